This is an optimization exercise on Yosys and OpenROAD, whose aim is small area and a short achievable clock period, not a production implementation. Where RTL was checked, it was by simulation tests only, not by an equivalence proof against the original. Runs are listed by start time; runs that overlapped did not see each other's results, and the first one shown may already differ from the original design. Some runs may be left out. An edit can pass the tests and still lose a function that they never use. The RTL of runs 3 to 6, 8, 9, 11 and 13 was laid out without a check of its function. Power is estimated from default activity; no workload was simulated.

$ cat flow/design.v
module fault_mem_cfg #(
  parameter int DATA_WIDTH = 8,
  parameter int ADDR_WIDTH = 4,
  parameter int CAPACITY   = 16,
  parameter int NUM_FAULTS = 4,
  parameter int IDX_WIDTH  = 2,
  parameter int BIT_WIDTH  = 3
) (
  input  logic                  clk,
  input  logic                  rst,
  input  logic                  write_read,
  input  logic [ADDR_WIDTH-1:0] address,
  input  logic [DATA_WIDTH-1:0] wdata,
  output logic [DATA_WIDTH-1:0] rdata,
  input  logic                  cfg_we,
  input  logic [IDX_WIDTH-1:0]  cfg_idx,
  input  logic [2:0]            cfg_type,
  input  logic [ADDR_WIDTH-1:0] cfg_vaddr,
  input  logic [BIT_WIDTH-1:0]  cfg_vbit,
  input  logic [ADDR_WIDTH-1:0] cfg_aaddr,
  input  logic [BIT_WIDTH-1:0]  cfg_abit,
  output logic                  fault_hit
);
  localparam int NF = 4;
  localparam int NW = 16;
  localparam int DW = 8;
  logic [NF-1:0][2:0] type_q;
  logic [NF-1:0][3:0] vaddr_q;
  logic [NF-1:0][2:0] vbit_q;
  logic [NF-1:0][3:0] aaddr_q;
  logic [NF-1:0][2:0] abit_q;
  logic [NW-1:0][DW-1:0] mem_q;
  logic [NW-1:0][DW-1:0] mem_d;
  logic [NW-1:0][DW-1:0] golden_q;
  logic [NW-1:0][DW-1:0] golden_d;
  logic [DW-1:0] wdata1_q;
  logic [DW-1:0] rdata1_q;
  logic [DW-1:0] rdata1_d;
  logic [DW-1:0] rdata_q;
  logic          fault_hit_q;
  logic          fault_hit_d;
  assign rdata     = rdata_q;
  assign fault_hit = fault_hit_q;
  logic [NF-1:0][NW-1:0] vw1h;    
  logic [NF-1:0][DW-1:0] vb1h;    
  logic [NF-1:0][NW-1:0] col;     
  logic [NF-1:0]         vv;      
  logic [NF-1:0]         up;      
  logic [NF-1:0]         dn;      
  logic [NF-1:0]         wdv;     
  logic [NF-1:0]         wda;     
  logic [NF-1:0][NF-1:0] same;    
  logic [NF-1:0]         d;       
  logic [NF-1:0]         sa_on;   
  logic [NF-1:0]         sa_val;  
  logic [NF-1:0]         cf_ok;   
  logic [NF-1:0]         tog;     
  always_comb begin
    for (int i = 0; i < NF; i++) begin
      logic [3:0] nu;
      logic [3:0] nd;
      logic       v;
      for (int w = 0; w < NW; w++) begin
        vw1h[i][w] = (vaddr_q[i] == 4'(w));
        col[i][w]  = mem_q[w][vbit_q[i]];
      end
      for (int b = 0; b < DW; b++) vb1h[i][b] = (vbit_q[i] == 3'(b));
      nu     = vaddr_q[i] + 4'd1;
      nd     = vaddr_q[i] - 4'd1;
      vv[i]  = col[i][vaddr_q[i]];
      up[i]  = col[i][nu];
      dn[i]  = col[i][nd];
      wdv[i] = wdata1_q[vbit_q[i]];
      wda[i] = wdata1_q[abit_q[i]];
      for (int j = 0; j < NF; j++)
        same[i][j] = (vaddr_q[i] == vaddr_q[j]) && (vbit_q[i] == vbit_q[j]);
      v         = wdv[i];
      sa_on[i]  = 1'b0;
      sa_val[i] = 1'b0;
      for (int j = 0; j < NF; j++) begin
        if (same[i][j]) begin
          case (type_q[j])
            3'd1: begin v = 1'b0; sa_on[i] = 1'b1; sa_val[i] = 1'b0; end
            3'd2: begin v = 1'b1; sa_on[i] = 1'b1; sa_val[i] = 1'b1; end
            3'd3: if (!vv[i] && wdv[i]) v = 1'b0;
            3'd4: if (vv[i] && !wdv[i]) v = 1'b1;
            3'd7: if (up[i] && !dn[i]) v = 1'b0;
            default: ;
          endcase
        end
      end
      d[i]     = v ^ wdv[i];
      cf_ok[i] = ((type_q[i] == 3'd5) || (type_q[i] == 3'd6)) &&
                 (aaddr_q[i] != vaddr_q[i]);
      tog[i]   = (type_q[i] == 3'd5) || (wda[i] ^ vv[i]);
    end
  end
  logic          wr_op;
  logic          rd_op;
  logic [NW-1:0] wsel;
  logic [DW-1:0] r0;
  logic [DW-1:0] ga;
  logic [NF-1:0] vm;
  logic [NF-1:0] fire;
  logic [NF-1:0] etog;
  logic [DW-1:0] corr;
  logic [DW-1:0] ovr;
  logic [DW-1:0] setb;
  logic [DW-1:0] rd_eff;
  logic [DW-1:0] wr_eff;
  logic          wr_hit;
  logic          rd_hit;
  always_comb begin
    wr_op = write_read && !rst;
    rd_op = !write_read && !rst;
    for (int w = 0; w < NW; w++) wsel[w] = (address == 4'(w));
    r0 = mem_q[address];
    ga = golden_q[address];
    for (int i = 0; i < NF; i++) begin
      vm[i]   = (vaddr_q[i] == address);
      fire[i] = wr_op && cf_ok[i] && (aaddr_q[i] == address) &&
                (r0[abit_q[i]] ^ wda[i]);
    end
    for (int i = 0; i < NF; i++) begin
      etog[i] = fire[i] && tog[i];
      for (int j = i + 1; j < NF; j++)
        if (same[i][j] && fire[j]) etog[i] = 1'b0;
    end
    for (int b = 0; b < DW; b++) begin
      corr[b] = 1'b0;
      ovr[b]  = 1'b0;
      setb[b] = 1'b0;
      for (int i = 0; i < NF; i++) begin
        corr[b] = corr[b] | (vm[i] & vb1h[i][b] & d[i]);
        ovr[b]  = ovr[b]  | (vm[i] & vb1h[i][b] & sa_on[i]);
        setb[b] = setb[b] | (vm[i] & vb1h[i][b] & sa_on[i] & sa_val[i]);
      end
    end
    wr_eff = wdata1_q ^ corr;
    rd_eff = (r0 & ~ovr) | setb;
    wr_hit = |(vm & d) || |(fire & tog);
    rd_hit = |(rd_eff ^ ga);
    for (int w = 0; w < NW; w++) begin
      for (int b = 0; b < DW; b++) begin
        logic t;
        t = 1'b0;
        for (int i = 0; i < NF; i++) t = t | (vw1h[i][w] & vb1h[i][b] & etog[i]);
        mem_d[w][b] = (wr_op && wsel[w]) ? wr_eff[b] : (mem_q[w][b] ^ t);
      end
      golden_d[w] = (wr_op && wsel[w]) ? wdata1_q : golden_q[w];
    end
    rdata1_d    = rd_op ? rd_eff : rdata1_q;
    fault_hit_d = wr_op ? wr_hit : (rd_op && rd_hit);
  end
  always_ff @(posedge clk) begin
    if (rst) begin
      wdata1_q    <= '0;
      rdata1_q    <= '0;
      rdata_q     <= '0;
      fault_hit_q <= 1'b0;
      type_q      <= '0;
    end else begin
      wdata1_q    <= wdata;
      rdata1_q    <= rdata1_d;
      rdata_q     <= rdata1_q;
      fault_hit_q <= fault_hit_d;
      if (cfg_we) begin
        type_q[cfg_idx]  <= cfg_type;
        vaddr_q[cfg_idx] <= cfg_vaddr;
        vbit_q[cfg_idx]  <= cfg_vbit;
        aaddr_q[cfg_idx] <= cfg_aaddr;
        abit_q[cfg_idx]  <= cfg_abit;
      end
    end
  end
  always_ff @(posedge clk) begin
    mem_q    <= mem_d;
    golden_q <= golden_d;
  end
endmodule
$ cat flow/run.sh
#!/bin/bash
# synth_recipe.tcl (not shown) runs the flow's synth.tcl, then flattens the netlist and writes it again
# the make line also repeats each setting of config.mk as NAME=value (left out here)
make -C /OpenROAD-flow-scripts/flow DESIGN_CONFIG=/design/flow/config.mk WORK_HOME=/design/flow/orfs CLKGATE_MAP_FILE= SYNTH_SCRIPT=/design/flow/synth_recipe.tcl finish
$ cat flow/config.mk
export PLATFORM = sky130hd
export DESIGN_NAME = fault_mem_cfg
export DESIGN_NICKNAME = fault_mem_cfg
export VERILOG_FILES = /design/flow/design.v
export SDC_FILE = /design/flow/constraint.sdc
export NUM_CORES = 4
export LEC_CHECK = 0
export CAP_MARGIN = 20
export CELL_PAD_IN_SITES_DETAIL_PLACEMENT = 2
export CELL_PAD_IN_SITES_GLOBAL_PLACEMENT = 4
export CORE_MARGIN = 2
export CORE_UTILIZATION = 25
export PLACE_DENSITY = 0.35
export SLEW_MARGIN = 20
$ cat flow/constraint.sdc
create_clock -name core_clock -period 24.0 [get_ports {clk}]
set_input_delay 4.8000 -clock core_clock [delete_from_list [all_inputs] [get_ports {clk}]]
set_output_delay 4.8000 -clock core_clock [all_outputs]
set_load 0.01 [all_outputs]
==> flow_summary.ini, run 1 <==
[outcome]
status = timing/DRC/antenna clean

[yosys]
syn_inst = 3138
syn_area_um2 = 29500
ys_top_cells_by_count = nand2_1, clkbuf_1, nor2_1
synth-async-reset-ratio = 0
yosysTopAreaCell = edfxtp_1
syn_nets = 3197
yosys.cell_types.count = 90
yosysSeqAreaShare = 0.299
synth_edf_count = 184
synthFlopType = edfxtp_1
synthTopCellsByArea = edfxtp_1, mux4_2, dfxtp_1
synth-seq-cells = 349
synth_top_cell_area_share = 0.187
syn_area_per_cell_um2 = 9.41
yosysWarnings = 1
yosysMostFrequentCell = nand2_1

[global_route]
grt_max_degree = 79
antenna_found_initial = 13
grt_pass1_wl_um = 269000
grt_use_total = 0.319
grt_overflow = 0
grt_pass1_vias = 29900

[detailed_routing]
dr.pass1.iters = 6
routed_wl_um = 196000
route.antenna.remaining_nets = 0
num_vias = 28900
drc = 0
wl_per_cell_um = 42.2
drtIter0Drc = 3218
viasPerCell = 6.21

[critical_path]
critPathCaptureType = flip-flop
critPathRequiredTime_ns = 24.51
cp_slowest_stage_delay_ns = 0.96
cp.arrival_ns = 10.82
critPathMostFrequentCell = mux4_2
cp_cell_sequence = buf_6, buf_4, mux4_2, mux4_2, mux4_2, mux2i_1, xnor2_1, nor4_1, o211ai_1, nor3_4, a222oi_1, o21ai_0, xor2_1, mux2_2
cp_top_family = multiplexers
crit_start = address[0]
worst-path-max-fanout = 45
r2r-start = vbit_q[6]$_DFFE_PP_
critPathLaunchType = input pin
worst-setup-path-type = in2reg
worst-path-buf-inv = 2
cpMaxStageDelayCell = nor3_4

[layout]
drive_above_1_share = 0.183
area_growth_pct = 13.6
nets = 3139
final_core_util = 0.285
final_area_um2 = 33500
num-fill-cells = 13000

[timing]
max_slew_margin = 0.128
fmax_mhz = 97.0
tns_ns = 0
worst_pin_slew_ns = 1.30
final_max_slew_viol_count = 0
rsz0062_at_grt = no
whs_ns = 0.468
clock_skew_ns = 0.0474
final.period_utilization = 0.430
setup_viol = 0
period_needed_ns = 10.31
hold_viol_final = 0

[clock_tree]
ctsHoldBuffers = 0
cts_buffer_depth = 3
worstSkewPairLatency_ns = 0.66
postCtsSetupBuffers = 0
ctsHtreeMaxLevel = 2
numCtsBuffers = 48
cts_tree = done
cts_resized = 0
clk_pin_slew_ns = 0.06
root_buffer = clkbuf_16
clock_sinks = 349

[min_path]
hold_path.class = reg2reg
holdCritStartpoint = rdata1_q[4]$_SDFFE_PP0P_

[power_and_ir_drop]
p_leak_uw = 0.0122
vdd_drop_max_v = 0.0000524
p_per_area_nw_per_um2 = 63.7

[floorplanning]
fp.dieH_um = 348
rows = 126
io-pin-count = 44
fp.dieArea_um2 = 121000
core_area_um2 = 118000
die_x_um = 348
start_util = 0.251

[placement]
globalplace.congestion = 0.922
dp_hpwl_um = 146000
postPlaceCellArea_um2 = 31900
place.port_buffers = 43

[flow_run]
cap_violations = 0
[kinds of logic (layout without fill, tap and decap cells)]
family / count (synthesis) / after routing / synth area share
AO/OA/AOI/OAI: 803 / 803 / 0.198
XOR/XNOR: 266 / 266 / 0.0799
adder cells (fa/ha/maj): 24 / 24 / 0.0102
buffers and inverters: 386 / 366 / 0.0523
flip-flops: 349 / 349 / 0.299
multiplexers: 433 / 433 / 0.217
other: 0 / 4 / 0
AND/OR/NAND/NOR: 877 / 877 / 0.144
[layout by cell type, fill, tap and decap left out, drive strengths merged, types with 25 or more instances in the layout]
cell type      netlist  final
a22oi               83     83
a221oi              40     40
o21ai              186    186
nor2               191    191
and3                49     49
inv                 88     89
o211ai              25     25
clkinv               8     29
xnor2              121    121
nor4                26     26
nor3                50     50
nor2b               44     44
edfxtp             184    184
buf                 80    144
nand3               70     70
a222oi              52     52
xor2               145    145
and2                42     42
mux2i              148    148
mux4               152    152
clkdlybuf4s50        0     38
o221ai              66     66
mux2               133    133
nand2b              30     30
dfxtp              165    165
a21oi               55     55
o22ai               76     76
nand4               30     30
nand2              282    282
clkbuf             210     61
[layout make-up]
cell class	count	area, µm²	share of cell area
Clock inverter	27	244	0.00727
Inverter	96	360	0.0107
Tap cell	1536	1920	0.0573
Multi-Input combinational cell	2403	19400	0.577
Timing Repair Buffer	182	1470	0.0438
Sequential cell	349	8830	0.263
Clock buffer	61	1340	0.0400
Antenna cell	4	10.0	0.000298
[routing by layer]
layer / wire [µm] / up-vias / track usage
met4: 12000 / 2 / 0.162
li1: - / 12000 / -
met1: 84800 / 15500 / 0.417
met2: 89300 / 1131 / 0.511
met3: 10400 / 326 / 0.0470
met5: 13 / - / 0
[sequential cells by signal, indices dropped and copies added (netlist names)]
signal,count
golden_q,128
mem_q,128
aaddr_q,16
vaddr_q,16
abit_q,12
type_q,12
vbit_q,12
rdata1_q,8
rdata_q,8
wdata1_q,8
fault_hit_q,1
[stage by stage]
step | worst slack [ns] | std cells | total power (µW)
after floorplan | 14.72 | 3138 | 1070
after global placement | 12.99 | 4566 | 1380
after detailed placement | 12.87 | 4566 | 1390
after CTS | 13.55 | 4654 | 2140
after global routing | 13.34 | 4654 | 2200
final | 13.69 | 4658 | 2140
[path summary, 6_finish.rpt]
check	to	slack, ns	cells after the start
max	mem_q[120]$_DFF_P_	13.69	14
min	rdata_q[4]$_SDFF_PP0_	0.47	1
max reg2reg	mem_q[114]$_DFF_P_	15.74	15
min reg2reg	rdata_q[4]$_SDFF_PP0_	0.47	1
[where the power goes]
part	internal [µW]	switching [µW]	total (µW)
combinational	224	386	610
clock	427	314	741
sequential	675	113	787
total	1330	813	2140
==> run 2, diff against run 1 <==
==> flow/flow/run.sh (new file) <==
#!/bin/bash
# Standard ORFS layout; repair_timing aims for a larger setup slack than the
# default so that paths far shorter than the clock period are still tightened.
set -euo pipefail
bash standard.sh SETUP_SLACK_MARGIN=16 finish > standard_flow.log 2>&1
==> flow/standard.sh (new file) <==
#!/bin/bash
# synth_recipe.tcl (not shown) runs the flow's synth.tcl, then flattens the netlist and writes it again
# the make line also repeats each setting of config.mk as NAME=value (left out here)
make -C /OpenROAD-flow-scripts/flow DESIGN_CONFIG=/design/flow/config.mk WORK_HOME=/design/flow/orfs CLKGATE_MAP_FILE= SYNTH_SCRIPT=/design/flow/synth_recipe.tcl "${@:-finish}"
removed: flow/run.sh
==> run 2 against run 1 <==
Against the previous run: synthesized area is the same; still clean; setup slack gained 1.8 ns; largest power group unchanged; die area is the same; critical path type unchanged.
==> flow_summary.ini, run 2 <==
[yosys]
synth_edf_count = 184
syn_inst = 3138
synth-async-reset-ratio = 0
yosysWarnings = 1
synth-seq-cells = 349
synth_comb_area_leader = multiplexers
synth_top_cell_area_share = 0.187
yosysSeqAreaShare = 0.299
syn_area_per_cell_um2 = 9.41
yosys.cell_types.count = 90
yosysTopAreaCell = edfxtp_1
yosys-mux-area-fraction = 0.217
synthTopCellsByArea = edfxtp_1, mux4_2, dfxtp_1
yosys.area_share.simple = 0.144
synth_xor_area_frac = 0.0799
synthAdderAreaFrac = 0.0102
syn_nets = 3197
synthFlopType = edfxtp_1
yosysMostFrequentCell = nand2_1
ys_top_cells_by_count = nand2_1, clkbuf_1, nor2_1
syn_area_um2 = 29500
synth_compound_area_frac = 0.198

[detailed_routing]
wl_per_cell_um = 42.8
viasPerCell = 6.24
drtIter0Drc = 3105
dr.pass1.iters = 7
drc = 0
num_vias = 29400
route.antenna.remaining_nets = 0
routed_wl_um = 201000

[min_path]
hold_path.class = reg2reg

[clock_tree]
ctsHoldBuffers = 0
clock_sinks = 349
clk_pin_slew_ns = 0.06
root_buffer = clkbuf_16
worstSkewPairLatency_ns = 0.67
cts_buffer_depth = 3
cts_tree = done
numCtsBuffers = 48
ctsHtreeMaxLevel = 2

[floorplanning]
start_util = 0.251
core_area_um2 = 118000
die_x_um = 348
io-pin-count = 44
fp.dieArea_um2 = 121000
fp.dieH_um = 348
rows = 126

[power_and_ir_drop]
p_leak_uw = 0.0129
p_per_area_nw_per_um2 = 61.1
vdd_drop_max_v = 0.0000524

[outcome]
status = timing/DRC/antenna clean

[layout]
final_cell_mix = nand2_1, edfxtp_1, nor2_1
fin_cells = 4701
area_growth_pct = 21.2
nets = 3180
final_common_cell = nand2_1
drive_above_1_share = 0.239
top_regs = golden_q: 128 flops, mem_q: 128 flops

[critical_path]
critPathLaunchType = input pin
critPathRequiredTime_ns = 24.54
worst-path-max-fanout = 16
worst-setup-path-type = in2reg
cp.arrival_ns = 9.08
critPathCaptureType = flip-flop

[timing]
final.period_utilization = 0.356
max_slew_margin = 0.164
setup_viol = 0
tns_ns = 0
period_needed_ns = 8.54
fmax_mhz = 117
clock_skew_ns = 0.0331
rsz0062_at_grt = yes
hold_viol_final = 0
whs_ns = 0.469
final_max_slew_viol_count = 0
worst_pin_slew_ns = 1.25

[placement]
globalplace.congestion = 0.908
place.port_buffers = 43
dp_hpwl_um = 146000
dp_cells = 4553

[global_route]
grt_max_degree = 79
grt_use_total = 0.325
antenna_found_initial = 15
grt_pass1_vias = 30400
grt_pass1_wl_um = 274000
grt_overflow = 0

[flow_run]
cap_violations = 0
run 2: cell families (layout without fill, tap and decap cells):
family                   after synthesis  count (layout)
AO/OA/AOI/OAI                        803             803
adder cells (fa/ha/maj)               24              24
flip-flops                           349             349
AND/OR/NAND/NOR                      877             879
multiplexers                         433             433
XOR/XNOR                             266             266
buffers and inverters                386             407
other                                  0               4
run 2: layout make-up:
class | instances | area (µm²)
fill | 12800 | 81800
clock buffer | 58 | 1310
antenna | 4 | 10.0
clock inverter | 32 | 373
sequential | 349 | 8830
tap | 1536 | 1920
timing repair buffer | 221 | 2280
multi-input combinational | 2405 | 20700
inverter | 96 | 360
run 2: worst max-delay path, stage by stage:
cell and delay [ns]:
buf_16 0.13, mux4_2 0.64, mux4_2 0.62, mux4_2 0.52, mux2i_1 0.18, xnor2_1 0.10
nor3_2 0.18, buf_4 0.16, a22oi_2 0.11, nand3_4 0.18, buf_8 0.14, buf_4 0.12
nor2_4 0.03, buf_12 0.15, a222oi_1 0.35, o21ai_1 0.15, xor2_1 0.16, mux2_2 0.28
run 2: final timing paths:
path                       startpoint               endpoint  slack [ns]  depth (start not counted)
max                        address[0]     mem_q[101]$_DFF_P_       15.46                         18
min          rdata1_q[4]$_SDFFE_PP0P_  rdata_q[4]$_SDFF_PP0_        0.47                          1
max reg2reg       vbit_q[0]$_DFFE_PP_      mem_q[69]$_DFF_P_       16.20                         16
min reg2reg  rdata1_q[4]$_SDFFE_PP0P_  rdata_q[4]$_SDFF_PP0_        0.47                          1
run 2: routing by layer:
layer / up-vias / global-route usage / part of all wire
li1: 12100 / - / -
met1: 15700 / 0.426 / 0.43
met2: 1190 / 0.525 / 0.46
met3: 377 / 0.0506 / 0.055
met4: 12 / 0.152 / 0.056
met5: - / 0 / 0.00046
run 2: timing repair:
| item | CTS | global route |
|---|---|---|
| gates resized for setup | 196 | 66 |
| pin swaps | 99 | 56 |
| setup buffers | 32 | 9 |
| cloned | 11 | 2 |
| endpoints found under the hold margin | 0 | 0 |
| endpoints found under the setup margin | 129 | 129 |
run 2: stage by stage:
stage | cell area [µm²] | setup WS (ns) | power [µW] | utilization
after floorplan | 30200 | 15.29 | 1080 | -
after global placement | 32100 | 13.28 | 1380 | 0.273
after detailed placement | 32100 | 13.13 | 1390 | 0.273
after CTS | 35300 | 15.63 | 2190 | 0.300
after global routing | 35800 | 15.34 | 2250 | 0.304
final | 35800 | 15.46 | 2190 | 0.304
run 2: power by group:
group / internal [µW] / leakage, µW / switching [µW] / total, µW
logic: 229 / 0.00885 / 377 / 606
clock network: 447 / 0.000834 / 327 / 774
registers: 675 / 0.00322 / 132 / 807
total: 1350 / 0.0129 / 837 / 2190
==> run 3, diff against run 2 <==
--- a/flow/design.v
+++ b/flow/design.v
@@ -31,2 +31,6 @@
   logic [NF-1:0][2:0] abit_q;
+  logic       ld_q;
+  logic [1:0] ldi_q;
+  logic [NF-1:0] cvv_q, cup_q, cdn_q, cag_q;
+  logic [NF-1:0] cvv_d, cup_d, cdn_d, cag_d;
   logic [NW-1:0][DW-1:0] mem_q;
@@ -43,8 +47,31 @@
   assign fault_hit = fault_hit_q;
+  logic [NF-1:0] vv, up, dn, ag;
+  always_comb begin
+    logic [3:0]    lv, la;
+    logic [2:0]    lb, lab;
+    logic [NW-1:0] lcv, lca;
+    logic          lvv, lup, ldn, lag;
+    lv  = vaddr_q[ldi_q];
+    lb  = vbit_q[ldi_q];
+    la  = aaddr_q[ldi_q];
+    lab = abit_q[ldi_q];
+    for (int w = 0; w < NW; w++) begin
+      lcv[w] = mem_q[w][lb];
+      lca[w] = mem_q[w][lab];
+    end
+    lvv = lcv[lv];
+    lup = lcv[lv + 4'd1];
+    ldn = lcv[lv - 4'd1];
+    lag = lca[la];
+    for (int i = 0; i < NF; i++) begin
+      if (ld_q && (ldi_q == 2'(i))) begin
+        vv[i] = lvv; up[i] = lup; dn[i] = ldn; ag[i] = lag;
+      end else begin
+        vv[i] = cvv_q[i]; up[i] = cup_q[i]; dn[i] = cdn_q[i]; ag[i] = cag_q[i];
+      end
+    end
+  end
   logic [NF-1:0][NW-1:0] vw1h;    
   logic [NF-1:0][DW-1:0] vb1h;    
-  logic [NF-1:0][NW-1:0] col;     
-  logic [NF-1:0]         vv;      
-  logic [NF-1:0]         up;      
-  logic [NF-1:0]         dn;      
+  logic [NF-1:0][3:0]    nu, nd;  
   logic [NF-1:0]         wdv;     
@@ -52,2 +79,5 @@
   logic [NF-1:0][NF-1:0] same;    
+  logic [NF-1:0][NF-1:0] rup;     
+  logic [NF-1:0][NF-1:0] rdn;     
+  logic [NF-1:0][NF-1:0] rag;     
   logic [NF-1:0]         d;       
@@ -55,23 +85,25 @@
   logic [NF-1:0]         sa_val;  
-  logic [NF-1:0]         cf_ok;   
   logic [NF-1:0]         tog;     
+  logic [NF-1:0]         cfs;     
+  logic [NF-1:0]         hcf;     
+  logic [NF-1:0]         e;       
   always_comb begin
     for (int i = 0; i < NF; i++) begin
-      logic [3:0] nu;
-      logic [3:0] nd;
-      logic       v;
-      for (int w = 0; w < NW; w++) begin
-        vw1h[i][w] = (vaddr_q[i] == 4'(w));
-        col[i][w]  = mem_q[w][vbit_q[i]];
-      end
+      for (int w = 0; w < NW; w++) vw1h[i][w] = (vaddr_q[i] == 4'(w));
       for (int b = 0; b < DW; b++) vb1h[i][b] = (vbit_q[i] == 3'(b));
-      nu     = vaddr_q[i] + 4'd1;
-      nd     = vaddr_q[i] - 4'd1;
-      vv[i]  = col[i][vaddr_q[i]];
-      up[i]  = col[i][nu];
-      dn[i]  = col[i][nd];
+      nu[i]  = vaddr_q[i] + 4'd1;
+      nd[i]  = vaddr_q[i] - 4'd1;
       wdv[i] = wdata1_q[vbit_q[i]];
       wda[i] = wdata1_q[abit_q[i]];
-      for (int j = 0; j < NF; j++)
-        same[i][j] = (vaddr_q[i] == vaddr_q[j]) && (vbit_q[i] == vbit_q[j]);
+    end
+    for (int i = 0; i < NF; i++) begin
+      for (int j = 0; j < NF; j++) begin
+        same[i][j] = (vaddr_q[j] == vaddr_q[i]) && (vbit_q[j] == vbit_q[i]);
+        rup[i][j]  = (vaddr_q[j] == nu[i]) && (vbit_q[j] == vbit_q[i]);
+        rdn[i][j]  = (vaddr_q[j] == nd[i]) && (vbit_q[j] == vbit_q[i]);
+        rag[i][j]  = (vaddr_q[j] == aaddr_q[i]) && (vbit_q[j] == abit_q[i]);
+      end
+    end
+    for (int i = 0; i < NF; i++) begin
+      logic v;
       v         = wdv[i];
@@ -84,5 +116,5 @@
             3'd2: begin v = 1'b1; sa_on[i] = 1'b1; sa_val[i] = 1'b1; end
-            3'd3: if (!vv[i] && wdv[i]) v = 1'b0;
-            3'd4: if (vv[i] && !wdv[i]) v = 1'b1;
-            3'd7: if (up[i] && !dn[i]) v = 1'b0;
+            3'd3: if (!vv[j] && wdv[i]) v = 1'b0;
+            3'd4: if (vv[j] && !wdv[i]) v = 1'b1;
+            3'd7: if (up[j] && !dn[j]) v = 1'b0;
             default: ;
@@ -91,6 +123,12 @@
       end
-      d[i]     = v ^ wdv[i];
-      cf_ok[i] = ((type_q[i] == 3'd5) || (type_q[i] == 3'd6)) &&
-                 (aaddr_q[i] != vaddr_q[i]);
-      tog[i]   = (type_q[i] == 3'd5) || (wda[i] ^ vv[i]);
+      d[i]   = v ^ wdv[i];
+      tog[i] = (type_q[i] == 3'd5) || (wda[i] ^ vv[i]);
+      cfs[i] = ((type_q[i] == 3'd5) || (type_q[i] == 3'd6)) &&
+               (aaddr_q[i] != vaddr_q[i]) && (ag[i] ^ wda[i]);
+      hcf[i] = cfs[i] && tog[i];
+    end
+    for (int i = 0; i < NF; i++) begin
+      e[i] = hcf[i];
+      for (int j = i + 1; j < NF; j++)
+        if (same[i][j] && cfs[j] && (aaddr_q[j] == aaddr_q[i])) e[i] = 1'b0;
     end
@@ -102,4 +140,3 @@
   logic [DW-1:0] ga;
-  logic [NF-1:0] vm;
-  logic [NF-1:0] fire;
+  logic [NF-1:0] vm, am, um, dm;
   logic [NF-1:0] etog;
@@ -120,9 +157,6 @@
       vm[i]   = (vaddr_q[i] == address);
-      fire[i] = wr_op && cf_ok[i] && (aaddr_q[i] == address) &&
-                (r0[abit_q[i]] ^ wda[i]);
-    end
-    for (int i = 0; i < NF; i++) begin
-      etog[i] = fire[i] && tog[i];
-      for (int j = i + 1; j < NF; j++)
-        if (same[i][j] && fire[j]) etog[i] = 1'b0;
+      am[i]   = (aaddr_q[i] == address);
+      um[i]   = (nu[i] == address);
+      dm[i]   = (nd[i] == address);
+      etog[i] = wr_op && am[i] && e[i];
     end
@@ -140,3 +174,3 @@
     rd_eff = (r0 & ~ovr) | setb;
-    wr_hit = |(vm & d) || |(fire & tog);
+    wr_hit = |(vm & d) || |(am & hcf);
     rd_hit = |(rd_eff ^ ga);
@@ -151,2 +185,20 @@
     end
+    for (int i = 0; i < NF; i++) begin
+      logic tv, tu, tn, ta, cu, cn, ca;
+      tv = 1'b0; tu = 1'b0; tn = 1'b0; ta = 1'b0;
+      cu = 1'b0; cn = 1'b0; ca = 1'b0;
+      for (int j = 0; j < NF; j++) begin
+        tv = tv | (same[i][j] & etog[j]);
+        tu = tu | (rup[i][j] & etog[j]);
+        tn = tn | (rdn[i][j] & etog[j]);
+        ta = ta | (rag[i][j] & etog[j]);
+        cu = cu | (rup[i][j] & d[j]);
+        cn = cn | (rdn[i][j] & d[j]);
+        ca = ca | (rag[i][j] & d[j]);
+      end
+      cvv_d[i] = (wr_op && vm[i]) ? (wdv[i] ^ d[i]) : (vv[i] ^ tv);
+      cup_d[i] = (wr_op && um[i]) ? (wdv[i] ^ cu)   : (up[i] ^ tu);
+      cdn_d[i] = (wr_op && dm[i]) ? (wdv[i] ^ cn)   : (dn[i] ^ tn);
+      cag_d[i] = (wr_op && am[i]) ? (wda[i] ^ ca)   : (ag[i] ^ ta);
+    end
     rdata1_d    = rd_op ? rd_eff : rdata1_q;
@@ -161,2 +213,3 @@
       type_q      <= '0;
+      ld_q        <= 1'b0;
     end else begin
@@ -166,2 +219,3 @@
       fault_hit_q <= fault_hit_d;
+      ld_q        <= cfg_we;
       if (cfg_we) begin
@@ -178,2 +232,7 @@
     golden_q <= golden_d;
+    ldi_q    <= cfg_idx;
+    cvv_q    <= cvv_d;
+    cup_q    <= cup_d;
+    cdn_q    <= cdn_d;
+    cag_q    <= cag_d;
   end
==> flow/run.sh (new file) <==
#!/bin/bash
# synth_recipe.tcl (not shown) runs the flow's synth.tcl, then flattens the netlist and writes it again
# the make line also repeats each setting of config.mk as NAME=value (left out here)
make -C /OpenROAD-flow-scripts/flow DESIGN_CONFIG=/design/flow/config.mk WORK_HOME=/design/flow/orfs CLKGATE_MAP_FILE= SYNTH_SCRIPT=/design/flow/synth_recipe.tcl finish
removed: flow/flow/run.sh
removed: flow/standard.sh
==> run 3 against run 2 <==
Against the previous run: sequential share of layout area is 2.1 points higher; wire length is 4.1% lower; utilization is 1.7 points lower; synthesized area is 2.1% higher; cell count is 2.0% higher; first-iteration DRC count is 31% lower; register-to-register slack worse by 1.1 ns; sequential power is 1% lower; largest power group is now clock.
==> flow_summary.ini, run 3 <==
[outcome]
status = timing/DRC/antenna clean

[floorplanning]
rows = 127
fp.dieH_um = 351
die_x_um = 351
start_util = 0.252
core_area_um2 = 120000
io-pin-count = 44
fp.dieArea_um2 = 123000

[detailed_routing]
routed_wl_um = 193000
route.antenna.remaining_nets = 0
dr.pass1.iters = 5
drc = 0
num_vias = 28500
wl_per_cell_um = 40.2
drtIter0Drc = 2150
viasPerCell = 5.94

[power_and_ir_drop]
vdd_drop_max_v = 0.0000599
p_per_area_nw_per_um2 = 64.4
p_leak_uw = 0.0119

[timing]
fmax_mhz = 112
final_max_slew_viol_count = 0
rsz0062_at_grt = no
tns_ns = 0
final.period_utilization = 0.371
setup_viol = 0
worst_pin_slew_ns = 1.27
period_needed_ns = 8.90
hold_viol_final = 0
max_slew_margin = 0.155
clock_skew_ns = 0.0501
layout_setup_ws_ns = 15.10

[layout]
final_common_cell = xor2_1
final_cell_mix = xor2_1, nand2_1, xnor2_1
top_regs = golden_q: 128 flops, mem_q: 128 flops
drive_above_1_share = 0.141
num-fill-cells = 13400
area_growth_pct = 14.1
nets = 3199
final_area_um2 = 34400
fin_cells = 4797

[clock_tree]
ctsHoldBuffers = 0
worstSkewPairLatency_ns = 0.68
cts_tree = done
numCtsBuffers = 51
ctsHtreeMaxLevel = 2
clock_sinks = 368
clk_pin_slew_ns = 0.06
root_buffer = clkbuf_16
postCtsSetupBuffers = 0
cts_resized = 0
cts_buffer_depth = 3

[placement]
dp_hpwl_um = 141000
dp_cells = 4695
place.port_buffers = 43
postPlaceCellArea_um2 = 32600
globalplace.congestion = 0.889
preCtsSetupSlack_ns = 14.49

[global_route]
grt_use_total = 0.310
grt_pass1_vias = 30200
antenna_found_initial = 3
grt_overflow = 0
grt_max_degree = 50
grt_pass1_wl_um = 265000

[min_path]
hold_path.class = reg2reg
whs_path_depth = 1

[critical_path]
critPathLaunchType = flip-flop
worst-path-max-fanout = 33
cp.arrival_ns = 9.38
critPathRequiredTime_ns = 24.49
path_depth = 17
cp_top_family = simple AND/OR/NAND/NOR gates
cpMaxStageDelayCell = mux4_4
critPathCaptureType = flip-flop
worst-setup-path-type = reg2reg
cp_slowest_stage_delay_ns = 1.10
r2r_cells = 17
cp_cell_sequence = buf_4, mux4_4, buf_4, mux2i_1, o22ai_1, nor3_1, nor4_1, nand4_1, nand2_1, a31oi_1, nor4_1, or2_1, o221a_2, nand3_2, o221ai_1, a221o_2, mux2i_1
worst-path-buf-inv = 2

[yosys]
yosysWarnings = 1
yosysTopAreaCell = edfxtp_1
synth_top_cell_area_share = 0.183
yosysMostFrequentCell = xor2_1
synth_edf_count = 184
synthFlopType = edfxtp_1
yosys.cell_types.count = 98
syn_nets = 3253
synth-async-reset-ratio = 0
synthTopCellsByArea = edfxtp_1, dfxtp_1, mux4_2
syn_area_um2 = 30200
ys_top_cells_by_count = xor2_1, nand2_1, xnor2_1
synth-seq-cells = 368
yosysSeqAreaShare = 0.305
syn_inst = 3192
syn_area_per_cell_um2 = 9.45

[flow_run]
cap_violations = 0
-- run 3: cell types whose count changed in the layout (fill, tap and decap cells not counted), moves of 52 or more --
cell and change:
o21ai_1 -72, mux2_2 -103, o22ai_1 +127, mux2i_1 +56, a221oi_1 +105, a222oi_1 -52, xor2_1 +123, xnor2_1 +94
-- run 3: power breakdown --
group          leakage (µW)  internal (µW)  switching, µW  total, µW
combinational       0.00770            211            381        592
sequential          0.00338            713           83.4        796
clock              0.000863            479            346        826
total                0.0119           1400            811       2210
-- run 3: layer usage --
| metal | routed length (µm) | GRT usage | vias up |
|---|---|---|---|
| met4 | 8710 | 0.125 | 0 |
| li1 | - | - | 11900 |
| met2 | 93300 | 0.530 | 979 |
| met1 | 81200 | 0.393 | 15300 |
| met3 | 9660 | 0.0403 | 309 |
| met5 | 0 | 0 | - |
-- run 3: cells by family after synthesis --
group / Yosys count / synth area share
xor+xnor: 476 / 0.138
simple gates: 869 / 0.142
mux: 359 / 0.181
flops: 368 / 0.305
fa+ha+maj: 26 / 0.0108
buf+inv: 377 / 0.0513
compound gates: 717 / 0.172
-- run 3: final timing paths --
check / start / endpoint / slack (ns)
min reg2reg: rdata1_q[1]$_SDFFE_PP0P_ / rdata_q[1]$_SDFF_PP0_ / 0.47
max reg2reg: ldi_q[0]$_DFF_P_ / mem_q[120]$_DFF_P_ / 15.10
min: rdata1_q[1]$_SDFFE_PP0P_ / rdata_q[1]$_SDFF_PP0_ / 0.47
max: ldi_q[0]$_DFF_P_ / mem_q[120]$_DFF_P_ / 15.10
-- run 3: through the flow --
step | power (µW) | utilization | hold WS [ns]
floorplan | 1120 | - | 0.438
global placement | 1390 | 0.271 | 0.469
detailed placement | 1390 | 0.272 | 0.464
CTS | 2230 | 0.287 | 0.473
global route | 2290 | 0.287 | 0.491
finish | 2210 | 0.287 | 0.473
-- run 3: final cells by class --
cell class	instances	area [µm²]	area share
well taps	1612	2020	0.0586
repair buffers	172	1430	0.0416
flip-flops and latches	368	9210	0.268
clock inverters	24	328	0.00953
multi-input cells	2447	19600	0.569
clock buffers	70	1450	0.0421
diodes	6	15.0	0.000436
inverters	98	368	0.0107
==> run 4, diff against run 3 <==
--- a/flow/design.v
+++ b/flow/design.v
@@ -33,2 +33,4 @@
   logic [1:0] ldi_q;
+  logic [3:0] ld_vaddr_q, ld_aaddr_q;
+  logic [2:0] ld_vbit_q, ld_abit_q;
   logic [NF-1:0] cvv_q, cup_q, cdn_q, cag_q;
@@ -43,24 +45,30 @@
   logic [DW-1:0] rdata_q;
-  logic          fault_hit_q;
-  logic          fault_hit_d;
+  logic          fhw_q;           
+  logic          fhw_d;
+  logic [DW-1:0] fhr_q;           
+  logic [DW-1:0] fhr_d;
   assign rdata     = rdata_q;
-  assign fault_hit = fault_hit_q;
+  assign fault_hit = fhw_q | (|fhr_q);
   logic [NF-1:0] vv, up, dn, ag;
   always_comb begin
-    logic [3:0]    lv, la;
-    logic [2:0]    lb, lab;
+    logic [NW-1:0] lv1h, la1h;
+    logic [DW-1:0] lb1h, lab1h;
     logic [NW-1:0] lcv, lca;
     logic          lvv, lup, ldn, lag;
-    lv  = vaddr_q[ldi_q];
-    lb  = vbit_q[ldi_q];
-    la  = aaddr_q[ldi_q];
-    lab = abit_q[ldi_q];
     for (int w = 0; w < NW; w++) begin
-      lcv[w] = mem_q[w][lb];
-      lca[w] = mem_q[w][lab];
-    end
-    lvv = lcv[lv];
-    lup = lcv[lv + 4'd1];
-    ldn = lcv[lv - 4'd1];
-    lag = lca[la];
+      lv1h[w] = (ld_vaddr_q == 4'(w));
+      la1h[w] = (ld_aaddr_q == 4'(w));
+    end
+    for (int b = 0; b < DW; b++) begin
+      lb1h[b]  = (ld_vbit_q == 3'(b));
+      lab1h[b] = (ld_abit_q == 3'(b));
+    end
+    for (int w = 0; w < NW; w++) begin
+      lcv[w] = |(mem_q[w] & lb1h);
+      lca[w] = |(mem_q[w] & lab1h);
+    end
+    lvv = |(lcv & lv1h);
+    lup = |(lcv & {lv1h[NW-2:0], lv1h[NW-1]});
+    ldn = |(lcv & {lv1h[0], lv1h[NW-1:1]});
+    lag = |(lca & la1h);
     for (int i = 0; i < NF; i++) begin
@@ -75,2 +83,3 @@
   logic [NF-1:0][DW-1:0] vb1h;    
+  logic [NF-1:0][DW-1:0] ab1h;    
   logic [NF-1:0][3:0]    nu, nd;  
@@ -78,2 +87,3 @@
   logic [NF-1:0]         wda;     
+  logic [NF-1:0][NF-1:0] beq;     
   logic [NF-1:0][NF-1:0] same;    
@@ -82,2 +92,3 @@
   logic [NF-1:0][NF-1:0] rag;     
+  logic [NF-1:0][NF-1:0] aeq;     
   logic [NF-1:0]         d;       
@@ -95,4 +106,18 @@
       nd[i]  = vaddr_q[i] - 4'd1;
-      wdv[i] = wdata1_q[vbit_q[i]];
-      wda[i] = wdata1_q[abit_q[i]];
+      for (int b = 0; b < DW; b++) ab1h[i][b] = (abit_q[i] == 3'(b));
+      wdv[i] = |(wdata1_q & vb1h[i]);
+      wda[i] = |(wdata1_q & ab1h[i]);
+    end
+    for (int i = 0; i < NF; i++) begin
+      beq[i][i]  = 1'b1;
+      same[i][i] = 1'b1;
+      rup[i][i]  = 1'b0;
+      rdn[i][i]  = 1'b0;
+      for (int j = i + 1; j < NF; j++) begin
+        beq[i][j]  = (vbit_q[j] == vbit_q[i]);
+        beq[j][i]  = beq[i][j];
+        same[i][j] = (vaddr_q[j] == vaddr_q[i]) && beq[i][j];
+        same[j][i] = same[i][j];
+        aeq[i][j]  = (aaddr_q[j] == aaddr_q[i]);
+      end
     end
@@ -100,6 +125,7 @@
       for (int j = 0; j < NF; j++) begin
-        same[i][j] = (vaddr_q[j] == vaddr_q[i]) && (vbit_q[j] == vbit_q[i]);
-        rup[i][j]  = (vaddr_q[j] == nu[i]) && (vbit_q[j] == vbit_q[i]);
-        rdn[i][j]  = (vaddr_q[j] == nd[i]) && (vbit_q[j] == vbit_q[i]);
-        rag[i][j]  = (vaddr_q[j] == aaddr_q[i]) && (vbit_q[j] == abit_q[i]);
+        if (j != i) begin
+          rup[i][j] = (vaddr_q[j] == nu[i]) && beq[i][j];
+          rdn[j][i] = rup[i][j];
+        end
+        rag[i][j] = (vaddr_q[j] == aaddr_q[i]) && (vbit_q[j] == abit_q[i]);
       end
@@ -126,3 +152,3 @@
       cfs[i] = ((type_q[i] == 3'd5) || (type_q[i] == 3'd6)) &&
-               (aaddr_q[i] != vaddr_q[i]) && (ag[i] ^ wda[i]);
+               !(vaddr_q[i] == aaddr_q[i]) && (ag[i] ^ wda[i]);
       hcf[i] = cfs[i] && tog[i];
@@ -132,3 +158,3 @@
       for (int j = i + 1; j < NF; j++)
-        if (same[i][j] && cfs[j] && (aaddr_q[j] == aaddr_q[i])) e[i] = 1'b0;
+        if (same[i][j] && cfs[j] && aeq[i][j]) e[i] = 1'b0;
     end
@@ -148,3 +174,2 @@
   logic          wr_hit;
-  logic          rd_hit;
   always_comb begin
@@ -153,4 +178,10 @@
     for (int w = 0; w < NW; w++) wsel[w] = (address == 4'(w));
-    r0 = mem_q[address];
-    ga = golden_q[address];
+    for (int b = 0; b < DW; b++) begin
+      r0[b] = 1'b0;
+      ga[b] = 1'b0;
+      for (int w = 0; w < NW; w++) begin
+        r0[b] = r0[b] | (wsel[w] & mem_q[w][b]);
+        ga[b] = ga[b] | (wsel[w] & golden_q[w][b]);
+      end
+    end
     for (int i = 0; i < NF; i++) begin
@@ -175,3 +206,2 @@
     wr_hit = |(vm & d) || |(am & hcf);
-    rd_hit = |(rd_eff ^ ga);
     for (int w = 0; w < NW; w++) begin
@@ -204,3 +234,4 @@
     rdata1_d    = rd_op ? rd_eff : rdata1_q;
-    fault_hit_d = wr_op ? wr_hit : (rd_op && rd_hit);
+    fhw_d = wr_op && wr_hit;
+    fhr_d = rd_op ? (rd_eff ^ ga) : '0;
   end
@@ -211,3 +242,4 @@
       rdata_q     <= '0;
-      fault_hit_q <= 1'b0;
+      fhw_q       <= 1'b0;
+      fhr_q       <= '0;
       type_q      <= '0;
@@ -218,3 +250,4 @@
       rdata_q     <= rdata1_q;
-      fault_hit_q <= fault_hit_d;
+      fhw_q       <= fhw_d;
+      fhr_q       <= fhr_d;
       ld_q        <= cfg_we;
@@ -232,3 +265,7 @@
     golden_q <= golden_d;
-    ldi_q    <= cfg_idx;
+    ldi_q      <= cfg_idx;
+    ld_vaddr_q <= cfg_vaddr;
+    ld_vbit_q  <= cfg_vbit;
+    ld_aaddr_q <= cfg_aaddr;
+    ld_abit_q  <= cfg_abit;
     cvv_q    <= cvv_d;
==> run 4 against run 3 <==
Against the previous run: still clean; first-iteration DRC count rose by 17%; synthesized area is 2.0% lower; hold slack worse by 0.020 ns; combinational power decreased by 22%; largest power group is now registers; sequential power is 8.4% higher; cell count grew 0.21%; clock power decreased by 2%; largest cell class unchanged.
==> flow_summary.ini, run 4 <==
[critical_path]
worst-setup-path-type = in2reg
worst-path-max-fanout = 15
cp_slowest_stage_delay_ns = 0.92
cp_cell_sequence = clkdlybuf4s50_1, xor2_1, nor4_1, nand2_1, or4_2, nor4_4, buf_4, a221oi_1, xor2_1, mux2i_1
r2r_cells = 14
critPathCaptureType = flip-flop
rrSetupSlack_ns = 16.05
critPathMostFrequentCell = xor2_1
critPathRequiredTime_ns = 24.51
critPathLaunchType = input pin
r2r_end = mem_q[83]$_DFF_P_
cpMaxStageDelayCell = clkdlybuf4s50_1
cp.arrival_ns = 9.46
r2r-start = ld_vbit_q[1]$_DFF_P_

[floorplanning]
die_x_um = 348
fp.dieH_um = 348
rows = 126
core_area_um2 = 118000
start_util = 0.251
io-pin-count = 44
fp.dieArea_um2 = 121000

[min_path]
whs_path_depth = 2
hold_path.class = reg2reg
holdPathEnd = rdata1_q[4]$_SDFFE_PP0P_
holdCritStartpoint = rdata1_q[4]$_SDFFE_PP0P_

[yosys]
synth_xor_area_frac = 0.128
yosysSeqAreaShare = 0.327
yosysTopAreaCell = edfxtp_1
synth_compound_area_frac = 0.214
yosysWarnings = 1
yosysMostFrequentCell = nand2_1
synth_top_cell_area_share = 0.187
yosys.cell_types.count = 103
yosys.area_share.simple = 0.170
synthFlopType = dfxtp_1
syn_area_um2 = 29600
ys_top_cells_by_count = nand2_1, xor2_1, dfxtp_1
synth_edf_count = 184
synth-async-reset-ratio = 0
synth-seq-cells = 390
synthAdderAreaFrac = 0.0102
syn_inst = 3288
syn_nets = 3347
synth_comb_area_leader = compound AO/OA/AOI/OAI gates
synthTopCellsByArea = edfxtp_1, dfxtp_1, xor2_1
yosys-mux-area-fraction = 0.0948
syn_area_per_cell_um2 = 8.99

[clock_tree]
numCtsBuffers = 53
ctsHoldBuffers = 0
cts_buffer_depth = 3
clock_sinks = 390
cts_resized = 0
postCtsSetupBuffers = 0
worstSkewPairLatency_ns = 0.70
cts_tree = done
clk_pin_slew_ns = 0.06
root_buffer = clkbuf_16
ctsHtreeMaxLevel = 2

[layout]
final_common_cell = nand2_1
top_regs = golden_q: 128 flops, mem_q: 128 flops
num-fill-cells = 13200
multiInputGateArea_um2 = 18500
nets = 3286
drive_above_1_share = 0.112
fin_cells = 4807
ff_latch_area_um2 = 9660
final_cell_mix = nand2_1, xor2_1, dfxtp_1
area_growth_pct = 13.7

[timing]
final_max_slew_viol_count = 0
tns_ns = 0
worst_pin_slew_ns = 1.25
layout_setup_ws_ns = 15.05
final.period_utilization = 0.373
setup_viol = 0
whs_ns = 0.453
rsz0062_at_grt = no
period_needed_ns = 8.95
clock_skew_ns = 0.0615
fmax_mhz = 112
max_slew_margin = 0.163
hold_viol_final = 0

[power_and_ir_drop]
power.internal_uw = 1360
pwr-share-seq = 0.405
finalPower_uw = 2130
vdd_drop_max_v = 0.0000685
swShare = 0.364
switchingPower_uw = 774
p_leak_uw = 0.0119
power_frac_clock = 0.379
p_per_area_nw_per_um2 = 63.4
pwr-share-comb = 0.215

[placement]
dp_hpwl_um = 146000
place.port_buffers = 43
preCtsSetupSlack_ns = 14.41
globalplace.congestion = 0.930
dp_cells = 4708

[global_route]
antenna_found_initial = 9
grt_max_degree = 57
grt_pass1_vias = 30800
grt_overflow = 0
grt_use_total = 0.323
grt_pass1_wl_um = 271000

[detailed_routing]
viasPerCell = 6.14
drtIter0Drc = 2518
drc = 0
wl_per_cell_um = 41.6
num_vias = 29500
dr.pass1.iters = 5
route.antenna.remaining_nets = 0
routed_wl_um = 200000

[outcome]
status = timing/DRC/antenna clean

[flow_run]
cap_violations = 0
run 4: changes by cell type after synthesis, moves of 21 or more:
cell / previous run / this run
mux4_2: 137 / 33
a22oi_1: 23 / 87
a221oi_1: 111 / 173
o22ai_1: 189 / 140
a22o_1: 2 / 43
xnor2_1: 209 / 171
nor3b_1: 7 / 37
a21oi_1: 54 / 79
mux2i_1: 206 / 183
dfxtp_1: 184 / 206
nand4_1: 36 / 57
run 4: cell type report:
type	instances	area share
Antenna cell	3	0.000223
Clock buffer	74	0.0442
Timing Repair Buffer	178	0.0430
Multi-Input combinational cell	2506	0.551
Sequential cell	390	0.287
Inverter	98	0.0109
Tap cell	1536	0.0572
Clock inverter	22	0.00626
run 4: stage by stage:
stage	cell area [µm²]	util
after CTS	33600	0.286
after detailed placement	31900	0.271
after floorplan	29600	-
after global routing	33600	0.286
after global placement	31900	0.271
final	33600	0.286
run 4: logic make-up after synthesis:
group,count (synthesis)
muxes,234
AOI/OAI and AO/OA,862
buffers and inverters,392
adders and majority gates,24
DFF,390
and+or+nand+nor,960
xor gates and xnor gates,426
run 4: how the worst max path moves through the flow:
stage / startpoint / endpoint / depth (start not counted)
CTS: address[2] / mem_q[48]$_DFF_P_ / 10
detailed placement: address[2] / mem_q[56]$_DFF_P_ / 10
global route: address[2] / fhr_q[6]$_SDFF_PP0_ / 13
floorplan: cfg_we / aaddr_q[0]$_DFFE_PP_ / 2
global placement: address[2] / mem_q[3]$_DFF_P_ / 11
finish: address[2] / mem_q[56]$_DFF_P_ / 10
run 4: metal layers:
metal | up-vias | share of wire | wire length (µm) | track usage
li1 | 12300 | - | - | -
met1 | 15700 | 0.42 | 84000 | 0.407
met2 | 1103 | 0.48 | 95100 | 0.546
met3 | 376 | 0.045 | 8930 | 0.0339
met4 | 6 | 0.059 | 11800 | 0.166
met5 | - | 0.00019 | 38 | 0
run 4: critical path, delay by kind of cell:
kind,cells,cell delay (ns)
AO/OA/AOI/OAI,1,0.14
buffers and inverters,2,1.31
AND/OR/NAND/NOR,4,2.53
XOR/XNOR,2,0.55
multiplexers,1,0.09
run 4: power by group through the flow:
stage	Combinational [µW]	Sequential, µW	Clock [µW]
CTS	456	859	829
finish	459	863	808
global placement	445	873	0
global route	484	865	849
floorplan	282	803	0
detailed placement	454	873	0
==> run 5, diff against run 4 <==
--- a/flow/config.mk
+++ b/flow/config.mk
@@ -8,7 +8,7 @@
 export CAP_MARGIN = 20
-export CELL_PAD_IN_SITES_DETAIL_PLACEMENT = 2
-export CELL_PAD_IN_SITES_GLOBAL_PLACEMENT = 4
+export CELL_PAD_IN_SITES_DETAIL_PLACEMENT = 0
+export CELL_PAD_IN_SITES_GLOBAL_PLACEMENT = 1
 export CORE_MARGIN = 2
-export CORE_UTILIZATION = 25
-export PLACE_DENSITY = 0.35
+export CORE_UTILIZATION = 50
+export PLACE_DENSITY = 0.65
 export SLEW_MARGIN = 20
==> run 5 against run 4 <==
Against the previous run: sequential power about the same; clock power down 13%; first-iteration DRC count up 110%; largest cell class unchanged; die area down 50%; synthesized area unchanged; setup slack better by 0.14 ns; still clean; flip-flop and latch count unchanged; combinational power down 9.8%; clock skew down 0.028 ns; cell count down 17%.
==> flow_summary.ini, run 5 <==
[yosys]
yosys-mux-area-fraction = 0.0948
synth-seq-cells = 390
synth_edf_count = 184
synth_comb_area_leader = compound AO/OA/AOI/OAI gates
syn_nets = 3347
yosys.area_share.simple = 0.170
syn_area_per_cell_um2 = 8.99
syn_area_um2 = 29600
synth-async-reset-ratio = 0
yosys.cell_types.count = 103
synth_compound_area_frac = 0.214
yosysTopAreaCell = edfxtp_1
yosysWarnings = 1
syn_inst = 3288
synthAdderAreaFrac = 0.0102
yosysSeqAreaShare = 0.327
synthFlopType = dfxtp_1
synth_top_cell_area_share = 0.187
synth_xor_area_frac = 0.128
synthTopCellsByArea = edfxtp_1, dfxtp_1, xor2_1
yosysMostFrequentCell = nand2_1
ys_top_cells_by_count = nand2_1, xor2_1, dfxtp_1

[clock_tree]
numCtsBuffers = 45
ctsHoldBuffers = 0
clock_sinks = 390
root_buffer = clkbuf_16
postCtsSetupBuffers = 0
worstSkewPairLatency_ns = 0.63
ctsHtreeMaxLevel = 2
cts_buffer_depth = 3
cts_resized = 0
cts_tree = done
clk_pin_slew_ns = 0.06

[power_and_ir_drop]
p_leak_uw = 0.0115
vdd_drop_max_v = 0.0000606
p_per_area_nw_per_um2 = 61.9
finalPower_uw = 1980

[detailed_routing]
route.antenna.remaining_nets = 0
dr.pass1.iters = 9
viasPerCell = 7.54
drtIter0Drc = 5350
routed_wl_um = 144000
num_vias = 30000
wl_per_cell_um = 36.3
drc = 0

[global_route]
antenna_found_initial = 9
grt_max_degree = 57
grt_pass1_wl_um = 204000
grt_pass1_vias = 28100
grt_use_total = 0.465
grt_overflow = 0

[critical_path]
critPathRequiredTime_ns = 24.47
cp_top_family = simple AND/OR/NAND/NOR gates
critPathLaunchType = input pin
rrSetupSlack_ns = 16.89
critPathMostFrequentCell = xor2_1
crit_end = mem_q[0]$_DFF_P_
cp_slowest_stage_delay_ns = 0.95
critPathCaptureType = flip-flop
worst-setup-path-type = in2reg
path_depth = 11
r2r_end = mem_q[13]$_DFF_P_
worst-path-max-fanout = 16
cp.arrival_ns = 9.29
r2r-start = ld_vbit_q[2]$_DFF_P_
worst-path-buf-inv = 2
cpMaxStageDelayCell = nand3_1
cp_cell_sequence = clkdlybuf4s50_1, xor2_1, nor4_1, nand2_1, a211oi_1, buf_4, nand3_1, o22ai_1, a221oi_1, xor2_1, mux2i_1
r2r_cells = 14
crit_start = address[0]

[timing]
hold_viol_final = 0
period_needed_ns = 8.82
fmax_mhz = 113
tns_ns = 0
max_slew_margin = 0.131
final.period_utilization = 0.367
final_max_slew_viol_count = 0
clock_skew_ns = 0.0335
setup_viol = 0
rsz0062_at_grt = no
worst_pin_slew_ns = 1.30

[flow_run]
cap_violations = 0

[floorplanning]
io-pin-count = 44
fp.dieArea_um2 = 61100
start_util = 0.504
die_x_um = 247
fp.dieH_um = 247
core_area_um2 = 58700
rows = 89

[layout]
top_regs = golden_q: 128 flops, mem_q: 128 flops
area_growth_pct = 8.27
drive_above_1_share = 0.0947
nets = 3223
final_common_cell = nand2_1
final_cell_mix = nand2_1, xor2_1, dfxtp_1

[outcome]
status = timing/DRC/antenna clean

[placement]
place.port_buffers = 43
globalplace.congestion = 1.10
dp_hpwl_um = 102000

[min_path]
hold_path.class = reg2reg
run 5: cell types whose count changed in the layout (fill, tap and decap cells not counted), moves of 4 or more:
cell	before	now
buf_4	135	77
clkbuf_1	14	7
clkbuf_16	54	46
diode_2	3	7
run 5: worst register-to-register path: cells and delay by family, from the launching register on:
kind | cells | cell delay [ns]
and+or+nand+nor | 3 | 1.55
DFF | 1 | 0.83
xor gates and xnor gates | 1 | 0.80
AOI/OAI and AO/OA | 8 | 2.75
muxes | 2 | 1.01
run 5: worst min-delay path by stage:
stage                                   startpoint                       end  slack (ns)  depth (start not counted)
after floorplan           rdata1_q[0]$_SDFFE_PP0P_  rdata1_q[0]$_SDFFE_PP0P_        0.42                          2
after global placement    rdata1_q[0]$_SDFFE_PP0P_  rdata1_q[0]$_SDFFE_PP0P_        0.44                          2
after detailed placement  rdata1_q[4]$_SDFFE_PP0P_  rdata1_q[4]$_SDFFE_PP0P_        0.44                          2
after CTS                 rdata1_q[4]$_SDFFE_PP0P_  rdata1_q[4]$_SDFFE_PP0P_        0.46                          2
after global routing      rdata1_q[4]$_SDFFE_PP0P_  rdata1_q[4]$_SDFFE_PP0P_        0.48                          2
final                     rdata1_q[4]$_SDFFE_PP0P_  rdata1_q[4]$_SDFFE_PP0P_        0.45                          2
run 5: kinds of logic (layout without fill, tap and decap cells):
family                     Yosys count  after routing
buffers and inverters              392            302
and+or+nand+nor                    960            960
xor gates and xnor gates           426            426
AOI/OAI and AO/OA                  862            862
adders and majority gates           24             24
muxes                              234            234
DFF                                390            390
other                                0              7
run 5: per-layer routing:
layer  global-route usage  share of wire  vias to the layer above
met4                0.344          0.095                        8
met3                0.159           0.14                      748
met2                0.681           0.42                     2626
met1                0.563           0.35                    14400
li1                     -              -                    12200
met5              0.00572        0.00050                        -
run 5: area by class of cell:
class | instances | area, µm²
timing repair buffer | 123 | 1050
tap | 773 | 967
inverter | 98 | 368
sequential | 390 | 9660
clock buffer | 59 | 1260
clock inverter | 22 | 213
multi-input combinational | 2506 | 18500
antenna | 7 | 17.5
fill | 5272 | 26700
run 5: power by group:
part	internal [µW]	switching (µW)
Clock	386	315
Sequential	752	114
Combinational	155	259
Total	1290	689
run 5: stage by stage:
step | setup slack (ns) | hold WS (ns) | utilization | cell area [µm²] | cells
CTS | 15.27 | 0.457 | 0.543 | 31900 | 3969
detailed placement | 14.64 | 0.443 | 0.518 | 30400 | 3888
finish | 15.19 | 0.453 | 0.545 | 32000 | 3978
global placement | 14.89 | 0.444 | 0.517 | 30400 | 3887
global route | 15.03 | 0.482 | 0.545 | 32000 | 3972
floorplan | 15.93 | 0.417 | - | 29600 | 3288
==> run 6, diff against run 5 <==
==> flow/flow/run.sh (new file) <==
#!/bin/bash
# Standard ORFS layout; repair_timing aims for a larger setup slack than the
# default so that paths far shorter than the clock period are still tightened.
set -euo pipefail
bash standard.sh SETUP_SLACK_MARGIN=17 finish > standard_flow.log 2>&1
==> flow/standard.sh (new file) <==
#!/bin/bash
# synth_recipe.tcl (not shown) runs the flow's synth.tcl, then flattens the netlist and writes it again
# the make line also repeats each setting of config.mk as NAME=value (left out here)
make -C /OpenROAD-flow-scripts/flow DESIGN_CONFIG=/design/flow/config.mk WORK_HOME=/design/flow/orfs CLKGATE_MAP_FILE= SYNTH_SCRIPT=/design/flow/synth_recipe.tcl "${@:-finish}"
--- a/flow/config.mk
+++ b/flow/config.mk
@@ -8,7 +8,7 @@
 export CAP_MARGIN = 20
-export CELL_PAD_IN_SITES_DETAIL_PLACEMENT = 0
-export CELL_PAD_IN_SITES_GLOBAL_PLACEMENT = 1
+export CELL_PAD_IN_SITES_DETAIL_PLACEMENT = 2
+export CELL_PAD_IN_SITES_GLOBAL_PLACEMENT = 4
 export CORE_MARGIN = 2
-export CORE_UTILIZATION = 50
-export PLACE_DENSITY = 0.65
+export CORE_UTILIZATION = 25
+export PLACE_DENSITY = 0.35
 export SLEW_MARGIN = 20
removed: flow/run.sh
==> run 6 against run 5 <==
Against the previous run: die area grew 98%; non-clock buffer count grew 170; sequential power grew 0.8%; combinational power grew 22%; clock power grew 21%; largest cell class unchanged; utilization shrank 23 points; synthesized cell count is the same; setup slack gained 1.7 ns; highest routed layer unchanged; still clean; register-to-register slack gained 0.33 ns.
==> flow_summary.ini, run 6 <==
[layout]
final_cell_mix = xor2_1, nand2_1, dfxtp_1
area_growth_pct = 26.9
top_regs = golden_q: 128 flops, mem_q: 128 flops
drive_above_1_share = 0.212
nets = 3401
final_core_util = 0.319
final_common_cell = xor2_1

[floorplanning]
fp.dieH_um = 348
core_area_um2 = 118000
die_x_um = 348
start_util = 0.251
rows = 126
fp.dieArea_um2 = 121000
io-pin-count = 44

[detailed_routing]
routed_wl_um = 209000
route.antenna.remaining_nets = 0
viasPerCell = 6.14
drtIter0Drc = 2840
drc = 0
dr.pass1.iters = 8
wl_per_cell_um = 42.5
num_vias = 30300

[global_route]
grt_overflow = 0
grt_use_total = 0.335
grt_max_degree = 57
antenna_found_initial = 9
grt_pass1_wl_um = 281000
grt_pass1_vias = 31500

[critical_path]
cpMaxStageDelayCell = or4_4
cp_cell_sequence = buf_12, buf_12, buf_6, xor2_2, nor4_2, buf_4, nand2_4, or4_4, buf_6, buf_12, buf_4, nor4_4, nor4_2, o21ai_2, nor3b_2
worst-path-buf-inv = 7
worst-path-max-fanout = 5
critPathRequiredTime_ns = 24.60
critPathMostFrequentCell = buf_12
critPathLaunchType = input pin
critPathCaptureType = flip-flop
cp.arrival_ns = 7.75
cp_top_family = simple AND/OR/NAND/NOR gates
worst-setup-path-type = in2reg
cp_slowest_stage_delay_ns = 0.56

[timing]
clock_skew_ns = 0.0485
period_needed_ns = 7.15
max_slew_margin = 0.180
final.period_utilization = 0.298
rsz0062_at_grt = yes
worst_pin_slew_ns = 1.22
setup_viol = 0
final_max_slew_viol_count = 0
fmax_mhz = 140
hold_viol_final = 0
tns_ns = 0

[outcome]
status = timing/DRC/antenna clean

[power_and_ir_drop]
vdd_drop_max_v = 0.0000594
p_leak_uw = 0.0135
p_per_area_nw_per_um2 = 59.4
finalPower_uw = 2230

[yosys]
synth_top_cell_area_share = 0.187
ys_top_cells_by_count = nand2_1, xor2_1, dfxtp_1
synth-async-reset-ratio = 0
synth_edf_count = 184
syn_nets = 3347
yosysSeqAreaShare = 0.327
syn_area_per_cell_um2 = 8.99
synthFlopType = dfxtp_1
syn_area_um2 = 29600
syn_inst = 3288
yosysMostFrequentCell = nand2_1
yosysTopAreaCell = edfxtp_1
synth-seq-cells = 390
yosys.cell_types.count = 103
synthTopCellsByArea = edfxtp_1, dfxtp_1, xor2_1
yosysWarnings = 1

[clock_tree]
root_buffer = clkbuf_16
numCtsBuffers = 53
worstSkewPairLatency_ns = 0.70
clock_sinks = 390
cts_buffer_depth = 3
clk_pin_slew_ns = 0.06
ctsHtreeMaxLevel = 2
cts_tree = done

[placement]
dp_hpwl_um = 146000
place.port_buffers = 43
globalplace.congestion = 0.929

[min_path]
hold_path.class = reg2reg

[flow_run]
cap_violations = 0
[run 6: power by group]
part	internal [µW]	switching, µW	total (µW)
sequential	752	121	873
combinational	181	327	507
clock	480	367	847
total	1410	815	2230
[run 6: cell type report]
class,count,area [µm²]
clock inverter,23,264
inverter,98,382
sequential,390,9660
antenna,5,12.5
clock buffer,74,1530
fill,12800,80100
timing repair buffer,293,3460
tap,1536,1920
multi-input combinational,2506,20300
[run 6: per-stage QoR]
stage          std cells  cell area (µm²)  setup WS, ns  hold slack (ns)
6_report            4925            37500         16.85            0.463
3_3_place_gp        4707            32000         14.75            0.450
4_1_cts             4880            35900         16.92            0.472
5_1_grt             4922            37500         16.89            0.493
2_1_floorplan       3288            30000         16.77            0.417
3_5_place_dp        4707            32100         14.67            0.453
[run 6: final timing paths]
path / startpoint / to / slack (ns) / cells past startpoint
setup / recovery: address[3] / mem_q[75]$_DFF_P_ / 16.85 / 15
hold / removal: rdata1_q[5]$_SDFFE_PP0P_ / rdata1_q[5]$_SDFFE_PP0P_ / 0.46 / 2
setup reg to reg: ld_vbit_q[0]$_DFF_P_ / cup_q[1]$_DFF_P_ / 17.22 / 15
hold reg to reg: rdata1_q[5]$_SDFFE_PP0P_ / rdata1_q[5]$_SDFFE_PP0P_ / 0.46 / 2
[run 6: worst reg2reg max path, delay by kind of cell, from the launching register on]
family	cells	cell delay (ns)
AOI/OAI and AO/OA	8	3.39
muxes	2	1.08
and+or+nand+nor	3	0.83
DFF	1	0.63
buffers and inverters	1	0.46
xor gates and xnor gates	1	0.19
[run 6: cell families (layout without fill, tap and decap cells)]
kind of cell,Yosys count,after routing,synth area share
multiplexers,234,234,0.0948
XOR/XNOR,426,426,0.128
buffers and inverters,392,488,0.0557
flip-flops,390,390,0.327
AND/OR/NAND/NOR,960,960,0.170
other,0,5,0
AO/OA/AOI/OAI,862,862,0.214
adder cells (fa/ha/maj),24,24,0.0102
[run 6: routing by layer]
metal / up-vias / routed length, µm / track usage
li1: 12600 / - / -
met1: 16000 / 86200 / 0.423
met2: 1284 / 97700 / 0.552
met4: 2 / 13700 / 0.187
met5: - / 13 / 0
met3: 455 / 11600 / 0.0443
[run 6: timing repair]
item	CTS	global route
endpoints found under the setup margin	279	155
hold buffers	0	0
pin swaps	36	93
cloned	15	8
resized for setup	242	171
setup buffers	61	32
==> run 7, diff against run 6 <==
--- a/flow/design.v
+++ b/flow/design.v
@@ -35,2 +35,3 @@
   logic [2:0] ld_vbit_q, ld_abit_q;
+  logic [NF-1:0] flip_q, flip_d;
   logic [NF-1:0] cvv_q, cup_q, cdn_q, cag_q;
@@ -51,32 +52,2 @@
   assign fault_hit = fhw_q | (|fhr_q);
-  logic [NF-1:0] vv, up, dn, ag;
-  always_comb begin
-    logic [NW-1:0] lv1h, la1h;
-    logic [DW-1:0] lb1h, lab1h;
-    logic [NW-1:0] lcv, lca;
-    logic          lvv, lup, ldn, lag;
-    for (int w = 0; w < NW; w++) begin
-      lv1h[w] = (ld_vaddr_q == 4'(w));
-      la1h[w] = (ld_aaddr_q == 4'(w));
-    end
-    for (int b = 0; b < DW; b++) begin
-      lb1h[b]  = (ld_vbit_q == 3'(b));
-      lab1h[b] = (ld_abit_q == 3'(b));
-    end
-    for (int w = 0; w < NW; w++) begin
-      lcv[w] = |(mem_q[w] & lb1h);
-      lca[w] = |(mem_q[w] & lab1h);
-    end
-    lvv = |(lcv & lv1h);
-    lup = |(lcv & {lv1h[NW-2:0], lv1h[NW-1]});
-    ldn = |(lcv & {lv1h[0], lv1h[NW-1:1]});
-    lag = |(lca & la1h);
-    for (int i = 0; i < NF; i++) begin
-      if (ld_q && (ldi_q == 2'(i))) begin
-        vv[i] = lvv; up[i] = lup; dn[i] = ldn; ag[i] = lag;
-      end else begin
-        vv[i] = cvv_q[i]; up[i] = cup_q[i]; dn[i] = cdn_q[i]; ag[i] = cag_q[i];
-      end
-    end
-  end
   logic [NF-1:0][NW-1:0] vw1h;    
@@ -132,2 +103,34 @@
     end
+  end
+  logic [NF-1:0] vv, up, dn, ag;
+  always_comb begin
+    logic [NW-1:0] lv1h, la1h;
+    logic [DW-1:0] lb1h, lab1h;
+    logic [NW-1:0] lcv, lca;
+    logic          lvv, lup, ldn, lag;
+    for (int w = 0; w < NW; w++) begin
+      lv1h[w] = (ld_vaddr_q == 4'(w));
+      la1h[w] = (ld_aaddr_q == 4'(w));
+    end
+    for (int b = 0; b < DW; b++) begin
+      lb1h[b]  = (ld_vbit_q == 3'(b));
+      lab1h[b] = (ld_abit_q == 3'(b));
+    end
+    for (int w = 0; w < NW; w++) begin
+      lcv[w] = |(mem_q[w] & lb1h);
+      lca[w] = |(mem_q[w] & lab1h);
+    end
+    lvv = |(lcv & lv1h) ^ (^(flip_q & same[ldi_q]));
+    lup = |(lcv & {lv1h[NW-2:0], lv1h[NW-1]}) ^ (^(flip_q & rup[ldi_q]));
+    ldn = |(lcv & {lv1h[0], lv1h[NW-1:1]}) ^ (^(flip_q & rdn[ldi_q]));
+    lag = |(lca & la1h) ^ (^(flip_q & rag[ldi_q]));
+    for (int i = 0; i < NF; i++) begin
+      if (ld_q && (ldi_q == 2'(i))) begin
+        vv[i] = lvv; up[i] = lup; dn[i] = ldn; ag[i] = lag;
+      end else begin
+        vv[i] = cvv_q[i]; up[i] = cup_q[i]; dn[i] = cdn_q[i]; ag[i] = cag_q[i];
+      end
+    end
+  end
+  always_comb begin
     for (int i = 0; i < NF; i++) begin
@@ -174,2 +177,7 @@
   logic          wr_hit;
+  logic [DW-1:0] fl;
+  logic [NF-1:0] cs;
+  logic          cflag;
+  logic [NW-1:0] cw;
+  logic [DW-1:0] cb;
   always_comb begin
@@ -203,4 +211,21 @@
     end
+    for (int b = 0; b < DW; b++) begin
+      fl[b] = 1'b0;
+      for (int i = 0; i < NF; i++) fl[b] = fl[b] ^ (vm[i] & vb1h[i][b] & flip_q[i]);
+    end
     wr_eff = wdata1_q ^ corr;
-    rd_eff = (r0 & ~ovr) | setb;
+    rd_eff = ((r0 ^ fl) & ~ovr) | setb;
+    for (int i = 0; i < NF; i++) cs[i] = cfg_we && !rst && (cfg_idx == 2'(i));
+    cflag = |(cs & (flip_q ^ etog));
+    for (int w = 0; w < NW; w++) begin
+      cw[w] = 1'b0;
+      for (int i = 0; i < NF; i++) cw[w] = cw[w] | (cs[i] & vw1h[i][w]);
+      cw[w] = cw[w] & cflag;
+    end
+    for (int b = 0; b < DW; b++) begin
+      cb[b] = 1'b0;
+      for (int i = 0; i < NF; i++) cb[b] = cb[b] | (cs[i] & vb1h[i][b]);
+    end
+    for (int i = 0; i < NF; i++)
+      flip_d[i] = (cs[i] || (wr_op && vm[i])) ? 1'b0 : (flip_q[i] ^ etog[i]);
     wr_hit = |(vm & d) || |(am & hcf);
@@ -208,6 +233,3 @@
       for (int b = 0; b < DW; b++) begin
-        logic t;
-        t = 1'b0;
-        for (int i = 0; i < NF; i++) t = t | (vw1h[i][w] & vb1h[i][b] & etog[i]);
-        mem_d[w][b] = (wr_op && wsel[w]) ? wr_eff[b] : (mem_q[w][b] ^ t);
+        mem_d[w][b] = (wr_op && wsel[w]) ? wr_eff[b] : (mem_q[w][b] ^ (cw[w] & cb[b]));
       end
@@ -270,2 +292,3 @@
     ld_abit_q  <= cfg_abit;
+    flip_q   <= flip_d;
     cvv_q    <= cvv_d;
==> run 7 against run 6 <==
Against the previous run: still clean; global-route usage fell by 2.1 points; register-to-register slack got worse by 0.20 ns; critical path depth up 3; synthesized area rose by 5.1%; hold slack improved by 0.0015 ns; clock-buffer cell count is the same; combinational power fell by 4%; cell count rose by 10%; fmax is 3.0% lower; wire length fell by 1.9%; final area up 11%; first-iteration DRC count rose by 18%; critical path type unchanged; critical endpoint is now fhr_q[2]$_SDFF_PP0_; largest power group is now clock.
==> flow_summary.ini, run 7 <==
[outcome]
status = timing/DRC/antenna clean

[timing]
setup_viol = 0
fmax_mhz = 136
rsz0062_at_grt = yes
clock_skew_ns = 0.0548
tns_ns = 0
max_slew_margin = 0.150
period_needed_ns = 7.37
layout_setup_ws_ns = 16.63
worst_pin_slew_ns = 1.27
final.period_utilization = 0.307
hold_viol_final = 0
final_max_slew_viol_count = 0

[power_and_ir_drop]
vdd_drop_max_v = 0.0000574
p_per_area_nw_per_um2 = 52.4
p_leak_uw = 0.0150

[yosys]
synth-async-reset-ratio = 0
synthFlopType = dfxtp_1
synth_edf_count = 184
synthTopCellsByArea = edfxtp_1, dfxtp_1, xnor2_1
synth_top_cell_area_share = 0.178
yosysSeqAreaShare = 0.313
yosysMostFrequentCell = nand2_1
syn_nets = 3638
yosys.cell_types.count = 109
yosysTopAreaCell = edfxtp_1
syn_inst = 3578
synth-seq-cells = 394
syn_area_um2 = 31100
ys_top_cells_by_count = nand2_1, xnor2_1, a21oi_1
yosysWarnings = 1
syn_area_per_cell_um2 = 8.68

[critical_path]
rrSetupSlack_ns = 17.02
r2r_cells = 17
critPathCaptureType = flip-flop
worst-path-max-fanout = 4
worst-setup-path-type = in2reg
r2r_end = mem_q[79]$_DFF_P_
critPathRequiredTime_ns = 24.58
r2r-start = vaddr_q[6]$_DFFE_PP_
cp.arrival_ns = 7.95
critPathLaunchType = input pin

[layout]
nets = 3809
area_growth_pct = 34.4
multiInputGateArea_um2 = 22700
ff_latch_area_um2 = 9730
final_cell_mix = nand2_1, dfxtp_1, xnor2_1
num-fill-cells = 13400
final_common_cell = nand2_1
drive_above_1_share = 0.270
top_regs = golden_q: 128 flops, mem_q: 128 flops

[detailed_routing]
wl_per_cell_um = 37.7
drc = 0
viasPerCell = 6.00
drtIter0Drc = 3342
dr.pass1.iters = 8
routed_wl_um = 205000
num_vias = 32600
route.antenna.remaining_nets = 0

[floorplanning]
io-pin-count = 44
die_x_um = 357
fp.dieArea_um2 = 127000
core_area_um2 = 123000
rows = 129
fp.dieH_um = 357
start_util = 0.252

[global_route]
grt_use_total = 0.314
grt_pass1_wl_um = 282000
grt_overflow = 0
grt_max_degree = 53
grt_pass1_vias = 33700
antenna_found_initial = 11

[placement]
place.port_buffers = 43
globalplace.congestion = 0.915
dp_hpwl_um = 140000
preCtsSetupSlack_ns = 13.77

[min_path]
whs_path_depth = 1
holdPathEnd = rdata_q[5]$_SDFF_PP0_
holdCritStartpoint = rdata1_q[5]$_SDFFE_PP0P_
hold_path.class = reg2reg

[clock_tree]
numCtsBuffers = 56
clock_sinks = 394
cts_tree = done
ctsHtreeMaxLevel = 2
worstSkewPairLatency_ns = 0.71
root_buffer = clkbuf_16
clk_pin_slew_ns = 0.06
cts_buffer_depth = 3

[flow_run]
cap_violations = 0
[run 7: changes by cell type in the layout (fill, tap and decap cells not counted), moves of 36 or more]
cell and change:
a22o_1 +36, xnor2_1 +36, a21oi_1 +36, a21oi_4 +59
a22oi_1 -44, a21oi_2 +52, o22ai_1 -108, mux2i_1 -61
xnor2_2 +36, xor2_1 -86, buf_4 +39, nand2_1 +99
o21ai_0 +37
[run 7: worst max-delay path by stage]
| stage | startpoint | end | slack [ns] | cells after the start |
|---|---|---|---|---|
| after global placement | address[2] | mem_q[108]$_DFF_P_ | 13.88 | 15 |
| final | address[1] | fhr_q[2]$_SDFF_PP0_ | 16.63 | 18 |
| after global routing | address[2] | mem_q[82]$_DFF_P_ | 16.57 | 18 |
| after detailed placement | address[2] | mem_q[116]$_DFF_P_ | 13.77 | 15 |
| after floorplan | address[2] | mem_q[94]$_DFF_P_ | 16.57 | 14 |
| after CTS | address[1] | mem_q[9]$_DFF_P_ | 16.67 | 19 |
[run 7: cell families (layout without fill, tap and decap cells)]
kind of cell / after synthesis / in the layout / share of synthesized area
xor+xnor: 435 / 435 / 0.129
mux: 208 / 208 / 0.0802
other cells: 0 / 2 / 0
simple gates: 1206 / 1209 / 0.197
buf+inv: 392 / 608 / 0.0555
flops: 394 / 394 / 0.313
fa+ha+maj: 25 / 25 / 0.0101
compound gates: 918 / 918 / 0.215
[run 7: through the flow]
stage / instance area, µm² / total power [µW] / utilization / cells / hold slack, ns
2_1_floorplan: 31800 / 1040 / - / 3578 / 0.438
3_3_place_gp: 33800 / 1230 / 0.274 / 5094 / 0.450
3_5_place_dp: 33900 / 1240 / 0.274 / 5095 / 0.467
4_1_cts: 40500 / 2180 / 0.328 / 5396 / 0.473
5_1_grt: 41800 / 2260 / 0.338 / 5434 / 0.496
6_report: 41800 / 2190 / 0.338 / 5436 / 0.465
[run 7: layer usage]
| metal | part of all wire | global-route usage | up-vias |
|---|---|---|---|
| met5 | 0 | 0 | - |
| met4 | 0.031 | 0.0842 | 0 |
| met1 | 0.48 | 0.465 | 17400 |
| met3 | 0.058 | 0.0397 | 283 |
| li1 | - | - | 13700 |
| met2 | 0.43 | 0.474 | 1164 |
[run 7: layout make-up]
class	count	share of cell area
multi-input cells	2795	0.545
well taps	1637	0.0490
clock inverters	32	0.00938
inverters	104	0.00971
diodes	2	0.000120
flip-flops and latches	394	0.233
repair buffers	398	0.117
clock buffers	74	0.0369
[run 7: worst max-delay path, stage by stage]
cell and delay, ns:
buf_8 0.07, buf_12 0.10, buf_12 0.12, buf_6 0.10
nand2b_4 0.20, nor2_4 0.07, buf_6 0.14, buf_6 0.12
a22o_4 0.23, a221oi_4 0.30, nand4_1 0.35, xnor2_2 0.27
xnor2_2 0.24, o32ai_2 0.12, a311oi_2 0.26, buf_4 0.22
xor2_1 0.16, nor2_1 0.06
[run 7: timing repair]
item	CTS	global route
hold buffers	0	0
resized for setup	501	156
setup buffers	158	36
pin swaps	187	121
setup endpoints to repair	323	158
cloned	37	2
[run 7: where the power goes]
group / switching (µW) / internal (µW) / leakage, µW
Sequential: 69.3 / 741 / 0.00358
Combinational: 314 / 175 / 0.0105
Clock: 379 / 510 / 0.000928
==> run 8, diff against run 7 <==
--- a/flow/design.v
+++ b/flow/design.v
@@ -71,2 +71,3 @@
   logic [NF-1:0]         e;       
+  logic [NF-1:0]         first;   
   always_comb begin
@@ -159,2 +160,6 @@
     for (int i = 0; i < NF; i++) begin
+      first[i] = 1'b1;
+      for (int j = 0; j < i; j++) if (same[i][j]) first[i] = 1'b0;
+    end
+    for (int i = 0; i < NF; i++) begin
       e[i] = hcf[i];
@@ -171,3 +176,2 @@
   logic [NF-1:0] etog;
-  logic [DW-1:0] corr;
   logic [DW-1:0] ovr;
@@ -175,3 +179,3 @@
   logic [DW-1:0] rd_eff;
-  logic [DW-1:0] wr_eff;
+  logic [NF-1:0] fn;
   logic          wr_hit;
@@ -202,3 +206,2 @@
     for (int b = 0; b < DW; b++) begin
-      corr[b] = 1'b0;
       ovr[b]  = 1'b0;
@@ -206,3 +209,2 @@
       for (int i = 0; i < NF; i++) begin
-        corr[b] = corr[b] | (vm[i] & vb1h[i][b] & d[i]);
         ovr[b]  = ovr[b]  | (vm[i] & vb1h[i][b] & sa_on[i]);
@@ -215,6 +217,10 @@
     end
-    wr_eff = wdata1_q ^ corr;
     rd_eff = ((r0 ^ fl) & ~ovr) | setb;
-    for (int i = 0; i < NF; i++) cs[i] = cfg_we && !rst && (cfg_idx == 2'(i));
-    cflag = |(cs & (flip_q ^ etog));
+    for (int i = 0; i < NF; i++) begin
+      cs[i] = cfg_we && !rst && (cfg_idx == 2'(i));
+      fn[i] = (wr_op && vm[i]) ? (d[i] & first[i]) : (flip_q[i] ^ etog[i]);
+      flip_d[i] = cs[i] ? 1'b0 : fn[i];
+    end
+    cflag = |(cs & fn);
+    wr_hit = |(vm & d) || |(am & hcf);
     for (int w = 0; w < NW; w++) begin
@@ -228,8 +234,5 @@
     end
-    for (int i = 0; i < NF; i++)
-      flip_d[i] = (cs[i] || (wr_op && vm[i])) ? 1'b0 : (flip_q[i] ^ etog[i]);
-    wr_hit = |(vm & d) || |(am & hcf);
     for (int w = 0; w < NW; w++) begin
       for (int b = 0; b < DW; b++) begin
-        mem_d[w][b] = (wr_op && wsel[w]) ? wr_eff[b] : (mem_q[w][b] ^ (cw[w] & cb[b]));
+        mem_d[w][b] = ((wr_op && wsel[w]) ? wdata1_q[b] : mem_q[w][b]) ^ (cw[w] & cb[b]);
       end
==> flow/flow/run.sh (replaced) <==
#!/bin/bash
# Layout flow: the standard ORFS flow with two changes.
#  1. Technology mapping uses an area-oriented ABC script (flow/area.abc) in
#     place of ORFS's delay-oriented one. Everything else in synthesis is the
#     standard script, so the registers are the standard synthesis's.
#  2. repair_timing aims for a setup slack of SETUP_MARGIN ns, so paths far
#     shorter than the clock period are still tightened.
set -euo pipefail
SETUP_MARGIN=${SETUP_MARGIN:-17}
here=$(pwd)
rm -rf "$here/orfs_scripts"
cp -r "$FLOW_HOME/scripts" "$here/orfs_scripts"
cp "$here/flow/area.abc" "$here/orfs_scripts/abc_speed.script"
bash standard.sh SCRIPTS_DIR="$here/orfs_scripts" SETUP_SLACK_MARGIN=$SETUP_MARGIN finish > standard_flow.log 2>&1
==> flow/flow/area.abc (new file) <==
strash
&get -n
&dch -f
&nf -p
&put
==> run 8 against run 7 <==
Against the previous run: global-route usage fell by 0.94 points; wire length fell by 17%; die area fell by 15%; utilization increased by 1.3 points; hold slack got worse by 0.0085 ns; combinational power is 1% higher; non-clock buffer count down 63; first-iteration DRC count is 26% lower; flip-flop and latch count unchanged; sequential share of layout area increased by 3.4 points; clock skew up 0.0070 ns; critical path type unchanged; highest routed layer unchanged.
==> flow_summary.ini, run 8 <==
[outcome]
status = timing/DRC/antenna clean

[placement]
dp_cells = 4274
dp_hpwl_um = 115000
place.port_buffers = 43
globalplace.congestion = 0.929

[timing]
whs_ns = 0.456
max_slew_margin = 0.231
period_needed_ns = 7.77
final_max_slew_viol_count = 0
worst_pin_slew_ns = 1.15
rsz0062_at_grt = yes
setup_viol = 0
final.period_utilization = 0.324
fmax_mhz = 129
clock_skew_ns = 0.0618
tns_ns = 0
hold_viol_final = 0

[critical_path]
worst-setup-path-type = in2reg
critPathRequiredTime_ns = 24.54
r2r_cells = 27
r2r_end = mem_q[71]$_DFF_P_
critPathLaunchType = input pin
r2r-start = ld_vbit_q[0]$_DFF_P_
worst-path-max-fanout = 4
critPathCaptureType = flip-flop
cp.arrival_ns = 8.30
rrSetupSlack_ns = 16.85

[floorplanning]
fp.dieH_um = 328
core_area_um2 = 104000
fp.dieArea_um2 = 108000
die_x_um = 328
start_util = 0.253
io-pin-count = 44
rows = 118

[detailed_routing]
drtIter0Drc = 2471
drc = 0
wl_per_cell_um = 37.3
route.antenna.remaining_nets = 0
dr.pass1.iters = 7
routed_wl_um = 170000
viasPerCell = 5.96
num_vias = 27200

[yosys]
yosysMostFrequentCell = nand2_1
ys_top_cells_by_count = nand2_1, xor2_1, dfxtp_1
yosysWarnings = 1
yosys.cell_types.count = 68
synth_top_cell_area_share = 0.210
yosysSeqAreaShare = 0.370
syn_area_per_cell_um2 = 9.62
syn_area_um2 = 26300
synth-async-reset-ratio = 0
yosysTopAreaCell = edfxtp_1
synth-seq-cells = 394
syn_inst = 2735
syn_nets = 2797
synth_edf_count = 184
synthFlopType = dfxtp_1
synthTopCellsByArea = edfxtp_1, dfxtp_1, xor2_1

[layout]
final_cell_mix = xor2_1, nand2_1, dfxtp_1
antenna_cells = 0
top_regs = golden_q: 128 flops, mem_q: 128 flops
final_common_cell = xor2_1
fin_cells = 4555
area_growth_pct = 38.8
drive_above_1_share = 0.232
nets = 3195

[clock_tree]
root_buffer = clkbuf_16
worstSkewPairLatency_ns = 0.70
ctsHoldBuffers = 0
clk_pin_slew_ns = 0.06
clock_sinks = 394
numCtsBuffers = 54
ctsHtreeMaxLevel = 2
cts_tree = done
cts_buffer_depth = 3

[global_route]
grt_max_degree = 62
grt_overflow = 0
top_usage_layer = met2
grt_util_met3 = 0.0279
grt_use_total = 0.304
grt.met2_usage = 0.528
met1_usage = 0.381
grt_pass1_vias = 28500
antenna_found_initial = 2
grt_pass1_wl_um = 233000

[min_path]
holdCritStartpoint = rdata1_q[0]$_SDFFE_PP0P_
holdPathEnd = rdata1_q[0]$_SDFFE_PP0P_
hold_path.class = reg2reg
whs_path_depth = 2

[flow_run]
cap_violations = 0

[power_and_ir_drop]
vdd_drop_max_v = 0.0000585
p_per_area_nw_per_um2 = 60.2
p_leak_uw = 0.0122
-- run 8: cell families (layout without fill, tap and decap cells) --
| family | count (synthesis) | in the layout | synth area share |
|---|---|---|---|
| simple gates | 998 | 999 | 0.197 |
| compound gates | 624 | 630 | 0.183 |
| xor+xnor | 482 | 482 | 0.168 |
| flops | 394 | 394 | 0.370 |
| mux | 146 | 146 | 0.0594 |
| buf+inv | 64 | 497 | 0.00914 |
| fa+ha+maj | 27 | 27 | 0.0128 |
-- run 8: worst max path at each step --
stage	startpoint	end	slack (ns)	cells past startpoint
after floorplan	cfg_we	mem_q[100]$_DFF_P_	16.50	6
after global placement	address[1]	mem_q[4]$_DFF_P_	14.49	12
after detailed placement	address[3]	mem_q[82]$_DFF_P_	14.28	12
after CTS	address[1]	fhr_q[6]$_SDFF_PP0_	16.23	18
after global routing	address[1]	fhr_q[6]$_SDFF_PP0_	16.10	18
final	address[1]	fhr_q[6]$_SDFF_PP0_	16.23	18
-- run 8: power by group --
group,internal [µW],total (µW),switching (µW)
logic,185,494,309
clock network,502,862,360
registers,754,841,87.2
-- run 8: final cells by class --
cell class	count	area (µm²)
timing repair buffer	335	3630
fill	11100	67400
multi-input combinational	2284	19300
clock inverter	26	369
clock buffer	72	1490
sequential	394	9740
tap	1380	1730
inverter	64	241
-- run 8: worst max-delay path, cell delays in order --
cell	delay, ns
buf_6	0.10
buf_12	0.13
buf_12	0.14
nand2b_4	0.08
nor3_4	0.06
buf_12	0.13
a222oi_1	0.32
nand4_1	0.13
a221o_1	0.34
a221o_1	0.28
a221o_1	0.32
a221o_1	0.31
a221oi_4	0.29
xnor2_1	0.16
o22ai_1	0.08
or3_4	0.39
xor2_1	0.17
nor2_1	0.06
-- run 8: through the flow --
step	util	worst slack, ns	total power (µW)	area, µm²
final	0.351	16.23	2200	36500
after global routing	0.351	16.10	2270	36500
after CTS	0.328	16.23	2180	34100
after detailed placement	0.285	14.28	1250	29600
after global placement	0.285	14.49	1240	29600
after floorplan	-	16.50	1030	26500
-- run 8: layer usage --
metal  up-vias  part of all wire
li1      11600                 -
met1     14400              0.42
met2       831              0.49
met3       293             0.040
met4         0             0.052
met5         -                 0
-- run 8: what timing repair did --
item | CTS | global route
endpoints found under the hold margin | 0 | 0
gates resized for setup | 350 | 310
setup buffers | 91 | 65
pin swaps | 116 | 152
setup endpoints to repair | 234 | 152
gates cloned | 21 | 6
==> run 9, diff against run 8 <==
==> flow/flow/area.abc (replaced) <==
strash
&get -n
&dch -f
&nf -R 1000 -p
&put
==> run 9 against run 8 <==
Against the previous run: synthesized cell count grew 0.69%; non-clock buffer count shrank 35; clock power shrank 2.9%; setup slack lost 0.23 ns; first-iteration DRC count shrank 9.6%; wire length shrank 8.9%; critical path depth is the same; highest routed layer unchanged.
==> flow_summary.ini, run 9 <==
[min_path]
hold_path.class = reg2reg

[detailed_routing]
wl_met1_um = 63100
drc = 0
wl_per_cell_um = 34.3
num_vias = 25700
wl_met2_um = 78200
routed_wl_um = 155000
wl_met3_um = 5820
top_layer = met4
viasPerCell = 5.68
drtIter0Drc = 2234
dr.pass1.iters = 9
route.antenna.remaining_nets = 0

[floorplanning]
fp.dieH_um = 324
die_x_um = 324
rows = 117
start_util = 0.252
io-pin-count = 44
core_area_um2 = 101000
fp.dieArea_um2 = 105000

[placement]
preCtsSetupSlack_ns = 14.24
place.port_buffers = 43
globalplace.congestion = 0.885
dp_hpwl_um = 109000
postPlaceCellArea_um2 = 29100

[timing]
hold_viol_final = 0
layout_setup_ws_ns = 16.01
clock_skew_ns = 0.0499
worst_pin_slew_ns = 1.22
max_slew_margin = 0.187
setup_viol = 0
tns_ns = 0
fmax_mhz = 125
period_needed_ns = 7.99
final_max_slew_viol_count = 0
final.period_utilization = 0.333
whs_ns = 0.457
rsz0062_at_grt = yes

[critical_path]
critPathMostFrequentCell = a221o_1
critPathCaptureType = flip-flop
cp_slowest_stage_delay_ns = 0.42
critPathRequiredTime_ns = 24.52
worst-setup-path-type = in2reg
cpMaxStageDelayCell = a221o_2
cp_top_family = compound AO/OA/AOI/OAI gates
cp_cell_sequence = buf_6, buf_12, buf_8, nand2_2, nor3_2, buf_4, nand2_1, nand4_1, a221o_2, a221o_1, a221o_1, a221o_1, a221oi_4, xnor2_1, o22ai_1, or3_4, xor2_1, nor2_1
worst-path-buf-inv = 4
critPathLaunchType = input pin
cp.arrival_ns = 8.51
worst-path-max-fanout = 17

[yosys]
yosysMostFrequentCell = nand2_1
syn_area_um2 = 25500
yosys.cell_types.count = 58
yosysSeqAreaShare = 0.381
synth_edf_count = 184
syn_inst = 2754
yosysWarnings = 1
syn_nets = 2816
synth-seq-cells = 394
synthAdderAreaFrac = 0.0132
synthTopCellsByArea = edfxtp_1, dfxtp_1, xor2_1
ys_top_cells_by_count = nand2_1, xor2_1, xnor2_1
synth_comb_area_leader = simple AND/OR/NAND/NOR gates
synth-async-reset-ratio = 0
synth_compound_area_frac = 0.180
synth_xor_area_frac = 0.163
syn_area_per_cell_um2 = 9.27
synth_top_cell_area_share = 0.216
yosys-mux-area-fraction = 0.0592
yosysTopAreaCell = edfxtp_1
yosys.area_share.simple = 0.191
synthFlopType = dfxtp_1

[global_route]
grt_pass1_wl_um = 216000
grt_overflow = 0
antenna_found_initial = 5
grt_max_degree = 41
grt_pass1_vias = 27400
grt_use_total = 0.292

[power_and_ir_drop]
finalPower_uw = 2110
vdd_drop_max_v = 0.0000517
p_leak_uw = 0.0121
p_per_area_nw_per_um2 = 62.4

[layout]
nets = 3172
drive_above_1_share = 0.209
ff_latch_area_um2 = 9740
final_cell_mix = nand2_1, xor2_1, dfxtp_1, buf_4, xnor2_1
top_regs = golden_q: 128 flops, mem_q: 128 flops
multiInputGateArea_um2 = 17300
final_area_um2 = 33900
final_common_cell = nand2_1
area_growth_pct = 32.6
num-fill-cells = 11100

[clock_tree]
cts_tree = done
clock_sinks = 394
worstSkewPairLatency_ns = 0.66
numCtsBuffers = 53
clk_pin_slew_ns = 0.06
cts_buffer_depth = 3
ctsHtreeMaxLevel = 2
root_buffer = clkbuf_16

[flow_run]
cap_violations = 0

[outcome]
status = timing/DRC/antenna clean
==> run 9: worst paths after layout <==
check,slack (ns),cells past startpoint,start,end
worst min register to register,0.46,2,rdata1_q[0]$_SDFFE_PP0P_,rdata1_q[0]$_SDFFE_PP0P_
worst max-delay path,16.01,18,address[1],fhr_q[6]$_SDFF_PP0_
worst max register to register,16.73,34,ld_vbit_q[0]$_DFF_P_,mem_q[97]$_DFF_P_
worst min-delay path,0.46,2,rdata1_q[0]$_SDFFE_PP0P_,rdata1_q[0]$_SDFFE_PP0P_
==> run 9: kinds of logic (layout without fill, tap and decap cells) <==
| family | Yosys count | in the layout |
|---|---|---|
| xor gates and xnor gates | 476 | 476 |
| buffers and inverters | 84 | 483 |
| muxes | 141 | 141 |
| and+or+nand+nor | 1021 | 1022 |
| adders and majority gates | 27 | 27 |
| other | 0 | 1 |
| DFF | 394 | 394 |
| AOI/OAI and AO/OA | 611 | 611 |
==> run 9: stage by stage <==
stage | utilization | instances
2_1_floorplan | - | 2754
3_3_place_gp | 0.286 | 4287
3_5_place_dp | 0.287 | 4287
4_1_cts | 0.322 | 4483
5_1_grt | 0.334 | 4522
6_report | 0.334 | 4523
==> run 9: layout make-up <==
type | instances | share of cell area
Clock inverter | 25 | 0.00850
Clock buffer | 74 | 0.0457
Sequential cell | 394 | 0.288
Timing Repair Buffer | 300 | 0.0856
Inverter | 84 | 0.00957
Multi-Input combinational cell | 2277 | 0.512
Antenna cell | 1 | 0.0000739
Tap cell | 1368 | 0.0506
==> run 9: metal layers <==
layer	global-route usage	vias up
met4	0.133	0
met5	0	-
li1	-	11200
met1	0.348	13500
met2	0.523	726
met3	0.0334	269
==> run 9: where the power goes <==
group	internal (µW)	switching (µW)
Clock	495	342
Combinational	164	284
Sequential	754	74.6
==> run 9: worst register-to-register path, delay by kind of cell (launching register included) <==
kind,cells,cell delay (ns)
AOI/OAI and AO/OA,14,2.82
xor gates and xnor gates,3,0.72
buffers and inverters,7,1.18
DFF,1,0.42
and+or+nand+nor,10,2.04
==> run 9: what timing repair did <==
item,in CTS,in global routing
setup buffers,93,38
setup endpoints to repair,288,164
cloned,4,1
hold buffers,0,0
endpoints found under the hold margin,0,0
resized for setup,224,200
pin swaps,118,112
==> run 10, diff against run 9 <==
--- a/flow/design.v
+++ b/flow/design.v
@@ -71,3 +71,2 @@
   logic [NF-1:0]         e;       
-  logic [NF-1:0]         first;   
   always_comb begin
@@ -160,6 +159,2 @@
     for (int i = 0; i < NF; i++) begin
-      first[i] = 1'b1;
-      for (int j = 0; j < i; j++) if (same[i][j]) first[i] = 1'b0;
-    end
-    for (int i = 0; i < NF; i++) begin
       e[i] = hcf[i];
@@ -176,2 +171,3 @@
   logic [NF-1:0] etog;
+  logic [DW-1:0] corr;
   logic [DW-1:0] ovr;
@@ -179,3 +175,3 @@
   logic [DW-1:0] rd_eff;
-  logic [NF-1:0] fn;
+  logic [DW-1:0] wr_eff;
   logic          wr_hit;
@@ -206,2 +202,3 @@
     for (int b = 0; b < DW; b++) begin
+      corr[b] = 1'b0;
       ovr[b]  = 1'b0;
@@ -209,2 +206,3 @@
       for (int i = 0; i < NF; i++) begin
+        corr[b] = corr[b] | (vm[i] & vb1h[i][b] & d[i]);
         ovr[b]  = ovr[b]  | (vm[i] & vb1h[i][b] & sa_on[i]);
@@ -217,10 +215,6 @@
     end
+    wr_eff = wdata1_q ^ corr;
     rd_eff = ((r0 ^ fl) & ~ovr) | setb;
-    for (int i = 0; i < NF; i++) begin
-      cs[i] = cfg_we && !rst && (cfg_idx == 2'(i));
-      fn[i] = (wr_op && vm[i]) ? (d[i] & first[i]) : (flip_q[i] ^ etog[i]);
-      flip_d[i] = cs[i] ? 1'b0 : fn[i];
-    end
-    cflag = |(cs & fn);
-    wr_hit = |(vm & d) || |(am & hcf);
+    for (int i = 0; i < NF; i++) cs[i] = cfg_we && !rst && (cfg_idx == 2'(i));
+    cflag = |(cs & (flip_q ^ etog));
     for (int w = 0; w < NW; w++) begin
@@ -234,5 +228,8 @@
     end
+    for (int i = 0; i < NF; i++)
+      flip_d[i] = (cs[i] || (wr_op && vm[i])) ? 1'b0 : (flip_q[i] ^ etog[i]);
+    wr_hit = |(vm & d) || |(am & hcf);
     for (int w = 0; w < NW; w++) begin
       for (int b = 0; b < DW; b++) begin
-        mem_d[w][b] = ((wr_op && wsel[w]) ? wdata1_q[b] : mem_q[w][b]) ^ (cw[w] & cb[b]);
+        mem_d[w][b] = (wr_op && wsel[w]) ? wr_eff[b] : (mem_q[w][b] ^ (cw[w] & cb[b]));
       end
==> run 10 against run 9 <==
Against the previous run: die area down 0.20%; still clean; via count up 4.8%; wire length is 2.2% higher; synthesized cell count rose by 6.1%; non-clock buffer count grew 33; clock power increased by 0.6%; clock-buffer cell count up 3; setup slack improved by 0.43 ns.
==> flow_summary.ini, run 10 <==
[global_route]
grt_pass1_wl_um = 223000
antenna_found_initial = 3
grt_pass1_vias = 28400
grt.met2_usage = 0.516
grt_util_met3 = 0.0370
grt_max_degree = 38
grt_overflow = 0
top_usage_layer = met2
met1_usage = 0.381
grt_use_total = 0.300

[placement]
dp_hpwl_um = 111000
place.port_buffers = 43
dp_cells = 4419
postPlaceCellArea_um2 = 28700
globalplace.congestion = 0.856

[timing]
worst_pin_slew_ns = 1.03
final_max_slew_viol_count = 0
rsz0062_at_grt = yes
max_slew_margin = 0.293
tns_ns = 0
fmax_mhz = 132
setup_viol = 0
final.period_utilization = 0.315
period_needed_ns = 7.56
hold_viol_final = 0
clock_skew_ns = 0.0521

[yosys]
syn_area_um2 = 25500
yosysTopAreaCell = edfxtp_1
syn_area_per_cell_um2 = 8.72
syn_nets = 2981
yosysMostFrequentCell = nand2_1
yosysSeqAreaShare = 0.382
synth-seq-cells = 394
synth_edf_count = 184
yosysWarnings = 1
ys_top_cells_by_count = nand2_1, nor2_1, xnor2_1, xor2_1, dfxtp_1
synthFlopType = dfxtp_1
yosys.cell_types.count = 60
synth-async-reset-ratio = 0
syn_inst = 2921
synthTopCellsByArea = edfxtp_1, dfxtp_1, xnor2_1
synth_top_cell_area_share = 0.217

[power_and_ir_drop]
swShare = 0.340
power_frac_clock = 0.386
p_per_area_nw_per_um2 = 63.5
p_leak_uw = 0.0115
vdd_drop_max_v = 0.0000603
pwr-share-comb = 0.220
finalPower_uw = 2180
switchingPower_uw = 740
power.internal_uw = 1440
pwr-share-seq = 0.393

[clock_tree]
clk_pin_slew_ns = 0.06
cts_tree = done
numCtsBuffers = 51
clock_sinks = 394
ctsHtreeMaxLevel = 2
worstSkewPairLatency_ns = 0.69
cts_buffer_depth = 3
root_buffer = clkbuf_16

[critical_path]
worst-setup-path-type = in2reg
cp_cell_sequence = buf_12, buf_16, buf_6, nand2b_4, buf_4, nor2_1, buf_6, nand2_1, nand4_1, a221o_1, a221o_1, a221o_1, a221o_1, a221oi_4, xnor2_2, a32oi_1, nand2_1, xor2_1, nor2_1
cp.arrival_ns = 8.11
critPathMostFrequentCell = a221o_1
critPathLaunchType = input pin
critPathCaptureType = flip-flop
critPathRequiredTime_ns = 24.54
cpMaxStageDelayCell = a221oi_4
cp_slowest_stage_delay_ns = 0.37
worst-path-max-fanout = 17

[layout]
drive_above_1_share = 0.201
fin_cells = 4720
area_growth_pct = 34.6
num-fill-cells = 11200
ff_latch_area_um2 = 9730
final_common_cell = nand2_1
final_cell_mix = nand2_1, xor2_1, nor2_1, buf_4, xnor2_1
nets = 3367
multiInputGateArea_um2 = 17300
final_area_um2 = 34300
top_regs = golden_q: 128 flops, mem_q: 128 flops

[detailed_routing]
route.antenna.remaining_nets = 0
drtIter0Drc = 2335
num_vias = 26900
drc = 0
routed_wl_um = 158000
viasPerCell = 5.70
wl_per_cell_um = 33.6
dr.pass1.iters = 7

[min_path]
hold_path.class = reg2reg

[flow_run]
cap_violations = 0

[floorplanning]
start_util = 0.251
io-pin-count = 44
die_x_um = 323
fp.dieArea_um2 = 104000
fp.dieH_um = 323
core_area_um2 = 101000
rows = 117

[outcome]
status = timing/DRC/antenna clean
run 10: stage by stage:
step	hold slack (ns)	worst slack, ns	util
final	0.468	16.44	0.338
after global routing	0.485	16.23	0.338
after CTS	0.473	16.40	0.329
after detailed placement	0.459	14.18	0.283
after global placement	0.464	14.29	0.283
after floorplan	0.439	16.75	-
run 10: final timing paths:
path	cells past startpoint	from	slack, ns	to
setup / recovery	19	address[0]	16.44	fhr_q[1]$_SDFF_PP0_
hold / removal	1	rdata1_q[5]$_SDFFE_PP0P_	0.47	rdata_q[5]$_SDFF_PP0_
setup reg to reg	25	aaddr_q[1]$_DFFE_PP_	16.97	mem_q[65]$_DFF_P_
hold reg to reg	1	rdata1_q[5]$_SDFFE_PP0P_	0.47	rdata_q[5]$_SDFF_PP0_
run 10: logic make-up after synthesis:
family / after synthesis / synth area share
AOI/OAI and AO/OA: 769 / 0.208
and+or+nand+nor: 1159 / 0.211
xor gates and xnor gates: 484 / 0.166
buffers and inverters: 75 / 0.0111
muxes: 15 / 0.00982
adders and majority gates: 25 / 0.0123
DFF: 394 / 0.382
run 10: critical path, delay by kind of cell:
family	cells	cell delay (ns)
AOI/OAI and AO/OA	6	1.80
xor gates and xnor gates	2	0.29
and+or+nand+nor	6	0.51
buffers and inverters	5	0.65
run 10: what timing repair did:
item | CTS | global route
gates resized for setup | 290 | 155
setup buffers | 143 | 52
gates cloned | 8 | 0
setup endpoints to repair | 280 | 175
endpoints found under the hold margin | 0 | 0
hold buffers | 0 | 0
pin swaps | 59 | 71
run 10: layer usage:
metal	wire, µm	up-vias
met2	77100	733
met4	6400	0
li1	-	11800
met5	0	-
met1	67800	14100
met3	7090	229
run 10: area by class of cell:
| type | instances | area share |
|---|---|---|
| diodes | 2 | 0.000146 |
| multi-input cells | 2452 | 0.505 |
| repair buffers | 333 | 0.0996 |
| clock buffers | 77 | 0.0439 |
| well taps | 1368 | 0.0499 |
| inverters | 75 | 0.00894 |
| flip-flops and latches | 394 | 0.284 |
| clock inverters | 19 | 0.00901 |
run 10: power groups by stage:
stage / Combinational, µW / Sequential (µW) / Clock, µW
after floorplan: 219 / 833 / 0
after global placement: 387 / 872 / 0
after detailed placement: 398 / 874 / 0
after CTS: 459 / 855 / 861
after global routing: 510 / 863 / 886
final: 480 / 857 / 842
==> run 11, diff against run 10 <==
--- a/flow/design.v
+++ b/flow/design.v
@@ -36,2 +36,5 @@
   logic [NF-1:0] flip_q, flip_d;
+  logic       pc_q, pc_d;
+  logic [3:0] pcw_q;
+  logic [2:0] pcb_q;
   logic [NF-1:0] cvv_q, cup_q, cdn_q, cag_q;
@@ -71,2 +74,3 @@
   logic [NF-1:0]         e;       
+  logic [NF-1:0]         first;   
   always_comb begin
@@ -122,6 +126,10 @@
     end
-    lvv = |(lcv & lv1h) ^ (^(flip_q & same[ldi_q]));
-    lup = |(lcv & {lv1h[NW-2:0], lv1h[NW-1]}) ^ (^(flip_q & rup[ldi_q]));
-    ldn = |(lcv & {lv1h[0], lv1h[NW-1:1]}) ^ (^(flip_q & rdn[ldi_q]));
-    lag = |(lca & la1h) ^ (^(flip_q & rag[ldi_q]));
+    lvv = |(lcv & lv1h) ^ (^(flip_q & same[ldi_q])) ^
+          (pc_q && (pcw_q == ld_vaddr_q) && (pcb_q == ld_vbit_q));
+    lup = |(lcv & {lv1h[NW-2:0], lv1h[NW-1]}) ^ (^(flip_q & rup[ldi_q])) ^
+          (pc_q && (pcw_q == ld_vaddr_q + 4'd1) && (pcb_q == ld_vbit_q));
+    ldn = |(lcv & {lv1h[0], lv1h[NW-1:1]}) ^ (^(flip_q & rdn[ldi_q])) ^
+          (pc_q && (pcw_q == ld_vaddr_q - 4'd1) && (pcb_q == ld_vbit_q));
+    lag = |(lca & la1h) ^ (^(flip_q & rag[ldi_q])) ^
+          (pc_q && (pcw_q == ld_aaddr_q) && (pcb_q == ld_abit_q));
     for (int i = 0; i < NF; i++) begin
@@ -159,2 +167,6 @@
     for (int i = 0; i < NF; i++) begin
+      first[i] = 1'b1;
+      for (int j = 0; j < i; j++) if (same[i][j]) first[i] = 1'b0;
+    end
+    for (int i = 0; i < NF; i++) begin
       e[i] = hcf[i];
@@ -171,7 +183,5 @@
   logic [NF-1:0] etog;
-  logic [DW-1:0] corr;
   logic [DW-1:0] ovr;
   logic [DW-1:0] setb;
-  logic [DW-1:0] rd_eff;
-  logic [DW-1:0] wr_eff;
+  logic [NF-1:0] fn;
   logic          wr_hit;
@@ -179,3 +189,4 @@
   logic [NF-1:0] cs;
-  logic          cflag;
+  logic [DW-1:0] rsel;
+  logic [DW-1:0] ralt;
   logic [NW-1:0] cw;
@@ -187,8 +198,9 @@
     for (int b = 0; b < DW; b++) begin
-      r0[b] = 1'b0;
-      ga[b] = 1'b0;
+      logic [NW-1:0] mcol, gcol;
       for (int w = 0; w < NW; w++) begin
-        r0[b] = r0[b] | (wsel[w] & mem_q[w][b]);
-        ga[b] = ga[b] | (wsel[w] & golden_q[w][b]);
+        mcol[w] = mem_q[w][b];
+        gcol[w] = golden_q[w][b];
       end
+      r0[b] = |(wsel & mcol);
+      ga[b] = |(wsel & gcol);
     end
@@ -202,3 +214,2 @@
     for (int b = 0; b < DW; b++) begin
-      corr[b] = 1'b0;
       ovr[b]  = 1'b0;
@@ -206,3 +217,2 @@
       for (int i = 0; i < NF; i++) begin
-        corr[b] = corr[b] | (vm[i] & vb1h[i][b] & d[i]);
         ovr[b]  = ovr[b]  | (vm[i] & vb1h[i][b] & sa_on[i]);
@@ -212,24 +222,17 @@
     for (int b = 0; b < DW; b++) begin
-      fl[b] = 1'b0;
+      fl[b] = pc_q && (pcw_q == address) && (pcb_q == 3'(b));
       for (int i = 0; i < NF; i++) fl[b] = fl[b] ^ (vm[i] & vb1h[i][b] & flip_q[i]);
     end
-    wr_eff = wdata1_q ^ corr;
-    rd_eff = ((r0 ^ fl) & ~ovr) | setb;
-    for (int i = 0; i < NF; i++) cs[i] = cfg_we && !rst && (cfg_idx == 2'(i));
-    cflag = |(cs & (flip_q ^ etog));
-    for (int w = 0; w < NW; w++) begin
-      cw[w] = 1'b0;
-      for (int i = 0; i < NF; i++) cw[w] = cw[w] | (cs[i] & vw1h[i][w]);
-      cw[w] = cw[w] & cflag;
-    end
-    for (int b = 0; b < DW; b++) begin
-      cb[b] = 1'b0;
-      for (int i = 0; i < NF; i++) cb[b] = cb[b] | (cs[i] & vb1h[i][b]);
+    for (int i = 0; i < NF; i++) begin
+      cs[i] = cfg_we && !rst && (cfg_idx == 2'(i));
+      fn[i] = (wr_op && vm[i]) ? (d[i] & first[i]) : (flip_q[i] ^ etog[i]);
+      flip_d[i] = cs[i] ? 1'b0 : fn[i];
     end
-    for (int i = 0; i < NF; i++)
-      flip_d[i] = (cs[i] || (wr_op && vm[i])) ? 1'b0 : (flip_q[i] ^ etog[i]);
+    pc_d = |(cs & fn);
     wr_hit = |(vm & d) || |(am & hcf);
+    for (int w = 0; w < NW; w++) cw[w] = pc_q && (pcw_q == 4'(w));
+    for (int b = 0; b < DW; b++) cb[b] = (pcb_q == 3'(b));
     for (int w = 0; w < NW; w++) begin
       for (int b = 0; b < DW; b++) begin
-        mem_d[w][b] = (wr_op && wsel[w]) ? wr_eff[b] : (mem_q[w][b] ^ (cw[w] & cb[b]));
+        mem_d[w][b] = (wr_op && wsel[w]) ? wdata1_q[b] : (mem_q[w][b] ^ (cw[w] & cb[b]));
       end
@@ -255,5 +258,9 @@
     end
-    rdata1_d    = rd_op ? rd_eff : rdata1_q;
+    for (int b = 0; b < DW; b++) begin
+      rsel[b] = rd_op && !ovr[b];
+      ralt[b] = (rd_op && ovr[b]) ? setb[b] : rdata1_q[b];
+    end
+    rdata1_d = (rsel & (r0 ^ fl)) | (~rsel & ralt);
     fhw_d = wr_op && wr_hit;
-    fhr_d = rd_op ? (rd_eff ^ ga) : '0;
+    fhr_d = (rsel & (r0 ^ ga ^ fl)) | ({DW{rd_op}} & ovr & (setb ^ ga));
   end
@@ -268,2 +275,3 @@
       ld_q        <= 1'b0;
+      pc_q        <= 1'b0;
     end else begin
@@ -275,2 +283,3 @@
       ld_q        <= cfg_we;
+      pc_q        <= pc_d;
       if (cfg_we) begin
@@ -293,2 +302,4 @@
     flip_q   <= flip_d;
+    pcw_q    <= vaddr_q[cfg_idx];
+    pcb_q    <= vbit_q[cfg_idx];
     cvv_q    <= cvv_d;
==> run 11 against run 10 <==
Against the previous run: final area fell by 4.6%; critical path depth fell by 5; largest power group unchanged; non-clock buffer count fell by 46; power rose by 6.3%; synthesized area rose by 0.55%; flip-flop and latch count rose by 8; global-route usage fell by 1.3 points.
==> flow_summary.ini, run 11 <==
[global_route]
grt_max_degree = 41
grt_pass1_wl_um = 215000
antenna_found_initial = 1
grt_use_total = 0.287
grt_overflow = 0
grt_pass1_vias = 27800

[detailed_routing]
dr.pass1.iters = 7
viasPerCell = 5.70
drc = 0
routed_wl_um = 153000
wl_per_cell_um = 32.8
drtIter0Drc = 2173
route.antenna.remaining_nets = 0
num_vias = 26500

[timing]
layout_setup_ws_ns = 17.02
worst_pin_slew_ns = 1.15
tns_ns = 0
setup_viol = 0
max_slew_margin = 0.224
hold_viol_final = 0
fmax_mhz = 143
final_max_slew_viol_count = 0
rsz0062_at_grt = yes
whs_ns = 0.475
final.period_utilization = 0.291
clock_skew_ns = 0.0526
period_needed_ns = 6.98

[layout]
final_common_cell = nand2_1
antenna_cells = 0
final_cell_mix = nand2_1, xnor2_1, nor2_1
num-fill-cells = 11400
drive_above_1_share = 0.150
nets = 3290
area_growth_pct = 27.7
fin_cells = 4652
multiInputGateArea_um2 = 16300
ff_latch_area_um2 = 9900
final_area_um2 = 32700
top_regs = golden_q: 128 flops, mem_q: 128 flops

[clock_tree]
clock_sinks = 402
worstSkewPairLatency_ns = 0.68
clk_pin_slew_ns = 0.06
numCtsBuffers = 54
ctsHoldBuffers = 0
root_buffer = clkbuf_16
cts_buffer_depth = 3
ctsHtreeMaxLevel = 2
cts_tree = done

[yosys]
syn_nets = 2947
syn_area_um2 = 25600
yosys.cell_types.count = 57
yosysMostFrequentCell = nand2_1
synth-seq-cells = 402
syn_area_per_cell_um2 = 8.85
synthFlopType = dfxtp_1
synthTopCellsByArea = edfxtp_1, dfxtp_1, xnor2_1
synth_top_cell_area_share = 0.216
yosysSeqAreaShare = 0.386
yosysTopAreaCell = edfxtp_1
synth_edf_count = 184
ys_top_cells_by_count = nand2_1, xnor2_1, nor2_1
syn_inst = 2895
synth-async-reset-ratio = 0
yosysWarnings = 1

[critical_path]
critPathRequiredTime_ns = 24.56
r2r_cells = 30
cp.arrival_ns = 7.54
r2r-start = vbit_q[8]$_DFFE_PP_
critPathCaptureType = flip-flop
r2r_end = cag_q[3]$_DFF_P_
worst-path-max-fanout = 16
critPathLaunchType = input pin
worst-setup-path-type = in2reg
rrSetupSlack_ns = 17.32
crit_start = address[2]

[placement]
postPlaceCellArea_um2 = 28800
place.port_buffers = 43
preCtsSetupSlack_ns = 14.96
dp_cells = 4415
dp_hpwl_um = 109000
globalplace.congestion = 0.895

[power_and_ir_drop]
vdd_drop_max_v = 0.0000491
p_per_area_nw_per_um2 = 70.8
p_leak_uw = 0.0108

[floorplanning]
io-pin-count = 44
fp.dieArea_um2 = 105000
rows = 117
die_x_um = 324
fp.dieH_um = 324
start_util = 0.252
core_area_um2 = 102000

[outcome]
status = timing/DRC/antenna clean

[flow_run]
cap_violations = 0

[min_path]
hold_path.class = reg2reg
whs_path_depth = 1
run 11: cell count changes in the layout (fill, tap and decap cells not counted), sizes merged, moves of 17 or more:
| cell | change |
|---|---|
| a221o | -19 |
| nor3 | -43 |
| a22oi | -49 |
| xor2 | -45 |
| nor4 | +29 |
| a21oi | -20 |
| buf | -46 |
| nand2 | -17 |
| xnor2 | +79 |
run 11: report_power, final:
part | internal, µW | switching [µW] | total (µW) | leakage (µW)
Clock | 514 | 349 | 863 | 0.000913
Sequential | 800 | 147 | 947 | 0.00369
Combinational | 200 | 307 | 506 | 0.00619
run 11: worst min path at each step:
stage | from | to | slack (ns)
6_report | flip-flop | rdata_q[7]$_SDFF_PP0_ | 0.48
5_1_grt | flip-flop | rdata_q[7]$_SDFF_PP0_ | 0.49
3_5_place_dp | flip-flop | rdata_q[7]$_SDFF_PP0_ | 0.47
4_1_cts | flip-flop | rdata_q[7]$_SDFF_PP0_ | 0.48
3_3_place_gp | flip-flop | rdata_q[7]$_SDFF_PP0_ | 0.46
2_1_floorplan | flip-flop | flip-flop | 0.43
run 11: stage by stage:
| stage | utilization | total power (µW) |
|---|---|---|
| 2_1_floorplan | - | 1160 |
| 3_3_place_gp | 0.283 | 1400 |
| 3_5_place_dp | 0.283 | 1420 |
| 4_1_cts | 0.313 | 2320 |
| 5_1_grt | 0.321 | 2410 |
| 6_report | 0.321 | 2320 |
run 11: critical path, cell delays in order:
cell and delay [ns]:
buf_2 0.20, buf_12 0.20, buf_12 0.13, buf_12 0.10, nor3_2 0.04, buf_4 0.22
a222oi_1 0.36, and3_1 0.33, nand4_1 0.31, xnor2_2 0.34, xnor2_2 0.16, nor2_1 0.09
a221oi_2 0.19, nor2_1 0.06
run 11: per-layer routing:
layer	vias to the layer above	GRT usage	wire length, µm
met1	13900	0.345	62800
met4	0	0.112	6480
met5	-	0	0
li1	11600	-	-
met2	725	0.520	77800
met3	258	0.0310	5730
run 11: kinds of logic (layout without fill, tap and decap cells):
| logic type | after synthesis | count (layout) | share of synthesized area |
|---|---|---|---|
| buf+inv | 74 | 463 | 0.0108 |
| fa+ha+maj | 17 | 17 | 0.00831 |
| simple gates | 1164 | 1164 | 0.214 |
| xor+xnor | 518 | 518 | 0.177 |
| compound gates | 699 | 699 | 0.188 |
| flops | 402 | 402 | 0.386 |
| mux | 21 | 21 | 0.0155 |
run 11: cell type report:
class / instances / share of cell area
Inverter: 74 / 0.00899
Clock buffer: 85 / 0.0489
Multi-Input combinational cell: 2419 / 0.500
Timing Repair Buffer: 287 / 0.0785
Clock inverter: 17 / 0.00888
Tap cell: 1368 / 0.0523
Sequential cell: 402 / 0.303
run 11: timing repair:
| action | CTS | global route |
|---|---|---|
| setup buffers | 66 | 67 |
| pin swaps | 29 | 39 |
| resized for setup | 98 | 71 |
| cloned | 2 | 0 |
| endpoints found under the setup margin | 123 | 48 |
==> run 12, diff against run 11 <==
--- a/flow/design.v
+++ b/flow/design.v
@@ -36,5 +36,2 @@
   logic [NF-1:0] flip_q, flip_d;
-  logic       pc_q, pc_d;
-  logic [3:0] pcw_q;
-  logic [2:0] pcb_q;
   logic [NF-1:0] cvv_q, cup_q, cdn_q, cag_q;
@@ -126,10 +123,6 @@
     end
-    lvv = |(lcv & lv1h) ^ (^(flip_q & same[ldi_q])) ^
-          (pc_q && (pcw_q == ld_vaddr_q) && (pcb_q == ld_vbit_q));
-    lup = |(lcv & {lv1h[NW-2:0], lv1h[NW-1]}) ^ (^(flip_q & rup[ldi_q])) ^
-          (pc_q && (pcw_q == ld_vaddr_q + 4'd1) && (pcb_q == ld_vbit_q));
-    ldn = |(lcv & {lv1h[0], lv1h[NW-1:1]}) ^ (^(flip_q & rdn[ldi_q])) ^
-          (pc_q && (pcw_q == ld_vaddr_q - 4'd1) && (pcb_q == ld_vbit_q));
-    lag = |(lca & la1h) ^ (^(flip_q & rag[ldi_q])) ^
-          (pc_q && (pcw_q == ld_aaddr_q) && (pcb_q == ld_abit_q));
+    lvv = |(lcv & lv1h) ^ (^(flip_q & same[ldi_q]));
+    lup = |(lcv & {lv1h[NW-2:0], lv1h[NW-1]}) ^ (^(flip_q & rup[ldi_q]));
+    ldn = |(lcv & {lv1h[0], lv1h[NW-1:1]}) ^ (^(flip_q & rdn[ldi_q]));
+    lag = |(lca & la1h) ^ (^(flip_q & rag[ldi_q]));
     for (int i = 0; i < NF; i++) begin
@@ -185,2 +178,3 @@
   logic [DW-1:0] setb;
+  logic [DW-1:0] rd_eff;
   logic [NF-1:0] fn;
@@ -189,4 +183,3 @@
   logic [NF-1:0] cs;
-  logic [DW-1:0] rsel;
-  logic [DW-1:0] ralt;
+  logic          cflag;
   logic [NW-1:0] cw;
@@ -222,5 +215,6 @@
     for (int b = 0; b < DW; b++) begin
-      fl[b] = pc_q && (pcw_q == address) && (pcb_q == 3'(b));
+      fl[b] = 1'b0;
       for (int i = 0; i < NF; i++) fl[b] = fl[b] ^ (vm[i] & vb1h[i][b] & flip_q[i]);
     end
+    rd_eff = ((r0 ^ fl) & ~ovr) | setb;
     for (int i = 0; i < NF; i++) begin
@@ -230,9 +224,16 @@
     end
-    pc_d = |(cs & fn);
+    cflag = |(cs & fn);
     wr_hit = |(vm & d) || |(am & hcf);
-    for (int w = 0; w < NW; w++) cw[w] = pc_q && (pcw_q == 4'(w));
-    for (int b = 0; b < DW; b++) cb[b] = (pcb_q == 3'(b));
+    for (int w = 0; w < NW; w++) begin
+      cw[w] = 1'b0;
+      for (int i = 0; i < NF; i++) cw[w] = cw[w] | (cs[i] & vw1h[i][w]);
+      cw[w] = cw[w] & cflag;
+    end
+    for (int b = 0; b < DW; b++) begin
+      cb[b] = 1'b0;
+      for (int i = 0; i < NF; i++) cb[b] = cb[b] | (cs[i] & vb1h[i][b]);
+    end
     for (int w = 0; w < NW; w++) begin
       for (int b = 0; b < DW; b++) begin
-        mem_d[w][b] = (wr_op && wsel[w]) ? wdata1_q[b] : (mem_q[w][b] ^ (cw[w] & cb[b]));
+        mem_d[w][b] = ((wr_op && wsel[w]) ? wdata1_q[b] : mem_q[w][b]) ^ (cw[w] & cb[b]);
       end
@@ -258,9 +259,5 @@
     end
-    for (int b = 0; b < DW; b++) begin
-      rsel[b] = rd_op && !ovr[b];
-      ralt[b] = (rd_op && ovr[b]) ? setb[b] : rdata1_q[b];
-    end
-    rdata1_d = (rsel & (r0 ^ fl)) | (~rsel & ralt);
+    rdata1_d    = rd_op ? rd_eff : rdata1_q;
     fhw_d = wr_op && wr_hit;
-    fhr_d = (rsel & (r0 ^ ga ^ fl)) | ({DW{rd_op}} & ovr & (setb ^ ga));
+    fhr_d = rd_op ? (rd_eff ^ ga) : '0;
   end
@@ -275,3 +272,2 @@
       ld_q        <= 1'b0;
-      pc_q        <= 1'b0;
     end else begin
@@ -283,3 +279,2 @@
       ld_q        <= cfg_we;
-      pc_q        <= pc_d;
       if (cfg_we) begin
@@ -302,4 +297,2 @@
     flip_q   <= flip_d;
-    pcw_q    <= vaddr_q[cfg_idx];
-    pcb_q    <= vbit_q[cfg_idx];
     cvv_q    <= cvv_d;
==> run 12 against run 11 <==
Against the previous run: setup slack worse by 0.29 ns; critical path depth grew 2; utilization rose by 0.99 points; sequential share of layout area down 1.2 points; fmax down 4.0%; register-to-register slack got worse by 0.37 ns; final area up 2.6%; clock-buffer cell count is 14 lower; flip-flop and latch count shrank 8; synthesized cell count fell by 5.0%; power is 8.8% lower; sequential power decreased by 13%; largest power group is now clock; highest routed layer unchanged.
==> flow_summary.ini, run 12 <==
[outcome]
status = timing/DRC/antenna clean

[flow_run]
cap_violations = 0

[yosys]
syn_area_um2 = 25400
ys_top_cells_by_count = nand2_1, xnor2_1, nor2_1
yosys.cell_types.count = 56
syn_inst = 2749
synthFlopType = dfxtp_1
synth-seq-cells = 394
yosysWarnings = 1
synth_top_cell_area_share = 0.217
synth_edf_count = 184
synth-async-reset-ratio = 0
synthTopCellsByArea = edfxtp_1, dfxtp_1, xnor2_1
yosysSeqAreaShare = 0.382
yosysTopAreaCell = edfxtp_1
syn_area_per_cell_um2 = 9.25
syn_nets = 2809
yosysMostFrequentCell = nand2_1

[detailed_routing]
wl_per_cell_um = 34.5
dr.pass1.iters = 7
routed_wl_um = 156000
num_vias = 25800
route.antenna.remaining_nets = 0
drc = 0
drtIter0Drc = 2182
viasPerCell = 5.70

[floorplanning]
io-pin-count = 44
core_area_um2 = 101000
fp.dieH_um = 323
start_util = 0.251
die_x_um = 323
rows = 117
fp.dieArea_um2 = 104000

[clock_tree]
ctsHtreeMaxLevel = 2
worstSkewPairLatency_ns = 0.68
numCtsBuffers = 54
root_buffer = clkbuf_16
cts_buffer_depth = 3
clock_sinks = 394
clk_pin_slew_ns = 0.06
cts_tree = done

[critical_path]
r2r_cells = 26
critPathCaptureType = flip-flop
cp.arrival_ns = 7.79
critPathLaunchType = input pin
r2r-start = ld_abit_q[0]$_DFF_P_
crit_start = address[2]
worst-path-max-fanout = 7
critPathRequiredTime_ns = 24.51
rrSetupSlack_ns = 16.95
worst-setup-path-type = in2reg

[global_route]
grt_use_total = 0.295
grt_overflow = 0
grt_pass1_vias = 27300
antenna_found_initial = 4
grt_max_degree = 62
grt_pass1_wl_um = 218000

[layout]
drive_above_1_share = 0.203
final_cell_mix = nand2_1, xnor2_1, xor2_1
final_core_util = 0.331
ff_latch_area_um2 = 9750
top_regs = golden_q: 128 flops, mem_q: 128 flops
final_common_cell = nand2_1
multiInputGateArea_um2 = 17300
num-fill-cells = 11100
area_growth_pct = 31.9
nets = 3159

[power_and_ir_drop]
vdd_drop_max_v = 0.0000558
pwr-share-comb = 0.210
p_per_area_nw_per_um2 = 62.9
switchingPower_uw = 707
pwr-share-seq = 0.392
power_frac_clock = 0.398
power.internal_uw = 1410
p_leak_uw = 0.0115
swShare = 0.335

[min_path]
whs_path_depth = 2
holdCritStartpoint = rdata1_q[2]$_SDFFE_PP0P_
hold_path.class = reg2reg

[timing]
final_max_slew_viol_count = 0
period_needed_ns = 7.27
rsz0062_at_grt = yes
final.period_utilization = 0.303
fmax_mhz = 138
tns_ns = 0
clock_skew_ns = 0.0471
hold_viol_final = 0
max_slew_margin = 0.246
worst_pin_slew_ns = 1.13
setup_viol = 0

[placement]
place.port_buffers = 43
dp_hpwl_um = 109000
globalplace.congestion = 0.864
[run 12: cell types whose count changed after synthesis, sizes merged, moves of 31 or more]
| cell | before | now |
|---|---|---|
| nor3 | 60 | 91 |
| a21oi | 118 | 69 |
| xnor2 | 321 | 269 |
| mux2i | 6 | 136 |
| a22oi | 57 | 102 |
| nand2 | 397 | 302 |
| o21ai | 179 | 88 |
[run 12: cells by family (layout without fill, tap and decap cells)]
logic type               after synthesis  after routing  synth area share
adder cells (fa/ha/maj)               25             25            0.0123
flip-flops                           394            394             0.382
other                                  0              3                 0
AO/OA/AOI/OAI                        593            593             0.172
XOR/XNOR                             489            489             0.168
multiplexers                         144            144            0.0606
AND/OR/NAND/NOR                     1029           1032             0.193
buffers and inverters                 75            466            0.0111
[run 12: final timing paths]
path / end
worst max-delay path: fhr_q[3]$_SDFF_PP0_
worst min-delay path: rdata1_q[2]$_SDFFE_PP0P_
worst max register to register: mem_q[62]$_DFF_P_
worst min register to register: rdata1_q[2]$_SDFFE_PP0P_
[run 12: stage by stage]
stage / setup slack [ns] / std cells / hold WS, ns / area, µm² / total power (µW)
3_5_place_dp: 14.68 / 4266 / 0.449 / 28700 / 1220
3_3_place_gp: 14.18 / 4265 / 0.440 / 28700 / 1210
2_1_floorplan: 16.90 / 2749 / 0.417 / 25600 / 1020
4_1_cts: 16.76 / 4453 / 0.463 / 32600 / 2110
5_1_grt: 16.70 / 4511 / 0.482 / 33600 / 2190
6_report: 16.73 / 4514 / 0.458 / 33600 / 2110
[run 12: area by class of cell]
| type | count | area share |
|---|---|---|
| Inverter | 75 | 0.00854 |
| Tap cell | 1368 | 0.0510 |
| Clock buffer | 71 | 0.0449 |
| Clock inverter | 29 | 0.00924 |
| Multi-Input combinational cell | 2283 | 0.516 |
| Timing Repair Buffer | 291 | 0.0801 |
| Antenna cell | 3 | 0.000224 |
| Sequential cell | 394 | 0.290 |
[run 12: power groups by stage]
stage | registers (µW) | logic [µW] | clock network, µW
floorplan | 816 | 205 | 0
global placement | 843 | 365 | 0
detailed placement | 845 | 375 | 0
CTS | 829 | 422 | 861
global route | 834 | 470 | 881
finish | 828 | 443 | 842
[run 12: timing repair]
item | CTS | global route
pin swaps | 151 | 102
setup buffers | 80 | 58
setup endpoints to repair | 261 | 150
resized for setup | 324 | 121
hold buffers | 0 | 0
gates cloned | 7 | 0
[run 12: metal layers]
layer / wire (µm) / vias to the layer above / GRT usage
li1: - / 11200 / -
met1: 64600 / 13500 / 0.361
met2: 76100 / 803 / 0.517
met3: 6600 / 282 / 0.0324
met4: 8350 / 0 / 0.140
met5: 0 / - / 0
[run 12: worst max-delay path: stages]
cell and delay (ns):
buf_6 0.07, buf_12 0.13, buf_12 0.16, nand2b_4 0.19
nor3_2 0.06, buf_6 0.14, a222oi_1 0.66, nand4_1 0.42
nor2_4 0.34, xnor2_2 0.14, a21oi_1 0.06, nand4_1 0.12
o21ai_2 0.07, nor2_2 0.18, and3_1 0.17, nor3_1 0.05
==> run 13, diff against run 12 <==
==> flow/design.v: back to that of run 11 <==
--- a/flow/config.mk
+++ b/flow/config.mk
@@ -8,7 +8,7 @@
 export CAP_MARGIN = 20
-export CELL_PAD_IN_SITES_DETAIL_PLACEMENT = 2
-export CELL_PAD_IN_SITES_GLOBAL_PLACEMENT = 4
+export CELL_PAD_IN_SITES_DETAIL_PLACEMENT = 1
+export CELL_PAD_IN_SITES_GLOBAL_PLACEMENT = 2
 export CORE_MARGIN = 2
-export CORE_UTILIZATION = 25
-export PLACE_DENSITY = 0.35
+export CORE_UTILIZATION = 45
+export PLACE_DENSITY = 0.6
 export SLEW_MARGIN = 20
==> run 13 against run 12 <==
Against the previous run: hold slack improved by 0.033 ns; still clean; sequential power increased by 15%; utilization up 22 points; largest cell class unchanged; flip-flop and latch count rose by 8; synthesized cell count up 5.3%; power is 4.4% higher; clock skew decreased by 0.0023 ns; final area fell by 6.8%.
==> flow_summary.ini, run 13 <==
[yosys]
syn_nets = 2947
synth-async-reset-ratio = 0
synthAdderAreaFrac = 0.00831
synth_compound_area_frac = 0.188
synthFlopType = dfxtp_1
syn_area_um2 = 25600
synthTopCellsByArea = edfxtp_1, dfxtp_1, xnor2_1
synth-seq-cells = 402
yosys.area_share.simple = 0.214
syn_area_per_cell_um2 = 8.85
synth_comb_area_leader = simple AND/OR/NAND/NOR gates
synth_edf_count = 184
synth_top_cell_area_share = 0.216
yosys-mux-area-fraction = 0.0155
yosys.cell_types.count = 57
yosysTopAreaCell = edfxtp_1
yosysWarnings = 1
yosysSeqAreaShare = 0.386
ys_top_cells_by_count = nand2_1, xnor2_1, nor2_1
synth_xor_area_frac = 0.177
yosysMostFrequentCell = nand2_1
syn_inst = 2895

[outcome]
status = timing/DRC/antenna clean

[critical_path]
critPathCaptureType = flip-flop
worst-path-buf-inv = 3
r2r_end = cag_q[3]$_DFF_P_
r2r_cells = 30
critPathRequiredTime_ns = 24.52
r2r-start = vbit_q[3]$_DFFE_PP_
rrSetupSlack_ns = 17.22
critPathLaunchType = input pin
cp.arrival_ns = 7.60
worst-setup-path-type = in2reg
cp_slowest_stage_delay_ns = 0.59
critPathMostFrequentCell = nor2_1
cpMaxStageDelayCell = a222oi_1
cp_top_family = simple AND/OR/NAND/NOR gates
cp_cell_sequence = clkdlybuf4s15_2, buf_12, nand2_4, nor3_2, buf_6, a222oi_1, and3_1, nand4_1, xor2_1, xnor2_1, nor2_1, a221oi_2, nor2_1
worst-path-max-fanout = 16

[layout]
final_common_cell = nand2_1
final_area_um2 = 31300
num-fill-cells = 6526
area_growth_pct = 22.1
final_cell_mix = nand2_1, xnor2_1, nor2_1
top_regs = golden_q: 128 flops, mem_q: 128 flops
drive_above_1_share = 0.136
nets = 3250
ff_latch_area_um2 = 9900
fin_cells = 3996
multiInputGateArea_um2 = 16200

[clock_tree]
cts_tree = done
ctsHoldBuffers = 0
cts_buffer_depth = 3
clock_sinks = 402
clk_pin_slew_ns = 0.07
worstSkewPairLatency_ns = 0.64
ctsHtreeMaxLevel = 2
root_buffer = clkbuf_16
numCtsBuffers = 47

[floorplanning]
core_area_um2 = 56300
fp.dieH_um = 243
rows = 87
fp.dieArea_um2 = 58800
io-pin-count = 44
start_util = 0.455
die_x_um = 243

[timing]
clock_skew_ns = 0.0448
layout_setup_ws_ns = 16.91
max_slew_margin = 0.224
fmax_mhz = 141
hold_viol_final = 0
setup_viol = 0
whs_ns = 0.491
tns_ns = 0
period_needed_ns = 7.09
final_max_slew_viol_count = 0
final.period_utilization = 0.295
rsz0062_at_grt = yes
worst_pin_slew_ns = 1.16

[global_route]
antenna_found_initial = 2
grt_overflow = 0
grt_max_degree = 62
grt_pass1_wl_um = 190000
grt_pass1_vias = 27900
grt_use_total = 0.433

[min_path]
whs_path_depth = 2
hold_path.class = reg2reg

[detailed_routing]
routed_wl_um = 132000
drc = 0
viasPerCell = 6.98
drtIter0Drc = 3812
num_vias = 27900
dr.pass1.iters = 10
route.antenna.remaining_nets = 0
wl_per_cell_um = 33.2

[power_and_ir_drop]
vdd_drop_max_v = 0.0000601
p_leak_uw = 0.0104
p_per_area_nw_per_um2 = 70.6

[placement]
dp_cells = 3778
postPlaceCellArea_um2 = 27800
place.port_buffers = 43
dp_hpwl_um = 88600
preCtsSetupSlack_ns = 15.53
globalplace.congestion = 1.03

[flow_run]
cap_violations = 0
run 13: power breakdown:
group | switching, µW | internal, µW
clock network | 334 | 436
logic | 292 | 190
registers | 156 | 799
total | 782 | 1430
run 13: how the worst max path moves through the flow:
stage,from,endpoint,cells past startpoint
2_1_floorplan,rst,mem_q[100]$_DFF_P_,3
6_report,address[2],flip-flop,13
3_3_place_gp,address[0],flip-flop,12
5_1_grt,vaddr_q[9]$_DFFE_PP_,cag_q[0]$_DFF_P_,33
4_1_cts,address[0],flip-flop,13
3_5_place_dp,address[3],flip-flop,12
run 13: logic make-up after synthesis:
group,after synthesis
compound gates,699
xor+xnor,518
fa+ha+maj,17
buf+inv,74
flops,402
mux,21
simple gates,1164
run 13: area by class of cell:
class / instances / share of cell area
multi-input cells: 2420 / 0.519
clock buffers: 60 / 0.0431
inverters: 74 / 0.00888
clock inverters: 28 / 0.0100
diodes: 3 / 0.000240
flip-flops and latches: 402 / 0.317
repair buffers: 253 / 0.0714
well taps: 756 / 0.0302
run 13: routing by layer:
metal | share of wire | global-route usage | vias to the layer above
met3 | 0.096 | 0.0874 | 690
met5 | 0 | 0 | -
li1 | - | - | 11500
met4 | 0.091 | 0.329 | 0
met1 | 0.35 | 0.498 | 13700
met2 | 0.46 | 0.710 | 1929
run 13: worst min-delay path, cell delays in order, from the launching register on:
cell	delay [ns]
dfxtp_1	0.31
nand2_1	0.05
a31oi_1	0.07
run 13: repair_timing:
| item | 4_1_cts | 5_1_grt |
|---|---|---|
| setup buffers | 74 | 47 |
| setup endpoints to repair | 158 | 44 |
| resized for setup | 84 | 62 |
| pin swaps | 18 | 25 |
| endpoints found under the hold margin | 0 | 0 |
| gates cloned | 4 | 2 |
run 13: through the flow:
| stage | utilization | total power (µW) |
|---|---|---|
| 2_1_floorplan | - | 1160 |
| 3_3_place_gp | 0.494 | 1360 |
| 3_5_place_dp | 0.495 | 1370 |
| 4_1_cts | 0.543 | 2160 |
| 5_1_grt | 0.556 | 2260 |
| 6_report | 0.556 | 2210 |
==> run 14, diff against run 13 <==
--- a/flow/design.v
+++ b/flow/design.v
@@ -190,3 +190,3 @@
   logic [DW-1:0] rsel;
-  logic [DW-1:0] ralt;
+  logic [DW-1:0] rval;
   logic [NW-1:0] cw;
@@ -260,5 +260,5 @@
       rsel[b] = rd_op && !ovr[b];
-      ralt[b] = (rd_op && ovr[b]) ? setb[b] : rdata1_q[b];
+      rval[b] = ovr[b] ? setb[b] : (r0[b] ^ fl[b]);
     end
-    rdata1_d = (rsel & (r0 ^ fl)) | (~rsel & ralt);
+    rdata1_d = rd_op ? rval : rdata1_q;
     fhw_d = wr_op && wr_hit;
--- a/flow/config.mk
+++ b/flow/config.mk
@@ -8,7 +8,7 @@
 export CAP_MARGIN = 20
-export CELL_PAD_IN_SITES_DETAIL_PLACEMENT = 1
-export CELL_PAD_IN_SITES_GLOBAL_PLACEMENT = 2
+export CELL_PAD_IN_SITES_DETAIL_PLACEMENT = 2
+export CELL_PAD_IN_SITES_GLOBAL_PLACEMENT = 4
 export CORE_MARGIN = 2
-export CORE_UTILIZATION = 45
-export PLACE_DENSITY = 0.6
+export CORE_UTILIZATION = 25
+export PLACE_DENSITY = 0.35
 export SLEW_MARGIN = 20
==> run 14 against run 13 <==
Against the previous run: final area rose by 1.9%; via count fell by 6.6%; register-to-register slack improved by 0.14 ns; die area rose by 78%.
==> flow_summary.ini, run 14 <==
[floorplanning]
start_util = 0.252
io-pin-count = 44
die_x_um = 324
fp.dieH_um = 324
core_area_um2 = 101000
rows = 117
fp.dieArea_um2 = 105000

[timing]
period_needed_ns = 6.93
final.period_utilization = 0.289
clock_skew_ns = 0.0427
hold_viol_final = 0
max_slew_margin = 0.244
fmax_mhz = 144
setup_viol = 0
tns_ns = 0
final_max_slew_viol_count = 0
worst_pin_slew_ns = 1.13
rsz0062_at_grt = yes

[min_path]
holdCritStartpoint = rdata1_q[7]$_SDFFE_PP0P_
whs_path_depth = 2
holdPathEnd = rdata1_q[7]$_SDFFE_PP0P_
hold_path.class = reg2reg

[layout]
nets = 3219
final_cell_mix = nand2_1, nor2_1, xnor2_1
final_common_cell = nand2_1
num-fill-cells = 11400
final_core_util = 0.314
top_regs = golden_q: 128 flops, mem_q: 128 flops
drive_above_1_share = 0.129
area_growth_pct = 24.8

[yosys]
yosysWarnings = 1
yosysTopAreaCell = edfxtp_1
synth_edf_count = 184
ys_top_cells_by_count = nand2_1, xnor2_1, nor2_1
yosysMostFrequentCell = nand2_1
synthTopCellsByArea = edfxtp_1, dfxtp_1, xnor2_1
syn_area_um2 = 25500
yosys.cell_types.count = 57
synth-seq-cells = 402
syn_inst = 2877
synthFlopType = dfxtp_1
syn_area_per_cell_um2 = 8.87
yosysSeqAreaShare = 0.388
synth-async-reset-ratio = 0
synth_top_cell_area_share = 0.217
syn_nets = 2929

[clock_tree]
ctsHtreeMaxLevel = 2
worstSkewPairLatency_ns = 0.69
cts_tree = done
numCtsBuffers = 53
cts_buffer_depth = 3
clock_sinks = 402
clk_pin_slew_ns = 0.06
root_buffer = clkbuf_16

[critical_path]
cp_cell_sequence = buf_16, nand2b_4, buf_12, nor3_2, buf_6, a222oi_1, and3_1, nand4_1, xnor2_2, xnor2_1, nand4_1, and3_2, xnor2_2, nor2_1
rrSetupSlack_ns = 17.36
r2r_cells = 26
cp.arrival_ns = 7.44
cp_slowest_stage_delay_ns = 0.28
crit_start = address[1]
cpMaxStageDelayCell = and3_1
r2r-start = vaddr_q[8]$_DFFE_PP_
critPathLaunchType = input pin
worst-setup-path-type = in2reg
critPathCaptureType = flip-flop
critPathRequiredTime_ns = 24.51
worst-path-max-fanout = 23
r2r_end = cag_q[1]$_DFF_P_

[detailed_routing]
routed_wl_um = 154000
num_vias = 26000
viasPerCell = 5.68
wl_per_cell_um = 33.7
route.antenna.remaining_nets = 0
drtIter0Drc = 2051
dr.pass1.iters = 9
drc = 0

[power_and_ir_drop]
p_leak_uw = 0.0105
p_per_area_nw_per_um2 = 71.9
vdd_drop_max_v = 0.0000537

[global_route]
grt_max_degree = 55
grt_pass1_vias = 27400
grt_overflow = 0
grt_pass1_wl_um = 216000
antenna_found_initial = 0
grt_use_total = 0.290

[outcome]
status = timing/DRC/antenna clean

[placement]
dp_hpwl_um = 109000
globalplace.congestion = 0.873
place.port_buffers = 43

[flow_run]
cap_violations = 0
-- run 14: changes by cell type after synthesis, moves of 13 or more --
| cell | before | now |
|---|---|---|
| nor4_1 | 57 | 44 |
| xnor2_1 | 321 | 282 |
| nand3_1 | 119 | 104 |
| nand4_1 | 62 | 76 |
| nand2_1 | 397 | 380 |
| xor2_1 | 197 | 244 |
| a222oi_1 | 108 | 95 |
-- run 14: metrics by stage --
step           power (µW)  cells  setup slack (ns)  instance area (µm²)  hold slack, ns
2_1_floorplan        1150   2877             16.48                25600           0.417
3_3_place_gp         1420   4390             15.35                28600           0.446
3_5_place_dp         1430   4391             15.19                28700           0.454
4_1_cts              2300   4547             17.01                31300           0.462
5_1_grt              2380   4580             16.96                31800           0.485
6_report             2290   4583             17.07                31900           0.453
-- run 14: worst max path at each step --
| stage | to | cells past startpoint |
|---|---|---|
| 2_1_floorplan | mem_q[100]$_DFF_P_ | 3 |
| 3_3_place_gp | fhr_q[5]$_SDFF_PP0_ | 12 |
| 3_5_place_dp | fhr_q[6]$_SDFF_PP0_ | 11 |
| 4_1_cts | aaddr_q[15]$_DFFE_PP_ | 8 |
| 5_1_grt | rdata1_q[7]$_SDFFE_PP0P_ | 14 |
| 6_report | fhr_q[5]$_SDFF_PP0_ | 14 |
-- run 14: area by class of cell --
class                      count  area (µm²)  area share
multi-input combinational   2405       16200       0.507
sequential                   402        9900       0.311
timing repair buffer         234        2050      0.0644
tap                         1368        1710      0.0537
clock buffer                  74        1470      0.0460
clock inverter                26         294     0.00923
inverter                      71         267     0.00837
antenna                        3        7.51    0.000236
-- run 14: timing repair --
| item | 4_1_cts | 5_1_grt |
|---|---|---|
| endpoints found under the setup margin | 148 | 39 |
| pin swaps | 21 | 28 |
| cloned | 2 | 1 |
| setup buffers | 54 | 32 |
| hold buffers | 0 | 0 |
| gates resized for setup | 82 | 57 |
-- run 14: logic make-up (layout without fill, tap and decap cells) --
group / after synthesis / in the layout / synth area share
AND/OR/NAND/NOR: 1142 / 1143 / 0.212
AO/OA/AOI/OAI: 698 / 698 / 0.186
XOR/XNOR: 526 / 526 / 0.181
flip-flops: 402 / 402 / 0.388
buffers and inverters: 71 / 405 / 0.0104
multiplexers: 21 / 21 / 0.0156
adder cells (fa/ha/maj): 17 / 17 / 0.00833
other: 0 / 3 / 0
-- run 14: power by group --
group / switching (µW) / internal [µW] / total (µW)
logic: 303 / 191 / 493
registers: 166 / 799 / 965
clock network: 360 / 472 / 833
total: 829 / 1460 / 2290
-- run 14: layer usage --
layer / up-vias / global-route usage / wire [µm]
met4: 0 / 0.123 / 6750
met5: - / 0 / 0
met2: 668 / 0.532 / 79400
li1: 11400 / - / -
met3: 272 / 0.0290 / 5320
met1: 13700 / 0.343 / 62800
-- run 14: critical path: cells and delay by family --
family | cells | cell delay, ns
AOI/OAI and AO/OA | 1 | 0.26
buffers and inverters | 3 | 0.49
xor gates and xnor gates | 3 | 0.60
and+or+nand+nor | 7 | 1.20
==> run 15, diff against run 14 <==
--- a/flow/flow/run.sh
+++ b/flow/flow/run.sh
@@ -8,3 +8,3 @@
 set -euo pipefail
-SETUP_MARGIN=${SETUP_MARGIN:-17}
+SETUP_MARGIN=${SETUP_MARGIN:-17.5}
 here=$(pwd)
==> run 15 against run 14 <==
Against the previous run: synthesized area unchanged; flip-flop and latch count unchanged; largest power group unchanged; sequential share of layout area down 1.8 points; first-iteration DRC count up 6.6%; die area unchanged; final area up 6.0%; critical path depth unchanged; critical endpoint unchanged; critical path type unchanged; still clean; hold slack worse by 0.0018 ns; utilization up 1.9 points; sequential power down 2.3%.
==> flow_summary.ini, run 15 <==
[placement]
place.port_buffers = 43
dp_hpwl_um = 107000
globalplace.congestion = 0.890
postPlaceCellArea_um2 = 28900

[global_route]
grt_pass1_wl_um = 218000
grt_max_degree = 60
antenna_found_initial = 4
grt_use_total = 0.291
grt_pass1_vias = 28100
grt_overflow = 0

[detailed_routing]
viasPerCell = 5.66
drtIter0Drc = 2186
route.antenna.remaining_nets = 0
dr.pass1.iters = 8
drc = 0
wl_per_cell_um = 33.1
num_vias = 26500
routed_wl_um = 155000

[timing]
clock_skew_ns = 0.0571
setup_viol = 0
fmax_mhz = 146
final_max_slew_viol_count = 0
worst_pin_slew_ns = 1.22
rsz0062_at_grt = yes
tns_ns = 0
final.period_utilization = 0.285
whs_ns = 0.452
max_slew_margin = 0.178
hold_viol_final = 0
period_needed_ns = 6.84

[clock_tree]
clk_pin_slew_ns = 0.06
cts_buffer_depth = 3
clock_sinks = 402
ctsHoldBuffers = 0
root_buffer = clkbuf_16
numCtsBuffers = 52
worstSkewPairLatency_ns = 0.68
cts_tree = done
ctsHtreeMaxLevel = 2

[outcome]
status = timing/DRC/antenna clean

[min_path]
hold_path.class = reg2reg

[floorplanning]
die_x_um = 324
fp.dieH_um = 324
rows = 117
fp.dieArea_um2 = 105000
core_area_um2 = 101000
io-pin-count = 44
start_util = 0.252

[yosys]
yosysMostFrequentCell = nand2_1
syn_nets = 2929
synth-seq-cells = 402
synth_top_cell_area_share = 0.217
yosys.cell_types.count = 57
syn_inst = 2877
yosysTopAreaCell = edfxtp_1
synth_edf_count = 184
synth-async-reset-ratio = 0
synthTopCellsByArea = edfxtp_1, dfxtp_1, xnor2_1
synthFlopType = dfxtp_1
syn_area_per_cell_um2 = 8.87
yosysWarnings = 1
ys_top_cells_by_count = nand2_1, xnor2_1, nor2_1
yosysSeqAreaShare = 0.388
syn_area_um2 = 25500

[layout]
final_common_cell = nand2_1
final_area_um2 = 33800
drive_above_1_share = 0.180
top_regs = golden_q: 128 flops, mem_q: 128 flops
area_growth_pct = 32.3
final_cell_mix = nand2_1, nor2_1, xnor2_1
final_core_util = 0.333
num-fill-cells = 11200
nets = 3313

[power_and_ir_drop]
p_leak_uw = 0.0113
vdd_drop_max_v = 0.0000493
finalPower_uw = 2350
p_per_area_nw_per_um2 = 69.7

[critical_path]
worst-setup-path-type = in2reg
critPathRequiredTime_ns = 24.53
cp_cell_sequence = buf_12, buf_12, buf_8, nand2b_4, nor2_4, a222oi_1, and3_1, nand4_1, xnor2_2, xnor2_1, nand4_1, and3_4, xnor2_2, nor2_1
cpMaxStageDelayCell = a222oi_1
worst-path-max-fanout = 8
critPathLaunchType = input pin
cp.arrival_ns = 7.36
critPathCaptureType = flip-flop
cp_slowest_stage_delay_ns = 0.47

[flow_run]
cap_violations = 0
[run 15: cell families after synthesis]
family / after synthesis / synth area share
AND/OR/NAND/NOR: 1142 / 0.212
AO/OA/AOI/OAI: 698 / 0.186
XOR/XNOR: 526 / 0.181
flip-flops: 402 / 0.388
buffers and inverters: 71 / 0.0104
multiplexers: 21 / 0.0156
adder cells (fa/ha/maj): 17 / 0.00833
[run 15: final timing paths]
path | startpoint | slack, ns | cells past startpoint | to
setup reg to reg | vaddr_q[9]$_DFFE_PP_ | 17.74 | 24 | cvv_q[1]$_DFF_P_
hold / removal | rdata1_q[7]$_SDFFE_PP0P_ | 0.45 | 2 | rdata1_q[7]$_SDFFE_PP0P_
hold reg to reg | rdata1_q[7]$_SDFFE_PP0P_ | 0.45 | 2 | rdata1_q[7]$_SDFFE_PP0P_
setup / recovery | address[1] | 17.16 | 14 | fhr_q[5]$_SDFF_PP0_
[run 15: layer usage]
layer	vias to the layer above	track usage	share of wire
li1	11600	-	-
met1	13900	0.351	0.41
met2	675	0.532	0.51
met3	254	0.0293	0.034
met4	0	0.111	0.041
met5	-	0	0
[run 15: stage by stage]
stage          cells  setup WS (ns)
2_1_floorplan   2877          17.30
3_3_place_gp    4375          15.53
3_5_place_dp    4376          15.45
4_1_cts         4623          17.22
5_1_grt         4672          17.07
6_report        4676          17.16
[run 15: report_power, final]
part,switching (µW),total (µW),internal [µW]
Clock,349,871,522
Combinational,325,539,214
Sequential,144,943,799
Total,818,2350,1530
[run 15: area by class of cell]
class	instances	area [µm²]	area share
repair buffers	325	3040	0.0899
multi-input cells	2409	17000	0.503
well taps	1368	1710	0.0507
flip-flops and latches	402	9900	0.293
diodes	4	10.0	0.000296
clock buffers	69	1410	0.0416
clock inverters	28	462	0.0137
inverters	71	272	0.00804
[run 15: what timing repair did]
item / 4_1_cts / 5_1_grt
gates resized for setup: 154 / 100
cloned: 9 / 3
endpoints found under the setup margin: 227 / 100
setup buffers: 141 / 45
pin swaps: 63 / 53
[run 15: critical path, delay by kind of cell]
kind | cells | cell delay [ns]
compound gates | 1 | 0.47
simple gates | 7 | 1.12
buf+inv | 3 | 0.39
xor+xnor | 3 | 0.57
==> run 16, diff against run 15 <==
--- a/flow/flow/run.sh
+++ b/flow/flow/run.sh
@@ -8,3 +8,3 @@
 set -euo pipefail
-SETUP_MARGIN=${SETUP_MARGIN:-17.5}
+SETUP_MARGIN=${SETUP_MARGIN:-17}
 here=$(pwd)
==> flow/flow/area.abc (replaced) <==
strash
&get -n
&dch -f
&nf -R 50 -p
&put
==> run 16 against run 15 <==
Against the previous run: first-iteration DRC count is 13% lower; fmax is 1.3% lower; critical path depth is 2 higher; utilization is 1.7 points lower; combinational power is 9.1% lower; power is 0.96% lower; die area is 0.12% higher; synthesized area is 0.12% higher; cell count is 1.3% lower; critical endpoint is now fhr_q[3]$_SDFF_PP0_; largest power group unchanged.
==> flow_summary.ini, run 16 <==
[yosys]
synth_xor_area_frac = 0.181
synthTopCellsByArea = edfxtp_1, dfxtp_1, xnor2_1
syn_inst = 2887
yosysSeqAreaShare = 0.387
yosysWarnings = 1
syn_area_um2 = 25600
synth_top_cell_area_share = 0.216
syn_nets = 2939
yosys.cell_types.count = 55
syn_area_per_cell_um2 = 8.85
yosys.area_share.simple = 0.213
synth_comb_area_leader = simple AND/OR/NAND/NOR gates
synth_compound_area_frac = 0.184
ys_top_cells_by_count = nand2_1, xnor2_1, nor2_1
synth-async-reset-ratio = 0
yosys-mux-area-fraction = 0.0160
yosysMostFrequentCell = nand2_1
yosysTopAreaCell = edfxtp_1
synth-seq-cells = 402
synth_edf_count = 184
synthFlopType = dfxtp_1
synthAdderAreaFrac = 0.00832

[critical_path]
cp.arrival_ns = 7.46
critPathLaunchType = input pin
r2r-start = ld_vbit_q[0]$_DFF_P_
critPathRequiredTime_ns = 24.53
crit_start = address[1]
cp_cell_sequence = buf_12, buf_12, buf_4, nand2_4, nor2_1, buf_6, buf_12, a222oi_1, and3_4, nand4_1, xnor2_2, xnor2_1, nand4_1, nand3_2, xor2_1, nor2_1
critPathCaptureType = flip-flop
critPathMostFrequentCell = buf_12
worst-path-max-fanout = 7
cp_top_family = simple AND/OR/NAND/NOR gates
worst-path-buf-inv = 5
cp_slowest_stage_delay_ns = 0.32
cpMaxStageDelayCell = xnor2_2
worst-setup-path-type = in2reg

[layout]
final_core_util = 0.316
area_growth_pct = 25.7
num-fill-cells = 11500
top_regs = golden_q: 128 flops, mem_q: 128 flops
final_cell_mix = nand2_1, xnor2_1, nor2_1
drive_above_1_share = 0.131
antenna_cells = 0
nets = 3256
fin_cells = 4617
final_area_um2 = 32100
final_common_cell = nand2_1

[global_route]
grt_overflow = 0
grt_max_degree = 58
antenna_found_initial = 3
grt_use_total = 0.286
grt_pass1_vias = 27400
grt_pass1_wl_um = 214000

[floorplanning]
start_util = 0.252
rows = 117
fp.dieH_um = 324
io-pin-count = 44
core_area_um2 = 102000
die_x_um = 324
fp.dieArea_um2 = 105000

[timing]
final_max_slew_viol_count = 0
worst_pin_slew_ns = 1.07
fmax_mhz = 144
max_slew_margin = 0.288
setup_viol = 0
final.period_utilization = 0.289
clock_skew_ns = 0.0421
hold_viol_final = 0
period_needed_ns = 6.93
tns_ns = 0
layout_setup_ws_ns = 17.07
rsz0062_at_grt = yes

[outcome]
status = timing/DRC/antenna clean

[detailed_routing]
drc = 0
drtIter0Drc = 1895
routed_wl_um = 152000
num_vias = 25800
route.antenna.remaining_nets = 0
viasPerCell = 5.60
wl_per_cell_um = 32.9
dr.pass1.iters = 9

[clock_tree]
ctsHtreeMaxLevel = 2
cts_buffer_depth = 3
worstSkewPairLatency_ns = 0.69
clock_sinks = 402
clk_pin_slew_ns = 0.06
numCtsBuffers = 53
root_buffer = clkbuf_16
cts_tree = done

[placement]
dp_hpwl_um = 110000
place.port_buffers = 43
globalplace.congestion = 0.913
preCtsSetupSlack_ns = 15.30
dp_cells = 4427
postPlaceCellArea_um2 = 28900

[power_and_ir_drop]
p_per_area_nw_per_um2 = 72.5
vdd_drop_max_v = 0.0000562
p_leak_uw = 0.0107

[min_path]
holdCritStartpoint = rdata1_q[0]$_SDFFE_PP0P_
hold_path.class = reg2reg

[flow_run]
cap_violations = 0
-- run 16: kinds of logic after synthesis --
family / Yosys count
mux: 22
flops: 402
fa+ha+maj: 17
xor+xnor: 527
compound gates: 693
simple gates: 1153
buf+inv: 73
-- run 16: worst paths after layout --
| path | to | slack, ns | cells past startpoint |
|---|---|---|---|
| setup / recovery | fhr_q[3]$_SDFF_PP0_ | 17.07 | 16 |
| hold / removal | rdata1_q[0]$_SDFFE_PP0P_ | 0.45 | 1 |
| setup reg to reg | cup_q[1]$_DFF_P_ | 17.33 | 25 |
| hold reg to reg | rdata1_q[0]$_SDFFE_PP0P_ | 0.45 | 1 |
-- run 16: layer usage --
layer	share of wire	wire length [µm]	vias to the layer above	GRT usage
met5	0	0	-	0
met4	0.042	6400	0	0.110
met3	0.034	5160	255	0.0280
met2	0.52	78200	612	0.530
met1	0.41	62000	13500	0.339
li1	-	-	11500	-
-- run 16: cell type report --
class / instances / area [µm²] / share of cell area
multi-input combinational: 2412 / 16000 / 0.498
sequential: 402 / 9900 / 0.308
timing repair buffer: 262 / 2350 / 0.0731
tap: 1368 / 1710 / 0.0533
clock buffer: 64 / 1390 / 0.0432
clock inverter: 36 / 500 / 0.0156
inverter: 73 / 274 / 0.00853
-- run 16: per-stage QoR --
step                      total power (µW)  hold slack, ns
after global routing                  2420           0.471
after global placement                1410           0.444
after detailed placement              1430           0.438
after floorplan                       1150           0.417
final                                 2330           0.449
after CTS                             2340           0.452
-- run 16: repair_timing --
action / in CTS / in global routing
cloned: 3 / 1
setup endpoints to repair: 146 / 43
setup buffers: 51 / 35
pin swaps: 14 / 18
gates resized for setup: 82 / 50
hold buffers: 0 / 0
-- run 16: power breakdown --
group	switching [µW]	internal [µW]
logic	299	190
clock network	364	523
registers	154	799
==> run 17, diff against run 16 <==
--- a/flow/flow/run.sh
+++ b/flow/flow/run.sh
@@ -8,3 +8,3 @@
 set -euo pipefail
-SETUP_MARGIN=${SETUP_MARGIN:-17}
+SETUP_MARGIN=${SETUP_MARGIN:-16.5}
 here=$(pwd)
==> flow/flow/area.abc (replaced) <==
strash
&get -n
&dch -f
&nf -R 1000 -p
&put
==> run 17 against run 16 <==
Against the previous run: clock-buffer cell count grew 12; sequential power grew 0.7%; power grew 0.65%; register-to-register slack lost 0.48 ns; non-clock buffer count shrank 42; largest power group unchanged; highest routed layer unchanged.
==> flow_summary.ini, run 17 <==
[yosys]
synth_edf_count = 184
synth_comb_area_leader = simple AND/OR/NAND/NOR gates
synthTopCellsByArea = edfxtp_1, dfxtp_1, xnor2_1
synthAdderAreaFrac = 0.00833
synth_compound_area_frac = 0.186
yosys.cell_types.count = 57
yosysMostFrequentCell = nand2_1
syn_nets = 2929
synth-seq-cells = 402
yosysWarnings = 1
synthFlopType = dfxtp_1
syn_area_um2 = 25500
yosysTopAreaCell = edfxtp_1
yosys-mux-area-fraction = 0.0156
synth_top_cell_area_share = 0.217
synth-async-reset-ratio = 0
syn_area_per_cell_um2 = 8.87
ys_top_cells_by_count = nand2_1, xnor2_1, nor2_1
yosys.area_share.simple = 0.212
synth_xor_area_frac = 0.181
yosysSeqAreaShare = 0.388
syn_inst = 2877

[global_route]
antenna_found_initial = 1
grt_use_total = 0.284
grt_overflow = 0
grt_max_degree = 53
grt_pass1_wl_um = 212000
grt_pass1_vias = 27000

[clock_tree]
worstSkewPairLatency_ns = 0.70
cts_tree = done
clk_pin_slew_ns = 0.06
numCtsBuffers = 54
ctsHoldBuffers = 0
clock_sinks = 402
ctsHtreeMaxLevel = 2
root_buffer = clkbuf_16
cts_buffer_depth = 3

[power_and_ir_drop]
vdd_drop_max_v = 0.0000552
p_per_area_nw_per_um2 = 74.3
p_leak_uw = 0.0104

[timing]
setup_viol = 0
worst_pin_slew_ns = 1.15
final_max_slew_viol_count = 0
final.period_utilization = 0.305
hold_viol_final = 0
fmax_mhz = 137
period_needed_ns = 7.32
rsz0062_at_grt = yes
tns_ns = 0
max_slew_margin = 0.233
clock_skew_ns = 0.0421

[detailed_routing]
route.antenna.remaining_nets = 0
drc = 0
routed_wl_um = 151000
viasPerCell = 5.65
wl_per_cell_um = 33.0
dr.pass1.iters = 8
num_vias = 25800
drtIter0Drc = 2297

[layout]
area_growth_pct = 23.6
fin_cells = 4569
top_regs = golden_q: 128 flops, mem_q: 128 flops
final_cell_mix = nand2_1, xnor2_1, nor2_1
final_area_um2 = 31600
drive_above_1_share = 0.115
final_common_cell = nand2_1
nets = 3205

[min_path]
hold_path.class = reg2reg
whs_path_depth = 2

[flow_run]
cap_violations = 0

[placement]
dp_hpwl_um = 108000
place.port_buffers = 43
globalplace.congestion = 0.880
dp_cells = 4399
postPlaceCellArea_um2 = 28700

[floorplanning]
fp.dieArea_um2 = 105000
start_util = 0.252
fp.dieH_um = 324
io-pin-count = 44
rows = 117
die_x_um = 324
core_area_um2 = 101000

[critical_path]
cp.arrival_ns = 7.85
critPathRequiredTime_ns = 24.53
r2r_cells = 24
critPathLaunchType = input pin
worst-path-max-fanout = 25
critPathCaptureType = flip-flop
worst-setup-path-type = in2reg

[outcome]
status = timing/DRC/antenna clean
run 17: cell types whose count changed after synthesis, moves of 4 or more:
cell / change
nand4_1: +4
a31oi_1: +4
xnor2_1: -7
nor2_1: -8
nand3b_1: -4
xor2_1: +6
a21oi_1: -9
run 17: what timing repair did:
item                       CTS  global route
setup endpoints to repair   48            31
pin swaps                    5            10
setup buffers               12            53
resized for setup           25            36
cloned                       0             1
run 17: worst paths after layout:
| path | start | end | slack (ns) |
|---|---|---|---|
| max reg2reg | vbit_q[2]$_DFFE_PP_ | cag_q[1]$_DFF_P_ | 16.85 |
| max | address[3] | fhr_q[2]$_SDFF_PP0_ | 16.68 |
| min | rdata1_q[4]$_SDFFE_PP0P_ | rdata1_q[4]$_SDFFE_PP0P_ | 0.45 |
| min reg2reg | rdata1_q[4]$_SDFFE_PP0P_ | rdata1_q[4]$_SDFFE_PP0P_ | 0.45 |
run 17: layout make-up:
class                   instances  area [µm²]
inverters                      71         267
flip-flops and latches        402        9900
multi-input cells            2404       15800
clock inverters                26         420
fillers                     11300       69900
repair buffers                220        1850
diodes                          2        5.00
well taps                    1368        1710
clock buffers                  76        1560
run 17: through the flow:
stage	worst slack, ns	power, µW	hold WS, ns	utilization
floorplan	16.48	1150	0.417	-
global placement	15.32	1410	0.439	0.283
detailed placement	15.19	1430	0.439	0.283
CTS	16.48	2360	0.448	0.305
global route	16.48	2430	0.472	0.311
finish	16.68	2350	0.449	0.311
run 17: critical path: stages:
cell      delay (ns)
buf_2           0.09
buf_6           0.31
nand2b_4        0.28
nor2_1          0.06
buf_4           0.20
a222oi_1        0.59
nand2_1         0.21
nor2_4          0.21
xnor2_2         0.14
xnor2_1         0.14
nor2_1          0.10
nor4_4          0.34
xor2_1          0.22
nor2_1          0.06
run 17: metal layers:
metal  global-route usage  up-vias  routed length [µm]  share of wire
li1                     -    11400                   -              -
met2                0.515      687               76700           0.51
met1                0.341    13500               62000           0.41
met5                    0        -                   0              0
met3               0.0307      258                5370          0.036
met4                0.116        0                6810          0.045
run 17: power by group:
group          switching (µW)  internal [µW]  total, µW
combinational             295            181        476
sequential                160            799        960
clock                     368            542        910
total                     823           1520       2350
run 17: cells by family after synthesis:
family | Yosys count
AO/OA/AOI/OAI | 698
XOR/XNOR | 526
adder cells (fa/ha/maj) | 17
buffers and inverters | 71
flip-flops | 402
multiplexers | 21
AND/OR/NAND/NOR | 1142
==> run 18, diff against run 17 <==
--- a/flow/flow/run.sh
+++ b/flow/flow/run.sh
@@ -8,3 +8,3 @@
 set -euo pipefail
-SETUP_MARGIN=${SETUP_MARGIN:-16.5}
+SETUP_MARGIN=${SETUP_MARGIN:-17}
 here=$(pwd)
--- a/flow/config.mk
+++ b/flow/config.mk
@@ -12,2 +12,4 @@
 export CORE_UTILIZATION = 25
+export CTS_BUF_LIST = sky130_fd_sc_hd__clkbuf_8
+export CTS_CLUSTER_SIZE = 24
 export PLACE_DENSITY = 0.35
==> run 18 against run 17 <==
Against the previous run: still clean on timing, DRC and antenna; synthesized area is the same; non-clock buffer count shrank 9; sequential power grew 0.5%; cell count grew 0.92%; global-route usage grew 0.64 points; synthesized cell count is the same; wire length grew 1.8%; clock skew grew 0.022 ns; fmax grew 5.3%; via count grew 1.5%; sequential share of layout area grew 0.064 points; clock-buffer cell count grew 31; critical path type unchanged; critical endpoint is now aaddr_q[15]$_DFFE_PP_; largest power group unchanged.
==> flow_summary.ini, run 18 <==
[outcome]
status = timing/DRC/antenna clean

[clock_tree]
cts_tree = done
clock_sinks = 402
worstSkewPairLatency_ns = 0.79
ctsHoldBuffers = 0
numCtsBuffers = 84
cts_buffer_depth = 3
clk_pin_slew_ns = 0.06
root_buffer = clkbuf_8
ctsHtreeMaxLevel = 3

[timing]
rsz0062_at_grt = no
fmax_mhz = 144
tns_ns = 0
worst_pin_slew_ns = 1.16
period_needed_ns = 6.96
clock_skew_ns = 0.0645
final_max_slew_viol_count = 0
max_slew_margin = 0.227
setup_viol = 0
final.period_utilization = 0.290
hold_viol_final = 0

[detailed_routing]
wl_met2_um = 79100
wl_met1_um = 62900
drc = 0
routed_wl_um = 154000
top_layer = met4
viasPerCell = 5.68
wl_met3_um = 4850
num_vias = 26200
drtIter0Drc = 2047
route.antenna.remaining_nets = 0
wl_per_cell_um = 33.3
dr.pass1.iters = 9

[power_and_ir_drop]
vdd_drop_max_v = 0.0000453
p_leak_uw = 0.0105
p_per_area_nw_per_um2 = 70.8

[placement]
place.port_buffers = 43
dp_hpwl_um = 109000
globalplace.congestion = 0.873
dp_cells = 4391
postPlaceCellArea_um2 = 28700

[global_route]
antenna_found_initial = 1
grt_pass1_vias = 27700
grt_use_total = 0.291
grt_pass1_wl_um = 216000
grt_max_degree = 55
grt_overflow = 0

[yosys]
synth_top_cell_area_share = 0.217
syn_area_um2 = 25500
yosys.cell_types.count = 57
syn_inst = 2877
synth-seq-cells = 402
yosysMostFrequentCell = nand2_1
syn_nets = 2929
yosysTopAreaCell = edfxtp_1
ys_top_cells_by_count = nand2_1, xnor2_1, nor2_1
synth_edf_count = 184
syn_area_per_cell_um2 = 8.87
synthFlopType = dfxtp_1
yosysSeqAreaShare = 0.388
yosysWarnings = 1
synthTopCellsByArea = edfxtp_1, dfxtp_1, xnor2_1
synth-async-reset-ratio = 0

[critical_path]
critPathLaunchType = input pin
cp.arrival_ns = 7.53
r2r-start = vbit_q[1]$_DFFE_PP_
critPathCaptureType = flip-flop
critPathRequiredTime_ns = 24.57
crit_start = cfg_idx[0]
worst-path-max-fanout = 38
worst-setup-path-type = in2reg

[layout]
final_area_um2 = 31500
area_growth_pct = 23.4
ff_latch_area_um2 = 9900
final_cell_mix = nand2_1, nor2_1, xnor2_1
multiInputGateArea_um2 = 16000
num-fill-cells = 11400
drive_above_1_share = 0.129
nets = 3227
top_regs = golden_q: 128 flops, mem_q: 128 flops
fin_cells = 4611
final_core_util = 0.310
final_common_cell = nand2_1

[floorplanning]
fp.dieArea_um2 = 105000
start_util = 0.252
fp.dieH_um = 324
die_x_um = 324
core_area_um2 = 101000
rows = 117
io-pin-count = 44

[min_path]
holdCritStartpoint = rdata1_q[7]$_SDFFE_PP0P_
hold_path.class = reg2reg

[flow_run]
cap_violations = 0
-- run 18: cell counts after synthesis --
No cell type changed its count.
-- run 18: layer usage --
| layer | global-route usage | vias to the layer above |
|---|---|---|
| li1 | - | 11400 |
| met2 | 0.534 | 702 |
| met4 | 0.124 | 0 |
| met3 | 0.0292 | 279 |
| met5 | 0 | - |
| met1 | 0.342 | 13800 |
-- run 18: critical path, cell delays in order --
cell and delay (ns):
clkdlybuf4s50_1 0.46, buf_4 0.41, clkinv_1 0.34, ha_4 0.40, nor2_4 0.45, buf_4 0.33, nand2_1 0.10, o22ai_1 0.14
-- run 18: worst paths after layout --
kind / slack, ns / cells after the start / end
worst max-delay path: 17.04 / 8 / aaddr_q[15]$_DFFE_PP_
worst min-delay path: 0.46 / 2 / rdata1_q[7]$_SDFFE_PP0P_
worst max register to register: 17.34 / 24 / cag_q[0]$_DFF_P_
worst min register to register: 0.46 / 2 / rdata1_q[7]$_SDFFE_PP0P_
-- run 18: stage by stage --
stage	setup WS [ns]	hold WS (ns)	power, µW
floorplan	16.48	0.417	1150
global placement	15.35	0.446	1420
detailed placement	15.19	0.454	1430
CTS	17.01	0.462	2250
global route	17.00	0.486	2320
finish	17.04	0.456	2230
-- run 18: cell type report --
class	count	share of cell area
well taps	1368	0.0544
repair buffers	211	0.0580
clock inverters	44	0.00882
inverters	71	0.00846
clock buffers	107	0.0468
flip-flops and latches	402	0.314
diodes	3	0.000238
multi-input cells	2405	0.509
-- run 18: power by group --
part | switching [µW] | internal (µW)
combinational | 299 | 186
sequential | 166 | 800
clock | 361 | 416
total | 826 | 1400
-- run 18: what timing repair did --
item                                    in CTS  in global routing
setup buffers                               51                 12
pin swaps                                   18                 13
gates cloned                                 2                  1
resized for setup                           76                 26
endpoints found under the setup margin     121                 21
-- run 18: cell families (layout without fill, tap and decap cells) --
kind of cell | after synthesis | in the layout | share of synthesized area
AO/OA/AOI/OAI | 698 | 698 | 0.186
XOR/XNOR | 526 | 526 | 0.181
adder cells (fa/ha/maj) | 17 | 17 | 0.00833
buffers and inverters | 71 | 433 | 0.0104
flip-flops | 402 | 402 | 0.388
multiplexers | 21 | 21 | 0.0156
other | 0 | 3 | 0
AND/OR/NAND/NOR | 1142 | 1143 | 0.212
==> run 19, diff against run 18 <==
--- a/flow/config.mk
+++ b/flow/config.mk
@@ -12,4 +12,3 @@
 export CORE_UTILIZATION = 25
-export CTS_BUF_LIST = sky130_fd_sc_hd__clkbuf_8
-export CTS_CLUSTER_SIZE = 24
+export CTS_BUF_LIST = sky130_fd_sc_hd__clkbuf_4 sky130_fd_sc_hd__clkbuf_8
 export PLACE_DENSITY = 0.35
==> run 19 against run 18 <==
Against the previous run: still clean; non-clock buffer count up 9; critical path depth stayed put; clock power increased by 4.8%; fmax barely moved; sequential share of layout area shrank 0.17 points; setup slack is essentially flat; highest routed layer unchanged.
==> flow_summary.ini, run 19 <==
[outcome]
status = timing/DRC/antenna clean

[critical_path]
critPathCaptureType = flip-flop
cp_cell_sequence = clkdlybuf4s50_1, buf_4, clkinv_1, ha_4, nor2_4, buf_4, nand2_1, o22ai_1
worst-setup-path-type = in2reg
cp_slowest_stage_delay_ns = 0.46
cp_top_family = buffers and inverters
cp.arrival_ns = 7.52
worst-path-max-fanout = 38
worst-path-buf-inv = 4
critPathMostFrequentCell = buf_4
critPathRequiredTime_ns = 24.57
cpMaxStageDelayCell = clkdlybuf4s50_1
critPathLaunchType = input pin

[timing]
setup_viol = 0
whs_ns = 0.456
final_max_slew_viol_count = 0
period_needed_ns = 6.96
clock_skew_ns = 0.0668
hold_viol_final = 0
tns_ns = 0
final.period_utilization = 0.290
rsz0062_at_grt = yes
fmax_mhz = 144
worst_pin_slew_ns = 1.14
max_slew_margin = 0.241

[power_and_ir_drop]
vdd_drop_max_v = 0.0000447
p_leak_uw = 0.0105
p_per_area_nw_per_um2 = 71.6

[placement]
globalplace.congestion = 0.873
dp_hpwl_um = 109000
place.port_buffers = 43

[clock_tree]
ctsHtreeMaxLevel = 3
clock_sinks = 402
clk_pin_slew_ns = 0.06
cts_buffer_depth = 3
numCtsBuffers = 84
cts_tree = done
root_buffer = clkbuf_8
worstSkewPairLatency_ns = 0.78

[floorplanning]
rows = 117
core_area_um2 = 101000
die_x_um = 324
fp.dieH_um = 324
fp.dieArea_um2 = 105000
start_util = 0.252
io-pin-count = 44

[layout]
drive_above_1_share = 0.139
final_common_cell = nand2_1
top_regs = golden_q: 128 flops, mem_q: 128 flops
nets = 3235
num-fill-cells = 11400
area_growth_pct = 24.1
final_cell_mix = nand2_1, nor2_1, xnor2_1

[yosys]
yosysWarnings = 1
yosys.area_share.simple = 0.212
yosys-mux-area-fraction = 0.0156
yosys.cell_types.count = 57
synth_xor_area_frac = 0.181
synth_top_cell_area_share = 0.217
syn_inst = 2877
synthFlopType = dfxtp_1
synth_edf_count = 184
syn_area_um2 = 25500
yosysMostFrequentCell = nand2_1
synthTopCellsByArea = edfxtp_1, dfxtp_1, xnor2_1
synth-seq-cells = 402
syn_nets = 2929
synthAdderAreaFrac = 0.00833
synth_compound_area_frac = 0.186
yosysSeqAreaShare = 0.388
syn_area_per_cell_um2 = 8.87
ys_top_cells_by_count = nand2_1, xnor2_1, nor2_1
synth-async-reset-ratio = 0
yosysTopAreaCell = edfxtp_1
synth_comb_area_leader = simple AND/OR/NAND/NOR gates

[flow_run]
cap_violations = 0

[detailed_routing]
routed_wl_um = 153000
drc = 0
route.antenna.remaining_nets = 0
num_vias = 26100
drtIter0Drc = 1979
wl_per_cell_um = 33.2
dr.pass1.iters = 6
viasPerCell = 5.65

[global_route]
grt_pass1_wl_um = 216000
grt_max_degree = 55
grt_use_total = 0.291
antenna_found_initial = 1
grt_pass1_vias = 27700
grt_overflow = 0

[min_path]
hold_path.class = reg2reg
-- run 19: cell counts after synthesis --
Identical to the previous run, type by type.
-- run 19: per-layer routing --
| layer | global-route usage | vias up | wire [µm] |
|---|---|---|---|
| met5 | 0 | - | 0 |
| met4 | 0.125 | 0 | 6880 |
| met3 | 0.0296 | 287 | 4800 |
| met2 | 0.534 | 687 | 79000 |
| met1 | 0.342 | 13700 | 62800 |
| li1 | - | 11400 | - |
-- run 19: cell families (layout without fill, tap and decap cells) --
kind of cell | Yosys count | count (layout)
mux | 21 | 21
fa+ha+maj | 17 | 17
xor+xnor | 526 | 526
simple gates | 1142 | 1142
other cells | 0 | 2
buf+inv | 71 | 442
flops | 402 | 402
compound gates | 698 | 698
-- run 19: path summary, 6_finish.rpt --
check                                              start  slack [ns]  cells past startpoint                  endpoint
worst max-delay path                          cfg_idx[0]       17.04                      8     aaddr_q[15]$_DFFE_PP_
worst min-delay path            rdata1_q[7]$_SDFFE_PP0P_        0.46                      2  rdata1_q[7]$_SDFFE_PP0P_
worst max register to register       vbit_q[2]$_DFFE_PP_       17.30                     25          cag_q[0]$_DFF_P_
worst min register to register  rdata1_q[7]$_SDFFE_PP0P_        0.46                      2  rdata1_q[7]$_SDFFE_PP0P_
-- run 19: cell type report --
cell class	count	area, µm²	area share
antenna	2	5.00	0.000158
clock buffer	132	1660	0.0524
clock inverter	19	184	0.00581
inverter	71	267	0.00842
multi-input combinational	2404	16000	0.507
sequential	402	9900	0.313
tap	1368	1710	0.0541
timing repair buffer	220	1890	0.0598
-- run 19: worst reg2reg max path, stage by stage (launching register included) --
cell	delay (ns)
edfxtp_1	0.37
buf_4	0.25
xor2_1	0.20
nor3_2	0.54
and4_1	0.29
buf_4	0.27
clkinv_1	0.27
a22oi_1	0.25
o211ai_1	0.14
xnor2_1	0.22
xnor2_1	0.14
xnor2_2	0.44
a21oi_1	0.27
nor2_1	0.15
a211o_1	0.21
a31oi_1	0.11
o21ai_0	0.32
o21ai_0	0.19
and3_1	0.22
a31oi_2	0.35
xnor2_4	0.26
clkinv_1	0.38
a21oi_1	0.27
o21ai_0	0.18
xor2_1	0.19
a21oi_1	0.16
-- run 19: report_power, final --
part | total, µW | internal [µW] | switching [µW]
registers | 966 | 800 | 166
logic | 486 | 187 | 299
clock network | 814 | 455 | 359
-- run 19: timing repair --
item	CTS	global route
cloned	2	0
gates resized for setup	75	39
pin swaps	18	12
hold buffers	0	0
setup buffers	51	21
setup endpoints to repair	121	22
-- run 19: per-stage QoR --
step | power (µW) | area [µm²] | setup slack, ns | util | cells
after floorplan | 1150 | 25600 | 16.48 | - | 2877
after global placement | 1420 | 28600 | 15.35 | 0.282 | 4390
after detailed placement | 1430 | 28700 | 15.19 | 0.283 | 4391
after CTS | 2280 | 31300 | 17.01 | 0.309 | 4595
after global routing | 2360 | 31700 | 17.00 | 0.312 | 4617
final | 2270 | 31700 | 17.04 | 0.312 | 4618
==> run 20, diff against run 19 <==
--- a/flow/config.mk
+++ b/flow/config.mk
@@ -12,4 +12,4 @@
 export CORE_UTILIZATION = 25
-export CTS_BUF_LIST = sky130_fd_sc_hd__clkbuf_4 sky130_fd_sc_hd__clkbuf_8
 export PLACE_DENSITY = 0.35
 export SLEW_MARGIN = 20
+export TNS_END_PERCENT = 0
==> run 20 against run 19 <==
Against the previous run: setup slack worse by 0.20 ns; first-iteration DRC count rose by 19%; die area unchanged.
==> flow_summary.ini, run 20 <==
[detailed_routing]
dr.pass1.iters = 10
num_vias = 25900
wl_per_cell_um = 33.4
drtIter0Drc = 2349
routed_wl_um = 153000
drc = 0
viasPerCell = 5.68
route.antenna.remaining_nets = 0

[power_and_ir_drop]
vdd_drop_max_v = 0.0000516
p_per_area_nw_per_um2 = 73.1
p_leak_uw = 0.0104
finalPower_uw = 2300

[clock_tree]
cts_tree = done
ctsHtreeMaxLevel = 2
cts_buffer_depth = 3
clk_pin_slew_ns = 0.06
root_buffer = clkbuf_16
worstSkewPairLatency_ns = 0.69
numCtsBuffers = 54
clock_sinks = 402

[placement]
preCtsSetupSlack_ns = 15.25
postPlaceCellArea_um2 = 28700
globalplace.congestion = 0.896
place.port_buffers = 43
dp_hpwl_um = 108000

[yosys]
synthTopCellsByArea = edfxtp_1, dfxtp_1, xnor2_1
synthFlopType = dfxtp_1
synth_top_cell_area_share = 0.217
syn_nets = 2929
syn_area_per_cell_um2 = 8.87
yosysMostFrequentCell = nand2_1
syn_inst = 2877
yosysSeqAreaShare = 0.388
yosys.cell_types.count = 57
yosysWarnings = 1
synth-seq-cells = 402
synth_edf_count = 184
syn_area_um2 = 25500
synth-async-reset-ratio = 0
yosysTopAreaCell = edfxtp_1
ys_top_cells_by_count = nand2_1, xnor2_1, nor2_1

[floorplanning]
fp.dieArea_um2 = 105000
io-pin-count = 44
rows = 117
core_area_um2 = 101000
die_x_um = 324
fp.dieH_um = 324
start_util = 0.252

[global_route]
grt_max_degree = 54
grt_overflow = 0
grt_pass1_wl_um = 214000
antenna_found_initial = 2
grt_pass1_vias = 27500
grt_use_total = 0.286

[layout]
antenna_cells = 0
area_growth_pct = 23.4
drive_above_1_share = 0.117
top_regs = golden_q: 128 flops, mem_q: 128 flops
nets = 3207
final_cell_mix = nand2_1, xnor2_1, nor2_1
final_common_cell = nand2_1
final_area_um2 = 31500

[timing]
setup_viol = 0
final.period_utilization = 0.298
fmax_mhz = 140
rsz0062_at_grt = yes
tns_ns = 0
whs_ns = 0.448
layout_setup_ws_ns = 16.85
worst_pin_slew_ns = 1.16
final_max_slew_viol_count = 0
clock_skew_ns = 0.0446
period_needed_ns = 7.15
hold_viol_final = 0
max_slew_margin = 0.227

[critical_path]
critPathLaunchType = input pin
r2r-start = ld_vbit_q[0]$_DFF_P_
crit_end = fhr_q[1]$_SDFF_PP0_
rrSetupSlack_ns = 16.96
crit_start = address[2]
worst-path-max-fanout = 17
r2r_cells = 25
critPathRequiredTime_ns = 24.53
critPathCaptureType = flip-flop
r2r_end = cag_q[0]$_DFF_P_
worst-setup-path-type = in2reg
cp.arrival_ns = 7.68

[min_path]
hold_path.class = reg2reg

[outcome]
status = timing/DRC/antenna clean

[flow_run]
cap_violations = 0
[run 20: cell type report]
| class | instances | area (µm²) |
|---|---|---|
| Fill cell | 11300 | 69900 |
| Multi-Input combinational cell | 2404 | 15800 |
| Sequential cell | 402 | 9900 |
| Timing Repair Buffer | 222 | 1920 |
| Tap cell | 1368 | 1710 |
| Clock buffer | 80 | 1580 |
| Clock inverter | 22 | 304 |
| Inverter | 71 | 267 |
[run 20: what timing repair did]
item,4_1_cts,5_1_grt
setup endpoints to repair,116,61
setup buffers,38,23
resized for setup,54,26
pin swaps,12,15
cloned,2,2
hold endpoints to repair,0,0
hold buffers,0,0
[run 20: worst min-delay path by stage]
stage	from	to	slack [ns]	depth (start not counted)
after floorplan	rdata1_q[1]$_SDFFE_PP0P_	rdata1_q[1]$_SDFFE_PP0P_	0.42	2
after global placement	rdata1_q[4]$_SDFFE_PP0P_	rdata1_q[4]$_SDFFE_PP0P_	0.44	2
after detailed placement	rdata1_q[7]$_SDFFE_PP0P_	rdata1_q[7]$_SDFFE_PP0P_	0.44	2
after CTS	rdata1_q[7]$_SDFFE_PP0P_	rdata1_q[7]$_SDFFE_PP0P_	0.45	2
after global routing	rdata1_q[7]$_SDFFE_PP0P_	rdata1_q[7]$_SDFFE_PP0P_	0.46	2
final	rdata1_q[7]$_SDFFE_PP0P_	rdata1_q[7]$_SDFFE_PP0P_	0.45	2
[run 20: power breakdown]
| group | total, µW | internal, µW | switching (µW) |
|---|---|---|---|
| Combinational | 478 | 183 | 294 |
| Sequential | 960 | 799 | 161 |
| Clock | 864 | 503 | 361 |
| Total | 2300 | 1490 | 816 |
[run 20: cells by family (layout without fill, tap and decap cells)]
group / count (synthesis) / in the layout / share of synthesized area
AO/OA/AOI/OAI: 698 / 698 / 0.186
XOR/XNOR: 526 / 526 / 0.181
adder cells (fa/ha/maj): 17 / 17 / 0.00833
buffers and inverters: 71 / 395 / 0.0104
flip-flops: 402 / 402 / 0.388
multiplexers: 21 / 21 / 0.0156
AND/OR/NAND/NOR: 1142 / 1142 / 0.212
[run 20: critical path, stage by stage]
cell and delay [ns]:
buf_2 0.17, bufbuf_16 0.33, nand2_2 0.13, nor2_1 0.08, buf_6 0.18, a222oi_1 0.59, nand4_1 0.43, xnor2_1 0.25
xnor2_1 0.27, xor2_1 0.18, nor2_1 0.06, a21oi_1 0.13, nor2_1 0.06
[run 20: layer usage]
layer  up-vias  global-route usage  wire length (µm)
met5         -                   0                 0
met3       249              0.0304              5630
met4         0               0.108              5920
li1      11400                   -                 -
met2       693               0.527             78800
met1     13600               0.339             62300
[run 20: through the flow]
step | util | cells
final | 0.310 | 4569
after global routing | 0.310 | 4569
after CTS | 0.307 | 4543
after detailed placement | 0.283 | 4401
after global placement | 0.283 | 4401
after floorplan | - | 2877
==> run 21, diff against run 20 <==
--- a/flow/config.mk
+++ b/flow/config.mk
@@ -12,4 +12,6 @@
 export CORE_UTILIZATION = 25
+export CTS_BUF_LIST = sky130_fd_sc_hd__clkbuf_16
+export CTS_CLUSTER_DIAMETER = 80
+export CTS_CLUSTER_SIZE = 22
 export PLACE_DENSITY = 0.35
 export SLEW_MARGIN = 20
-export TNS_END_PERCENT = 0
==> run 21 against run 20 <==
Against the previous run: largest power group unchanged; utilization is essentially flat; critical endpoint is now fhr_q[4]$_SDFF_PP0_; global-route usage rose by 0.22 points; still clean on timing, DRC and antenna; cell count is 0.33% lower; final area about the same; die area did not move.
==> flow_summary.ini, run 21 <==
[outcome]
status = timing/DRC/antenna clean

[yosys]
yosysSeqAreaShare = 0.388
synth_top_cell_area_share = 0.217
synth-seq-cells = 402
synthTopCellsByArea = edfxtp_1, dfxtp_1, xnor2_1
yosysTopAreaCell = edfxtp_1
syn_area_um2 = 25500
syn_nets = 2929
ys_top_cells_by_count = nand2_1, xnor2_1, nor2_1
synth_edf_count = 184
syn_inst = 2877
yosysMostFrequentCell = nand2_1
yosysWarnings = 1
synth-async-reset-ratio = 0
yosys.cell_types.count = 57
synthFlopType = dfxtp_1
syn_area_per_cell_um2 = 8.87

[power_and_ir_drop]
power.internal_uw = 1330
vdd_drop_max_v = 0.0000467
p_per_area_nw_per_um2 = 67.6
pwr-share-seq = 0.453
p_leak_uw = 0.0103
swShare = 0.375
pwr-share-comb = 0.233
power_frac_clock = 0.314
switchingPower_uw = 799

[clock_tree]
ctsHoldBuffers = 0
numCtsBuffers = 38
cts_buffer_depth = 3
clock_sinks = 402
worstSkewPairLatency_ns = 0.65
root_buffer = clkbuf_16
cts_tree = done
clk_pin_slew_ns = 0.09
ctsHtreeMaxLevel = 2

[min_path]
holdCritStartpoint = rdata1_q[7]$_SDFFE_PP0P_
hold_path.class = reg2reg

[critical_path]
critPathRequiredTime_ns = 24.56
critPathCaptureType = flip-flop
r2r-start = vbit_q[4]$_DFFE_PP_
crit_start = address[0]
cp.arrival_ns = 7.52
critPathLaunchType = input pin
worst-path-max-fanout = 6
worst-setup-path-type = in2reg

[timing]
whs_ns = 0.456
worst_pin_slew_ns = 1.18
hold_viol_final = 0
rsz0062_at_grt = yes
setup_viol = 0
final.period_utilization = 0.290
max_slew_margin = 0.210
fmax_mhz = 144
period_needed_ns = 6.96
clock_skew_ns = 0.0595
final_max_slew_viol_count = 0
tns_ns = 0

[layout]
area_growth_pct = 23.3
top_regs = golden_q: 128 flops, mem_q: 128 flops
final_common_cell = nand2_1
final_area_um2 = 31500
final_cell_mix = nand2_1, nor2_1, xnor2_1
nets = 3207
drive_above_1_share = 0.122
num-fill-cells = 11400

[detailed_routing]
route.antenna.remaining_nets = 0
drc = 0
wl_per_cell_um = 33.9
viasPerCell = 5.70
dr.pass1.iters = 10
routed_wl_um = 154000
num_vias = 26000
drtIter0Drc = 2211

[placement]
dp_hpwl_um = 109000
postPlaceCellArea_um2 = 28700
globalplace.congestion = 0.873
place.port_buffers = 43

[flow_run]
cap_violations = 0

[floorplanning]
fp.dieArea_um2 = 105000
die_x_um = 324
core_area_um2 = 101000
fp.dieH_um = 324
start_util = 0.252
rows = 117
io-pin-count = 44

[global_route]
grt_overflow = 0
grt_pass1_wl_um = 214000
grt_use_total = 0.288
antenna_found_initial = 2
grt_max_degree = 55
grt_pass1_vias = 27200
==> run 21: per-layer routing <==
| metal | GRT usage | share of wire |
|---|---|---|
| met1 | 0.343 | 0.41 |
| met2 | 0.529 | 0.51 |
| met3 | 0.0283 | 0.035 |
| met4 | 0.111 | 0.042 |
| met5 | 0 | 0.000084 |
==> run 21: final cells by class <==
cell class                 instances  area (µm²)  area share
multi-input combinational       2406       16100       0.513
sequential                       402        9900       0.315
timing repair buffer             236        2160      0.0685
tap                             1368        1710      0.0544
clock buffer                      39         976      0.0310
clock inverter                    30         313     0.00994
inverter                          71         267     0.00847
antenna                            2        5.00    0.000159
==> run 21: power groups by stage <==
stage                     clock (µW)  combinational [µW]  sequential, µW
after floorplan                    0                 259             896
after global placement             0                 435             982
after detailed placement           0                 449             983
after CTS                        687                 481             962
after global routing             709                 534             967
final                            668                 497             964
==> run 21: timing repair <==
action / CTS / global route
setup buffers: 62 / 24
gates resized for setup: 81 / 54
gates cloned: 2 / 4
pin swaps: 18 / 20
setup endpoints to repair: 149 / 28
hold endpoints to repair: 0 / 0
==> run 21: through the flow <==
stage               total power, µW  std cells  utilization  setup WS [ns]
detailed placement             1430       4391        0.283          15.19
CTS                            2130       4524        0.304          17.00
finish                         2130       4554        0.310          17.04
global placement               1420       4390        0.282          15.35
floorplan                      1150       2877            -          16.48
global route                   2210       4552        0.310          16.98
==> run 21: kinds of logic after synthesis <==
group / synth area share
xor+xnor: 0.181
buf+inv: 0.0104
fa+ha+maj: 0.00833
compound gates: 0.186
simple gates: 0.212
flops: 0.388
mux: 0.0156
==> run 21: critical path, stage by stage <==
cell and delay (ns):
buf_6 0.13, buf_12 0.17, buf_12 0.14, xnor2_1 0.19, nand4_1 0.13, buf_4 0.19, buf_4 0.16, nor4_1 0.52
nand2_1 0.15, xor2_1 0.20, xnor2_1 0.13, xnor2_1 0.25, xor2_1 0.10, a211oi_1 0.23
==> run 21: path summary, 6_finish.rpt <==
check | to | slack [ns] | depth (start not counted)
worst max-delay path | fhr_q[4]$_SDFF_PP0_ | 17.04 | 14
worst min-delay path | rdata1_q[7]$_SDFFE_PP0P_ | 0.46 | 2
worst min register to register | rdata1_q[7]$_SDFFE_PP0P_ | 0.46 | 2
worst max register to register | cag_q[0]$_DFF_P_ | 17.30 | 24
==> run 22, diff against run 21 <==
--- a/flow/config.mk
+++ b/flow/config.mk
@@ -13,4 +13,4 @@
 export CTS_BUF_LIST = sky130_fd_sc_hd__clkbuf_16
-export CTS_CLUSTER_DIAMETER = 80
-export CTS_CLUSTER_SIZE = 22
+export CTS_CLUSTER_DIAMETER = 150
+export CTS_CLUSTER_SIZE = 20
 export PLACE_DENSITY = 0.35
==> run 22 against run 21 <==
Against the previous run: flip-flop and latch count is the same; critical path depth is the same; highest routed layer unchanged; setup slack gained 0.077 ns; power shrank 8.7%; hold slack gained 0.0072 ns.
==> flow_summary.ini, run 22 <==
[outcome]
status = timing/DRC/antenna clean

[clock_tree]
root_buffer = clkbuf_16
ctsHoldBuffers = 0
numCtsBuffers = 25
clk_pin_slew_ns = 0.10
cts_buffer_depth = 3
cts_tree = done
ctsHtreeMaxLevel = 1
worstSkewPairLatency_ns = 0.66
clock_sinks = 402

[global_route]
grt_use_total = 0.288
grt_max_degree = 55
grt_overflow = 0
antenna_found_initial = 1
grt_pass1_vias = 27000
grt_pass1_wl_um = 215000

[layout]
num-fill-cells = 11400
final_cell_mix = nand2_1, nor2_1, xnor2_1
nets = 3199
multiInputGateArea_um2 = 16100
top_regs = golden_q: 128 flops, mem_q: 128 flops
drive_above_1_share = 0.115
final_common_cell = nand2_1
ff_latch_area_um2 = 9900
area_growth_pct = 21.2

[critical_path]
cp.arrival_ns = 7.41
critPathCaptureType = flip-flop
worst-path-max-fanout = 7
worst-setup-path-type = in2reg
cp_slowest_stage_delay_ns = 0.47
cpMaxStageDelayCell = nor2_1
critPathLaunchType = input pin
critPathRequiredTime_ns = 24.52
cp_cell_sequence = buf_12, buf_12, buf_8, nand2_8, nor2_1, buf_6, buf_4, a222oi_1, nand4_1, nor2_1, xnor2_2, nor2b_1, o21ai_0, a21oi_1

[timing]
clock_skew_ns = 0.0321
worst_pin_slew_ns = 1.19
tns_ns = 0
final_max_slew_viol_count = 0
max_slew_margin = 0.208
hold_viol_final = 0
layout_setup_ws_ns = 17.11
final.period_utilization = 0.287
rsz0062_at_grt = yes
setup_viol = 0
period_needed_ns = 6.89
fmax_mhz = 145

[placement]
globalplace.congestion = 0.873
place.port_buffers = 43
preCtsSetupSlack_ns = 15.19
dp_hpwl_um = 109000

[yosys]
yosysWarnings = 1
synth_edf_count = 184
syn_area_um2 = 25500
yosysTopAreaCell = edfxtp_1
syn_area_per_cell_um2 = 8.87
yosysSeqAreaShare = 0.388
synth_top_cell_area_share = 0.217
ys_top_cells_by_count = nand2_1, xnor2_1, nor2_1
syn_nets = 2929
yosysMostFrequentCell = nand2_1
synthTopCellsByArea = edfxtp_1, dfxtp_1, xnor2_1
synth-async-reset-ratio = 0
yosys.cell_types.count = 57
syn_inst = 2877
synth-seq-cells = 402
synthFlopType = dfxtp_1

[floorplanning]
rows = 117
fp.dieArea_um2 = 105000
die_x_um = 324
core_area_um2 = 101000
io-pin-count = 44
start_util = 0.252
fp.dieH_um = 324

[detailed_routing]
dr.pass1.iters = 6
num_vias = 25800
wl_per_cell_um = 34.1
drtIter0Drc = 2183
viasPerCell = 5.70
routed_wl_um = 155000
route.antenna.remaining_nets = 0
drc = 0

[power_and_ir_drop]
p_per_area_nw_per_um2 = 62.8
vdd_drop_max_v = 0.0000518
p_leak_uw = 0.0101

[min_path]
hold_path.class = reg2reg

[flow_run]
cap_violations = 0
[run 22: path summary, 6_finish.rpt]
path / from / end / cells after the start / slack (ns)
worst min-delay path: rdata1_q[7]$_SDFFE_PP0P_ / rdata1_q[7]$_SDFFE_PP0P_ / 2 / 0.46
worst min register to register: rdata1_q[7]$_SDFFE_PP0P_ / rdata1_q[7]$_SDFFE_PP0P_ / 2 / 0.46
worst max-delay path: address[2] / rdata1_q[7]$_SDFFE_PP0P_ / 14 / 17.11
worst max register to register: vaddr_q[15]$_DFFE_PP_ / cdn_q[2]$_DFF_P_ / 25 / 17.40
[run 22: where the power goes]
group	leakage, µW	switching, µW	internal (µW)
logic	0.00599	304	191
registers	0.00369	166	798
clock network	0.000415	285	200
total	0.0101	755	1190
[run 22: cell families after synthesis]
logic type | count (synthesis) | synth area share
mux | 21 | 0.0156
buf+inv | 71 | 0.0104
compound gates | 698 | 0.186
xor+xnor | 526 | 0.181
flops | 402 | 0.388
simple gates | 1142 | 0.212
fa+ha+maj | 17 | 0.00833
[run 22: cell type report]
cell class | instances | area share
tap | 1368 | 0.0553
multi-input combinational | 2406 | 0.521
clock buffer | 25 | 0.0202
antenna | 2 | 0.000162
clock inverter | 19 | 0.00408
sequential | 402 | 0.320
timing repair buffer | 241 | 0.0711
inverter | 71 | 0.00861
[run 22: worst max-delay path: cells and delay by family]
kind	cells	cell delay, ns
XOR/XNOR	1	0.20
AND/OR/NAND/NOR	5	0.98
AO/OA/AOI/OAI	3	0.69
buffers and inverters	5	0.70
[run 22: what timing repair did]
item / 4_1_cts / 5_1_grt
gates resized for setup: 82 / 54
endpoints found under the setup margin: 147 / 28
pin swaps: 18 / 25
cloned: 2 / 4
setup buffers: 55 / 36
[run 22: per-stage QoR]
step | hold slack [ns] | instance area, µm² | total power (µW) | util | instances
floorplan | 0.417 | 25600 | 1150 | - | 2877
global placement | 0.446 | 28600 | 1420 | 0.282 | 4390
detailed placement | 0.454 | 28700 | 1430 | 0.283 | 4391
CTS | 0.469 | 30300 | 1950 | 0.299 | 4492
global route | 0.494 | 30900 | 2020 | 0.305 | 4532
finish | 0.463 | 30900 | 1940 | 0.305 | 4534
[run 22: per-layer routing]
layer	track usage	vias up	wire length [µm]
met5	0	-	13
met4	0.109	2	6820
met3	0.0202	256	4870
met2	0.532	621	79500
met1	0.345	13600	63600
li1	-	11400	-
==> run 23, diff against run 22 <==
==> flow/config.mk (replaced) <==
export PLATFORM = sky130hd
export DESIGN_NAME = fault_mem_cfg
export DESIGN_NICKNAME = fault_mem_cfg
export VERILOG_FILES = /design/flow/design.v
export SDC_FILE = /design/flow/constraint.sdc
export NUM_CORES = 4
export LEC_CHECK = 0
export CAP_MARGIN = 20
export CELL_PAD_IN_SITES_DETAIL_PLACEMENT = 1
export CELL_PAD_IN_SITES_GLOBAL_PLACEMENT = 3
export CORE_MARGIN = 2
export CORE_UTILIZATION = 35
export CTS_BUF_LIST = sky130_fd_sc_hd__clkbuf_16
export CTS_CLUSTER_DIAMETER = 150
export CTS_CLUSTER_SIZE = 18
export PLACE_DENSITY = 0.45
export SLEW_MARGIN = 20
==> run 23 against run 22 <==
Against the previous run: non-clock buffer count shrank 19; final area shrank 2.5%; still clean on timing, DRC and antenna; cell count shrank 9.5%; register-to-register slack lost 0.09 ns; critical path type unchanged; global-route usage grew 5.1 points; highest routed layer is now met4; clock power shrank 3%; power shrank 2.6%; combinational power shrank 6.5%; hold slack lost 0.0067 ns; critical path depth is the same.
==> flow_summary.ini, run 23 <==
[critical_path]
r2r-start = ld_vbit_q[1]$_DFF_P_
critPathCaptureType = flip-flop
worst-path-max-fanout = 9
critPathLaunchType = input pin
worst-setup-path-type = in2reg
cp.arrival_ns = 7.41
r2r_end = cag_q[1]$_DFF_P_
r2r_cells = 23
rrSetupSlack_ns = 17.31
critPathRequiredTime_ns = 24.50

[timing]
final.period_utilization = 0.288
fmax_mhz = 145
rsz0062_at_grt = yes
period_needed_ns = 6.91
layout_setup_ws_ns = 17.09
clock_skew_ns = 0.0263
max_slew_margin = 0.227
hold_viol_final = 0
whs_ns = 0.456
setup_viol = 0
worst_pin_slew_ns = 1.16
tns_ns = 0
final_max_slew_viol_count = 0

[layout]
final_core_util = 0.415
area_growth_pct = 18.1
final_area_um2 = 30200
final_common_cell = nand2_1
final_cell_mix = nand2_1, nor2_1, xnor2_1
top_regs = golden_q: 128 flops, mem_q: 128 flops
num-fill-cells = 8502
drive_above_1_share = 0.109
nets = 3179

[yosys]
yosysWarnings = 1
syn_inst = 2877
synth_xor_area_frac = 0.181
synth-async-reset-ratio = 0
ys_top_cells_by_count = nand2_1, xnor2_1, nor2_1
yosysTopAreaCell = edfxtp_1
yosys.area_share.simple = 0.212
synthAdderAreaFrac = 0.00833
syn_area_per_cell_um2 = 8.87
synthFlopType = dfxtp_1
syn_nets = 2929
synth_edf_count = 184
synth_comb_area_leader = simple AND/OR/NAND/NOR gates
yosysMostFrequentCell = nand2_1
synth-seq-cells = 402
yosys.cell_types.count = 57
syn_area_um2 = 25500
synth_compound_area_frac = 0.186
synthTopCellsByArea = edfxtp_1, dfxtp_1, xnor2_1
synth_top_cell_area_share = 0.217
yosys-mux-area-fraction = 0.0156
yosysSeqAreaShare = 0.388

[min_path]
holdPathEnd = rdata1_q[0]$_SDFFE_PP0P_
hold_path.class = reg2reg
whs_path_depth = 1
holdCritStartpoint = rdata1_q[0]$_SDFFE_PP0P_

[placement]
postPlaceCellArea_um2 = 28000
preCtsSetupSlack_ns = 15.35
globalplace.congestion = 0.952
place.port_buffers = 43
dp_hpwl_um = 91600

[clock_tree]
clock_sinks = 402
worstSkewPairLatency_ns = 0.63
cts_tree = done
numCtsBuffers = 26
ctsHtreeMaxLevel = 1
clk_pin_slew_ns = 0.10
cts_buffer_depth = 3
root_buffer = clkbuf_16

[detailed_routing]
viasPerCell = 6.26
wl_per_cell_um = 31.7
route.antenna.remaining_nets = 0
drc = 0
num_vias = 25700
routed_wl_um = 130000
dr.pass1.iters = 11
drtIter0Drc = 2641

[power_and_ir_drop]
vdd_drop_max_v = 0.0000589
power_frac_clock = 0.248
p_per_area_nw_per_um2 = 62.8
p_leak_uw = 0.00999
swShare = 0.373
power.internal_uw = 1190
pwr-share-seq = 0.507
pwr-share-comb = 0.245
switchingPower_uw = 705

[floorplanning]
core_area_um2 = 72600
fp.dieH_um = 274
die_x_um = 274
rows = 99
io-pin-count = 44
fp.dieArea_um2 = 75100
start_util = 0.352

[global_route]
grt_pass1_wl_um = 186000
grt_pass1_vias = 25700
grt_max_degree = 59
antenna_found_initial = 0
grt_use_total = 0.338
grt_overflow = 0

[flow_run]
cap_violations = 0

[outcome]
status = timing/DRC/antenna clean
==> run 23: cell counts after synthesis <==
No cell type changed its count.
==> run 23: power groups by stage <==
stage / combinational (µW) / sequential (µW) / clock [µW]
3_3_place_gp: 406 / 976 / 0
5_1_grt: 496 / 961 / 502
2_1_floorplan: 259 / 896 / 0
4_1_cts: 449 / 953 / 480
3_5_place_dp: 418 / 975 / 0
6_report: 463 / 960 / 470
==> run 23: metrics by stage <==
stage	std cells	power, µW
5_1_grt	4102	1960
6_report	4103	1890
3_3_place_gp	3964	1380
3_5_place_dp	3964	1390
2_1_floorplan	2877	1150
4_1_cts	4077	1880
==> run 23: what timing repair did <==
action                     CTS  global route
setup endpoints to repair  140            42
hold buffers                 0             0
setup buffers               66            24
gates cloned                 3             0
gates resized for setup     90            34
pin swaps                   16            14
==> run 23: layer usage <==
layer	vias to the layer above	wire length, µm	GRT usage
met2	1025	63800	0.591
met3	366	6870	0.0369
met4	0	7810	0.181
li1	11300	-	-
met1	13000	51500	0.408
met5	-	0	0
==> run 23: how the worst max path moves through the flow <==
stage / start / endpoint / slack (ns)
CTS: address[1] / rdata1_q[7]$_SDFFE_PP0P_ / 17.02
finish: address[0] / fhr_q[1]$_SDFF_PP0_ / 17.09
global route: ld_vbit_q[1]$_DFF_P_ / cag_q[1]$_DFF_P_ / 16.98
floorplan: rst / mem_q[100]$_DFF_P_ / 16.48
global placement: address[1] / fhr_q[1]$_SDFF_PP0_ / 15.34
detailed placement: address[1] / fhr_q[2]$_SDFF_PP0_ / 15.35
==> run 23: final cells by class <==
cell class / instances / area (µm²) / share of cell area
Antenna cell: 1 / 2.50 / 0.0000830
Clock buffer: 27 / 676 / 0.0224
Clock inverter: 17 / 81.3 / 0.00270
Inverter: 71 / 267 / 0.00884
Multi-Input combinational cell: 2404 / 16100 / 0.533
Sequential cell: 402 / 9900 / 0.328
Tap cell: 959 / 1200 / 0.0398
Timing Repair Buffer: 222 / 1950 / 0.0647
==> run 23: cell families after synthesis <==
family	Yosys count
simple gates	1142
compound gates	698
xor+xnor	526
flops	402
buf+inv	71
mux	21
fa+ha+maj	17
==> run 23: worst max-delay path, stage by stage <==
cell           delay, ns
dlygate4sd2_1       0.24
buf_12              0.17
buf_8               0.15
nor4_4              0.05
buf_4               0.17
a222oi_1            0.31
and3_1              0.26
nand4_1             0.37
xnor2_2             0.32
xnor2_2             0.16
xor2_1              0.17
nor2_1              0.06
a21oi_1             0.12
nor2_1              0.05
==> run 24, diff against run 23 <==
--- a/flow/flow/run.sh
+++ b/flow/flow/run.sh
@@ -8,3 +8,3 @@
 set -euo pipefail
-SETUP_MARGIN=${SETUP_MARGIN:-17}
+SETUP_MARGIN=${SETUP_MARGIN:-17.3}
 here=$(pwd)
==> flow/config.mk (replaced) <==
export PLATFORM = sky130hd
export DESIGN_NAME = fault_mem_cfg
export DESIGN_NICKNAME = fault_mem_cfg
export VERILOG_FILES = /design/flow/design.v
export SDC_FILE = /design/flow/constraint.sdc
export NUM_CORES = 4
export LEC_CHECK = 0
export CAP_MARGIN = 20
export CELL_PAD_IN_SITES_DETAIL_PLACEMENT = 2
export CELL_PAD_IN_SITES_GLOBAL_PLACEMENT = 4
export CORE_MARGIN = 2
export CORE_UTILIZATION = 25
export CTS_BUF_LIST = sky130_fd_sc_hd__clkbuf_16
export CTS_CLUSTER_DIAMETER = 150
export CTS_CLUSTER_SIZE = 20
export PLACE_DENSITY = 0.35
export SLEW_MARGIN = 20
==> run 24 against run 23 <==
Against the previous run: critical path depth up 2; final area up 7.1%; flip-flop and latch count unchanged; combinational power up 13%; wire length up 19%; clock power up 1%; die area up 39%; hold slack better by 0.017 ns; global-route usage down 4.7 points; first-iteration DRC count down 7.5%; largest cell class unchanged.
==> flow_summary.ini, run 24 <==
[floorplanning]
die_x_um = 324
fp.dieH_um = 324
core_area_um2 = 101000
fp.dieArea_um2 = 105000
rows = 117
io-pin-count = 44
start_util = 0.252

[detailed_routing]
dr.pass1.iters = 10
viasPerCell = 5.69
drc = 0
route.antenna.remaining_nets = 0
routed_wl_um = 155000
num_vias = 26200
drtIter0Drc = 2444
wl_per_cell_um = 33.6

[timing]
whs_ns = 0.473
final_max_slew_viol_count = 0
fmax_mhz = 145
final.period_utilization = 0.288
max_slew_margin = 0.234
hold_viol_final = 0
clock_skew_ns = 0.0399
worst_pin_slew_ns = 1.15
period_needed_ns = 6.91
setup_viol = 0
tns_ns = 0
rsz0062_at_grt = yes

[layout]
final_area_um2 = 32300
num-fill-cells = 11400
area_growth_pct = 26.6
fin_cells = 4607
multiInputGateArea_um2 = 16700
ff_latch_area_um2 = 9900
top_regs = golden_q: 128 flops, mem_q: 128 flops
nets = 3274
drive_above_1_share = 0.154
final_cell_mix = nand2_1, nor2_1, xnor2_1
final_common_cell = nand2_1

[clock_tree]
cts_tree = done
clock_sinks = 402
ctsHoldBuffers = 0
numCtsBuffers = 25
worstSkewPairLatency_ns = 0.65
cts_buffer_depth = 3
root_buffer = clkbuf_16
ctsHtreeMaxLevel = 1
clk_pin_slew_ns = 0.09

[yosys]
yosysWarnings = 1
yosysMostFrequentCell = nand2_1
syn_nets = 2929
syn_inst = 2877
synthTopCellsByArea = edfxtp_1, dfxtp_1, xnor2_1
synth_edf_count = 184
yosysSeqAreaShare = 0.388
synth_top_cell_area_share = 0.217
ys_top_cells_by_count = nand2_1, xnor2_1, nor2_1
yosys.cell_types.count = 57
synth-seq-cells = 402
syn_area_um2 = 25500
synthFlopType = dfxtp_1
yosysTopAreaCell = edfxtp_1
synth-async-reset-ratio = 0
syn_area_per_cell_um2 = 8.87

[critical_path]
critPathLaunchType = input pin
r2r_cells = 27
crit_start = address[2]
rrSetupSlack_ns = 17.58
worst-path-max-fanout = 4
r2r-start = vbit_q[7]$_DFFE_PP_
critPathRequiredTime_ns = 24.54
cp.arrival_ns = 7.45
crit_end = cdn_q[0]$_DFF_P_
r2r_end = cag_q[0]$_DFF_P_
worst-setup-path-type = in2reg
critPathCaptureType = flip-flop

[power_and_ir_drop]
pwr-share-seq = 0.493
power.internal_uw = 1200
pwr-share-comb = 0.266
swShare = 0.389
vdd_drop_max_v = 0.0000547
p_per_area_nw_per_um2 = 60.9
switchingPower_uw = 765
power_frac_clock = 0.242
p_leak_uw = 0.0107

[placement]
place.port_buffers = 43
dp_cells = 4386
postPlaceCellArea_um2 = 28800
dp_hpwl_um = 108000
globalplace.congestion = 0.890

[min_path]
hold_path.class = reg2reg

[global_route]
grt_use_total = 0.291
grt_overflow = 0
grt_pass1_vias = 27400
grt_max_degree = 62
grt_pass1_wl_um = 217000
antenna_found_initial = 3

[outcome]
status = timing/DRC/antenna clean

[flow_run]
cap_violations = 0
-- run 24: changes by cell type in the layout (fill, tap and decap cells not counted), sizes merged, moves of 2 or more --
cell,delta
clkbuf,-2
clkinvlp,+2
nand3,+2
buf,+96
-- run 24: kinds of logic after synthesis --
logic type | after synthesis | share of synthesized area
fa+ha+maj | 17 | 0.00833
simple gates | 1142 | 0.212
compound gates | 698 | 0.186
flops | 402 | 0.388
buf+inv | 71 | 0.0104
mux | 21 | 0.0156
xor+xnor | 526 | 0.181
-- run 24: power by group through the flow --
stage	Clock (µW)	Sequential [µW]	Combinational, µW
final	475	969	522
after global routing	513	973	561
after CTS	494	966	498
after detailed placement	0	987	448
after global placement	0	987	433
after floorplan	0	896	261
-- run 24: layout make-up --
type	instances	area share
Multi-Input combinational cell	2406	0.516
Sequential cell	402	0.306
Timing Repair Buffer	316	0.0934
Tap cell	1368	0.0530
Clock buffer	25	0.0194
Inverter	71	0.00856
Clock inverter	18	0.00352
Antenna cell	1	0.0000775
-- run 24: per-layer routing --
layer  global-route usage  up-vias  wire length [µm]
li1                     -    11500                 -
met1                0.352    13700             62700
met2                0.534      709             79100
met3               0.0255      270              6100
met4                0.105        4              6950
met5                    0        -                27
-- run 24: worst max-delay path, cell delays in order --
cell      delay (ns)
buf_12          0.10
buf_4           0.12
buf_6           0.11
buf_12          0.13
buf_16          0.14
xor2_2          0.17
nor4_2          0.40
nand2_1         0.18
a311oi_4        0.39
buf_4           0.19
inv_4           0.05
o22ai_2         0.16
a21o_1          0.12
xor2_1          0.18
nand2_1         0.10
o21ai_0         0.11
-- run 24: worst min path at each step --
| stage | from | endpoint | slack, ns | depth (start not counted) |
|---|---|---|---|---|
| finish | rdata1_q[7]$_SDFFE_PP0P_ | rdata_q[7]$_SDFF_PP0_ | 0.47 | 1 |
| global route | rdata1_q[7]$_SDFFE_PP0P_ | rdata1_q[7]$_SDFFE_PP0P_ | 0.49 | 2 |
| CTS | rdata1_q[7]$_SDFFE_PP0P_ | rdata_q[7]$_SDFF_PP0_ | 0.48 | 1 |
| detailed placement | rdata1_q[4]$_SDFFE_PP0P_ | rdata1_q[4]$_SDFFE_PP0P_ | 0.46 | 2 |
| global placement | rdata1_q[4]$_SDFFE_PP0P_ | rdata1_q[4]$_SDFFE_PP0P_ | 0.44 | 2 |
| floorplan | rdata1_q[1]$_SDFFE_PP0P_ | rdata1_q[1]$_SDFFE_PP0P_ | 0.42 | 2 |
-- run 24: per-stage QoR --
step / utilization / setup WS, ns / total power, µW
3_5_place_dp: 0.284 / 15.59 / 1440
4_1_cts: 0.309 / 17.16 / 1960
6_report: 0.318 / 17.09 / 1970
5_1_grt: 0.318 / 17.00 / 2050
2_1_floorplan: - / 16.94 / 1160
3_3_place_gp: 0.284 / 15.69 / 1420
-- run 24: repair_timing --
action | CTS | global route
endpoints found under the setup margin | 181 | 72
hold endpoints to repair | 0 | 0
resized for setup | 133 | 95
setup buffers | 108 | 61
pin swaps | 58 | 74
gates cloned | 7 | 1

-- re-timing with driven ports --
The flow's constraints put no driver on any port. The routed layouts listed below were extracted and timed again, unchanged, in two steps.
Step 1 sets driving cells, clkbuf_16 on the clock port and buf_2 on the other inputs (assumed; they add their load-dependent delay and slew).
Step 2 adds t to the input delays and takes it off the output delays; t is the mean of the earliest and latest rising clock arrival at the registers after step 1. Input paths then give back, and output paths get back, about the clock's delay inside the block.
Slacks: ideal ports / drivers / drivers and shift; pairs: ideal ports / drivers.
run | t (ns) | setup slack, ns | worst setup path after step 2 | slew at the worst register clock pin (ns) | worst data-port slew with drivers (ns)
run 1 | 0.714 | 13.690 / 13.728 / 13.014 | input to register | 0.07 / 0.07 | 0.07
run 2 | 0.732 | 15.462 / 15.083 / 14.351 | input to register | 0.07 / 0.07 | 0.53
run 3 | 0.725 | 15.101 / 15.101 / 14.559 | input to register | 0.07 / 0.07 | 0.05
run 4 | 0.747 | 15.048 / 15.096 / 14.349 | input to register | 0.07 / 0.07 | 0.06
run 5 | 0.679 | 15.185 / 15.226 / 14.547 | input to register | 0.06 / 0.06 | 0.05
run 6 | 0.748 | 16.850 / 16.875 / 16.127 | input to register | 0.07 / 0.07 | 0.07
run 7 | 0.749 | 16.626 / 16.643 / 15.894 | input to register | 0.07 / 0.07 | 0.06
run 8 | 0.736 | 16.233 / 16.272 / 15.536 | input to register | 0.07 / 0.07 | 0.06
run 9 | 0.702 | 16.006 / 16.038 / 15.336 | input to register | 0.06 / 0.06 | 0.05
run 10 | 0.737 | 16.437 / 16.450 / 15.713 | input to register | 0.07 / 0.07 | 0.06
run 11 | 0.724 | 17.020 / 17.034 / 16.310 | input to register | 0.06 / 0.06 | 0.08
run 12 | 0.730 | 16.727 / 16.761 / 16.030 | input to register | 0.07 / 0.07 | 0.05
run 13 | 0.683 | 16.911 / 16.954 / 16.270 | input to register | 0.07 / 0.07 | 0.05
run 14 | 0.736 | 17.067 / 17.049 / 16.313 | input to register | 0.07 / 0.07 | 0.08
run 15 | 0.724 | 17.162 / 17.185 / 16.460 | input to register | 0.07 / 0.07 | 0.06
run 16 | 0.736 | 17.069 / 16.928 / 16.192 | input to register | 0.08 / 0.08 | 0.26
run 17 | 0.742 | 16.679 / 16.725 / 15.983 | input to register | 0.07 / 0.07 | 0.05
run 18 | 0.819 | 17.044 / 17.055 / 16.265 | input to register | 0.06 / 0.06 | 0.07
run 19 | 0.814 | 17.044 / 17.054 / 16.270 | input to register | 0.06 / 0.06 | 0.07
run 20 | 0.735 | 16.846 / 16.890 / 16.155 | input to register | 0.07 / 0.07 | 0.05
run 21 | 0.685 | 17.037 / 16.998 / 16.313 | input to register | 0.09 / 0.09 | 0.25
run 22 | 0.718 | 17.113 / 17.007 / 16.289 | input to register | 0.12 / 0.12 | 0.25
run 23 | 0.689 | 17.088 / 17.088 / 16.449 | input to register | 0.11 / 0.11 | 0.05
run 24 | 0.701 | 17.094 / 17.116 / 16.415 | input to register | 0.11 / 0.11 | 0.06
After both steps setup and hold are still met in every run listed. For run 2, which loses most, drivers alone change the setup slack by -0.379 ns; drivers and shift together by -1.111 ns.
